This design comes from an exercise in tuning for small area, a short achievable clock period and few clock cycles per item on the open sky130 flow, not from production work. In this exercise RTL edits were held to simulation tests only and were not proved equivalent to the original. Order is by start time. A run may have started before the one above it ended, and the first run may already hold edits. Some runs may be left out. An edit can pass the tests and still lose a function that they never use.

File: run.sh
#!/bin/bash
# synth_recipe.tcl (not shown) runs the flow's synth.tcl, then flattens the netlist and writes it again
# the make line also repeats each setting of config.mk as NAME=value (left out here)
make -C /OpenROAD-flow-scripts/flow DESIGN_CONFIG=/design/flow/config.mk WORK_HOME=/design/flow/orfs CLKGATE_MAP_FILE= SYNTH_SCRIPT=/design/flow/synth_recipe.tcl finish
File: config.mk
export PLATFORM = sky130hd
export DESIGN_NAME = gemv_top
export DESIGN_NICKNAME = gemv_top
export VERILOG_FILES = /design/flow/design.v
export SDC_FILE = /design/flow/constraint.sdc
export NUM_CORES = 4
export LEC_CHECK = 0
export CAP_MARGIN = 40
export CORE_MARGIN = 2
export CORE_UTILIZATION = 40
export SLEW_MARGIN = 20
File: constraint.sdc
create_clock -name core_clock -period 9.0 [get_ports {clk}]
set_input_delay 1.8000 -clock core_clock [delete_from_list [all_inputs] [get_ports {clk}]]
set_output_delay 1.8000 -clock core_clock [all_outputs]
set_load 0.01 [all_outputs]
File: design.v
`timescale 1ns/10ps
package gemv_arith_pkg;
    localparam int N_LANES = 4;
    localparam int ELEM_W  = 8;
    localparam int ACC_W   = 24;
    localparam int LANE_W = $clog2(N_LANES);
    typedef logic signed [ELEM_W-1:0] elem_t;
    typedef logic signed [ACC_W-1:0]  acc_t;
    typedef logic [N_LANES*ELEM_W-1:0] vec_t;
    typedef logic [LANE_W-1:0] lane_t;
    typedef logic [3:0]        shift_t;
    typedef logic [3:0]        tiles_m1_t;
endpackage
`timescale 1ns/10ps
package layerio_mem_pkg;
    localparam int MEM_DEPTH = 64;
    localparam int ADDR_W    = 8;
    localparam int IDX_W     = $clog2(MEM_DEPTH);
    localparam int WORD_W    = 32;
    typedef logic [ADDR_W-1:0] addr_t;
    typedef logic [IDX_W-1:0]  idx_t;
    typedef logic [WORD_W-1:0] word_t;
    typedef enum logic [1:0] {
        REQ_WB,
        REQ_FETCH,
        REQ_HOST
    } req_id_e;
endpackage
`timescale 1ns/10ps
module gemv_top (
    input  logic                      clk,
    input  logic                      rst_n,
    input  logic                      host_wr,
    input  logic                      host_rd,
    input  layerio_mem_pkg::addr_t    host_addr,
    input  layerio_mem_pkg::word_t    host_wdata,
    output logic                      host_ready,
    output layerio_mem_pkg::word_t    host_rdata,
    output logic                      host_rvalid,
    input  logic                      start,
    input  layerio_mem_pkg::addr_t    a_addr,
    input  layerio_mem_pkg::addr_t    w_addr,
    input  layerio_mem_pkg::addr_t    q_addr,
    input  gemv_arith_pkg::tiles_m1_t n_tiles_m1,
    input  gemv_arith_pkg::shift_t    shift,
    input  logic                      relu,
    output logic                      busy,
    output logic                      done
);
    localparam int AW = 22;    
    logic [31:0] mem [64];      
    logic [2:0]  rrow [8];      
    logic [31:0] bout [8];      
    logic        busy_q, done_q, hready_q, rvalid_q;
    logic        act_pend;      
    logic        rs_act;        
    logic        rs_bat;        
    logic [2:0]  rs_k;          
    logic        mac_v, mac_first, mac_last;
    logic [2:0]  npm1;          
    logic        todd;          
    logic [5:0]  a_q, q_q;
    logic [2:0]  wlo_q;
    logic [3:0]  sh_q;
    logic        relu_q;
    logic [7:0]  sel_q;         
    logic [1:0]  ie_q, io_q;    
    logic        ze_q, zo_q;    
    logic        hodd_q;
    logic [2:0]  wrow [8];
    logic [31:0] act [8];
    logic [31:0] wreg [8];
    logic [AW-1:0] acc [4];
    logic        accept, h_acc, h_rd_acc, hconf, go, act_rd;
    logic [5:0]  a_src;
    logic [2:0]  arow [8];
    logic [31:0] qword;
    assign busy        = busy_q;
    assign done        = done_q;
    assign host_ready  = hready_q;
    assign host_rvalid = rvalid_q;
    assign accept   = start && !busy_q;
    assign h_acc    = hready_q && (host_wr || host_rd);
    assign h_rd_acc = hready_q && host_rd;
    assign hconf    = accept && h_rd_acc;
    assign go       = (accept && !hconf) || act_pend;
    assign act_rd   = act_pend || rs_bat;
    always_comb begin
        a_src = act_rd ? {a_q[5:3] + {2'b00, rs_bat}, a_q[2:0]} : a_addr[5:0];
        for (int b = 0; b < 8; b++) begin
            arow[b] = a_src[5:3] + {2'b00, (3'(b) < a_src[2:0])};
            if (rs_act) begin
                rrow[b] = wrow[b];
            end else if (h_rd_acc) begin
                rrow[b] = host_addr[5:3];
            end else begin
                rrow[b] = arow[b];
            end
            bout[b] = mem[{rrow[b], 3'(b)}];
        end
    end
    logic        wr_en;
    logic [5:0]  wr_addr;
    logic [31:0] wr_data;
    assign wr_en   = done_q || (hready_q && host_wr);
    assign wr_addr = done_q ? q_q : host_addr[5:0];
    assign wr_data = done_q ? qword : host_wdata;
    always_ff @(posedge clk) begin
        if (wr_en) begin
            mem[wr_addr] <= wr_data;
        end
    end
    always_ff @(posedge clk or negedge rst_n) begin
        if (!rst_n) begin
            busy_q    <= 1'b0;
            done_q    <= 1'b0;
            hready_q  <= 1'b1;
            rvalid_q  <= 1'b0;
            act_pend  <= 1'b0;
            rs_act    <= 1'b0;
            rs_bat    <= 1'b0;
            rs_k      <= '0;
            mac_v     <= 1'b0;
            mac_first <= 1'b0;
            mac_last  <= 1'b0;
        end else begin
            rvalid_q  <= h_rd_acc;
            hready_q  <= !(busy_q || accept);
            busy_q    <= accept || (busy_q && !(mac_v && mac_last));
            done_q    <= mac_v && mac_last;
            act_pend  <= hconf;
            mac_v     <= rs_act;
            mac_first <= rs_k == 3'd0;
            mac_last  <= rs_k == npm1;
            rs_bat    <= 1'b0;
            if (go) begin
                rs_act <= 1'b1;
                rs_k   <= '0;
            end else if (rs_bat) begin
                rs_act <= 1'b1;
            end else if (rs_act) begin
                if (rs_k == npm1) begin
                    rs_act <= 1'b0;
                end else if (rs_k == 3'd3) begin
                    rs_act <= 1'b0;
                    rs_bat <= 1'b1;
                    rs_k   <= 3'd4;
                end else begin
                    rs_k <= rs_k + 3'd1;
                end
            end
        end
    end
    always_ff @(posedge clk) begin
        if (accept) begin
            a_q    <= a_addr[5:0];
            q_q    <= q_addr[5:0];
            wlo_q  <= w_addr[2:0];
            sh_q   <= shift;
            relu_q <= relu;
            npm1   <= n_tiles_m1[3:1];
            todd   <= !n_tiles_m1[0];
            for (int b = 0; b < 8; b++) begin
                sel_q[b] <= 1'(3'(3'(b) - w_addr[2:0]) >> 2) ^ a_addr[0];
                wrow[b]  <= w_addr[5:3] + {2'b00, (3'(b) < w_addr[2:0])};
            end
        end else if (rs_act) begin
            for (int b = 0; b < 8; b++) begin
                wrow[b] <= wrow[b] + 3'd1;
            end
        end
        if (h_rd_acc) begin
            ie_q   <= host_addr[2:1];
            io_q   <= host_addr[2:1];
            hodd_q <= host_addr[0];
        end else begin
            io_q <= a_q[2:1] + rs_k[1:0];
            ie_q <= a_q[2:1] + rs_k[1:0] + {1'b0, a_q[0]};
        end
        ze_q <= (rs_k == npm1) && todd && a_q[0];
        zo_q <= (rs_k == npm1) && todd && !a_q[0];
        for (int b = 0; b < 8; b++) begin
            wreg[b] <= bout[b];
            if (!rs_act) begin
                if (done_q && q_q[2:0] == 3'(b) && rrow[b] == q_q[5:3]) begin
                    act[b] <= qword;
                end else begin
                    act[b] <= bout[b];
                end
            end
        end
    end
    logic [31:0] act_e, act_o;
    logic [31:0] aop [8];
    logic [AW-1:0] nacc [4];
    assign act_e      = act[{ie_q, 1'b0}];
    assign act_o      = act[{io_q, 1'b1}];
    assign host_rdata = hodd_q ? act_o : act_e;
    always_comb begin
        for (int b = 0; b < 8; b++) begin
            if (sel_q[b]) begin
                aop[b] = zo_q ? 32'd0 : act_o;
            end else begin
                aop[b] = ze_q ? 32'd0 : act_e;
            end
        end
    end
    always_comb begin
        logic [AW-1:0] s;
        logic [AW-1:0] row;
        for (int c = 0; c < 4; c++) begin
            s = mac_first ? '0 : acc[c];
            s = s + AW'(22'h3C0800);
            for (int h = 0; h < 2; h++) begin
                for (int e = 0; e < 4; e++) begin
                    for (int i = 0; i < 8; i++) begin
                        row = '0;
                        for (int j = 0; j < 8; j++) begin
                            if ((i == 7) != (j == 7)) begin
                                row[i+j] = !(aop[c+4*h][8*e+i] && wreg[c+4*h][8*e+j]);
                            end else begin
                                row[i+j] = aop[c+4*h][8*e+i] && wreg[c+4*h][8*e+j];
                            end
                        end
                        s = s + row;
                    end
                end
            end
            nacc[c] = s;
        end
    end
    always_ff @(posedge clk) begin
        if (mac_v) begin
            for (int c = 0; c < 4; c++) begin
                acc[c] <= nacc[c];
            end
        end
    end
    logic [7:0] q8 [4];
    always_comb begin
        logic signed [AW-1:0] v;
        for (int c = 0; c < 4; c++) begin
            v = $signed(acc[c]) >>> sh_q;
            if (relu_q && v[AW-1]) begin
                v = '0;
            end
            if (!v[AW-1] && (|v[AW-2:7])) begin
                q8[c] = 8'h7f;
            end else if (v[AW-1] && !(&v[AW-2:7])) begin
                q8[c] = 8'h80;
            end else begin
                q8[c] = v[7:0];
            end
        end
        for (int j = 0; j < 4; j++) begin
            qword[8*j +: 8] = q8[2'(wlo_q[1:0] + 2'(j))];
        end
    end
endmodule
==> impl_metrics.ini, run 1 <==
[run_status]
status = failed layout checks
violations = negative setup slack

[logic_synthesis]
synthCells = 12900
syn_avg_cell_area_um2 = 13.7
yosys.area_share.adder_pct = 26.0
synthesis.area_mm2 = 0.176
yosysWarnings = 11
synthSimpleGateAreaFrac_pct = 8.47
synth_fp_nets = 15400
synthTopCellsByArea = edfxtp_1 (42%), fa_1 (22%), mux4_2 (7.2%)
synth_xor_area_share_pct = 0.660
synth_comb_area_leader = adder cells
synth_top_area_share_pct = 41.7
synthArstFlopShare_pct = 0.477
ys.flop_type = edfxtp_1
synthMostInstantiatedCell = edfxtp_1
yosysTopAreaCell = edfxtp_1
synth_mux_area_share_pct = 12.9
synth_seq_area_share_pct = 44.8
synth_commonest_cells = edfxtp_1 (2448), fa_1 (1980), inv_1 (1876), nand2_1 (1839), and2_1 (672)
synth-edff-count = 2448
ys_ff_latch = 2723
synth_compound_area_share_pct = 1.93
ys_types = 100

[layout]
drive_gt1_share_pct = 23.7
final_area_mm2 = 0.207
layout.cells.non_filler = 20200
synthToLayoutAreaGrowth_pct = 17.6
fin_nets = 16700
num-fill-cells = 38700

[timing]
tightest_slew_ns = 0.940
maxSlewViolCount = 0
period_share_pct = 106
fin_crit_ns = 9.53
fmax_mhz = 105
clock_skew_ns = 0.121
relSlewSlack_pct = 36.6
rsz0062_at_grt = true
final_hold_viol_count = 0
setup_ws_ns = -0.534
setup_viol = 28

[floorplan]
coreArea_mm2 = 0.439
io_pins = 114
rows = 243
initial_core_util_pct = 40.2
die_y_um = 668
die_area_mm2 = 0.447
chipWidth_um = 668

[global_routing]
grt.overflow.total = 0
grt_max_degree = 148
antenna_found_initial = 67
grt_pass1_wl_mm = 860
grt_use_total_pct = 27.7
first_global_vias = 112000

[placed_design]
dpl-instance-area_mm2 = 0.195
dpl.hpwl_mm = 479
place.gp.congestion = 1.03
io_buffers = 105
dp_cells = 19600

[detailed_routing]
antenna_left = 0
wl_mm = 620
drt_iter0_drc = 13000
vias = 111000
drcViolationCount = 0
avgRoutedWirePerCell_um = 30.6
via_per_inst = 5.47
first_pass_iters = 6

[worst_hold_path]
min_path_type = reg -> reg
hold_depth = 1

[clock_network]
clk_latency_ns = 0.98
tritoncts = built
postCtsHoldBufs = 0
h-tree-depth = 5
cts-root-buf = clkbuf_16
cts_made_buffers = 284
clkTransAtPathRegs_ns = 0.06
clock_sinks = 2723
clockBufferDepth = 4

[job]
maxCapViolCount = 0

[setup_path]
startpoint_type = register
cp_common_cell = fa_1
reg2reg_depth = 30
crit_fanout = 8
crit_required_ns = 9.70
crit_path_top_delay_cell = fa_2
critPathCaptureType = register
timing.setup.critical_path_class = reg -> reg
cp_slowest_stage_delay_ns = 0.63
arrival_ns = 10.23
cell type report:
| cell class | count | area [um2] | share of cell area [%] |
|---|---|---|---|
| clock inverters | 157 | 1500 | 0.721 |
| repair buffers | 1428 | 13500 | 6.50 |
| diodes | 54 | 135 | 0.0651 |
| clock buffers | 344 | 7480 | 3.60 |
| multi-input cells | 7780 | 91400 | 44.0 |
| flip-flops and latches | 2723 | 79100 | 38.1 |
| well taps | 5880 | 7360 | 3.55 |
| inverters | 1880 | 7060 | 3.40 |
placed cells by master, fill, tap and decap left out, drive strengths merged, types with 21 or more instances in the layout:
cell type and instances:
nand2b 115, nor2b 80, clkinv 122, nor3 30, mux4 570, nor2 190
o21a 21, a21oi 119, edfxtp 2448, mux2i 344, mux2 574, clkbuf 344
o21ai 92, o31ai 36, diode 54, nand3 211, buf 1323, dfxtp 262
ha 500, inv 1892, clkdlybuf4s50 105, or3 26, nand2 1839, fa 1980
and2 672, xor2 31, a211oi 33, xnor2 102
per-layer routing:
metal | share of wire (%) | vias up | wire (um) | global-route usage [%]
met5 | 0.067 | - | 415 | 0
met1 | 40 | 58200 | 246000 | 38.1
met2 | 44 | 5514 | 271000 | 41.1
met4 | 6.2 | 24 | 38500 | 14.2
met3 | 10 | 1094 | 64000 | 6.33
li1 | - | 45900 | - | -
timing repair:
action                                  4_1_cts  5_1_grt
hold endpoints to repair                      0        0
setup buffers                                78       70
endpoints found under the setup margin       40       41
pin swaps                                   131      157
resized for setup                           344      240
gates cloned                                  3        0
sequential cells by signal, indices dropped and copies added, names as in the netlist, 3 cells and up:
signal and count:
a_q 6, acc 88, act 256, mem 2048, npm1 3, q_q 6, rs_k 3, sel_q 8
sh_q 4, wreg 256, wrow 24
per-stage QoR:
step / hold slack, ns / setup WS, ns / util (%) / setup TNS, ns
after floorplan: 0.352 / -0.0757 / - / -0.0983
after global placement: 0.434 / -1.08 / 44.2 / -21.90
after detailed placement: 0.449 / -1.19 / 44.4 / -24.34
after CTS: 0.472 / -0.578 / 46.9 / -7.34
after global routing: 0.493 / -0.774 / 47.3 / -14.84
final: 0.467 / -0.534 / 47.3 / -7.51
cells by family after synthesis:
family,after synthesis
DFF,2723
muxes,1488
and+or+nand+nor,3220
xor gates and xnor gates,133
AOI/OAI and AO/OA,459
buffers and inverters,2368
adders and majority gates,2480
worst paths after layout:
path,from,endpoint,slack (ns)
worst max-delay path,ie_q[1]$_DFF_P_,acc[1][20]$_DFFE_PP_,-0.53
worst min-delay path,busy_q$_DFF_PN0_,hready_q$_DFF_PN1_,0.47
worst max register to register,ie_q[1]$_DFF_P_,acc[1][20]$_DFFE_PP_,-0.53
worst min register to register,busy_q$_DFF_PN0_,hready_q$_DFF_PN1_,0.47
max in group asynchronous,rst_n,done_q$_DFF_PN0_,7.21
min in group asynchronous,rst_n,rvalid_q$_DFF_PN0_,1.31
worst max-delay path: cells and delay by family, from the launching register on:
family,cells,cell delay (ns)
AO/OA/AOI/OAI,7,1.16
multiplexers,2,0.65
buffers and inverters,6,0.88
adder cells (fa/ha/maj),11,5.45
AND/OR/NAND/NOR,3,0.68
flip-flops,1,0.38
XOR/XNOR,1,0.08
Testbench counts, summed over its fixed seeds: cycles 603, jobs 128.
Power of run 1 is left out: the tool's default activity adds up to more than one toggle a clock period on the data nets, which glitch-free logic cannot reach.
==> run 2: changes to the inputs <==
--- a/design.v
+++ b/design.v
@@ -29,2 +29,1180 @@
 `timescale 1ns/10ps
+module mxu_tree (
+    input  logic [31:0] a,
+    input  logic [31:0] w,
+    input  logic [21:0] s_in,
+    input  logic [21:0] c_in,
+    output logic [21:0] s_out,
+    output logic [21:0] c_out
+);
+    logic s1;
+    logic c2;
+    logic s3;
+    logic c4;
+    logic s5;
+    logic c6;
+    logic s7;
+    logic c8;
+    logic s9;
+    logic c10;
+    logic s11;
+    logic c12;
+    logic s13;
+    logic c14;
+    logic s15;
+    logic c16;
+    logic s17;
+    logic c18;
+    logic s19;
+    logic c20;
+    logic s21;
+    logic c22;
+    logic s23;
+    logic c24;
+    logic s25;
+    logic c26;
+    logic s27;
+    logic c28;
+    logic s29;
+    logic c30;
+    logic s31;
+    logic c32;
+    logic s33;
+    logic c34;
+    logic s35;
+    logic c36;
+    logic s37;
+    logic c38;
+    logic s39;
+    logic c40;
+    logic s41;
+    logic c42;
+    logic s43;
+    logic c44;
+    logic s45;
+    logic c46;
+    logic s47;
+    logic c48;
+    logic s49;
+    logic c50;
+    logic s51;
+    logic c52;
+    logic s53;
+    logic c54;
+    logic s55;
+    logic c56;
+    logic s57;
+    logic c58;
+    logic s59;
+    logic c60;
+    logic s61;
+    logic c62;
+    logic s63;
+    logic c64;
+    logic s65;
+    logic c66;
+    logic s67;
+    logic c68;
+    logic s69;
+    logic c70;
+    logic s71;
+    logic c72;
+    logic s73;
+    logic c74;
+    logic s75;
+    logic c76;
+    logic s77;
+    logic c78;
+    logic s79;
+    logic c80;
+    logic s81;
+    logic c82;
+    logic s83;
+    logic c84;
+    logic s85;
+    logic c86;
+    logic s87;
+    logic c88;
+    logic s89;
+    logic c90;
+    logic s91;
+    logic c92;
+    logic s93;
+    logic c94;
+    logic s95;
+    logic c96;
+    logic s97;
+    logic c98;
+    logic s99;
+    logic c100;
+    logic s101;
+    logic c102;
+    logic s103;
+    logic c104;
+    logic s105;
+    logic c106;
+    logic s107;
+    logic c108;
+    logic s109;
+    logic c110;
+    logic s111;
+    logic c112;
+    logic s113;
+    logic c114;
+    logic s115;
+    logic c116;
+    logic s117;
+    logic c118;
+    logic s119;
+    logic c120;
+    logic s121;
+    logic c122;
+    logic s123;
+    logic c124;
+    logic s125;
+    logic c126;
+    logic s127;
+    logic c128;
+    logic s129;
+    logic c130;
+    logic s131;
+    logic c132;
+    logic s133;
+    logic c134;
+    logic s135;
+    logic c136;
+    logic s137;
+    logic c138;
+    logic s139;
+    logic c140;
+    logic s141;
+    logic c142;
+    logic s143;
+    logic c144;
+    logic s145;
+    logic c146;
+    logic s147;
+    logic c148;
+    logic s149;
+    logic c150;
+    logic s151;
+    logic c152;
+    logic s153;
+    logic c154;
+    logic s155;
+    logic c156;
+    logic s157;
+    logic c158;
+    logic s159;
+    logic c160;
+    logic s161;
+    logic c162;
+    logic s163;
+    logic c164;
+    logic s165;
+    logic c166;
+    logic s167;
+    logic c168;
+    logic s169;
+    logic c170;
+    logic s171;
+    logic c172;
+    logic s173;
+    logic c174;
+    logic s175;
+    logic c176;
+    logic s177;
+    logic c178;
+    logic s179;
+    logic c180;
+    logic s181;
+    logic c182;
+    logic s183;
+    logic c184;
+    logic s185;
+    logic c186;
+    logic s187;
+    logic c188;
+    logic s189;
+    logic c190;
+    logic s191;
+    logic c192;
+    logic s193;
+    logic c194;
+    logic s195;
+    logic c196;
+    logic s197;
+    logic c198;
+    logic s199;
+    logic c200;
+    logic s201;
+    logic c202;
+    logic s203;
+    logic c204;
+    logic s205;
+    logic c206;
+    logic s207;
+    logic c208;
+    logic s209;
+    logic c210;
+    logic s211;
+    logic c212;
+    logic s213;
+    logic c214;
+    logic s215;
+    logic c216;
+    logic s217;
+    logic c218;
+    logic s219;
+    logic c220;
+    logic s221;
+    logic c222;
+    logic s223;
+    logic c224;
+    logic s225;
+    logic c226;
+    logic s227;
+    logic c228;
+    logic s229;
+    logic c230;
+    logic s231;
+    logic c232;
+    logic s233;
+    logic c234;
+    logic s235;
+    logic c236;
+    logic s237;
+    logic c238;
+    logic s239;
+    logic c240;
+    logic s241;
+    logic c242;
+    logic s243;
+    logic c244;
+    logic s245;
+    logic c246;
+    logic s247;
+    logic c248;
+    logic s249;
+    logic c250;
+    logic s251;
+    logic c252;
+    logic s253;
+    logic c254;
+    logic s255;
+    logic c256;
+    logic s257;
+    logic c258;
+    logic s259;
+    logic c260;
+    logic s261;
+    logic c262;
+    logic s263;
+    logic c264;
+    logic s265;
+    logic c266;
+    logic s267;
+    logic c268;
+    logic s269;
+    logic c270;
+    logic s271;
+    logic c272;
+    logic s273;
+    logic c274;
+    logic s275;
+    logic c276;
+    logic s277;
+    logic c278;
+    logic s279;
+    logic c280;
+    logic s281;
+    logic c282;
+    logic s283;
+    logic c284;
+    logic s285;
+    logic c286;
+    logic s287;
+    logic c288;
+    logic s289;
+    logic c290;
+    logic s291;
+    logic c292;
+    logic s293;
+    logic c294;
+    logic s295;
+    logic c296;
+    logic s297;
+    logic c298;
+    logic s299;
+    logic c300;
+    logic s301;
+    logic c302;
+    logic s303;
+    logic c304;
+    logic s305;
+    logic c306;
+    logic s307;
+    logic c308;
+    logic s309;
+    logic c310;
+    logic s311;
+    logic c312;
+    logic s313;
+    logic c314;
+    logic s315;
+    logic c316;
+    logic s317;
+    logic c318;
+    logic s319;
+    logic c320;
+    logic s321;
+    logic c322;
+    logic s323;
+    logic c324;
+    logic s325;
+    logic c326;
+    logic s327;
+    logic c328;
+    logic s329;
+    logic c330;
+    logic s331;
+    logic c332;
+    logic s333;
+    logic c334;
+    logic s335;
+    logic c336;
+    logic s337;
+    logic c338;
+    logic s339;
+    logic c340;
+    logic s341;
+    logic c342;
+    logic s343;
+    logic c344;
+    logic s345;
+    logic c346;
+    logic s347;
+    logic c348;
+    logic s349;
+    logic c350;
+    logic s351;
+    logic c352;
+    logic s353;
+    logic c354;
+    logic s355;
+    logic c356;
+    logic s357;
+    logic c358;
+    logic s359;
+    logic c360;
+    logic s361;
+    logic c362;
+    logic s363;
+    logic c364;
+    logic s365;
+    logic c366;
+    logic s367;
+    logic c368;
+    logic s369;
+    logic c370;
+    logic s371;
+    logic c372;
+    logic s373;
+    logic c374;
+    logic s375;
+    logic c376;
+    logic s377;
+    logic c378;
+    logic s379;
+    logic c380;
+    logic s381;
+    logic c382;
+    logic s383;
+    logic c384;
+    logic s385;
+    logic c386;
+    logic s387;
+    logic c388;
+    logic s389;
+    logic c390;
+    logic s391;
+    logic c392;
+    logic s393;
+    logic c394;
+    logic s395;
+    logic c396;
+    logic s397;
+    logic c398;
+    logic s399;
+    logic c400;
+    logic s401;
+    logic c402;
+    logic s403;
+    logic c404;
+    logic s405;
+    logic c406;
+    logic s407;
+    logic c408;
+    logic s409;
+    logic c410;
+    logic s411;
+    logic c412;
+    logic s413;
+    logic c414;
+    logic s415;
+    logic c416;
+    logic s417;
+    logic c418;
+    logic s419;
+    logic c420;
+    logic s421;
+    logic c422;
+    logic s423;
+    logic c424;
+    logic s425;
+    logic c426;
+    logic s427;
+    logic c428;
+    logic s429;
+    logic c430;
+    logic s431;
+    logic c432;
+    logic s433;
+    logic c434;
+    logic s435;
+    logic c436;
+    logic s437;
+    logic c438;
+    logic s439;
+    logic c440;
+    logic s441;
+    logic c442;
+    logic s443;
+    logic c444;
+    logic s445;
+    logic c446;
+    logic s447;
+    logic c448;
+    logic s449;
+    logic c450;
+    logic s451;
+    logic c452;
+    logic s453;
+    logic c454;
+    logic s455;
+    logic c456;
+    logic s457;
+    logic c458;
+    logic s459;
+    logic c460;
+    logic s461;
+    logic c462;
+    logic s463;
+    logic c464;
+    logic s465;
+    logic c466;
+    logic s467;
+    logic c468;
+    logic s469;
+    logic c470;
+    logic s471;
+    logic c472;
+    logic s473;
+    logic c474;
+    logic s475;
+    logic c476;
+    logic s477;
+    logic c478;
+    logic s479;
+    logic c480;
+    logic s481;
+    logic c482;
+    logic s483;
+    logic c484;
+    logic s485;
+    logic c486;
+    logic s487;
+    logic c488;
+    logic s489;
+    logic c490;
+    logic s491;
+    logic c492;
+    logic s493;
+    logic c494;
+    logic s495;
+    logic c496;
+    logic s497;
+    logic c498;
+    logic s499;
+    logic c500;
+    logic s501;
+    logic c502;
+    logic s503;
+    logic c504;
+    logic s505;
+    logic c506;
+    logic s507;
+    logic c508;
+    logic s509;
+    logic c510;
+    logic s511;
+    logic c512;
+    logic s513;
+    logic c514;
+    logic s515;
+    logic c516;
+    logic s517;
+    logic c518;
+    logic s519;
+    logic c520;
+    logic s521;
+    logic c522;
+    logic s523;
+    logic c524;
+    logic s525;
+    logic c526;
+    logic s527;
+    logic c528;
+    logic s529;
+    logic c530;
+    logic s531;
+    logic c532;
+    logic s533;
+    logic c534;
+    logic s535;
+    logic c536;
+    logic s537;
+    logic c538;
+    logic s539;
+    logic c540;
+    logic s541;
+    logic c542;
+    logic s543;
+    logic c544;
+    logic s545;
+    logic c546;
+    logic s547;
+    logic c548;
+    logic s549;
+    logic c550;
+    logic s551;
+    logic c552;
+    logic s553;
+    logic c554;
+    logic s555;
+    logic c556;
+    logic s557;
+    logic c558;
+    logic s559;
+    logic c560;
+    logic s561;
+    logic c562;
+    assign s1 = (a[0] & w[6]) ^ (a[1] & w[5]) ^ (a[2] & w[4]);
+    assign c2 = ((a[0] & w[6]) & (a[1] & w[5])) | ((a[0] & w[6]) & (a[2] & w[4])) | ((a[1] & w[5]) & (a[2] & w[4]));
+    assign s3 = ~(a[0] & w[7]) ^ (a[1] & w[6]) ^ (a[2] & w[5]);
+    assign c4 = (~(a[0] & w[7]) & (a[1] & w[6])) | (~(a[0] & w[7]) & (a[2] & w[5])) | ((a[1] & w[6]) & (a[2] & w[5]));
+    assign s5 = (a[3] & w[4]) ^ (a[4] & w[3]) ^ (a[5] & w[2]);
+    assign c6 = ((a[3] & w[4]) & (a[4] & w[3])) | ((a[3] & w[4]) & (a[5] & w[2])) | ((a[4] & w[3]) & (a[5] & w[2]));
+    assign s7 = (a[6] & w[1]) ^ ~(a[7] & w[0]) ^ ~(a[8] & w[15]);
+    assign c8 = ((a[6] & w[1]) & ~(a[7] & w[0])) | ((a[6] & w[1]) & ~(a[8] & w[15])) | (~(a[7] & w[0]) & ~(a[8] & w[15]));
+    assign s9 = (a[9] & w[14]) ^ (a[10] & w[13]);
+    assign c10 = (a[9] & w[14]) & (a[10] & w[13]);
+    assign s11 = ~(a[1] & w[7]) ^ (a[2] & w[6]) ^ (a[3] & w[5]);
+    assign c12 = (~(a[1] & w[7]) & (a[2] & w[6])) | (~(a[1] & w[7]) & (a[3] & w[5])) | ((a[2] & w[6]) & (a[3] & w[5]));
+    assign s13 = (a[4] & w[4]) ^ (a[5] & w[3]) ^ (a[6] & w[2]);
+    assign c14 = ((a[4] & w[4]) & (a[5] & w[3])) | ((a[4] & w[4]) & (a[6] & w[2])) | ((a[5] & w[3]) & (a[6] & w[2]));
+    assign s15 = ~(a[7] & w[1]) ^ ~(a[9] & w[15]) ^ (a[10] & w[14]);
+    assign c16 = (~(a[7] & w[1]) & ~(a[9] & w[15])) | (~(a[7] & w[1]) & (a[10] & w[14])) | (~(a[9] & w[15]) & (a[10] & w[14]));
+    assign s17 = ~(a[2] & w[7]) ^ (a[3] & w[6]);
+    assign c18 = ~(a[2] & w[7]) & (a[3] & w[6]);
+    assign s19 = (a[0] & w[4]) ^ (a[1] & w[3]) ^ (a[2] & w[2]);
+    assign c20 = ((a[0] & w[4]) & (a[1] & w[3])) | ((a[0] & w[4]) & (a[2] & w[2])) | ((a[1] & w[3]) & (a[2] & w[2]));
+    assign s21 = (a[3] & w[1]) ^ (a[4] & w[0]);
+    assign c22 = (a[3] & w[1]) & (a[4] & w[0]);
+    assign s23 = (a[0] & w[5]) ^ (a[1] & w[4]) ^ (a[2] & w[3]);
+    assign c24 = ((a[0] & w[5]) & (a[1] & w[4])) | ((a[0] & w[5]) & (a[2] & w[3])) | ((a[1] & w[4]) & (a[2] & w[3]));
+    assign s25 = (a[3] & w[2]) ^ (a[4] & w[1]) ^ (a[5] & w[0]);
+    assign c26 = ((a[3] & w[2]) & (a[4] & w[1])) | ((a[3] & w[2]) & (a[5] & w[0])) | ((a[4] & w[1]) & (a[5] & w[0]));
+    assign s27 = (a[8] & w[13]) ^ (a[9] & w[12]) ^ (a[10] & w[11]);
+    assign c28 = ((a[8] & w[13]) & (a[9] & w[12])) | ((a[8] & w[13]) & (a[10] & w[11])) | ((a[9] & w[12]) & (a[10] & w[11]));
+    assign s29 = (a[11] & w[10]) ^ (a[12] & w[9]) ^ (a[13] & w[8]);
+    assign c30 = ((a[11] & w[10]) & (a[12] & w[9])) | ((a[11] & w[10]) & (a[13] & w[8])) | ((a[12] & w[9]) & (a[13] & w[8]));
+    assign s31 = (a[16] & w[21]) ^ (a[17] & w[20]);
+    assign c32 = (a[16] & w[21]) & (a[17] & w[20]);
+    assign s33 = s1 ^ (a[3] & w[3]) ^ (a[4] & w[2]);
+    assign c34 = (s1 & (a[3] & w[3])) | (s1 & (a[4] & w[2])) | ((a[3] & w[3]) & (a[4] & w[2]));
+    assign s35 = (a[5] & w[1]) ^ (a[6] & w[0]) ^ (a[8] & w[14]);
+    assign c36 = ((a[5] & w[1]) & (a[6] & w[0])) | ((a[5] & w[1]) & (a[8] & w[14])) | ((a[6] & w[0]) & (a[8] & w[14]));
+    assign s37 = (a[9] & w[13]) ^ (a[10] & w[12]) ^ (a[11] & w[11]);
+    assign c38 = ((a[9] & w[13]) & (a[10] & w[12])) | ((a[9] & w[13]) & (a[11] & w[11])) | ((a[10] & w[12]) & (a[11] & w[11]));
+    assign s39 = (a[12] & w[10]) ^ (a[13] & w[9]) ^ (a[14] & w[8]);
+    assign c40 = ((a[12] & w[10]) & (a[13] & w[9])) | ((a[12] & w[10]) & (a[14] & w[8])) | ((a[13] & w[9]) & (a[14] & w[8]));
+    assign s41 = (a[16] & w[22]) ^ (a[17] & w[21]) ^ (a[18] & w[20]);
+    assign c42 = ((a[16] & w[22]) & (a[17] & w[21])) | ((a[16] & w[22]) & (a[18] & w[20])) | ((a[17] & w[21]) & (a[18] & w[20]));
+    assign s43 = (a[19] & w[19]) ^ (a[20] & w[18]) ^ (a[21] & w[17]);
+    assign c44 = ((a[19] & w[19]) & (a[20] & w[18])) | ((a[19] & w[19]) & (a[21] & w[17])) | ((a[20] & w[18]) & (a[21] & w[17]));
+    assign s45 = (a[22] & w[16]) ^ (a[24] & w[30]) ^ (a[25] & w[29]);
+    assign c46 = ((a[22] & w[16]) & (a[24] & w[30])) | ((a[22] & w[16]) & (a[25] & w[29])) | ((a[24] & w[30]) & (a[25] & w[29]));
+    assign s47 = c2 ^ s3 ^ s5;
+    assign c48 = (c2 & s3) | (c2 & s5) | (s3 & s5);
+    assign s49 = s7 ^ s9 ^ (a[11] & w[12]);
+    assign c50 = (s7 & s9) | (s7 & (a[11] & w[12])) | (s9 & (a[11] & w[12]));
+    assign s51 = (a[12] & w[11]) ^ (a[13] & w[10]) ^ (a[14] & w[9]);
+    assign c52 = ((a[12] & w[11]) & (a[13] & w[10])) | ((a[12] & w[11]) & (a[14] & w[9])) | ((a[13] & w[10]) & (a[14] & w[9]));
+    assign s53 = ~(a[15] & w[8]) ^ ~(a[16] & w[23]) ^ (a[17] & w[22]);
+    assign c54 = (~(a[15] & w[8]) & ~(a[16] & w[23])) | (~(a[15] & w[8]) & (a[17] & w[22])) | (~(a[16] & w[23]) & (a[17] & w[22]));
+    assign s55 = (a[18] & w[21]) ^ (a[19] & w[20]) ^ (a[20] & w[19]);
+    assign c56 = ((a[18] & w[21]) & (a[19] & w[20])) | ((a[18] & w[21]) & (a[20] & w[19])) | ((a[19] & w[20]) & (a[20] & w[19]));
+    assign s57 = (a[21] & w[18]) ^ (a[22] & w[17]) ^ ~(a[23] & w[16]);
+    assign c58 = ((a[21] & w[18]) & (a[22] & w[17])) | ((a[21] & w[18]) & ~(a[23] & w[16])) | ((a[22] & w[17]) & ~(a[23] & w[16]));
+    assign s59 = ~(a[24] & w[31]) ^ (a[25] & w[30]) ^ (a[26] & w[29]);
+    assign c60 = (~(a[24] & w[31]) & (a[25] & w[30])) | (~(a[24] & w[31]) & (a[26] & w[29])) | ((a[25] & w[30]) & (a[26] & w[29]));
+    assign s61 = (a[27] & w[28]) ^ (a[28] & w[27]) ^ (a[29] & w[26]);
+    assign c62 = ((a[27] & w[28]) & (a[28] & w[27])) | ((a[27] & w[28]) & (a[29] & w[26])) | ((a[28] & w[27]) & (a[29] & w[26]));
+    assign s63 = c4 ^ c6 ^ c8;
+    assign c64 = (c4 & c6) | (c4 & c8) | (c6 & c8);
+    assign s65 = c10 ^ s11 ^ s13;
+    assign c66 = (c10 & s11) | (c10 & s13) | (s11 & s13);
+    assign s67 = s15 ^ (a[11] & w[13]) ^ (a[12] & w[12]);
+    assign c68 = (s15 & (a[11] & w[13])) | (s15 & (a[12] & w[12])) | ((a[11] & w[13]) & (a[12] & w[12]));
+    assign s69 = (a[13] & w[11]) ^ (a[14] & w[10]) ^ ~(a[15] & w[9]);
+    assign c70 = ((a[13] & w[11]) & (a[14] & w[10])) | ((a[13] & w[11]) & ~(a[15] & w[9])) | ((a[14] & w[10]) & ~(a[15] & w[9]));
+    assign s71 = ~(a[17] & w[23]) ^ (a[18] & w[22]) ^ (a[19] & w[21]);
+    assign c72 = (~(a[17] & w[23]) & (a[18] & w[22])) | (~(a[17] & w[23]) & (a[19] & w[21])) | ((a[18] & w[22]) & (a[19] & w[21]));
+    assign s73 = (a[20] & w[20]) ^ (a[21] & w[19]) ^ (a[22] & w[18]);
+    assign c74 = ((a[20] & w[20]) & (a[21] & w[19])) | ((a[20] & w[20]) & (a[22] & w[18])) | ((a[21] & w[19]) & (a[22] & w[18]));
+    assign s75 = ~(a[23] & w[17]) ^ ~(a[25] & w[31]) ^ (a[26] & w[30]);
+    assign c76 = (~(a[23] & w[17]) & ~(a[25] & w[31])) | (~(a[23] & w[17]) & (a[26] & w[30])) | (~(a[25] & w[31]) & (a[26] & w[30]));
+    assign s77 = (a[27] & w[29]) ^ (a[28] & w[28]) ^ (a[29] & w[27]);
+    assign c78 = ((a[27] & w[29]) & (a[28] & w[28])) | ((a[27] & w[29]) & (a[29] & w[27])) | ((a[28] & w[28]) & (a[29] & w[27]));
+    assign s79 = (a[30] & w[26]) ^ ~(a[31] & w[25]);
+    assign c80 = (a[30] & w[26]) & ~(a[31] & w[25]);
+    assign s81 = c12 ^ c14 ^ c16;
+    assign c82 = (c12 & c14) | (c12 & c16) | (c14 & c16);
+    assign s83 = s17 ^ (a[4] & w[5]) ^ (a[5] & w[4]);
+    assign c84 = (s17 & (a[4] & w[5])) | (s17 & (a[5] & w[4])) | ((a[4] & w[5]) & (a[5] & w[4]));
+    assign s85 = (a[6] & w[3]) ^ ~(a[7] & w[2]) ^ ~(a[10] & w[15]);
+    assign c86 = ((a[6] & w[3]) & ~(a[7] & w[2])) | ((a[6] & w[3]) & ~(a[10] & w[15])) | (~(a[7] & w[2]) & ~(a[10] & w[15]));
+    assign s87 = (a[11] & w[14]) ^ (a[12] & w[13]) ^ (a[13] & w[12]);
+    assign c88 = ((a[11] & w[14]) & (a[12] & w[13])) | ((a[11] & w[14]) & (a[13] & w[12])) | ((a[12] & w[13]) & (a[13] & w[12]));
+    assign s89 = (a[14] & w[11]) ^ ~(a[15] & w[10]) ^ ~(a[18] & w[23]);
+    assign c90 = ((a[14] & w[11]) & ~(a[15] & w[10])) | ((a[14] & w[11]) & ~(a[18] & w[23])) | (~(a[15] & w[10]) & ~(a[18] & w[23]));
+    assign s91 = (a[19] & w[22]) ^ (a[20] & w[21]) ^ (a[21] & w[20]);
+    assign c92 = ((a[19] & w[22]) & (a[20] & w[21])) | ((a[19] & w[22]) & (a[21] & w[20])) | ((a[20] & w[21]) & (a[21] & w[20]));
+    assign s93 = (a[22] & w[19]) ^ ~(a[23] & w[18]) ^ ~(a[26] & w[31]);
+    assign c94 = ((a[22] & w[19]) & ~(a[23] & w[18])) | ((a[22] & w[19]) & ~(a[26] & w[31])) | (~(a[23] & w[18]) & ~(a[26] & w[31]));
+    assign s95 = (a[27] & w[30]) ^ (a[28] & w[29]) ^ (a[29] & w[28]);
+    assign c96 = ((a[27] & w[30]) & (a[28] & w[29])) | ((a[27] & w[30]) & (a[29] & w[28])) | ((a[28] & w[29]) & (a[29] & w[28]));
+    assign s97 = (a[30] & w[27]) ^ ~(a[31] & w[26]) ^ s_in[9];
+    assign c98 = ((a[30] & w[27]) & ~(a[31] & w[26])) | ((a[30] & w[27]) & s_in[9]) | (~(a[31] & w[26]) & s_in[9]);
+    assign s99 = c18 ^ ~(a[3] & w[7]) ^ (a[4] & w[6]);
+    assign c100 = (c18 & ~(a[3] & w[7])) | (c18 & (a[4] & w[6])) | (~(a[3] & w[7]) & (a[4] & w[6]));
+    assign s101 = (a[5] & w[5]) ^ (a[6] & w[4]) ^ ~(a[7] & w[3]);
+    assign c102 = ((a[5] & w[5]) & (a[6] & w[4])) | ((a[5] & w[5]) & ~(a[7] & w[3])) | ((a[6] & w[4]) & ~(a[7] & w[3]));
+    assign s103 = ~(a[11] & w[15]) ^ (a[12] & w[14]) ^ (a[13] & w[13]);
+    assign c104 = (~(a[11] & w[15]) & (a[12] & w[14])) | (~(a[11] & w[15]) & (a[13] & w[13])) | ((a[12] & w[14]) & (a[13] & w[13]));
+    assign s105 = (a[14] & w[12]) ^ ~(a[15] & w[11]) ^ ~(a[19] & w[23]);
+    assign c106 = ((a[14] & w[12]) & ~(a[15] & w[11])) | ((a[14] & w[12]) & ~(a[19] & w[23])) | (~(a[15] & w[11]) & ~(a[19] & w[23]));
+    assign s107 = (a[20] & w[22]) ^ (a[21] & w[21]) ^ (a[22] & w[20]);
+    assign c108 = ((a[20] & w[22]) & (a[21] & w[21])) | ((a[20] & w[22]) & (a[22] & w[20])) | ((a[21] & w[21]) & (a[22] & w[20]));
+    assign s109 = ~(a[23] & w[19]) ^ ~(a[27] & w[31]) ^ (a[28] & w[30]);
+    assign c110 = (~(a[23] & w[19]) & ~(a[27] & w[31])) | (~(a[23] & w[19]) & (a[28] & w[30])) | (~(a[27] & w[31]) & (a[28] & w[30]));
+    assign s111 = (a[29] & w[29]) ^ (a[30] & w[28]) ^ ~(a[31] & w[27]);
+    assign c112 = ((a[29] & w[29]) & (a[30] & w[28])) | ((a[29] & w[29]) & ~(a[31] & w[27])) | ((a[30] & w[28]) & ~(a[31] & w[27]));
+    assign s113 = ~(a[4] & w[7]) ^ (a[5] & w[6]) ^ (a[6] & w[5]);
+    assign c114 = (~(a[4] & w[7]) & (a[5] & w[6])) | (~(a[4] & w[7]) & (a[6] & w[5])) | ((a[5] & w[6]) & (a[6] & w[5]));
+    assign s115 = ~(a[7] & w[4]) ^ ~(a[12] & w[15]) ^ (a[13] & w[14]);
+    assign c116 = (~(a[7] & w[4]) & ~(a[12] & w[15])) | (~(a[7] & w[4]) & (a[13] & w[14])) | (~(a[12] & w[15]) & (a[13] & w[14]));
+    assign s117 = (a[14] & w[13]) ^ ~(a[15] & w[12]) ^ ~(a[20] & w[23]);
+    assign c118 = ((a[14] & w[13]) & ~(a[15] & w[12])) | ((a[14] & w[13]) & ~(a[20] & w[23])) | (~(a[15] & w[12]) & ~(a[20] & w[23]));
+    assign s119 = (a[0] & w[2]) ^ (a[1] & w[1]);
+    assign c120 = (a[0] & w[2]) & (a[1] & w[1]);
+    assign s121 = (a[0] & w[3]) ^ (a[1] & w[2]) ^ (a[2] & w[1]);
+    assign c122 = ((a[0] & w[3]) & (a[1] & w[2])) | ((a[0] & w[3]) & (a[2] & w[1])) | ((a[1] & w[2]) & (a[2] & w[1]));
+    assign s123 = (a[3] & w[0]) ^ (a[8] & w[11]) ^ (a[9] & w[10]);
+    assign c124 = ((a[3] & w[0]) & (a[8] & w[11])) | ((a[3] & w[0]) & (a[9] & w[10])) | ((a[8] & w[11]) & (a[9] & w[10]));
+    assign s125 = (a[10] & w[9]) ^ (a[11] & w[8]) ^ (a[16] & w[19]);
+    assign c126 = ((a[10] & w[9]) & (a[11] & w[8])) | ((a[10] & w[9]) & (a[16] & w[19])) | ((a[11] & w[8]) & (a[16] & w[19]));
+    assign s127 = s19 ^ s21 ^ (a[8] & w[12]);
+    assign c128 = (s19 & s21) | (s19 & (a[8] & w[12])) | (s21 & (a[8] & w[12]));
+    assign s129 = (a[9] & w[11]) ^ (a[10] & w[10]) ^ (a[11] & w[9]);
+    assign c130 = ((a[9] & w[11]) & (a[10] & w[10])) | ((a[9] & w[11]) & (a[11] & w[9])) | ((a[10] & w[10]) & (a[11] & w[9]));
+    assign s131 = (a[12] & w[8]) ^ (a[16] & w[20]) ^ (a[17] & w[19]);
+    assign c132 = ((a[12] & w[8]) & (a[16] & w[20])) | ((a[12] & w[8]) & (a[17] & w[19])) | ((a[16] & w[20]) & (a[17] & w[19]));
+    assign s133 = (a[18] & w[18]) ^ (a[19] & w[17]) ^ (a[20] & w[16]);
+    assign c134 = ((a[18] & w[18]) & (a[19] & w[17])) | ((a[18] & w[18]) & (a[20] & w[16])) | ((a[19] & w[17]) & (a[20] & w[16]));
+    assign s135 = (a[24] & w[28]) ^ (a[25] & w[27]);
+    assign c136 = (a[24] & w[28]) & (a[25] & w[27]);
+    assign s137 = c20 ^ c22 ^ s23;
+    assign c138 = (c20 & c22) | (c20 & s23) | (c22 & s23);
+    assign s139 = s25 ^ s27 ^ s29;
+    assign c140 = (s25 & s27) | (s25 & s29) | (s27 & s29);
+    assign s141 = s31 ^ (a[18] & w[19]) ^ (a[19] & w[18]);
+    assign c142 = (s31 & (a[18] & w[19])) | (s31 & (a[19] & w[18])) | ((a[18] & w[19]) & (a[19] & w[18]));
+    assign s143 = (a[20] & w[17]) ^ (a[21] & w[16]) ^ (a[24] & w[29]);
+    assign c144 = ((a[20] & w[17]) & (a[21] & w[16])) | ((a[20] & w[17]) & (a[24] & w[29])) | ((a[21] & w[16]) & (a[24] & w[29]));
+    assign s145 = (a[25] & w[28]) ^ (a[26] & w[27]) ^ (a[27] & w[26]);
+    assign c146 = ((a[25] & w[28]) & (a[26] & w[27])) | ((a[25] & w[28]) & (a[27] & w[26])) | ((a[26] & w[27]) & (a[27] & w[26]));
+    assign s147 = (a[28] & w[25]) ^ (a[29] & w[24]);
+    assign c148 = (a[28] & w[25]) & (a[29] & w[24]);
+    assign s149 = c24 ^ c26 ^ c28;
+    assign c150 = (c24 & c26) | (c24 & c28) | (c26 & c28);
+    assign s151 = c30 ^ c32 ^ s33;
+    assign c152 = (c30 & c32) | (c30 & s33) | (c32 & s33);
+    assign s153 = s35 ^ s37 ^ s39;
+    assign c154 = (s35 & s37) | (s35 & s39) | (s37 & s39);
+    assign s155 = s41 ^ s43 ^ s45;
+    assign c156 = (s41 & s43) | (s41 & s45) | (s43 & s45);
+    assign s157 = (a[26] & w[28]) ^ (a[27] & w[27]) ^ (a[28] & w[26]);
+    assign c158 = ((a[26] & w[28]) & (a[27] & w[27])) | ((a[26] & w[28]) & (a[28] & w[26])) | ((a[27] & w[27]) & (a[28] & w[26]));
+    assign s159 = (a[29] & w[25]) ^ (a[30] & w[24]) ^ s_in[6];
+    assign c160 = ((a[29] & w[25]) & (a[30] & w[24])) | ((a[29] & w[25]) & s_in[6]) | ((a[30] & w[24]) & s_in[6]);
+    assign s161 = c34 ^ c36 ^ c38;
+    assign c162 = (c34 & c36) | (c34 & c38) | (c36 & c38);
+    assign s163 = c40 ^ c42 ^ c44;
+    assign c164 = (c40 & c42) | (c40 & c44) | (c42 & c44);
+    assign s165 = c46 ^ s47 ^ s49;
+    assign c166 = (c46 & s47) | (c46 & s49) | (s47 & s49);
+    assign s167 = s51 ^ s53 ^ s55;
+    assign c168 = (s51 & s53) | (s51 & s55) | (s53 & s55);
+    assign s169 = s57 ^ s59 ^ s61;
+    assign c170 = (s57 & s59) | (s57 & s61) | (s59 & s61);
+    assign s171 = (a[30] & w[25]) ^ ~(a[31] & w[24]) ^ s_in[7];
+    assign c172 = ((a[30] & w[25]) & ~(a[31] & w[24])) | ((a[30] & w[25]) & s_in[7]) | (~(a[31] & w[24]) & s_in[7]);
+    assign s173 = c48 ^ c50 ^ c52;
+    assign c174 = (c48 & c50) | (c48 & c52) | (c50 & c52);
+    assign s175 = c54 ^ c56 ^ c58;
+    assign c176 = (c54 & c56) | (c54 & c58) | (c56 & c58);
+    assign s177 = c60 ^ c62 ^ s63;
+    assign c178 = (c60 & c62) | (c60 & s63) | (c62 & s63);
+    assign s179 = s65 ^ s67 ^ s69;
+    assign c180 = (s65 & s67) | (s65 & s69) | (s67 & s69);
+    assign s181 = s71 ^ s73 ^ s75;
+    assign c182 = (s71 & s73) | (s71 & s75) | (s73 & s75);
+    assign s183 = s77 ^ s79 ^ s_in[8];
+    assign c184 = (s77 & s79) | (s77 & s_in[8]) | (s79 & s_in[8]);
+    assign s185 = c64 ^ c66 ^ c68;
+    assign c186 = (c64 & c66) | (c64 & c68) | (c66 & c68);
+    assign s187 = c70 ^ c72 ^ c74;
+    assign c188 = (c70 & c72) | (c70 & c74) | (c72 & c74);
+    assign s189 = c76 ^ c78 ^ c80;
+    assign c190 = (c76 & c78) | (c76 & c80) | (c78 & c80);
+    assign s191 = s81 ^ s83 ^ s85;
+    assign c192 = (s81 & s83) | (s81 & s85) | (s83 & s85);
+    assign s193 = s87 ^ s89 ^ s91;
+    assign c194 = (s87 & s89) | (s87 & s91) | (s89 & s91);
+    assign s195 = s93 ^ s95 ^ s97;
+    assign c196 = (s93 & s95) | (s93 & s97) | (s95 & s97);
+    assign s197 = c82 ^ c84 ^ c86;
+    assign c198 = (c82 & c84) | (c82 & c86) | (c84 & c86);
+    assign s199 = c88 ^ c90 ^ c92;
+    assign c200 = (c88 & c90) | (c88 & c92) | (c90 & c92);
+    assign s201 = c94 ^ c96 ^ c98;
+    assign c202 = (c94 & c96) | (c94 & c98) | (c96 & c98);
+    assign s203 = s99 ^ s101 ^ s103;
+    assign c204 = (s99 & s101) | (s99 & s103) | (s101 & s103);
+    assign s205 = s105 ^ s107 ^ s109;
+    assign c206 = (s105 & s107) | (s105 & s109) | (s107 & s109);
+    assign s207 = s111 ^ s_in[10] ^ c_in[10];
+    assign c208 = (s111 & s_in[10]) | (s111 & c_in[10]) | (s_in[10] & c_in[10]);
+    assign s209 = c100 ^ c102 ^ c104;
+    assign c210 = (c100 & c102) | (c100 & c104) | (c102 & c104);
+    assign s211 = c106 ^ c108 ^ c110;
+    assign c212 = (c106 & c108) | (c106 & c110) | (c108 & c110);
+    assign s213 = c112 ^ s113 ^ s115;
+    assign c214 = (c112 & s113) | (c112 & s115) | (s113 & s115);
+    assign s215 = s117 ^ (a[21] & w[22]) ^ (a[22] & w[21]);
+    assign c216 = (s117 & (a[21] & w[22])) | (s117 & (a[22] & w[21])) | ((a[21] & w[22]) & (a[22] & w[21]));
+    assign s217 = ~(a[23] & w[20]) ^ ~(a[28] & w[31]) ^ (a[29] & w[30]);
+    assign c218 = (~(a[23] & w[20]) & ~(a[28] & w[31])) | (~(a[23] & w[20]) & (a[29] & w[30])) | (~(a[28] & w[31]) & (a[29] & w[30]));
+    assign s219 = (a[30] & w[29]) ^ ~(a[31] & w[28]) ^ s_in[11];
+    assign c220 = ((a[30] & w[29]) & ~(a[31] & w[28])) | ((a[30] & w[29]) & s_in[11]) | (~(a[31] & w[28]) & s_in[11]);
+    assign s221 = c114 ^ c116 ^ c118;
+    assign c222 = (c114 & c116) | (c114 & c118) | (c116 & c118);
+    assign s223 = ~(a[5] & w[7]) ^ (a[6] & w[6]) ^ ~(a[7] & w[5]);
+    assign c224 = (~(a[5] & w[7]) & (a[6] & w[6])) | (~(a[5] & w[7]) & ~(a[7] & w[5])) | ((a[6] & w[6]) & ~(a[7] & w[5]));
+    assign s225 = ~(a[13] & w[15]) ^ (a[14] & w[14]) ^ ~(a[15] & w[13]);
+    assign c226 = (~(a[13] & w[15]) & (a[14] & w[14])) | (~(a[13] & w[15]) & ~(a[15] & w[13])) | ((a[14] & w[14]) & ~(a[15] & w[13]));
+    assign s227 = ~(a[21] & w[23]) ^ (a[22] & w[22]) ^ ~(a[23] & w[21]);
+    assign c228 = (~(a[21] & w[23]) & (a[22] & w[22])) | (~(a[21] & w[23]) & ~(a[23] & w[21])) | ((a[22] & w[22]) & ~(a[23] & w[21]));
+    assign s229 = ~(a[29] & w[31]) ^ (a[30] & w[30]) ^ ~(a[31] & w[29]);
+    assign c230 = (~(a[29] & w[31]) & (a[30] & w[30])) | (~(a[29] & w[31]) & ~(a[31] & w[29])) | ((a[30] & w[30]) & ~(a[31] & w[29]));
+    assign s231 = ~(a[6] & w[7]) ^ ~(a[7] & w[6]) ^ ~(a[14] & w[15]);
+    assign c232 = (~(a[6] & w[7]) & ~(a[7] & w[6])) | (~(a[6] & w[7]) & ~(a[14] & w[15])) | (~(a[7] & w[6]) & ~(a[14] & w[15]));
+    assign s233 = (a[0] & w[1]) ^ (a[1] & w[0]);
+    assign c234 = (a[0] & w[1]) & (a[1] & w[0]);
+    assign s235 = s119 ^ (a[2] & w[0]) ^ (a[8] & w[10]);
+    assign c236 = (s119 & (a[2] & w[0])) | (s119 & (a[8] & w[10])) | ((a[2] & w[0]) & (a[8] & w[10]));
+    assign s237 = (a[9] & w[9]) ^ (a[10] & w[8]) ^ (a[16] & w[18]);
+    assign c238 = ((a[9] & w[9]) & (a[10] & w[8])) | ((a[9] & w[9]) & (a[16] & w[18])) | ((a[10] & w[8]) & (a[16] & w[18]));
+    assign s239 = (a[17] & w[17]) ^ (a[18] & w[16]);
+    assign c240 = (a[17] & w[17]) & (a[18] & w[16]);
+    assign s241 = c120 ^ s121 ^ s123;
+    assign c242 = (c120 & s121) | (c120 & s123) | (s121 & s123);
+    assign s243 = s125 ^ (a[17] & w[18]) ^ (a[18] & w[17]);
+    assign c244 = (s125 & (a[17] & w[18])) | (s125 & (a[18] & w[17])) | ((a[17] & w[18]) & (a[18] & w[17]));
+    assign s245 = (a[19] & w[16]) ^ (a[24] & w[27]) ^ (a[25] & w[26]);
+    assign c246 = ((a[19] & w[16]) & (a[24] & w[27])) | ((a[19] & w[16]) & (a[25] & w[26])) | ((a[24] & w[27]) & (a[25] & w[26]));
+    assign s247 = (a[26] & w[25]) ^ (a[27] & w[24]);
+    assign c248 = (a[26] & w[25]) & (a[27] & w[24]);
+    assign s249 = c122 ^ c124 ^ c126;
+    assign c250 = (c122 & c124) | (c122 & c126) | (c124 & c126);
+    assign s251 = s127 ^ s129 ^ s131;
+    assign c252 = (s127 & s129) | (s127 & s131) | (s129 & s131);
+    assign s253 = s133 ^ s135 ^ (a[26] & w[26]);
+    assign c254 = (s133 & s135) | (s133 & (a[26] & w[26])) | (s135 & (a[26] & w[26]));
+    assign s255 = (a[27] & w[25]) ^ (a[28] & w[24]) ^ s_in[4];
+    assign c256 = ((a[27] & w[25]) & (a[28] & w[24])) | ((a[27] & w[25]) & s_in[4]) | ((a[28] & w[24]) & s_in[4]);
+    assign s257 = c128 ^ c130 ^ c132;
+    assign c258 = (c128 & c130) | (c128 & c132) | (c130 & c132);
+    assign s259 = c134 ^ c136 ^ s137;
+    assign c260 = (c134 & c136) | (c134 & s137) | (c136 & s137);
+    assign s261 = s139 ^ s141 ^ s143;
+    assign c262 = (s139 & s141) | (s139 & s143) | (s141 & s143);
+    assign s263 = s145 ^ s147 ^ s_in[5];
+    assign c264 = (s145 & s147) | (s145 & s_in[5]) | (s147 & s_in[5]);
+    assign s265 = c138 ^ c140 ^ c142;
+    assign c266 = (c138 & c140) | (c138 & c142) | (c140 & c142);
+    assign s267 = c144 ^ c146 ^ c148;
+    assign c268 = (c144 & c146) | (c144 & c148) | (c146 & c148);
+    assign s269 = s149 ^ s151 ^ s153;
+    assign c270 = (s149 & s151) | (s149 & s153) | (s151 & s153);
+    assign s271 = s155 ^ s157 ^ s159;
+    assign c272 = (s155 & s157) | (s155 & s159) | (s157 & s159);
+    assign s273 = c150 ^ c152 ^ c154;
+    assign c274 = (c150 & c152) | (c150 & c154) | (c152 & c154);
+    assign s275 = c156 ^ c158 ^ c160;
+    assign c276 = (c156 & c158) | (c156 & c160) | (c158 & c160);
+    assign s277 = s161 ^ s163 ^ s165;
+    assign c278 = (s161 & s163) | (s161 & s165) | (s163 & s165);
+    assign s279 = s167 ^ s169 ^ s171;
+    assign c280 = (s167 & s169) | (s167 & s171) | (s169 & s171);
+    assign s281 = c162 ^ c164 ^ c166;
+    assign c282 = (c162 & c164) | (c162 & c166) | (c164 & c166);
+    assign s283 = c168 ^ c170 ^ c172;
+    assign c284 = (c168 & c170) | (c168 & c172) | (c170 & c172);
+    assign s285 = s173 ^ s175 ^ s177;
+    assign c286 = (s173 & s175) | (s173 & s177) | (s175 & s177);
+    assign s287 = s179 ^ s181 ^ s183;
+    assign c288 = (s179 & s181) | (s179 & s183) | (s181 & s183);
+    assign s289 = c174 ^ c176 ^ c178;
+    assign c290 = (c174 & c176) | (c174 & c178) | (c176 & c178);
+    assign s291 = c180 ^ c182 ^ c184;
+    assign c292 = (c180 & c182) | (c180 & c184) | (c182 & c184);
+    assign s293 = s185 ^ s187 ^ s189;
+    assign c294 = (s185 & s187) | (s185 & s189) | (s187 & s189);
+    assign s295 = s191 ^ s193 ^ s195;
+    assign c296 = (s191 & s193) | (s191 & s195) | (s193 & s195);
+    assign s297 = c186 ^ c188 ^ c190;
+    assign c298 = (c186 & c188) | (c186 & c190) | (c188 & c190);
+    assign s299 = c192 ^ c194 ^ c196;
+    assign c300 = (c192 & c194) | (c192 & c196) | (c194 & c196);
+    assign s301 = s197 ^ s199 ^ s201;
+    assign c302 = (s197 & s199) | (s197 & s201) | (s199 & s201);
+    assign s303 = s203 ^ s205 ^ s207;
+    assign c304 = (s203 & s205) | (s203 & s207) | (s205 & s207);
+    assign s305 = c198 ^ c200 ^ c202;
+    assign c306 = (c198 & c200) | (c198 & c202) | (c200 & c202);
+    assign s307 = c204 ^ c206 ^ c208;
+    assign c308 = (c204 & c206) | (c204 & c208) | (c206 & c208);
+    assign s309 = s209 ^ s211 ^ s213;
+    assign c310 = (s209 & s211) | (s209 & s213) | (s211 & s213);
+    assign s311 = s215 ^ s217 ^ s219;
+    assign c312 = (s215 & s217) | (s215 & s219) | (s217 & s219);
+    assign s313 = c210 ^ c212 ^ c214;
+    assign c314 = (c210 & c212) | (c210 & c214) | (c212 & c214);
+    assign s315 = c216 ^ c218 ^ c220;
+    assign c316 = (c216 & c218) | (c216 & c220) | (c218 & c220);
+    assign s317 = s221 ^ s223 ^ s225;
+    assign c318 = (s221 & s223) | (s221 & s225) | (s223 & s225);
+    assign s319 = s227 ^ s229 ^ s_in[12];
+    assign c320 = (s227 & s229) | (s227 & s_in[12]) | (s229 & s_in[12]);
+    assign s321 = c222 ^ c224 ^ c226;
+    assign c322 = (c222 & c224) | (c222 & c226) | (c224 & c226);
+    assign s323 = c228 ^ c230 ^ s231;
+    assign c324 = (c228 & c230) | (c228 & s231) | (c230 & s231);
+    assign s325 = ~(a[15] & w[14]) ^ ~(a[22] & w[23]) ^ ~(a[23] & w[22]);
+    assign c326 = (~(a[15] & w[14]) & ~(a[22] & w[23])) | (~(a[15] & w[14]) & ~(a[23] & w[22])) | (~(a[22] & w[23]) & ~(a[23] & w[22]));
+    assign s327 = ~(a[30] & w[31]) ^ ~(a[31] & w[30]) ^ s_in[13];
+    assign c328 = (~(a[30] & w[31]) & ~(a[31] & w[30])) | (~(a[30] & w[31]) & s_in[13]) | (~(a[31] & w[30]) & s_in[13]);
+    assign s329 = c232 ^ (a[7] & w[7]) ^ (a[15] & w[15]);
+    assign c330 = (c232 & (a[7] & w[7])) | (c232 & (a[15] & w[15])) | ((a[7] & w[7]) & (a[15] & w[15]));
+    assign s331 = s233 ^ (a[8] & w[9]) ^ (a[9] & w[8]);
+    assign c332 = (s233 & (a[8] & w[9])) | (s233 & (a[9] & w[8])) | ((a[8] & w[9]) & (a[9] & w[8]));
+    assign s333 = (a[16] & w[17]) ^ (a[17] & w[16]);
+    assign c334 = (a[16] & w[17]) & (a[17] & w[16]);
+    assign s335 = c234 ^ s235 ^ s237;
+    assign c336 = (c234 & s235) | (c234 & s237) | (s235 & s237);
+    assign s337 = s239 ^ (a[24] & w[26]) ^ (a[25] & w[25]);
+    assign c338 = (s239 & (a[24] & w[26])) | (s239 & (a[25] & w[25])) | ((a[24] & w[26]) & (a[25] & w[25]));
+    assign s339 = (a[26] & w[24]) ^ s_in[2];
+    assign c340 = (a[26] & w[24]) & s_in[2];
+    assign s341 = c236 ^ c238 ^ c240;
+    assign c342 = (c236 & c238) | (c236 & c240) | (c238 & c240);
+    assign s343 = s241 ^ s243 ^ s245;
+    assign c344 = (s241 & s243) | (s241 & s245) | (s243 & s245);
+    assign s345 = s247 ^ s_in[3] ^ c_in[3];
+    assign c346 = (s247 & s_in[3]) | (s247 & c_in[3]) | (s_in[3] & c_in[3]);
+    assign s347 = c242 ^ c244 ^ c246;
+    assign c348 = (c242 & c244) | (c242 & c246) | (c244 & c246);
+    assign s349 = c248 ^ s249 ^ s251;
+    assign c350 = (c248 & s249) | (c248 & s251) | (s249 & s251);
+    assign s351 = s253 ^ s255 ^ c_in[4];
+    assign c352 = (s253 & s255) | (s253 & c_in[4]) | (s255 & c_in[4]);
+    assign s353 = c250 ^ c252 ^ c254;
+    assign c354 = (c250 & c252) | (c250 & c254) | (c252 & c254);
+    assign s355 = c256 ^ s257 ^ s259;
+    assign c356 = (c256 & s257) | (c256 & s259) | (s257 & s259);
+    assign s357 = s261 ^ s263 ^ c_in[5];
+    assign c358 = (s261 & s263) | (s261 & c_in[5]) | (s263 & c_in[5]);
+    assign s359 = c258 ^ c260 ^ c262;
+    assign c360 = (c258 & c260) | (c258 & c262) | (c260 & c262);
+    assign s361 = c264 ^ s265 ^ s267;
+    assign c362 = (c264 & s265) | (c264 & s267) | (s265 & s267);
+    assign s363 = s269 ^ s271 ^ c_in[6];
+    assign c364 = (s269 & s271) | (s269 & c_in[6]) | (s271 & c_in[6]);
+    assign s365 = c266 ^ c268 ^ c270;
+    assign c366 = (c266 & c268) | (c266 & c270) | (c268 & c270);
+    assign s367 = c272 ^ s273 ^ s275;
+    assign c368 = (c272 & s273) | (c272 & s275) | (s273 & s275);
+    assign s369 = s277 ^ s279 ^ c_in[7];
+    assign c370 = (s277 & s279) | (s277 & c_in[7]) | (s279 & c_in[7]);
+    assign s371 = c274 ^ c276 ^ c278;
+    assign c372 = (c274 & c276) | (c274 & c278) | (c276 & c278);
+    assign s373 = c280 ^ s281 ^ s283;
+    assign c374 = (c280 & s281) | (c280 & s283) | (s281 & s283);
+    assign s375 = s285 ^ s287 ^ c_in[8];
+    assign c376 = (s285 & s287) | (s285 & c_in[8]) | (s287 & c_in[8]);
+    assign s377 = c282 ^ c284 ^ c286;
+    assign c378 = (c282 & c284) | (c282 & c286) | (c284 & c286);
+    assign s379 = c288 ^ s289 ^ s291;
+    assign c380 = (c288 & s289) | (c288 & s291) | (s289 & s291);
+    assign s381 = s293 ^ s295 ^ c_in[9];
+    assign c382 = (s293 & s295) | (s293 & c_in[9]) | (s295 & c_in[9]);
+    assign s383 = c290 ^ c292 ^ c294;
+    assign c384 = (c290 & c292) | (c290 & c294) | (c292 & c294);
+    assign s385 = c296 ^ s297 ^ s299;
+    assign c386 = (c296 & s297) | (c296 & s299) | (s297 & s299);
+    assign s387 = s301 ^ s303 ^ 1'b1;
+    assign c388 = (s301 & s303) | (s301 & 1'b1) | (s303 & 1'b1);
+    assign s389 = c298 ^ c300 ^ c302;
+    assign c390 = (c298 & c300) | (c298 & c302) | (c300 & c302);
+    assign s391 = c304 ^ s305 ^ s307;
+    assign c392 = (c304 & s305) | (c304 & s307) | (s305 & s307);
+    assign s393 = s309 ^ s311 ^ c_in[11];
+    assign c394 = (s309 & s311) | (s309 & c_in[11]) | (s311 & c_in[11]);
+    assign s395 = c306 ^ c308 ^ c310;
+    assign c396 = (c306 & c308) | (c306 & c310) | (c308 & c310);
+    assign s397 = c312 ^ s313 ^ s315;
+    assign c398 = (c312 & s313) | (c312 & s315) | (s313 & s315);
+    assign s399 = s317 ^ s319 ^ c_in[12];
+    assign c400 = (s317 & s319) | (s317 & c_in[12]) | (s319 & c_in[12]);
+    assign s401 = c314 ^ c316 ^ c318;
+    assign c402 = (c314 & c316) | (c314 & c318) | (c316 & c318);
+    assign s403 = c320 ^ s321 ^ s323;
+    assign c404 = (c320 & s321) | (c320 & s323) | (s321 & s323);
+    assign s405 = s325 ^ s327 ^ c_in[13];
+    assign c406 = (s325 & s327) | (s325 & c_in[13]) | (s327 & c_in[13]);
+    assign s407 = c322 ^ c324 ^ c326;
+    assign c408 = (c322 & c324) | (c322 & c326) | (c324 & c326);
+    assign s409 = c328 ^ s329 ^ (a[23] & w[23]);
+    assign c410 = (c328 & s329) | (c328 & (a[23] & w[23])) | (s329 & (a[23] & w[23]));
+    assign s411 = (a[31] & w[31]) ^ s_in[14] ^ c_in[14];
+    assign c412 = ((a[31] & w[31]) & s_in[14]) | ((a[31] & w[31]) & c_in[14]) | (s_in[14] & c_in[14]);
+    assign s413 = (a[0] & w[0]) ^ (a[8] & w[8]) ^ (a[16] & w[16]);
+    assign c414 = ((a[0] & w[0]) & (a[8] & w[8])) | ((a[0] & w[0]) & (a[16] & w[16])) | ((a[8] & w[8]) & (a[16] & w[16]));
+    assign s415 = s331 ^ s333 ^ (a[24] & w[25]);
+    assign c416 = (s331 & s333) | (s331 & (a[24] & w[25])) | (s333 & (a[24] & w[25]));
+    assign s417 = (a[25] & w[24]) ^ s_in[1];
+    assign c418 = (a[25] & w[24]) & s_in[1];
+    assign s419 = c332 ^ c334 ^ s335;
+    assign c420 = (c332 & c334) | (c332 & s335) | (c334 & s335);
+    assign s421 = s337 ^ s339 ^ c_in[2];
+    assign c422 = (s337 & s339) | (s337 & c_in[2]) | (s339 & c_in[2]);
+    assign s423 = c336 ^ c338 ^ c340;
+    assign c424 = (c336 & c338) | (c336 & c340) | (c338 & c340);
+    assign s425 = s341 ^ s343 ^ s345;
+    assign c426 = (s341 & s343) | (s341 & s345) | (s343 & s345);
+    assign s427 = c342 ^ c344 ^ c346;
+    assign c428 = (c342 & c344) | (c342 & c346) | (c344 & c346);
+    assign s429 = s347 ^ s349 ^ s351;
+    assign c430 = (s347 & s349) | (s347 & s351) | (s349 & s351);
+    assign s431 = c348 ^ c350 ^ c352;
+    assign c432 = (c348 & c350) | (c348 & c352) | (c350 & c352);
+    assign s433 = s353 ^ s355 ^ s357;
+    assign c434 = (s353 & s355) | (s353 & s357) | (s355 & s357);
+    assign s435 = c354 ^ c356 ^ c358;
+    assign c436 = (c354 & c356) | (c354 & c358) | (c356 & c358);
+    assign s437 = s359 ^ s361 ^ s363;
+    assign c438 = (s359 & s361) | (s359 & s363) | (s361 & s363);
+    assign s439 = c360 ^ c362 ^ c364;
+    assign c440 = (c360 & c362) | (c360 & c364) | (c362 & c364);
+    assign s441 = s365 ^ s367 ^ s369;
+    assign c442 = (s365 & s367) | (s365 & s369) | (s367 & s369);
+    assign s443 = c366 ^ c368 ^ c370;
+    assign c444 = (c366 & c368) | (c366 & c370) | (c368 & c370);
+    assign s445 = s371 ^ s373 ^ s375;
+    assign c446 = (s371 & s373) | (s371 & s375) | (s373 & s375);
+    assign s447 = c372 ^ c374 ^ c376;
+    assign c448 = (c372 & c374) | (c372 & c376) | (c374 & c376);
+    assign s449 = s377 ^ s379 ^ s381;
+    assign c450 = (s377 & s379) | (s377 & s381) | (s379 & s381);
+    assign s451 = c378 ^ c380 ^ c382;
+    assign c452 = (c378 & c380) | (c378 & c382) | (c380 & c382);
+    assign s453 = s383 ^ s385 ^ s387;
+    assign c454 = (s383 & s385) | (s383 & s387) | (s385 & s387);
+    assign s455 = c384 ^ c386 ^ c388;
+    assign c456 = (c384 & c386) | (c384 & c388) | (c386 & c388);
+    assign s457 = s389 ^ s391 ^ s393;
+    assign c458 = (s389 & s391) | (s389 & s393) | (s391 & s393);
+    assign s459 = c390 ^ c392 ^ c394;
+    assign c460 = (c390 & c392) | (c390 & c394) | (c392 & c394);
+    assign s461 = s395 ^ s397 ^ s399;
+    assign c462 = (s395 & s397) | (s395 & s399) | (s397 & s399);
+    assign s463 = c396 ^ c398 ^ c400;
+    assign c464 = (c396 & c398) | (c396 & c400) | (c398 & c400);
+    assign s465 = s401 ^ s403 ^ s405;
+    assign c466 = (s401 & s403) | (s401 & s405) | (s403 & s405);
+    assign s467 = c402 ^ c404 ^ c406;
+    assign c468 = (c402 & c404) | (c402 & c406) | (c404 & c406);
+    assign s469 = s407 ^ s409 ^ s411;
+    assign c470 = (s407 & s409) | (s407 & s411) | (s409 & s411);
+    assign s471 = c408 ^ c410 ^ c412;
+    assign c472 = (c408 & c410) | (c408 & c412) | (c410 & c412);
+    assign s473 = c330 ^ s_in[15] ^ c_in[15];
+    assign c474 = (c330 & s_in[15]) | (c330 & c_in[15]) | (s_in[15] & c_in[15]);
+    assign s475 = s413 ^ (a[24] & w[24]);
+    assign c476 = s413 & (a[24] & w[24]);
+    assign s477 = c414 ^ s415 ^ s417;
+    assign c478 = (c414 & s415) | (c414 & s417) | (s415 & s417);
+    assign s479 = c416 ^ c418 ^ s419;
+    assign c480 = (c416 & c418) | (c416 & s419) | (c418 & s419);
+    assign s481 = c420 ^ c422 ^ s423;
+    assign c482 = (c420 & c422) | (c420 & s423) | (c422 & s423);
+    assign s483 = c424 ^ c426 ^ s427;
+    assign c484 = (c424 & c426) | (c424 & s427) | (c426 & s427);
+    assign s485 = c428 ^ c430 ^ s431;
+    assign c486 = (c428 & c430) | (c428 & s431) | (c430 & s431);
+    assign s487 = c432 ^ c434 ^ s435;
+    assign c488 = (c432 & c434) | (c432 & s435) | (c434 & s435);
+    assign s489 = c436 ^ c438 ^ s439;
+    assign c490 = (c436 & c438) | (c436 & s439) | (c438 & s439);
+    assign s491 = c440 ^ c442 ^ s443;
+    assign c492 = (c440 & c442) | (c440 & s443) | (c442 & s443);
+    assign s493 = c444 ^ c446 ^ s447;
+    assign c494 = (c444 & c446) | (c444 & s447) | (c446 & s447);
+    assign s495 = c448 ^ c450 ^ s451;
+    assign c496 = (c448 & c450) | (c448 & s451) | (c450 & s451);
+    assign s497 = c452 ^ c454 ^ s455;
+    assign c498 = (c452 & c454) | (c452 & s455) | (c454 & s455);
+    assign s499 = c456 ^ c458 ^ s459;
+    assign c500 = (c456 & c458) | (c456 & s459) | (c458 & s459);
+    assign s501 = c460 ^ c462 ^ s463;
+    assign c502 = (c460 & c462) | (c460 & s463) | (c462 & s463);
+    assign s503 = c464 ^ c466 ^ s467;
+    assign c504 = (c464 & c466) | (c464 & s467) | (c466 & s467);
+    assign s505 = c468 ^ c470 ^ s471;
+    assign c506 = (c468 & c470) | (c468 & s471) | (c470 & s471);
+    assign s507 = c472 ^ c474 ^ s_in[16];
+    assign c508 = (c472 & c474) | (c472 & s_in[16]) | (c474 & s_in[16]);
+    assign s509 = s_in[17] ^ c_in[17];
+    assign c510 = s_in[17] & c_in[17];
+    assign s511 = s_in[18] ^ c_in[18];
+    assign c512 = s_in[18] & c_in[18];
+    assign s513 = s_in[19] ^ c_in[19];
+    assign c514 = s_in[19] & c_in[19];
+    assign s515 = s_in[20] ^ c_in[20];
+    assign c516 = s_in[20] & c_in[20];
+    assign s517 = s_in[21] ^ c_in[21];
+    assign c518 = s_in[21] & c_in[21];
+    assign s519 = s475 ^ s_in[0];
+    assign c520 = s475 & s_in[0];
+    assign s521 = c476 ^ s477 ^ c_in[1];
+    assign c522 = (c476 & s477) | (c476 & c_in[1]) | (s477 & c_in[1]);
+    assign s523 = c478 ^ s479 ^ s421;
+    assign c524 = (c478 & s479) | (c478 & s421) | (s479 & s421);
+    assign s525 = c480 ^ s481 ^ s425;
+    assign c526 = (c480 & s481) | (c480 & s425) | (s481 & s425);
+    assign s527 = c482 ^ s483 ^ s429;
+    assign c528 = (c482 & s483) | (c482 & s429) | (s483 & s429);
+    assign s529 = c484 ^ s485 ^ s433;
+    assign c530 = (c484 & s485) | (c484 & s433) | (s485 & s433);
+    assign s531 = c486 ^ s487 ^ s437;
+    assign c532 = (c486 & s487) | (c486 & s437) | (s487 & s437);
+    assign s533 = c488 ^ s489 ^ s441;
+    assign c534 = (c488 & s489) | (c488 & s441) | (s489 & s441);
+    assign s535 = c490 ^ s491 ^ s445;
+    assign c536 = (c490 & s491) | (c490 & s445) | (s491 & s445);
+    assign s537 = c492 ^ s493 ^ s449;
+    assign c538 = (c492 & s493) | (c492 & s449) | (s493 & s449);
+    assign s539 = c494 ^ s495 ^ s453;
+    assign c540 = (c494 & s495) | (c494 & s453) | (s495 & s453);
+    assign s541 = c496 ^ s497 ^ s457;
+    assign c542 = (c496 & s497) | (c496 & s457) | (s497 & s457);
+    assign s543 = c498 ^ s499 ^ s461;
+    assign c544 = (c498 & s499) | (c498 & s461) | (s499 & s461);
+    assign s545 = c500 ^ s501 ^ s465;
+    assign c546 = (c500 & s501) | (c500 & s465) | (s501 & s465);
+    assign s547 = c502 ^ s503 ^ s469;
+    assign c548 = (c502 & s503) | (c502 & s469) | (s503 & s469);
+    assign s549 = c504 ^ s505 ^ s473;
+    assign c550 = (c504 & s505) | (c504 & s473) | (s505 & s473);
+    assign s551 = c506 ^ s507 ^ c_in[16];
+    assign c552 = (c506 & s507) | (c506 & c_in[16]) | (s507 & c_in[16]);
+    assign s553 = c508 ^ s509 ^ 1'b1;
+    assign c554 = (c508 & s509) | (c508 & 1'b1) | (s509 & 1'b1);
+    assign s555 = c510 ^ s511 ^ 1'b1;
+    assign c556 = (c510 & s511) | (c510 & 1'b1) | (s511 & 1'b1);
+    assign s557 = c512 ^ s513 ^ 1'b1;
+    assign c558 = (c512 & s513) | (c512 & 1'b1) | (s513 & 1'b1);
+    assign s559 = c514 ^ s515 ^ 1'b1;
+    assign c560 = (c514 & s515) | (c514 & 1'b1) | (s515 & 1'b1);
+    assign s561 = c516 ^ s517 ^ 1'b1;
+    assign c562 = (c516 & s517) | (c516 & 1'b1) | (s517 & 1'b1);
+    assign s_out[0] = s519;
+    assign c_out[0] = c_in[0];
+    assign s_out[1] = c520;
+    assign c_out[1] = s521;
+    assign s_out[2] = c522;
+    assign c_out[2] = s523;
+    assign s_out[3] = c524;
+    assign c_out[3] = s525;
+    assign s_out[4] = c526;
+    assign c_out[4] = s527;
+    assign s_out[5] = c528;
+    assign c_out[5] = s529;
+    assign s_out[6] = c530;
+    assign c_out[6] = s531;
+    assign s_out[7] = c532;
+    assign c_out[7] = s533;
+    assign s_out[8] = c534;
+    assign c_out[8] = s535;
+    assign s_out[9] = c536;
+    assign c_out[9] = s537;
+    assign s_out[10] = c538;
+    assign c_out[10] = s539;
+    assign s_out[11] = c540;
+    assign c_out[11] = s541;
+    assign s_out[12] = c542;
+    assign c_out[12] = s543;
+    assign s_out[13] = c544;
+    assign c_out[13] = s545;
+    assign s_out[14] = c546;
+    assign c_out[14] = s547;
+    assign s_out[15] = c548;
+    assign c_out[15] = s549;
+    assign s_out[16] = c550;
+    assign c_out[16] = s551;
+    assign s_out[17] = c552;
+    assign c_out[17] = s553;
+    assign s_out[18] = c554;
+    assign c_out[18] = s555;
+    assign s_out[19] = c556;
+    assign c_out[19] = s557;
+    assign s_out[20] = c558;
+    assign c_out[20] = s559;
+    assign s_out[21] = c560;
+    assign c_out[21] = s561;
+endmodule
+`timescale 1ns/10ps
 module gemv_top (
@@ -66,5 +1244,5 @@
     logic [7:0]  sel_q;         
-    logic [1:0]  ie_q, io_q;    
-    logic        ze_q, zo_q;    
-    logic        hodd_q;
+    logic [1:0]  hb_q;          
+    logic        hodd_q;        
+    logic [AW-9:0] sat_mask;    
     logic [2:0]  wrow [8];
@@ -132,3 +1310,3 @@
             mac_v     <= rs_act;
-            mac_first <= rs_k == 3'd0;
+            mac_first <= rs_act && (rs_k == 3'd0);
             mac_last  <= rs_k == npm1;
@@ -162,2 +1340,5 @@
             todd   <= !n_tiles_m1[0];
+            for (int i = 0; i < AW - 8; i++) begin
+                sat_mask[i] <= 5'(i) >= 5'(shift);
+            end
             for (int b = 0; b < 8; b++) begin
@@ -172,11 +1353,5 @@
         if (h_rd_acc) begin
-            ie_q   <= host_addr[2:1];
-            io_q   <= host_addr[2:1];
+            hb_q   <= host_addr[2:1];
             hodd_q <= host_addr[0];
-        end else begin
-            io_q <= a_q[2:1] + rs_k[1:0];
-            ie_q <= a_q[2:1] + rs_k[1:0] + {1'b0, a_q[0]};
         end
-        ze_q <= (rs_k == npm1) && todd && a_q[0];
-        zo_q <= (rs_k == npm1) && todd && !a_q[0];
         for (int b = 0; b < 8; b++) begin
@@ -192,14 +1367,27 @@
     end
+    logic [1:0]  ie, io;
+    logic        ze, zo;
     logic [31:0] act_e, act_o;
-    logic [31:0] aop [8];
-    logic [AW-1:0] nacc [4];
-    assign act_e      = act[{ie_q, 1'b0}];
-    assign act_o      = act[{io_q, 1'b1}];
-    assign host_rdata = hodd_q ? act_o : act_e;
+    logic [31:0] aop_q [8];
     always_comb begin
+        io = a_q[2:1] + rs_k[1:0];
+        ie = io + {1'b0, a_q[0]};
+        if (rvalid_q) begin
+            io = hb_q;
+            ie = hb_q;
+        end
+    end
+    assign ze    = (rs_k == npm1) && todd && a_q[0];
+    assign zo    = (rs_k == npm1) && todd && !a_q[0];
+    assign act_e = act[{ie, 1'b0}];
+    assign act_o = act[{io, 1'b1}];
+    assign host_rdata = hodd_q ? act_o : act_e;
+    always_ff @(posedge clk) begin
         for (int b = 0; b < 8; b++) begin
-            if (sel_q[b]) begin
-                aop[b] = zo_q ? 32'd0 : act_o;
+            if (!rs_act) begin
+                aop_q[b] <= '0;
+            end else if (sel_q[b]) begin
+                aop_q[b] <= zo ? 32'd0 : act_o;
             end else begin
-                aop[b] = ze_q ? 32'd0 : act_e;
+                aop_q[b] <= ze ? 32'd0 : act_e;
             end
@@ -207,47 +1395,37 @@
     end
-    always_comb begin
-        logic [AW-1:0] s;
-        logic [AW-1:0] row;
-        for (int c = 0; c < 4; c++) begin
-            s = mac_first ? '0 : acc[c];
-            s = s + AW'(22'h3C0800);
-            for (int h = 0; h < 2; h++) begin
-                for (int e = 0; e < 4; e++) begin
-                    for (int i = 0; i < 8; i++) begin
-                        row = '0;
-                        for (int j = 0; j < 8; j++) begin
-                            if ((i == 7) != (j == 7)) begin
-                                row[i+j] = !(aop[c+4*h][8*e+i] && wreg[c+4*h][8*e+j]);
-                            end else begin
-                                row[i+j] = aop[c+4*h][8*e+i] && wreg[c+4*h][8*e+j];
-                            end
-                        end
-                        s = s + row;
-                    end
-                end
-            end
-            nacc[c] = s;
-        end
+    logic [AW-1:0] acc_s [8];
+    logic [AW-1:0] acc_c [8];
+    logic [AW-1:0] tin_s [8];
+    logic [AW-1:0] tin_c [8];
+    logic [AW-1:0] nacc_s [8];
+    logic [AW-1:0] nacc_c [8];
+    for (genvar b = 0; b < 8; b++) begin : g_tree
+        assign tin_s[b] = mac_first ? '0 : acc_s[b];
+        assign tin_c[b] = mac_first ? '0 : acc_c[b];
+        mxu_tree mxu_tree_u (
+            .a(aop_q[b]), .w(wreg[b]), .s_in(tin_s[b]), .c_in(tin_c[b]),
+            .s_out(nacc_s[b]), .c_out(nacc_c[b])
+        );
     end
     always_ff @(posedge clk) begin
-        if (mac_v) begin
-            for (int c = 0; c < 4; c++) begin
-                acc[c] <= nacc[c];
-            end
+        for (int b = 0; b < 8; b++) begin
+            acc_s[b] <= nacc_s[b];
+            acc_c[b] <= nacc_c[b];
         end
     end
-    logic [7:0] q8 [4];
+    logic [AW-1:0] sum [4];
+    logic [7:0]    q8 [4];
     always_comb begin
-        logic signed [AW-1:0] v;
+        logic ovf;
+        logic [AW+14:0] ext;
         for (int c = 0; c < 4; c++) begin
-            v = $signed(acc[c]) >>> sh_q;
-            if (relu_q && v[AW-1]) begin
-                v = '0;
-            end
-            if (!v[AW-1] && (|v[AW-2:7])) begin
-                q8[c] = 8'h7f;
-            end else if (v[AW-1] && !(&v[AW-2:7])) begin
-                q8[c] = 8'h80;
+            sum[c] = acc_s[c] + acc_c[c] + acc_s[c+4] + acc_c[c+4];
+            ovf = |((sum[c][AW-2:7] ^ {(AW-8){sum[c][AW-1]}}) & sat_mask);
+            ext = {{15{sum[c][AW-1]}}, sum[c]};
+            if (relu_q && sum[c][AW-1]) begin
+                q8[c] = 8'h00;
+            end else if (ovf) begin
+                q8[c] = sum[c][AW-1] ? 8'h80 : 8'h7f;
             end else begin
-                q8[c] = v[7:0];
+                q8[c] = ext[sh_q +: 8];
             end
--- a/config.mk
+++ b/config.mk
@@ -9,3 +9,4 @@
 export CORE_MARGIN = 2
-export CORE_UTILIZATION = 40
+export CORE_UTILIZATION = 35
+export PLACE_DENSITY = 0.48
 export SLEW_MARGIN = 20
==> impl_metrics.ini, run 2 <==
[detailed_routing]
antenna_left = 1
drt_iter0_drc = 14100
first_pass_iters = 6
avgRoutedWirePerCell_um = 27.1
via_per_inst = 5.07
drcViolationCount = 0
wl_mm = 729
vias = 136000

[timing]
relSlewSlack_pct = 33.0
clock_skew_ns = 0.0839
setup_viol = 0
period_share_pct = 86.7
rsz0062_at_grt = false
fin_crit_ns = 7.80
whs_ns = 0.460
setup-tns-final_ns = 0
fmax_mhz = 128
maxSlewViolCount = 0
final_hold_viol_count = 0
tightest_slew_ns = 1.01

[global_routing]
grt_use_total_pct = 25.0
antenna_found_initial = 99
first_global_vias = 133000
grt_pass1_wl_mm = 1020
grt_max_degree = 137
grt.overflow.total = 0

[setup_path]
startpoint_type = register
crit_required_ns = 9.70
arrival_ns = 8.51
reg2reg_from = acc_s[6][14]$_DFF_P_
reg2reg_slack_ns = 1.20
timing.setup.critical_path_class = reg -> reg
critPathCaptureType = register
crit_fanout = 30
timing.rr.end = mem[52][20]$_DFFE_PP_
reg2reg_depth = 18

[floorplan]
coreArea_mm2 = 0.568
rows = 277
io_pins = 114
chipWidth_um = 759
die_y_um = 759
die_area_mm2 = 0.576
initial_core_util_pct = 35.1

[layout]
fin_nets = 21600
final_cell_mix = nand2_1 (3509), inv_1 (2754), edfxtp_1 (2376)
synthToLayoutAreaGrowth_pct = 13.8
regMostFlops = mem
layout.cells.non_filler = 26900
final_common_cell = nand2_1
largest_reg_flops = 2048
drive_gt1_share_pct = 8.74

[clock_network]
cts_made_buffers = 372
clock_sinks = 3245
cts_resized = 0
tritoncts = built
h-tree-depth = 5
postCtsHoldBufs = 0
clkTransAtPathRegs_ns = 0.06
postCtsSetupBuffers = 0
cts-root-buf = clkbuf_16
clockBufferDepth = 4
clk_latency_ns = 1.03

[logic_synthesis]
syn_avg_cell_area_um2 = 10.7
synth-edff-count = 2376
synth_fp_nets = 21200
synthTopCellsByArea = edfxtp_1 (36%), fa_1 (22%), dfxtp_1 (8.6%)
synthMostInstantiatedCell = nand2_1
synthCells = 18600
synthArstFlopShare_pct = 0.401
ys_ff_latch = 3245
ys_types = 103
yosysTopAreaCell = edfxtp_1
synth_top_area_share_pct = 35.8
synth_seq_area_share_pct = 44.5
synthesis.area_mm2 = 0.199
ys.flop_type = edfxtp_1
synth_commonest_cells = nand2_1 (3509), inv_1 (2758), edfxtp_1 (2376), fa_1 (2196), nand3_1 (1623)
yosysWarnings = 29

[placed_design]
dpl.hpwl_mm = 532
place.gp.congestion = 0.926
io_buffers = 105
dp_cells = 26100

[worst_hold_path]
hp-start = busy_q$_DFF_PN0_
hold_end = hready_q$_DFF_PN1_
hold_depth = 1
min_path_type = reg -> reg

[run_status]
status = failed layout checks
violations = antenna violations

[job]
maxCapViolCount = 0
-- run 2: worst max path at each step --
| stage | from | endpoint | slack, ns | cells past startpoint |
|---|---|---|---|---|
| detailed placement | acc_s[3][2]$_DFF_P_ | mem[0][23]$_DFFE_PP_ | 1.20 | 22 |
| floorplan | acc_s[0][2]$_DFF_P_ | mem[0][19]$_DFFE_PP_ | 0.67 | 17 |
| global route | acc_s[2][2]$_DFF_P_ | mem[28][20]$_DFFE_PP_ | 0.98 | 22 |
| global placement | acc_s[2][2]$_DFF_P_ | mem[24][23]$_DFFE_PP_ | 1.15 | 20 |
| CTS | acc_s[3][2]$_DFF_P_ | mem[36][23]$_DFFE_PP_ | 1.18 | 22 |
| finish | acc_s[6][14]$_DFF_P_ | mem[52][20]$_DFFE_PP_ | 1.20 | 18 |
-- run 2: worst max-delay path, cell delays in order (launching register included) --
cell and delay, ns:
dfxtp_1 0.50, fa_1 0.50, fa_1 0.48, ha_1 0.37, a21oi_1 0.25, o211ai_1 0.18, a221o_1 0.38, nor3_1 0.63
nor2_1 0.26, xnor2_1 0.19, a2111o_1 0.55, o31ai_2 0.26, buf_4 0.27, o31a_1 0.53, nand2_1 0.25, a32oi_4 0.27
buf_4 0.24, mux2_2 0.76, buf_4 0.57
-- run 2: layer usage --
metal	share of wire, %	global-route usage [%]
met3	9.7	7.40
met1	44	35.7
met2	42	35.9
met5	0.037	0
met4	4.1	8.95
-- run 2: cell families after synthesis --
family / count (synthesis) / share of synthesized area, %
xor gates and xnor gates: 179 / 0.879
AOI/OAI and AO/OA: 1291 / 3.91
DFF: 3245 / 44.5
buffers and inverters: 3485 / 6.58
and+or+nand+nor: 7506 / 17.7
adders and majority gates: 2524 / 24.1
muxes: 344 / 2.29
-- run 2: layout make-up --
| class | instances | area, um2 |
|---|---|---|
| Multi-Input combinational cell | 11800 | 98600 |
| Timing Repair Buffer | 760 | 7390 |
| Inverter | 2759 | 10400 |
| Clock buffer | 483 | 9990 |
| Clock inverter | 183 | 1960 |
| Sequential cell | 3245 | 88800 |
| Fill cell | 55500 | 342000 |
| Tap cell | 7533 | 9430 |
| Antenna cell | 90 | 225 |
-- run 2: metrics by stage --
stage	setup WS (ns)	util, %	area, um2
after floorplan	0.670	-	199000
after global placement	1.15	37.4	212000
after detailed placement	1.20	37.7	214000
after CTS	1.18	39.8	226000
after global routing	0.983	39.9	227000
final	1.20	39.9	227000
Testbench counts for the RTL of run 2, summed over its fixed seeds: cycles 603, jobs 128.
Power of run 2 is left out for the same reason.
==> run 3: changes to the inputs <==
==> design.v (replaced) <==
`timescale 1ns/10ps
package gemv_arith_pkg;
    localparam int N_LANES = 4;
    localparam int ELEM_W  = 8;
    localparam int ACC_W   = 24;
    localparam int LANE_W = $clog2(N_LANES);
    typedef logic signed [ELEM_W-1:0] elem_t;
    typedef logic signed [ACC_W-1:0]  acc_t;
    typedef logic [N_LANES*ELEM_W-1:0] vec_t;
    typedef logic [LANE_W-1:0] lane_t;
    typedef logic [3:0]        shift_t;
    typedef logic [3:0]        tiles_m1_t;
endpackage
`timescale 1ns/10ps
package layerio_mem_pkg;
    localparam int MEM_DEPTH = 64;
    localparam int ADDR_W    = 8;
    localparam int IDX_W     = $clog2(MEM_DEPTH);
    localparam int WORD_W    = 32;
    typedef logic [ADDR_W-1:0] addr_t;
    typedef logic [IDX_W-1:0]  idx_t;
    typedef logic [WORD_W-1:0] word_t;
    typedef enum logic [1:0] {
        REQ_WB,
        REQ_FETCH,
        REQ_HOST
    } req_id_e;
endpackage
`timescale 1ns/10ps
module mxu_tree (
    input  logic [31:0] a,
    input  logic [31:0] w,
    input  logic [21:0] s_in,
    input  logic [21:0] c_in,
    output logic [21:0] s_out,
    output logic [21:0] c_out
);
    logic s1;
    logic c2;
    logic s3;
    logic c4;
    logic s5;
    logic c6;
    logic s7;
    logic c8;
    logic s9;
    logic c10;
    logic s11;
    logic c12;
    logic s13;
    logic c14;
    logic s15;
    logic c16;
    logic s17;
    logic c18;
    logic s19;
    logic c20;
    logic s21;
    logic c22;
    logic s23;
    logic c24;
    logic s25;
    logic c26;
    logic s27;
    logic c28;
    logic s29;
    logic c30;
    logic s31;
    logic c32;
    logic s33;
    logic c34;
    logic s35;
    logic c36;
    logic s37;
    logic c38;
    logic s39;
    logic c40;
    logic s41;
    logic c42;
    logic s43;
    logic c44;
    logic s45;
    logic c46;
    logic s47;
    logic c48;
    logic s49;
    logic c50;
    logic s51;
    logic c52;
    logic s53;
    logic c54;
    logic s55;
    logic c56;
    logic s57;
    logic c58;
    logic s59;
    logic c60;
    logic s61;
    logic c62;
    logic s63;
    logic c64;
    logic s65;
    logic c66;
    logic s67;
    logic c68;
    logic s69;
    logic c70;
    logic s71;
    logic c72;
    logic s73;
    logic c74;
    logic s75;
    logic c76;
    logic s77;
    logic c78;
    logic s79;
    logic c80;
    logic s81;
    logic c82;
    logic s83;
    logic c84;
    logic s85;
    logic c86;
    logic s87;
    logic c88;
    logic s89;
    logic c90;
    logic s91;
    logic c92;
    logic s93;
    logic c94;
    logic s95;
    logic c96;
    logic s97;
    logic c98;
    logic s99;
    logic c100;
    logic s101;
    logic c102;
    logic s103;
    logic c104;
    logic s105;
    logic c106;
    logic s107;
    logic c108;
    logic s109;
    logic c110;
    logic s111;
    logic c112;
    logic s113;
    logic c114;
    logic s115;
    logic c116;
    logic s117;
    logic c118;
    logic s119;
    logic c120;
    logic s121;
    logic c122;
    logic s123;
    logic c124;
    logic s125;
    logic c126;
    logic s127;
    logic c128;
    logic s129;
    logic c130;
    logic s131;
    logic c132;
    logic s133;
    logic c134;
    logic s135;
    logic c136;
    logic s137;
    logic c138;
    logic s139;
    logic c140;
    logic s141;
    logic c142;
    logic s143;
    logic c144;
    logic s145;
    logic c146;
    logic s147;
    logic c148;
    logic s149;
    logic c150;
    logic s151;
    logic c152;
    logic s153;
    logic c154;
    logic s155;
    logic c156;
    logic s157;
    logic c158;
    logic s159;
    logic c160;
    logic s161;
    logic c162;
    logic s163;
    logic c164;
    logic s165;
    logic c166;
    logic s167;
    logic c168;
    logic s169;
    logic c170;
    logic s171;
    logic c172;
    logic s173;
    logic c174;
    logic s175;
    logic c176;
    logic s177;
    logic c178;
    logic s179;
    logic c180;
    logic s181;
    logic c182;
    logic s183;
    logic c184;
    logic s185;
    logic c186;
    logic s187;
    logic c188;
    logic s189;
    logic c190;
    logic s191;
    logic c192;
    logic s193;
    logic c194;
    logic s195;
    logic c196;
    logic s197;
    logic c198;
    logic s199;
    logic c200;
    logic s201;
    logic c202;
    logic s203;
    logic c204;
    logic s205;
    logic c206;
    logic s207;
    logic c208;
    logic s209;
    logic c210;
    logic s211;
    logic c212;
    logic s213;
    logic c214;
    logic s215;
    logic c216;
    logic s217;
    logic c218;
    logic s219;
    logic c220;
    logic s221;
    logic c222;
    logic s223;
    logic c224;
    logic s225;
    logic c226;
    logic s227;
    logic c228;
    logic s229;
    logic c230;
    logic s231;
    logic c232;
    logic s233;
    logic c234;
    logic s235;
    logic c236;
    logic s237;
    logic c238;
    logic s239;
    logic c240;
    logic s241;
    logic c242;
    logic s243;
    logic c244;
    logic s245;
    logic c246;
    logic s247;
    logic c248;
    logic s249;
    logic c250;
    logic s251;
    logic c252;
    logic s253;
    logic c254;
    logic s255;
    logic c256;
    logic s257;
    logic c258;
    logic s259;
    logic c260;
    logic s261;
    logic c262;
    logic s263;
    logic c264;
    logic s265;
    logic c266;
    logic s267;
    logic c268;
    logic s269;
    logic c270;
    logic s271;
    logic c272;
    logic s273;
    logic c274;
    logic s275;
    logic c276;
    logic s277;
    logic c278;
    logic s279;
    logic c280;
    logic s281;
    logic c282;
    logic s283;
    logic c284;
    logic s285;
    logic c286;
    logic s287;
    logic c288;
    logic s289;
    logic c290;
    logic s291;
    logic c292;
    logic s293;
    logic c294;
    logic s295;
    logic c296;
    logic s297;
    logic c298;
    logic s299;
    logic c300;
    logic s301;
    logic c302;
    logic s303;
    logic c304;
    logic s305;
    logic c306;
    logic s307;
    logic c308;
    logic s309;
    logic c310;
    logic s311;
    logic c312;
    logic s313;
    logic c314;
    logic s315;
    logic c316;
    logic s317;
    logic c318;
    logic s319;
    logic c320;
    logic s321;
    logic c322;
    logic s323;
    logic c324;
    logic s325;
    logic c326;
    logic s327;
    logic c328;
    logic s329;
    logic c330;
    logic s331;
    logic c332;
    logic s333;
    logic c334;
    logic s335;
    logic c336;
    logic s337;
    logic c338;
    logic s339;
    logic c340;
    logic s341;
    logic c342;
    logic s343;
    logic c344;
    logic s345;
    logic c346;
    logic s347;
    logic c348;
    logic s349;
    logic c350;
    logic s351;
    logic c352;
    logic s353;
    logic c354;
    logic s355;
    logic c356;
    logic s357;
    logic c358;
    logic s359;
    logic c360;
    logic s361;
    logic c362;
    logic s363;
    logic c364;
    logic s365;
    logic c366;
    logic s367;
    logic c368;
    logic s369;
    logic c370;
    logic s371;
    logic c372;
    logic s373;
    logic c374;
    logic s375;
    logic c376;
    logic s377;
    logic c378;
    logic s379;
    logic c380;
    logic s381;
    logic c382;
    logic s383;
    logic c384;
    logic s385;
    logic c386;
    logic s387;
    logic c388;
    logic s389;
    logic c390;
    logic s391;
    logic c392;
    logic s393;
    logic c394;
    logic s395;
    logic c396;
    logic s397;
    logic c398;
    logic s399;
    logic c400;
    logic s401;
    logic c402;
    logic s403;
    logic c404;
    logic s405;
    logic c406;
    logic s407;
    logic c408;
    logic s409;
    logic c410;
    logic s411;
    logic c412;
    logic s413;
    logic c414;
    logic s415;
    logic c416;
    logic s417;
    logic c418;
    logic s419;
    logic c420;
    logic s421;
    logic c422;
    logic s423;
    logic c424;
    logic s425;
    logic c426;
    logic s427;
    logic c428;
    logic s429;
    logic c430;
    logic s431;
    logic c432;
    logic s433;
    logic c434;
    logic s435;
    logic c436;
    logic s437;
    logic c438;
    logic s439;
    logic c440;
    logic s441;
    logic c442;
    logic s443;
    logic c444;
    logic s445;
    logic c446;
    logic s447;
    logic c448;
    logic s449;
    logic c450;
    logic s451;
    logic c452;
    logic s453;
    logic c454;
    logic s455;
    logic c456;
    logic s457;
    logic c458;
    logic s459;
    logic c460;
    logic s461;
    logic c462;
    logic s463;
    logic c464;
    logic s465;
    logic c466;
    logic s467;
    logic c468;
    logic s469;
    logic c470;
    logic s471;
    logic c472;
    logic s473;
    logic c474;
    logic s475;
    logic c476;
    logic s477;
    logic c478;
    logic s479;
    logic c480;
    logic s481;
    logic c482;
    logic s483;
    logic c484;
    logic s485;
    logic c486;
    logic s487;
    logic c488;
    logic s489;
    logic c490;
    logic s491;
    logic c492;
    logic s493;
    logic c494;
    logic s495;
    logic c496;
    logic s497;
    logic c498;
    logic s499;
    logic c500;
    logic s501;
    logic c502;
    logic s503;
    logic c504;
    logic s505;
    logic c506;
    logic s507;
    logic c508;
    logic s509;
    logic c510;
    logic s511;
    logic c512;
    logic s513;
    logic c514;
    logic s515;
    logic c516;
    logic s517;
    logic c518;
    logic s519;
    logic c520;
    logic s521;
    logic c522;
    logic s523;
    logic c524;
    logic s525;
    logic c526;
    logic s527;
    logic c528;
    logic s529;
    logic c530;
    logic s531;
    logic c532;
    logic s533;
    logic c534;
    logic s535;
    logic c536;
    logic s537;
    logic c538;
    logic s539;
    logic c540;
    logic s541;
    logic c542;
    logic s543;
    logic c544;
    logic s545;
    logic c546;
    logic s547;
    logic c548;
    logic s549;
    logic c550;
    logic s551;
    logic c552;
    logic s553;
    logic c554;
    logic s555;
    logic c556;
    logic s557;
    logic c558;
    logic s559;
    logic c560;
    logic s561;
    logic c562;
    assign {c2, s1} = {1'b0, (a[0] & w[6])} + {1'b0, (a[1] & w[5])} + {1'b0, (a[2] & w[4])};
    assign {c4, s3} = {1'b0, ~(a[0] & w[7])} + {1'b0, (a[1] & w[6])} + {1'b0, (a[2] & w[5])};
    assign {c6, s5} = {1'b0, (a[3] & w[4])} + {1'b0, (a[4] & w[3])} + {1'b0, (a[5] & w[2])};
    assign {c8, s7} = {1'b0, (a[6] & w[1])} + {1'b0, ~(a[7] & w[0])} + {1'b0, ~(a[8] & w[15])};
    assign {c10, s9} = {1'b0, (a[9] & w[14])} + {1'b0, (a[10] & w[13])};
    assign {c12, s11} = {1'b0, ~(a[1] & w[7])} + {1'b0, (a[2] & w[6])} + {1'b0, (a[3] & w[5])};
    assign {c14, s13} = {1'b0, (a[4] & w[4])} + {1'b0, (a[5] & w[3])} + {1'b0, (a[6] & w[2])};
    assign {c16, s15} = {1'b0, ~(a[7] & w[1])} + {1'b0, ~(a[9] & w[15])} + {1'b0, (a[10] & w[14])};
    assign {c18, s17} = {1'b0, ~(a[2] & w[7])} + {1'b0, (a[3] & w[6])};
    assign {c20, s19} = {1'b0, (a[0] & w[4])} + {1'b0, (a[1] & w[3])} + {1'b0, (a[2] & w[2])};
    assign {c22, s21} = {1'b0, (a[3] & w[1])} + {1'b0, (a[4] & w[0])};
    assign {c24, s23} = {1'b0, (a[0] & w[5])} + {1'b0, (a[1] & w[4])} + {1'b0, (a[2] & w[3])};
    assign {c26, s25} = {1'b0, (a[3] & w[2])} + {1'b0, (a[4] & w[1])} + {1'b0, (a[5] & w[0])};
    assign {c28, s27} = {1'b0, (a[8] & w[13])} + {1'b0, (a[9] & w[12])} + {1'b0, (a[10] & w[11])};
    assign {c30, s29} = {1'b0, (a[11] & w[10])} + {1'b0, (a[12] & w[9])} + {1'b0, (a[13] & w[8])};
    assign {c32, s31} = {1'b0, (a[16] & w[21])} + {1'b0, (a[17] & w[20])};
    assign {c34, s33} = {1'b0, s1} + {1'b0, (a[3] & w[3])} + {1'b0, (a[4] & w[2])};
    assign {c36, s35} = {1'b0, (a[5] & w[1])} + {1'b0, (a[6] & w[0])} + {1'b0, (a[8] & w[14])};
    assign {c38, s37} = {1'b0, (a[9] & w[13])} + {1'b0, (a[10] & w[12])} + {1'b0, (a[11] & w[11])};
    assign {c40, s39} = {1'b0, (a[12] & w[10])} + {1'b0, (a[13] & w[9])} + {1'b0, (a[14] & w[8])};
    assign {c42, s41} = {1'b0, (a[16] & w[22])} + {1'b0, (a[17] & w[21])} + {1'b0, (a[18] & w[20])};
    assign {c44, s43} = {1'b0, (a[19] & w[19])} + {1'b0, (a[20] & w[18])} + {1'b0, (a[21] & w[17])};
    assign {c46, s45} = {1'b0, (a[22] & w[16])} + {1'b0, (a[24] & w[30])} + {1'b0, (a[25] & w[29])};
    assign {c48, s47} = {1'b0, c2} + {1'b0, s3} + {1'b0, s5};
    assign {c50, s49} = {1'b0, s7} + {1'b0, s9} + {1'b0, (a[11] & w[12])};
    assign {c52, s51} = {1'b0, (a[12] & w[11])} + {1'b0, (a[13] & w[10])} + {1'b0, (a[14] & w[9])};
    assign {c54, s53} = {1'b0, ~(a[15] & w[8])} + {1'b0, ~(a[16] & w[23])} + {1'b0, (a[17] & w[22])};
    assign {c56, s55} = {1'b0, (a[18] & w[21])} + {1'b0, (a[19] & w[20])} + {1'b0, (a[20] & w[19])};
    assign {c58, s57} = {1'b0, (a[21] & w[18])} + {1'b0, (a[22] & w[17])} + {1'b0, ~(a[23] & w[16])};
    assign {c60, s59} = {1'b0, ~(a[24] & w[31])} + {1'b0, (a[25] & w[30])} + {1'b0, (a[26] & w[29])};
    assign {c62, s61} = {1'b0, (a[27] & w[28])} + {1'b0, (a[28] & w[27])} + {1'b0, (a[29] & w[26])};
    assign {c64, s63} = {1'b0, c4} + {1'b0, c6} + {1'b0, c8};
    assign {c66, s65} = {1'b0, c10} + {1'b0, s11} + {1'b0, s13};
    assign {c68, s67} = {1'b0, s15} + {1'b0, (a[11] & w[13])} + {1'b0, (a[12] & w[12])};
    assign {c70, s69} = {1'b0, (a[13] & w[11])} + {1'b0, (a[14] & w[10])} + {1'b0, ~(a[15] & w[9])};
    assign {c72, s71} = {1'b0, ~(a[17] & w[23])} + {1'b0, (a[18] & w[22])} + {1'b0, (a[19] & w[21])};
    assign {c74, s73} = {1'b0, (a[20] & w[20])} + {1'b0, (a[21] & w[19])} + {1'b0, (a[22] & w[18])};
    assign {c76, s75} = {1'b0, ~(a[23] & w[17])} + {1'b0, ~(a[25] & w[31])} + {1'b0, (a[26] & w[30])};
    assign {c78, s77} = {1'b0, (a[27] & w[29])} + {1'b0, (a[28] & w[28])} + {1'b0, (a[29] & w[27])};
    assign {c80, s79} = {1'b0, (a[30] & w[26])} + {1'b0, ~(a[31] & w[25])};
    assign {c82, s81} = {1'b0, c12} + {1'b0, c14} + {1'b0, c16};
    assign {c84, s83} = {1'b0, s17} + {1'b0, (a[4] & w[5])} + {1'b0, (a[5] & w[4])};
    assign {c86, s85} = {1'b0, (a[6] & w[3])} + {1'b0, ~(a[7] & w[2])} + {1'b0, ~(a[10] & w[15])};
    assign {c88, s87} = {1'b0, (a[11] & w[14])} + {1'b0, (a[12] & w[13])} + {1'b0, (a[13] & w[12])};
    assign {c90, s89} = {1'b0, (a[14] & w[11])} + {1'b0, ~(a[15] & w[10])} + {1'b0, ~(a[18] & w[23])};
    assign {c92, s91} = {1'b0, (a[19] & w[22])} + {1'b0, (a[20] & w[21])} + {1'b0, (a[21] & w[20])};
    assign {c94, s93} = {1'b0, (a[22] & w[19])} + {1'b0, ~(a[23] & w[18])} + {1'b0, ~(a[26] & w[31])};
    assign {c96, s95} = {1'b0, (a[27] & w[30])} + {1'b0, (a[28] & w[29])} + {1'b0, (a[29] & w[28])};
    assign {c98, s97} = {1'b0, (a[30] & w[27])} + {1'b0, ~(a[31] & w[26])} + {1'b0, s_in[9]};
    assign {c100, s99} = {1'b0, c18} + {1'b0, ~(a[3] & w[7])} + {1'b0, (a[4] & w[6])};
    assign {c102, s101} = {1'b0, (a[5] & w[5])} + {1'b0, (a[6] & w[4])} + {1'b0, ~(a[7] & w[3])};
    assign {c104, s103} = {1'b0, ~(a[11] & w[15])} + {1'b0, (a[12] & w[14])} + {1'b0, (a[13] & w[13])};
    assign {c106, s105} = {1'b0, (a[14] & w[12])} + {1'b0, ~(a[15] & w[11])} + {1'b0, ~(a[19] & w[23])};
    assign {c108, s107} = {1'b0, (a[20] & w[22])} + {1'b0, (a[21] & w[21])} + {1'b0, (a[22] & w[20])};
    assign {c110, s109} = {1'b0, ~(a[23] & w[19])} + {1'b0, ~(a[27] & w[31])} + {1'b0, (a[28] & w[30])};
    assign {c112, s111} = {1'b0, (a[29] & w[29])} + {1'b0, (a[30] & w[28])} + {1'b0, ~(a[31] & w[27])};
    assign {c114, s113} = {1'b0, ~(a[4] & w[7])} + {1'b0, (a[5] & w[6])} + {1'b0, (a[6] & w[5])};
    assign {c116, s115} = {1'b0, ~(a[7] & w[4])} + {1'b0, ~(a[12] & w[15])} + {1'b0, (a[13] & w[14])};
    assign {c118, s117} = {1'b0, (a[14] & w[13])} + {1'b0, ~(a[15] & w[12])} + {1'b0, ~(a[20] & w[23])};
    assign {c120, s119} = {1'b0, (a[0] & w[2])} + {1'b0, (a[1] & w[1])};
    assign {c122, s121} = {1'b0, (a[0] & w[3])} + {1'b0, (a[1] & w[2])} + {1'b0, (a[2] & w[1])};
    assign {c124, s123} = {1'b0, (a[3] & w[0])} + {1'b0, (a[8] & w[11])} + {1'b0, (a[9] & w[10])};
    assign {c126, s125} = {1'b0, (a[10] & w[9])} + {1'b0, (a[11] & w[8])} + {1'b0, (a[16] & w[19])};
    assign {c128, s127} = {1'b0, s19} + {1'b0, s21} + {1'b0, (a[8] & w[12])};
    assign {c130, s129} = {1'b0, (a[9] & w[11])} + {1'b0, (a[10] & w[10])} + {1'b0, (a[11] & w[9])};
    assign {c132, s131} = {1'b0, (a[12] & w[8])} + {1'b0, (a[16] & w[20])} + {1'b0, (a[17] & w[19])};
    assign {c134, s133} = {1'b0, (a[18] & w[18])} + {1'b0, (a[19] & w[17])} + {1'b0, (a[20] & w[16])};
    assign {c136, s135} = {1'b0, (a[24] & w[28])} + {1'b0, (a[25] & w[27])};
    assign {c138, s137} = {1'b0, c20} + {1'b0, c22} + {1'b0, s23};
    assign {c140, s139} = {1'b0, s25} + {1'b0, s27} + {1'b0, s29};
    assign {c142, s141} = {1'b0, s31} + {1'b0, (a[18] & w[19])} + {1'b0, (a[19] & w[18])};
    assign {c144, s143} = {1'b0, (a[20] & w[17])} + {1'b0, (a[21] & w[16])} + {1'b0, (a[24] & w[29])};
    assign {c146, s145} = {1'b0, (a[25] & w[28])} + {1'b0, (a[26] & w[27])} + {1'b0, (a[27] & w[26])};
    assign {c148, s147} = {1'b0, (a[28] & w[25])} + {1'b0, (a[29] & w[24])};
    assign {c150, s149} = {1'b0, c24} + {1'b0, c26} + {1'b0, c28};
    assign {c152, s151} = {1'b0, c30} + {1'b0, c32} + {1'b0, s33};
    assign {c154, s153} = {1'b0, s35} + {1'b0, s37} + {1'b0, s39};
    assign {c156, s155} = {1'b0, s41} + {1'b0, s43} + {1'b0, s45};
    assign {c158, s157} = {1'b0, (a[26] & w[28])} + {1'b0, (a[27] & w[27])} + {1'b0, (a[28] & w[26])};
    assign {c160, s159} = {1'b0, (a[29] & w[25])} + {1'b0, (a[30] & w[24])} + {1'b0, s_in[6]};
    assign {c162, s161} = {1'b0, c34} + {1'b0, c36} + {1'b0, c38};
    assign {c164, s163} = {1'b0, c40} + {1'b0, c42} + {1'b0, c44};
    assign {c166, s165} = {1'b0, c46} + {1'b0, s47} + {1'b0, s49};
    assign {c168, s167} = {1'b0, s51} + {1'b0, s53} + {1'b0, s55};
    assign {c170, s169} = {1'b0, s57} + {1'b0, s59} + {1'b0, s61};
    assign {c172, s171} = {1'b0, (a[30] & w[25])} + {1'b0, ~(a[31] & w[24])} + {1'b0, s_in[7]};
    assign {c174, s173} = {1'b0, c48} + {1'b0, c50} + {1'b0, c52};
    assign {c176, s175} = {1'b0, c54} + {1'b0, c56} + {1'b0, c58};
    assign {c178, s177} = {1'b0, c60} + {1'b0, c62} + {1'b0, s63};
    assign {c180, s179} = {1'b0, s65} + {1'b0, s67} + {1'b0, s69};
    assign {c182, s181} = {1'b0, s71} + {1'b0, s73} + {1'b0, s75};
    assign {c184, s183} = {1'b0, s77} + {1'b0, s79} + {1'b0, s_in[8]};
    assign {c186, s185} = {1'b0, c64} + {1'b0, c66} + {1'b0, c68};
    assign {c188, s187} = {1'b0, c70} + {1'b0, c72} + {1'b0, c74};
    assign {c190, s189} = {1'b0, c76} + {1'b0, c78} + {1'b0, c80};
    assign {c192, s191} = {1'b0, s81} + {1'b0, s83} + {1'b0, s85};
    assign {c194, s193} = {1'b0, s87} + {1'b0, s89} + {1'b0, s91};
    assign {c196, s195} = {1'b0, s93} + {1'b0, s95} + {1'b0, s97};
    assign {c198, s197} = {1'b0, c82} + {1'b0, c84} + {1'b0, c86};
    assign {c200, s199} = {1'b0, c88} + {1'b0, c90} + {1'b0, c92};
    assign {c202, s201} = {1'b0, c94} + {1'b0, c96} + {1'b0, c98};
    assign {c204, s203} = {1'b0, s99} + {1'b0, s101} + {1'b0, s103};
    assign {c206, s205} = {1'b0, s105} + {1'b0, s107} + {1'b0, s109};
    assign {c208, s207} = {1'b0, s111} + {1'b0, s_in[10]} + {1'b0, c_in[10]};
    assign {c210, s209} = {1'b0, c100} + {1'b0, c102} + {1'b0, c104};
    assign {c212, s211} = {1'b0, c106} + {1'b0, c108} + {1'b0, c110};
    assign {c214, s213} = {1'b0, c112} + {1'b0, s113} + {1'b0, s115};
    assign {c216, s215} = {1'b0, s117} + {1'b0, (a[21] & w[22])} + {1'b0, (a[22] & w[21])};
    assign {c218, s217} = {1'b0, ~(a[23] & w[20])} + {1'b0, ~(a[28] & w[31])} + {1'b0, (a[29] & w[30])};
    assign {c220, s219} = {1'b0, (a[30] & w[29])} + {1'b0, ~(a[31] & w[28])} + {1'b0, s_in[11]};
    assign {c222, s221} = {1'b0, c114} + {1'b0, c116} + {1'b0, c118};
    assign {c224, s223} = {1'b0, ~(a[5] & w[7])} + {1'b0, (a[6] & w[6])} + {1'b0, ~(a[7] & w[5])};
    assign {c226, s225} = {1'b0, ~(a[13] & w[15])} + {1'b0, (a[14] & w[14])} + {1'b0, ~(a[15] & w[13])};
    assign {c228, s227} = {1'b0, ~(a[21] & w[23])} + {1'b0, (a[22] & w[22])} + {1'b0, ~(a[23] & w[21])};
    assign {c230, s229} = {1'b0, ~(a[29] & w[31])} + {1'b0, (a[30] & w[30])} + {1'b0, ~(a[31] & w[29])};
    assign {c232, s231} = {1'b0, ~(a[6] & w[7])} + {1'b0, ~(a[7] & w[6])} + {1'b0, ~(a[14] & w[15])};
    assign {c234, s233} = {1'b0, (a[0] & w[1])} + {1'b0, (a[1] & w[0])};
    assign {c236, s235} = {1'b0, s119} + {1'b0, (a[2] & w[0])} + {1'b0, (a[8] & w[10])};
    assign {c238, s237} = {1'b0, (a[9] & w[9])} + {1'b0, (a[10] & w[8])} + {1'b0, (a[16] & w[18])};
    assign {c240, s239} = {1'b0, (a[17] & w[17])} + {1'b0, (a[18] & w[16])};
    assign {c242, s241} = {1'b0, c120} + {1'b0, s121} + {1'b0, s123};
    assign {c244, s243} = {1'b0, s125} + {1'b0, (a[17] & w[18])} + {1'b0, (a[18] & w[17])};
    assign {c246, s245} = {1'b0, (a[19] & w[16])} + {1'b0, (a[24] & w[27])} + {1'b0, (a[25] & w[26])};
    assign {c248, s247} = {1'b0, (a[26] & w[25])} + {1'b0, (a[27] & w[24])};
    assign {c250, s249} = {1'b0, c122} + {1'b0, c124} + {1'b0, c126};
    assign {c252, s251} = {1'b0, s127} + {1'b0, s129} + {1'b0, s131};
    assign {c254, s253} = {1'b0, s133} + {1'b0, s135} + {1'b0, (a[26] & w[26])};
    assign {c256, s255} = {1'b0, (a[27] & w[25])} + {1'b0, (a[28] & w[24])} + {1'b0, s_in[4]};
    assign {c258, s257} = {1'b0, c128} + {1'b0, c130} + {1'b0, c132};
    assign {c260, s259} = {1'b0, c134} + {1'b0, c136} + {1'b0, s137};
    assign {c262, s261} = {1'b0, s139} + {1'b0, s141} + {1'b0, s143};
    assign {c264, s263} = {1'b0, s145} + {1'b0, s147} + {1'b0, s_in[5]};
    assign {c266, s265} = {1'b0, c138} + {1'b0, c140} + {1'b0, c142};
    assign {c268, s267} = {1'b0, c144} + {1'b0, c146} + {1'b0, c148};
    assign {c270, s269} = {1'b0, s149} + {1'b0, s151} + {1'b0, s153};
    assign {c272, s271} = {1'b0, s155} + {1'b0, s157} + {1'b0, s159};
    assign {c274, s273} = {1'b0, c150} + {1'b0, c152} + {1'b0, c154};
    assign {c276, s275} = {1'b0, c156} + {1'b0, c158} + {1'b0, c160};
    assign {c278, s277} = {1'b0, s161} + {1'b0, s163} + {1'b0, s165};
    assign {c280, s279} = {1'b0, s167} + {1'b0, s169} + {1'b0, s171};
    assign {c282, s281} = {1'b0, c162} + {1'b0, c164} + {1'b0, c166};
    assign {c284, s283} = {1'b0, c168} + {1'b0, c170} + {1'b0, c172};
    assign {c286, s285} = {1'b0, s173} + {1'b0, s175} + {1'b0, s177};
    assign {c288, s287} = {1'b0, s179} + {1'b0, s181} + {1'b0, s183};
    assign {c290, s289} = {1'b0, c174} + {1'b0, c176} + {1'b0, c178};
    assign {c292, s291} = {1'b0, c180} + {1'b0, c182} + {1'b0, c184};
    assign {c294, s293} = {1'b0, s185} + {1'b0, s187} + {1'b0, s189};
    assign {c296, s295} = {1'b0, s191} + {1'b0, s193} + {1'b0, s195};
    assign {c298, s297} = {1'b0, c186} + {1'b0, c188} + {1'b0, c190};
    assign {c300, s299} = {1'b0, c192} + {1'b0, c194} + {1'b0, c196};
    assign {c302, s301} = {1'b0, s197} + {1'b0, s199} + {1'b0, s201};
    assign {c304, s303} = {1'b0, s203} + {1'b0, s205} + {1'b0, s207};
    assign {c306, s305} = {1'b0, c198} + {1'b0, c200} + {1'b0, c202};
    assign {c308, s307} = {1'b0, c204} + {1'b0, c206} + {1'b0, c208};
    assign {c310, s309} = {1'b0, s209} + {1'b0, s211} + {1'b0, s213};
    assign {c312, s311} = {1'b0, s215} + {1'b0, s217} + {1'b0, s219};
    assign {c314, s313} = {1'b0, c210} + {1'b0, c212} + {1'b0, c214};
    assign {c316, s315} = {1'b0, c216} + {1'b0, c218} + {1'b0, c220};
    assign {c318, s317} = {1'b0, s221} + {1'b0, s223} + {1'b0, s225};
    assign {c320, s319} = {1'b0, s227} + {1'b0, s229} + {1'b0, s_in[12]};
    assign {c322, s321} = {1'b0, c222} + {1'b0, c224} + {1'b0, c226};
    assign {c324, s323} = {1'b0, c228} + {1'b0, c230} + {1'b0, s231};
    assign {c326, s325} = {1'b0, ~(a[15] & w[14])} + {1'b0, ~(a[22] & w[23])} + {1'b0, ~(a[23] & w[22])};
    assign {c328, s327} = {1'b0, ~(a[30] & w[31])} + {1'b0, ~(a[31] & w[30])} + {1'b0, s_in[13]};
    assign {c330, s329} = {1'b0, c232} + {1'b0, (a[7] & w[7])} + {1'b0, (a[15] & w[15])};
    assign {c332, s331} = {1'b0, s233} + {1'b0, (a[8] & w[9])} + {1'b0, (a[9] & w[8])};
    assign {c334, s333} = {1'b0, (a[16] & w[17])} + {1'b0, (a[17] & w[16])};
    assign {c336, s335} = {1'b0, c234} + {1'b0, s235} + {1'b0, s237};
    assign {c338, s337} = {1'b0, s239} + {1'b0, (a[24] & w[26])} + {1'b0, (a[25] & w[25])};
    assign {c340, s339} = {1'b0, (a[26] & w[24])} + {1'b0, s_in[2]};
    assign {c342, s341} = {1'b0, c236} + {1'b0, c238} + {1'b0, c240};
    assign {c344, s343} = {1'b0, s241} + {1'b0, s243} + {1'b0, s245};
    assign {c346, s345} = {1'b0, s247} + {1'b0, s_in[3]} + {1'b0, c_in[3]};
    assign {c348, s347} = {1'b0, c242} + {1'b0, c244} + {1'b0, c246};
    assign {c350, s349} = {1'b0, c248} + {1'b0, s249} + {1'b0, s251};
    assign {c352, s351} = {1'b0, s253} + {1'b0, s255} + {1'b0, c_in[4]};
    assign {c354, s353} = {1'b0, c250} + {1'b0, c252} + {1'b0, c254};
    assign {c356, s355} = {1'b0, c256} + {1'b0, s257} + {1'b0, s259};
    assign {c358, s357} = {1'b0, s261} + {1'b0, s263} + {1'b0, c_in[5]};
    assign {c360, s359} = {1'b0, c258} + {1'b0, c260} + {1'b0, c262};
    assign {c362, s361} = {1'b0, c264} + {1'b0, s265} + {1'b0, s267};
    assign {c364, s363} = {1'b0, s269} + {1'b0, s271} + {1'b0, c_in[6]};
    assign {c366, s365} = {1'b0, c266} + {1'b0, c268} + {1'b0, c270};
    assign {c368, s367} = {1'b0, c272} + {1'b0, s273} + {1'b0, s275};
    assign {c370, s369} = {1'b0, s277} + {1'b0, s279} + {1'b0, c_in[7]};
    assign {c372, s371} = {1'b0, c274} + {1'b0, c276} + {1'b0, c278};
    assign {c374, s373} = {1'b0, c280} + {1'b0, s281} + {1'b0, s283};
    assign {c376, s375} = {1'b0, s285} + {1'b0, s287} + {1'b0, c_in[8]};
    assign {c378, s377} = {1'b0, c282} + {1'b0, c284} + {1'b0, c286};
    assign {c380, s379} = {1'b0, c288} + {1'b0, s289} + {1'b0, s291};
    assign {c382, s381} = {1'b0, s293} + {1'b0, s295} + {1'b0, c_in[9]};
    assign {c384, s383} = {1'b0, c290} + {1'b0, c292} + {1'b0, c294};
    assign {c386, s385} = {1'b0, c296} + {1'b0, s297} + {1'b0, s299};
    assign {c388, s387} = {1'b0, s301} + {1'b0, s303} + {1'b0, 1'b1};
    assign {c390, s389} = {1'b0, c298} + {1'b0, c300} + {1'b0, c302};
    assign {c392, s391} = {1'b0, c304} + {1'b0, s305} + {1'b0, s307};
    assign {c394, s393} = {1'b0, s309} + {1'b0, s311} + {1'b0, c_in[11]};
    assign {c396, s395} = {1'b0, c306} + {1'b0, c308} + {1'b0, c310};
    assign {c398, s397} = {1'b0, c312} + {1'b0, s313} + {1'b0, s315};
    assign {c400, s399} = {1'b0, s317} + {1'b0, s319} + {1'b0, c_in[12]};
    assign {c402, s401} = {1'b0, c314} + {1'b0, c316} + {1'b0, c318};
    assign {c404, s403} = {1'b0, c320} + {1'b0, s321} + {1'b0, s323};
    assign {c406, s405} = {1'b0, s325} + {1'b0, s327} + {1'b0, c_in[13]};
    assign {c408, s407} = {1'b0, c322} + {1'b0, c324} + {1'b0, c326};
    assign {c410, s409} = {1'b0, c328} + {1'b0, s329} + {1'b0, (a[23] & w[23])};
    assign {c412, s411} = {1'b0, (a[31] & w[31])} + {1'b0, s_in[14]} + {1'b0, c_in[14]};
    assign {c414, s413} = {1'b0, (a[0] & w[0])} + {1'b0, (a[8] & w[8])} + {1'b0, (a[16] & w[16])};
    assign {c416, s415} = {1'b0, s331} + {1'b0, s333} + {1'b0, (a[24] & w[25])};
    assign {c418, s417} = {1'b0, (a[25] & w[24])} + {1'b0, s_in[1]};
    assign {c420, s419} = {1'b0, c332} + {1'b0, c334} + {1'b0, s335};
    assign {c422, s421} = {1'b0, s337} + {1'b0, s339} + {1'b0, c_in[2]};
    assign {c424, s423} = {1'b0, c336} + {1'b0, c338} + {1'b0, c340};
    assign {c426, s425} = {1'b0, s341} + {1'b0, s343} + {1'b0, s345};
    assign {c428, s427} = {1'b0, c342} + {1'b0, c344} + {1'b0, c346};
    assign {c430, s429} = {1'b0, s347} + {1'b0, s349} + {1'b0, s351};
    assign {c432, s431} = {1'b0, c348} + {1'b0, c350} + {1'b0, c352};
    assign {c434, s433} = {1'b0, s353} + {1'b0, s355} + {1'b0, s357};
    assign {c436, s435} = {1'b0, c354} + {1'b0, c356} + {1'b0, c358};
    assign {c438, s437} = {1'b0, s359} + {1'b0, s361} + {1'b0, s363};
    assign {c440, s439} = {1'b0, c360} + {1'b0, c362} + {1'b0, c364};
    assign {c442, s441} = {1'b0, s365} + {1'b0, s367} + {1'b0, s369};
    assign {c444, s443} = {1'b0, c366} + {1'b0, c368} + {1'b0, c370};
    assign {c446, s445} = {1'b0, s371} + {1'b0, s373} + {1'b0, s375};
    assign {c448, s447} = {1'b0, c372} + {1'b0, c374} + {1'b0, c376};
    assign {c450, s449} = {1'b0, s377} + {1'b0, s379} + {1'b0, s381};
    assign {c452, s451} = {1'b0, c378} + {1'b0, c380} + {1'b0, c382};
    assign {c454, s453} = {1'b0, s383} + {1'b0, s385} + {1'b0, s387};
    assign {c456, s455} = {1'b0, c384} + {1'b0, c386} + {1'b0, c388};
    assign {c458, s457} = {1'b0, s389} + {1'b0, s391} + {1'b0, s393};
    assign {c460, s459} = {1'b0, c390} + {1'b0, c392} + {1'b0, c394};
    assign {c462, s461} = {1'b0, s395} + {1'b0, s397} + {1'b0, s399};
    assign {c464, s463} = {1'b0, c396} + {1'b0, c398} + {1'b0, c400};
    assign {c466, s465} = {1'b0, s401} + {1'b0, s403} + {1'b0, s405};
    assign {c468, s467} = {1'b0, c402} + {1'b0, c404} + {1'b0, c406};
    assign {c470, s469} = {1'b0, s407} + {1'b0, s409} + {1'b0, s411};
    assign {c472, s471} = {1'b0, c408} + {1'b0, c410} + {1'b0, c412};
    assign {c474, s473} = {1'b0, c330} + {1'b0, s_in[15]} + {1'b0, c_in[15]};
    assign {c476, s475} = {1'b0, s413} + {1'b0, (a[24] & w[24])};
    assign {c478, s477} = {1'b0, c414} + {1'b0, s415} + {1'b0, s417};
    assign {c480, s479} = {1'b0, c416} + {1'b0, c418} + {1'b0, s419};
    assign {c482, s481} = {1'b0, c420} + {1'b0, c422} + {1'b0, s423};
    assign {c484, s483} = {1'b0, c424} + {1'b0, c426} + {1'b0, s427};
    assign {c486, s485} = {1'b0, c428} + {1'b0, c430} + {1'b0, s431};
    assign {c488, s487} = {1'b0, c432} + {1'b0, c434} + {1'b0, s435};
    assign {c490, s489} = {1'b0, c436} + {1'b0, c438} + {1'b0, s439};
    assign {c492, s491} = {1'b0, c440} + {1'b0, c442} + {1'b0, s443};
    assign {c494, s493} = {1'b0, c444} + {1'b0, c446} + {1'b0, s447};
    assign {c496, s495} = {1'b0, c448} + {1'b0, c450} + {1'b0, s451};
    assign {c498, s497} = {1'b0, c452} + {1'b0, c454} + {1'b0, s455};
    assign {c500, s499} = {1'b0, c456} + {1'b0, c458} + {1'b0, s459};
    assign {c502, s501} = {1'b0, c460} + {1'b0, c462} + {1'b0, s463};
    assign {c504, s503} = {1'b0, c464} + {1'b0, c466} + {1'b0, s467};
    assign {c506, s505} = {1'b0, c468} + {1'b0, c470} + {1'b0, s471};
    assign {c508, s507} = {1'b0, c472} + {1'b0, c474} + {1'b0, s_in[16]};
    assign {c510, s509} = {1'b0, s_in[17]} + {1'b0, c_in[17]};
    assign {c512, s511} = {1'b0, s_in[18]} + {1'b0, c_in[18]};
    assign {c514, s513} = {1'b0, s_in[19]} + {1'b0, c_in[19]};
    assign {c516, s515} = {1'b0, s_in[20]} + {1'b0, c_in[20]};
    assign {c518, s517} = {1'b0, s_in[21]} + {1'b0, c_in[21]};
    assign {c520, s519} = {1'b0, s475} + {1'b0, s_in[0]};
    assign {c522, s521} = {1'b0, c476} + {1'b0, s477} + {1'b0, c_in[1]};
    assign {c524, s523} = {1'b0, c478} + {1'b0, s479} + {1'b0, s421};
    assign {c526, s525} = {1'b0, c480} + {1'b0, s481} + {1'b0, s425};
    assign {c528, s527} = {1'b0, c482} + {1'b0, s483} + {1'b0, s429};
    assign {c530, s529} = {1'b0, c484} + {1'b0, s485} + {1'b0, s433};
    assign {c532, s531} = {1'b0, c486} + {1'b0, s487} + {1'b0, s437};
    assign {c534, s533} = {1'b0, c488} + {1'b0, s489} + {1'b0, s441};
    assign {c536, s535} = {1'b0, c490} + {1'b0, s491} + {1'b0, s445};
    assign {c538, s537} = {1'b0, c492} + {1'b0, s493} + {1'b0, s449};
    assign {c540, s539} = {1'b0, c494} + {1'b0, s495} + {1'b0, s453};
    assign {c542, s541} = {1'b0, c496} + {1'b0, s497} + {1'b0, s457};
    assign {c544, s543} = {1'b0, c498} + {1'b0, s499} + {1'b0, s461};
    assign {c546, s545} = {1'b0, c500} + {1'b0, s501} + {1'b0, s465};
    assign {c548, s547} = {1'b0, c502} + {1'b0, s503} + {1'b0, s469};
    assign {c550, s549} = {1'b0, c504} + {1'b0, s505} + {1'b0, s473};
    assign {c552, s551} = {1'b0, c506} + {1'b0, s507} + {1'b0, c_in[16]};
    assign {c554, s553} = {1'b0, c508} + {1'b0, s509} + {1'b0, 1'b1};
    assign {c556, s555} = {1'b0, c510} + {1'b0, s511} + {1'b0, 1'b1};
    assign {c558, s557} = {1'b0, c512} + {1'b0, s513} + {1'b0, 1'b1};
    assign {c560, s559} = {1'b0, c514} + {1'b0, s515} + {1'b0, 1'b1};
    assign {c562, s561} = {1'b0, c516} + {1'b0, s517} + {1'b0, 1'b1};
    assign s_out[0] = s519;
    assign c_out[0] = c_in[0];
    assign s_out[1] = c520;
    assign c_out[1] = s521;
    assign s_out[2] = c522;
    assign c_out[2] = s523;
    assign s_out[3] = c524;
    assign c_out[3] = s525;
    assign s_out[4] = c526;
    assign c_out[4] = s527;
    assign s_out[5] = c528;
    assign c_out[5] = s529;
    assign s_out[6] = c530;
    assign c_out[6] = s531;
    assign s_out[7] = c532;
    assign c_out[7] = s533;
    assign s_out[8] = c534;
    assign c_out[8] = s535;
    assign s_out[9] = c536;
    assign c_out[9] = s537;
    assign s_out[10] = c538;
    assign c_out[10] = s539;
    assign s_out[11] = c540;
    assign c_out[11] = s541;
    assign s_out[12] = c542;
    assign c_out[12] = s543;
    assign s_out[13] = c544;
    assign c_out[13] = s545;
    assign s_out[14] = c546;
    assign c_out[14] = s547;
    assign s_out[15] = c548;
    assign c_out[15] = s549;
    assign s_out[16] = c550;
    assign c_out[16] = s551;
    assign s_out[17] = c552;
    assign c_out[17] = s553;
    assign s_out[18] = c554;
    assign c_out[18] = s555;
    assign s_out[19] = c556;
    assign c_out[19] = s557;
    assign s_out[20] = c558;
    assign c_out[20] = s559;
    assign s_out[21] = c560;
    assign c_out[21] = s561;
endmodule
`timescale 1ns/10ps
module gemv_top (
    input  logic                      clk,
    input  logic                      rst_n,
    input  logic                      host_wr,
    input  logic                      host_rd,
    input  layerio_mem_pkg::addr_t    host_addr,
    input  layerio_mem_pkg::word_t    host_wdata,
    output logic                      host_ready,
    output layerio_mem_pkg::word_t    host_rdata,
    output logic                      host_rvalid,
    input  logic                      start,
    input  layerio_mem_pkg::addr_t    a_addr,
    input  layerio_mem_pkg::addr_t    w_addr,
    input  layerio_mem_pkg::addr_t    q_addr,
    input  gemv_arith_pkg::tiles_m1_t n_tiles_m1,
    input  gemv_arith_pkg::shift_t    shift,
    input  logic                      relu,
    output logic                      busy,
    output logic                      done
);
    localparam int AW = 22;    
    logic [31:0] mem [64];      
    logic        busy_q, done_q, wb1_q, wb2_q, hready_q, rvalid_q;
    logic        pend_q;        
    logic        rs_act;        
    logic [2:0]  rs_cnt;        
    logic        swap_q;        
    logic        mac_first;
    logic [2:0]  npm1;          
    logic        todd;          
    logic [5:0]  a_q, q_q;
    logic [2:0]  wbase_q, wlo_q;
    logic [3:0]  sh_q;
    logic        relu_q;
    logic [AW-9:0] mask_q;      
    logic [7:0]  sel_q;         
    logic [31:0] wreg [8];
    logic [31:0] aop_q [8];
    logic [5:0]  wq1_q, wq2_q;
    logic [1:0]  wwlo_q;
    logic [3:0]  wsh_q;
    logic        wrelu_q;
    logic [AW-9:0] wmask_q;
    logic [31:0] qreg;          
    logic [31:0] qword;         
    assign busy        = busy_q;
    assign done        = done_q;
    assign host_ready  = hready_q;
    assign host_rvalid = rvalid_q;
    assign host_rdata  = aop_q[0];
    logic        accept, h_rd_acc, hconf;
    logic        c0, c1, swap_in, stall, go_now, rd_reg, rd, last;
    logic [2:0]  cnt, kp;
    assign accept   = start && !busy_q;
    assign h_rd_acc = hready_q && host_rd;
    assign hconf    = accept && h_rd_acc;
    logic [5:0]  qm1_q, qm2_q, qm3_q;
    logic [2:0]  qhm1_q, qhm2_q;
    logic [7:0]  qle_q;         
    logic        w0le, c0w, c1w;
    always_comb begin
        w0le = qle_q[w_addr[2:0]];
        c0w  = w0le ? (w_addr[5:3] == q_q[5:3]) : (w_addr[5:3] == qhm1_q);
        c1w  = w0le ? (w_addr[5:3] == qhm1_q)   : (w_addr[5:3] == qhm2_q);
        c0   = (a_addr[5:0] == q_q) || (a_addr[5:0] == qm1_q) || c0w;
        c1   = (a_addr[5:0] == qm2_q) || (a_addr[5:0] == qm3_q) || c1w;
    end
    assign swap_in = done_q && c0 && !c1 && (n_tiles_m1[3:1] != 3'd0);
    assign stall   = (done_q && c0 && !swap_in) || (n_tiles_m1[3:1] == 3'd0);
    assign go_now  = accept && !hconf && !stall;
    assign rd_reg = rs_act || pend_q;
    assign rd     = go_now || rd_reg;
    assign cnt    = rs_act ? rs_cnt : 3'd0;
    assign kp     = (swap_q && cnt[2:1] == 2'd0) ? {cnt[2:1], !cnt[0]} : cnt;
    assign last   = rd_reg && (cnt == npm1);
    logic [63:0] dA0, dA1;      
    logic [7:0]  dW [8];        
    logic [7:0]  s_c;           
    logic [5:0]  ar;            
    logic [63:0] din, dreg;
    logic [7:0]  wd0;
    always_comb begin
        ar   = a_q + {2'b00, kp, 1'b0};
        din  = 64'd1 << a_addr[5:0];
        dreg = 64'd1 << ar;
        if (h_rd_acc) begin
            dA0 = 64'd1 << host_addr[5:0];
        end else if (rd_reg) begin
            dA0 = dreg;
        end else if (swap_in) begin
            dA0 = {din[61:0], din[63:62]};
        end else begin
            dA0 = din;
        end
        dA1 = {dA0[62:0], dA0[63]};
        for (int b = 0; b < 8; b++) begin
            wd0 = 8'd1 << 3'(w_addr[5:3] + {2'b00, (3'(b) < w_addr[2:0])});
            if (rd_reg) begin
                dW[b] = 8'd1 << 3'(wbase_q + kp + {2'b00, (3'(b) < wlo_q)});
                s_c[b] = sel_q[b];
            end else begin
                dW[b] = swap_in ? {wd0[6:0], wd0[7]} : wd0;
                s_c[b] = 1'(3'(3'(b) - w_addr[2:0]) >> 2);
            end
        end
    end
    logic [63:0] fwm1, fwm2;
    logic [31:0] bout [8];
    logic [31:0] act_ev, act_od;
    logic [31:0] dEv, dOd;
    logic        a0odd;          
    always_comb begin
        logic f1, f2;
        fwm1 = {63'd0, wb1_q} << wq1_q;
        fwm2 = {63'd0, wb2_q} << wq2_q;
        for (int b = 0; b < 8; b++) begin
            f1 = 1'b0;
            f2 = 1'b0;
            bout[b] = '0;
            for (int r = 0; r < 8; r++) begin
                f1 = f1 || (dW[b][r] && fwm1[8*r+b]);
                f2 = f2 || (dW[b][r] && fwm2[8*r+b]);
                bout[b] = bout[b] | (mem[8*r+b] & {32{dW[b][r] && !fwm1[8*r+b] && !fwm2[8*r+b]}});
            end
            bout[b] = bout[b] | (qword & {32{f1}}) | (qreg & {32{f2}});
        end
        for (int j = 0; j < 32; j++) begin
            dEv[j] = dA0[2*j] || dA1[2*j];
            dOd[j] = dA0[2*j+1] || dA1[2*j+1];
        end
        f1 = 1'b0;
        f2 = 1'b0;
        act_ev = '0;
        for (int j = 0; j < 32; j++) begin
            f1 = f1 || (dEv[j] && fwm1[2*j]);
            f2 = f2 || (dEv[j] && fwm2[2*j]);
            act_ev = act_ev | (mem[2*j] & {32{dEv[j] && !fwm1[2*j] && !fwm2[2*j]}});
        end
        act_ev = act_ev | (qword & {32{f1}}) | (qreg & {32{f2}});
        f1 = 1'b0;
        f2 = 1'b0;
        act_od = '0;
        for (int j = 0; j < 32; j++) begin
            f1 = f1 || (dOd[j] && fwm1[2*j+1]);
            f2 = f2 || (dOd[j] && fwm2[2*j+1]);
            act_od = act_od | (mem[2*j+1] & {32{dOd[j] && !fwm1[2*j+1] && !fwm2[2*j+1]}});
        end
        act_od = act_od | (qword & {32{f1}}) | (qreg & {32{f2}});
    end
    always_comb begin
        if (h_rd_acc) begin
            a0odd = host_addr[0];
        end else if (rd_reg) begin
            a0odd = a_q[0];
        end else begin
            a0odd = a_addr[0];
        end
    end
    logic        wr_en;
    logic [5:0]  wr_addr;
    logic [31:0] wr_data;
    assign wr_en   = wb2_q || (hready_q && host_wr);
    assign wr_addr = wb2_q ? wq2_q : host_addr[5:0];
    assign wr_data = wb2_q ? qreg : host_wdata;
    always_ff @(posedge clk) begin
        if (wr_en) begin
            mem[wr_addr] <= wr_data;
        end
    end
    always_ff @(posedge clk or negedge rst_n) begin
        if (!rst_n) begin
            busy_q    <= 1'b0;
            done_q    <= 1'b0;
            wb1_q     <= 1'b0;
            wb2_q     <= 1'b0;
            hready_q  <= 1'b1;
            rvalid_q  <= 1'b0;
            pend_q    <= 1'b0;
            rs_act    <= 1'b0;
            rs_cnt    <= '0;
            mac_first <= 1'b0;
        end else begin
            rvalid_q  <= h_rd_acc;
            hready_q  <= !(busy_q || accept || done_q || wb1_q);
            busy_q    <= (busy_q || accept) && !(rd && last);
            done_q    <= rd && last;
            wb1_q     <= done_q;
            wb2_q     <= wb1_q;
            pend_q    <= accept && (hconf || stall);
            mac_first <= rd && (cnt == 3'd0);
            rs_act    <= rd && !last;
            rs_cnt    <= cnt + 3'd1;
        end
    end
    always_ff @(posedge clk) begin
        if (accept) begin
            a_q     <= a_addr[5:0];
            q_q     <= q_addr[5:0];
            qm1_q   <= q_addr[5:0] - 6'd1;
            qm2_q   <= q_addr[5:0] - 6'd2;
            qm3_q   <= q_addr[5:0] - 6'd3;
            qhm1_q  <= q_addr[5:3] - 3'd1;
            qhm2_q  <= q_addr[5:3] - 3'd2;
            for (int x = 0; x < 8; x++) begin
                qle_q[x] <= 3'(x) <= q_addr[2:0];
            end
            wbase_q <= w_addr[5:3];
            wlo_q   <= w_addr[2:0];
            sh_q    <= shift;
            relu_q  <= relu;
            npm1    <= n_tiles_m1[3:1];
            todd    <= !n_tiles_m1[0];
            swap_q  <= swap_in;
            for (int i = 0; i < AW - 8; i++) begin
                mask_q[i] <= 5'(i) >= 5'(shift);
            end
            for (int b = 0; b < 8; b++) begin
                sel_q[b] <= 1'(3'(3'(b) - w_addr[2:0]) >> 2);
            end
        end
        if (done_q) begin
            wq1_q   <= q_q;
            wwlo_q  <= wlo_q[1:0];
            wsh_q   <= sh_q;
            wrelu_q <= relu_q;
            wmask_q <= mask_q;
        end
        if (wb1_q) begin
            wq2_q <= wq1_q;
            qreg  <= qword;
        end
    end
    logic z1;
    assign z1 = rd_reg ? ((kp == npm1) && todd) : (swap_in && n_tiles_m1 == 4'd2);
    always_ff @(posedge clk) begin
        for (int b = 0; b < 8; b++) begin
            wreg[b] <= bout[b];
            if (b == 0 && h_rd_acc) begin
                aop_q[b] <= a0odd ? act_od : act_ev;
            end else if (!rd || (s_c[b] && z1)) begin
                aop_q[b] <= '0;
            end else if (s_c[b] ^ a0odd) begin
                aop_q[b] <= act_od;
            end else begin
                aop_q[b] <= act_ev;
            end
        end
    end
    logic [AW-1:0] acc_s [8];
    logic [AW-1:0] acc_c [8];
    logic [AW-1:0] tin_s [8];
    logic [AW-1:0] tin_c [8];
    logic [AW-1:0] nacc_s [8];
    logic [AW-1:0] nacc_c [8];
    for (genvar b = 0; b < 8; b++) begin : g_tree
        assign tin_s[b] = mac_first ? '0 : acc_s[b];
        assign tin_c[b] = mac_first ? '0 : acc_c[b];
        mxu_tree mxu_tree_u (
            .a(aop_q[b]), .w(wreg[b]), .s_in(tin_s[b]), .c_in(tin_c[b]),
            .s_out(nacc_s[b]), .c_out(nacc_c[b])
        );
    end
    always_ff @(posedge clk) begin
        for (int b = 0; b < 8; b++) begin
            acc_s[b] <= nacc_s[b];
            acc_c[b] <= nacc_c[b];
        end
    end
    logic [AW-1:0] sum [4];
    logic [7:0]    q8 [4];
    always_comb begin
        logic ovf;
        logic [AW+14:0] ext;
        for (int c = 0; c < 4; c++) begin
            sum[c] = acc_s[c] + acc_c[c] + acc_s[c+4] + acc_c[c+4];
            ovf = |((sum[c][AW-2:7] ^ {(AW-8){sum[c][AW-1]}}) & wmask_q);
            ext = {{15{sum[c][AW-1]}}, sum[c]};
            if (wrelu_q && sum[c][AW-1]) begin
                q8[c] = 8'h00;
            end else if (ovf) begin
                q8[c] = sum[c][AW-1] ? 8'h80 : 8'h7f;
            end else begin
                q8[c] = ext[wsh_q +: 8];
            end
        end
        for (int j = 0; j < 4; j++) begin
            qword[8*j +: 8] = q8[2'(wwlo_q + 2'(j))];
        end
    end
endmodule
--- a/config.mk
+++ b/config.mk
@@ -11,2 +11,3 @@
 export PLACE_DENSITY = 0.48
+export SETUP_SLACK_MARGIN = 3.5
 export SLEW_MARGIN = 20
==> impl_metrics.ini, run 3 <==
[layout]
final_common_cell = edfxtp_1
largest_reg_flops = 2048
regMostFlops = mem
fin_util_pct = 43.4
synthToLayoutAreaGrowth_pct = 23.5
fin_nets = 21100
final_cell_mix = edfxtp_1 (2191), fa_1 (2180), inv_1 (1904)
reg_top3 = mem x2048, aop_q x256, wreg x256
drive_gt1_share_pct = 20.7
layout.cells.non_filler = 26300

[setup_path]
crit_fanout = 8
reg2reg_slack_ns = 2.57
reg2reg_from = acc_s[0][2]$_DFF_P_
reg2reg_depth = 24
timing.rr.end = aop_q[0][2]$_DFF_P_
startpoint_type = register
crit_required_ns = 9.85
arrival_ns = 7.28
critPathCaptureType = register
timing.setup.critical_path_class = reg -> reg

[clock_network]
clk_latency_ns = 1.08
clock_sinks = 3059
clockBufferDepth = 4
postCtsHoldBufs = 0
tritoncts = built
cts-root-buf = clkbuf_16
cts_made_buffers = 356
h-tree-depth = 5
clkTransAtPathRegs_ns = 0.06

[timing]
final_hold_viol_count = 0
fin_crit_ns = 6.43
period_share_pct = 71.4
tightest_slew_ns = 1.15
fmax_mhz = 156
maxSlewViolCount = 0
relSlewSlack_pct = 23.3
setup_viol = 0
clock_skew_ns = 0.148
rsz0062_at_grt = true
setup-tns-final_ns = 0

[floorplan]
chipWidth_um = 759
initial_core_util_pct = 35.1
io_pins = 114
die_area_mm2 = 0.576
rows = 277
coreArea_mm2 = 0.568
die_y_um = 759

[logic_synthesis]
syn_avg_cell_area_um2 = 11.7
synthesis.area_mm2 = 0.200
synthCells = 17100
synth_top_area_share_pct = 33.0
synthMostInstantiatedCell = fa_1
synth-edff-count = 2191
ys_types = 130
yosysTopAreaCell = edfxtp_1
synth_seq_area_share_pct = 41.7
ys_ff_latch = 3059
ys.flop_type = edfxtp_1
synthArstFlopShare_pct = 0.392
synthTopCellsByArea = edfxtp_1 (33%), fa_1 (22%), dfxtp_1 (8.6%)
synth_fp_nets = 19700
yosysWarnings = 23
synth_commonest_cells = fa_1 (2198), edfxtp_1 (2191), inv_1 (1917), and2_1 (1531), nand2_1 (1239)

[worst_hold_path]
hold_end = wmask_q[12]$_DFFE_PP_
hold_depth = 0
min_path_type = reg -> reg
hp-start = mask_q[12]$_DFFE_PP_

[detailed_routing]
antenna_left = 0
drt_iter0_drc = 26600
drcViolationCount = 0
via_per_inst = 6.21
first_pass_iters = 14
avgRoutedWirePerCell_um = 40.7
wl_mm = 1070
vias = 163000

[global_routing]
grt_pass1_wl_mm = 1430
use_met1_pct = 46.0
met2_usage_pct = 51.9
grt.overflow.total = 0
busiest_layer = met2
grt_use_total_pct = 36.0
grt_max_degree = 91
antenna_found_initial = 86
use_met3_pct = 13.2
first_global_vias = 160000

[placed_design]
io_buffers = 105
dp_cells = 25100
place.gp.congestion = 1.08
dpl.hpwl_mm = 808

[run_status]
status = timing/DRC/antenna clean

[job]
maxCapViolCount = 0
==> run 3: final cells by class <==
cell class | instances | area (um2)
antenna | 42 | 105
clock buffer | 435 | 9450
clock inverter | 224 | 2440
fill | 53200 | 322000
inverter | 1941 | 7400
multi-input combinational | 11300 | 115000
sequential | 3059 | 83300
tap | 7533 | 9430
timing repair buffer | 1828 | 19500
==> run 3: worst max-delay path, stage by stage, from the launching register on <==
cell,delay [ns]
dfxtp_2,0.32
fa_1,0.56
fa_1,0.47
ha_4,0.19
buf_4,0.13
buf_6,0.11
a211oi_4,0.25
o211ai_1,0.12
buf_4,0.18
a221oi_4,0.29
buf_4,0.18
buf_6,0.11
o21ai_1,0.12
xor2_1,0.18
mux4_2,0.52
mux4_2,0.53
or3_4,0.44
a32o_2,0.33
mux2i_4,0.24
clkbuf_16,0.21
inv_8,0.05
a221oi_4,0.32
buf_12,0.27
a21o_1,0.11
nand2_1,0.05
==> run 3: worst max path at each step <==
| stage | cells past startpoint | to | from | slack, ns |
|---|---|---|---|---|
| 3_5_place_dp | 20 | aop_q[4][24]$_SDFF_PP0_ | w_addr[1] | 0.52 |
| 6_report | 24 | aop_q[0][2]$_DFF_P_ | acc_s[0][2]$_DFF_P_ | 2.57 |
| 5_1_grt | 26 | aop_q[2][2]$_SDFF_PP0_ | acc_s[0][2]$_DFF_P_ | 2.45 |
| 2_1_floorplan | 19 | aop_q[0][22]$_DFF_P_ | w_addr[1] | 2.98 |
| 4_1_cts | 20 | aop_q[4][25]$_SDFF_PP0_ | acc_c[0][2]$_DFF_P_ | 2.71 |
| 3_3_place_gp | 19 | aop_q[5][4]$_SDFF_PP0_ | w_addr[1] | 0.56 |
==> run 3: stage by stage <==
| step | hold WS, ns | area [um2] | setup slack [ns] |
|---|---|---|---|
| after CTS | 0.402 | 242000 | 2.71 |
| after global routing | 0.412 | 246000 | 2.45 |
| after global placement | 0.400 | 218000 | 0.555 |
| after detailed placement | 0.406 | 220000 | 0.523 |
| after floorplan | 0.400 | 200000 | 2.98 |
| final | 0.382 | 246000 | 2.57 |
==> run 3: cells by family after synthesis <==
kind of cell               Yosys count  synth area share [%]
and+or+nand+nor                   4718                  12.4
AOI/OAI and AO/OA                 3626                  14.3
DFF                               3059                  41.7
buffers and inverters             2754                  5.28
adders and majority gates         2530                  24.1
xor gates and xnor gates           235                  1.08
muxes                              168                  1.13
==> run 3: timing repair <==
| item | CTS | global route |
|---|---|---|
| cloned | 10 | 4 |
| setup buffers | 364 | 153 |
| gates resized for setup | 1699 | 542 |
| pin swaps | 484 | 296 |
| endpoints found under the setup margin | 544 | 544 |
==> run 3: metal layers <==
layer  wire length [um]  vias up  share of wire, %
met4              83600       44               7.8
li1                   -    64300                 -
met5                333        -             0.031
met3             139000     2876                13
met2             444000    11600                41
met1             405000    84700                38
Testbench counts for the RTL of run 3, summed over its fixed seeds: cycles 379, jobs 128.
Power of run 3 is left out for the same reason.
==> run 4: changes to the inputs <==
==> design.v: back to that of run 2 <==
==> flow/run.sh (new file) <==
#!/bin/bash
# The standard layout, with more post-route antenna repair rounds
# (ORFS's default is 5). The full output goes to layout.log.
set -euo pipefail
cd "$(dirname "$0")/.."
export MAX_REPAIR_ANTENNAS_ITER_DRT=12
export MAX_REPAIR_ANTENNAS_ITER_GRT=10
bash standard.sh > layout.log 2>&1
==> standard.sh (new file) <==
#!/bin/bash
# synth_recipe.tcl (not shown) runs the flow's synth.tcl, then flattens the netlist and writes it again
# the make line also repeats each setting of config.mk as NAME=value (left out here)
make -C /OpenROAD-flow-scripts/flow DESIGN_CONFIG=/design/flow/config.mk WORK_HOME=/design/flow/orfs CLKGATE_MAP_FILE= SYNTH_SCRIPT=/design/flow/synth_recipe.tcl "${@:-finish}"
--- a/config.mk
+++ b/config.mk
@@ -11,3 +11,2 @@
 export PLACE_DENSITY = 0.48
-export SETUP_SLACK_MARGIN = 3.5
 export SLEW_MARGIN = 20
removed: run.sh
==> impl_metrics.ini, run 4 <==
[setup_path]
crit_required_ns = 9.70
startpoint_type = register
reg2reg_slack_ns = 1.20
reg2reg_from = acc_s[6][14]$_DFF_P_
timing.setup.critical_path_class = reg -> reg
timing.rr.end = mem[52][20]$_DFFE_PP_
crit_fanout = 30
reg2reg_depth = 18
arrival_ns = 8.51
critPathCaptureType = register

[clock_network]
clock_sinks = 3245
postCtsHoldBufs = 0
clkTransAtPathRegs_ns = 0.06
cts_made_buffers = 372
postCtsSetupBuffers = 0
clk_latency_ns = 1.03
h-tree-depth = 5
tritoncts = built
cts-root-buf = clkbuf_16
cts_resized = 0
clockBufferDepth = 4

[detailed_routing]
antenna_left = 0
routed.top_layer = met5
vias = 136000
avgRoutedWirePerCell_um = 27.1
first_pass_iters = 6
drcViolationCount = 0
drt_iter0_drc = 14100
wl_mm = 728
wl_met1_mm = 323
wl_met2_mm = 304
wl_met3_mm = 71.0
via_per_inst = 5.06

[logic_synthesis]
synth_xor_area_share_pct = 0.879
synth_compound_area_share_pct = 3.91
synthArstFlopShare_pct = 0.401
ys_ff_latch = 3245
yosysTopAreaCell = edfxtp_1
synth_top_area_share_pct = 35.8
ys_types = 103
ys.flop_type = edfxtp_1
synth-edff-count = 2376
synth_fp_nets = 21200
synthCells = 18600
yosysWarnings = 29
synth_seq_area_share_pct = 44.5
synth_commonest_cells = nand2_1 (3509), inv_1 (2758), edfxtp_1 (2376), fa_1 (2196), nand3_1 (1623)
synth_mux_area_share_pct = 2.29
synthSimpleGateAreaFrac_pct = 17.7
synthTopCellsByArea = edfxtp_1 (36%), fa_1 (22%), dfxtp_1 (8.6%)
synth_comb_area_leader = adder cells
syn_avg_cell_area_um2 = 10.7
yosys.area_share.adder_pct = 24.1
synthMostInstantiatedCell = nand2_1
synthesis.area_mm2 = 0.199

[floorplan]
die_area_mm2 = 0.576
rows = 277
coreArea_mm2 = 0.568
die_y_um = 759
io_pins = 114
chipWidth_um = 759
initial_core_util_pct = 35.1

[timing]
tightest_slew_ns = 1.01
period_share_pct = 86.7
whs_ns = 0.460
maxSlewViolCount = 0
fin_crit_ns = 7.80
setup_viol = 0
fmax_mhz = 128
rsz0062_at_grt = false
relSlewSlack_pct = 32.8
setup_ws_ns = 1.20
clock_skew_ns = 0.0839
setup-tns-final_ns = 0
final_hold_viol_count = 0

[run_status]
status = timing/DRC/antenna clean

[layout]
largest_reg_flops = 2048
regMostFlops = mem
regArea_mm2 = 0.0888
multi_input_area_mm2 = 0.0986
fin_nets = 21600
synthToLayoutAreaGrowth_pct = 13.8
final_common_cell = nand2_1
num-fill-cells = 55500
drive_gt1_share_pct = 8.74
final_cell_mix = nand2_1 (3509), inv_1 (2754), edfxtp_1 (2376)

[placed_design]
io_buffers = 105
post-place-ws_ns = 1.20
dpl.hpwl_mm = 532
place.gp.congestion = 0.926

[global_routing]
grt_use_total_pct = 25.0
antenna_found_initial = 99
first_global_vias = 133000
grt_max_degree = 137
grt.overflow.total = 0
grt_pass1_wl_mm = 1020

[worst_hold_path]
min_path_type = reg -> reg
hold_depth = 1
hold_end = hready_q$_DFF_PN1_
hp-start = busy_q$_DFF_PN0_

[job]
maxCapViolCount = 0
run 4: metrics by stage:
step                instance area [um2]  utilization [%]  instances
floorplan                        199000                -      18600
global placement                 212000             37.4      25900
detailed placement               214000             37.7      26100
CTS                              226000             39.8      26800
global route                     227000             39.9      26800
finish                           227000             39.9      26900
run 4: kinds of logic (layout without fill, tap and decap cells):
logic type,count (synthesis),after routing
mux,344,344
simple gates,7506,7506
xor+xnor,179,179
flops,3245,3245
compound gates,1291,1291
fa+ha+maj,2524,2524
buf+inv,3485,4185
other cells,0,99
run 4: routing by layer:
| layer | track usage, % | vias to the layer above |
|---|---|---|
| met5 | 0 | - |
| met4 | 8.95 | 40 |
| met3 | 7.40 | 963 |
| met2 | 35.9 | 5001 |
| met1 | 35.7 | 69800 |
| li1 | - | 60500 |
run 4: worst max path at each step:
stage                                     from                    end
after CTS                  acc_s[3][2]$_DFF_P_  mem[36][23]$_DFFE_PP_
after detailed placement   acc_s[3][2]$_DFF_P_   mem[0][23]$_DFFE_PP_
final                     acc_s[6][14]$_DFF_P_  mem[52][20]$_DFFE_PP_
after floorplan            acc_s[0][2]$_DFF_P_   mem[0][19]$_DFFE_PP_
after global placement     acc_s[2][2]$_DFF_P_  mem[24][23]$_DFFE_PP_
after global routing       acc_s[2][2]$_DFF_P_  mem[28][20]$_DFFE_PP_
run 4: layout make-up:
type / instances / share of cell area (%)
sequential: 3245 / 39.2
tap: 7533 / 4.16
clock buffer: 483 / 4.40
inverter: 2759 / 4.57
multi-input combinational: 11800 / 43.5
clock inverter: 183 / 0.864
antenna: 99 / 0.109
timing repair buffer: 760 / 3.26
run 4: worst max-delay path: stages, from the launching register on:
cell      delay, ns
dfxtp_1        0.50
fa_1           0.50
fa_1           0.48
ha_1           0.37
a21oi_1        0.25
o211ai_1       0.18
a221o_1        0.38
nor3_1         0.63
nor2_1         0.26
xnor2_1        0.19
a2111o_1       0.55
o31ai_2        0.26
buf_4          0.27
o31a_1         0.53
nand2_1        0.25
a32oi_4        0.27
buf_4          0.24
mux2_2         0.76
buf_4          0.57
Testbench counts for the RTL of run 4, summed over its fixed seeds: cycles 603, jobs 128.
Power of run 4 is left out for the same reason.
==> run 5: changes to the inputs <==
==> design.v: back to that of run 3 <==
==> flow/run.sh (replaced) <==
#!/bin/bash
# Layout flow: the standard synthesis, then flow/polarity.py re-chooses
# the polarity of the full adders in its netlist (fewer inverters; registers
# and all other cells untouched), then the standard layout from the
# floorplan on. Each step writes its full output to a log file of its own.
set -euo pipefail
cd "$(dirname "$0")/.."
bash standard.sh synth > synth.log 2>&1
NET=orfs/results/${FLOW_PLATFORM:-sky130hd}/gemv_top/base/1_2_yosys.v
cp "$NET" synth_netlist_before_polarity.v
if ! python3 flow/polarity.py "$NET" > polarity.log 2>&1; then
    echo "polarity pass failed, netlist kept as synthesised" >> polarity.log
    cp synth_netlist_before_polarity.v "$NET"
fi
export MAX_REPAIR_ANTENNAS_ITER_DRT=12
bash standard.sh > layout.log 2>&1
==> flow/polarity.py (new file) <==
#!/usr/bin/env python3
"""Re-choose the polarity of the full adders in a mapped netlist.

A full adder is self-dual: FA(~a, ~b, ~c) = (~sum, ~carry). Yosys's adder
extraction leaves many inverters between adders. This script folds every
inverter into a (net, parity) view, picks per full adder whether it works on
true or inverted signals so that few nets need an inverted copy, and writes
the netlist back with one inverter per net that still needs one. Where an
and2 / nand2 drives only inverted loads, its type is swapped instead.

Registers, ports and all other cells are kept as they are.

usage: polarity.py NETLIST.v   (rewritten in place; prints a summary)
"""
import re
import sys
from collections import defaultdict

OUT_PINS = {"X", "Y", "Q", "Q_N", "SUM", "COUT", "HI", "LO"}
INV_RE = re.compile(r"^sky130_fd_sc_hd__(inv|clkinv)_\d+$")
FA_TYPE = "sky130_fd_sc_hd__fa_1"
SWAP = {"sky130_fd_sc_hd__and2_1": "sky130_fd_sc_hd__nand2_1",
        "sky130_fd_sc_hd__nand2_1": "sky130_fd_sc_hd__and2_1"}

path = sys.argv[1]


def ref(n):
    """Net name as written: an escaped identifier ends with a space."""
    return n + " " if n.startswith("\\") else n


text = open(path).read()

mod_start = text.index("module ")
body_end = text.rindex("endmodule")
header_end = text.index(";", mod_start) + 1

cell_re = re.compile(r"^  (sky130_fd_sc_hd__\w+) +(\S+) +\((.*?)\n  \);\n", re.S | re.M)
pin_re = re.compile(r"\.(\w+)\((.*?)\)(?:,|\s*$)", re.M)

cells = []          # [type, name, [(pin, net)]]
spans = []
for m in cell_re.finditer(text):
    pins = [(p, n.strip()) for p, n in pin_re.findall(m.group(3))]
    cells.append([m.group(1), m.group(2), pins])
    spans.append((m.start(), m.end()))

n_inst = len(re.findall(r"^  sky130_fd_sc_hd__\w+ ", text, re.M))
if n_inst != len(cells):
    sys.exit(f"polarity.py: parsed {len(cells)} of {n_inst} cells, netlist left as it is")

# ports
outputs = set()
inputs = set()
for m in re.finditer(r"^  (input|output)\s+(?:\[(\d+):(\d+)\]\s+)?(\S+);", text, re.M):
    kind, hi, lo, name = m.groups()
    names = [name] if hi is None else [f"{name}[{i}]" for i in range(int(lo), int(hi) + 1)]
    (outputs if kind == "output" else inputs).update(names)

driver = {}
for ci, (typ, name, pins) in enumerate(cells):
    for p, n in pins:
        if p in OUT_PINS:
            driver[n] = (ci, p)

# inverters that fold: output is not a port
fold = set()
for ci, (typ, name, pins) in enumerate(cells):
    if INV_RE.match(typ):
        d = dict(pins)
        if d["Y"] not in outputs:
            fold.add(ci)

base_cache = {}


def base(n):
    """(base net, parity) of net n through folded inverters."""
    if n in base_cache:
        return base_cache[n]
    chain = []
    cur, par = n, 0
    while True:
        dv = driver.get(cur)
        if dv is None or dv[0] not in fold:
            break
        chain.append(cur)
        cur = dict(cells[dv[0]][2])["A"]
        par ^= 1
    res = (cur, par)
    base_cache[n] = res
    return res


# consumers: (cell index, pin index) with its base and parity; ports too
is_fa = [typ == FA_TYPE for typ, _, _ in cells]
cons = defaultdict(list)        # base -> list of (ci or -1 for port, pin idx, parity)
for ci, (typ, name, pins) in enumerate(cells):
    if ci in fold:
        continue
    for pi, (p, n) in enumerate(pins):
        if p in OUT_PINS:
            continue
        b, par = base(n)
        cons[b].append((ci, pi, par))
for o in outputs:
    if o in driver and driver[o][0] not in fold:
        continue
    b, par = base(o)
    if b != o:
        cons[b].append((-1, o, par))

pol = [0] * len(cells)


def drv_pol(b):
    dv = driver.get(b)
    if dv is None:
        return 0
    return pol[dv[0]]


AREA = {"sky130_fd_sc_hd__and2_1": 6.256, "sky130_fd_sc_hd__nand2_1": 3.7536}
INV_AREA = 3.7536


def cost(b):
    """Area this base net adds: an inverter, or the swap of its and2 / nand2."""
    d = drv_pol(b)
    n1 = 0
    lst = cons[b]
    for ci, pi, par in lst:
        p = pol[ci] if ci >= 0 else 0
        n1 += par ^ p ^ d
    if n1 == 0:
        return 0.0
    dv = driver.get(b)
    if dv is not None and n1 == len(lst) and b not in outputs:
        typ = cells[dv[0]][0]
        if typ in SWAP:
            return AREA[SWAP[typ]] - AREA[typ]
    return INV_AREA


def fa_bases(ci):
    s = set()
    for p, n in cells[ci][2]:
        if p in OUT_PINS:
            s.add(n)
        else:
            s.add(base(n)[0])
    return s


fa_list = [ci for ci in range(len(cells)) if is_fa[ci]]
# full adders whose outputs feed ports stay as they are
fixed = set()
for ci in fa_list:
    for p, n in cells[ci][2]:
        if p in OUT_PINS and n in outputs:
            fixed.add(ci)
movable = [ci for ci in fa_list if ci not in fixed]
fab = {ci: list(fa_bases(ci)) for ci in movable}

before = sum(cost(b) for b in list(cons))
# greedy descent, then annealing with a fixed seed, keeping the best
import random
rng = random.Random(1)


def delta(ci):
    bs = fab[ci]
    c0 = sum(cost(b) for b in bs)
    pol[ci] ^= 1
    c1 = sum(cost(b) for b in bs)
    pol[ci] ^= 1
    return c1 - c0


import os
if os.environ.get("POL_NOFLIP"):
    movable = []
cur = before
for it in range(30):
    changed = 0
    for ci in movable:
        dl = delta(ci)
        if dl < -1e-9:
            pol[ci] ^= 1
            cur += dl
            changed += 1
    if not changed:
        break
best = cur
best_pol = list(pol)
T0 = 4.0
steps = 40 * len(movable)
if os.environ.get("POL_NOSWAP"):
    SWAP.clear()
for k in range(steps):
    T = T0 * (1 - k / steps) + 0.01
    ci = movable[rng.randrange(len(movable))]
    dl = delta(ci)
    if dl < 0 or rng.random() < pow(2.718281828, -dl / T):
        pol[ci] ^= 1
        cur += dl
        if cur < best - 1e-9:
            best = cur
            best_pol = list(pol)
pol = best_pol
after = sum(cost(b) for b in list(cons))


def need_inv(b):
    return 1 if cost(b) > 0 else 0


# rebuild connections
newcells = []
newwires = []
swapped = 0
ninv = 0
conn = {}                        # (ci, pi) -> net
port_drv = {}                    # port net -> (source net)
for b, lst in cons.items():
    d = drv_pol(b)
    reqs = [(ci, pi, par ^ (pol[ci] if ci >= 0 else 0) ^ d) for ci, pi, par in lst]
    want_inv = [r for r in reqs if r[2]]
    inv_net = None
    if want_inv:
        dv = driver.get(b)
        if (dv is not None and cells[dv[0]][0] in SWAP and len(want_inv) == len(reqs)
                and b not in outputs):
            cells[dv[0]][0] = SWAP[cells[dv[0]][0]]
            # and2 drives X, nand2 drives Y
            opin = "Y" if cells[dv[0]][0].startswith("sky130_fd_sc_hd__nand") else "X"
            cells[dv[0]][2] = [(opin if p in ("X", "Y") else p, n) for p, n in cells[dv[0]][2]]
            swapped += 1
            reqs = [(ci, pi, 0) for ci, pi, _ in reqs]
        else:
            ninv += 1
            inv_net = f"_pol{ninv}_"
            newwires.append(inv_net)
            newcells.append(f"  sky130_fd_sc_hd__inv_1 _polinv{ninv}_ (\n    .A({ref(b)}),\n    .Y({inv_net})\n  );\n")
    for ci, pi, r in reqs:
        src = inv_net if r else b
        if ci >= 0:
            conn[(ci, pi)] = src
        else:
            port_drv[pi] = src

# ports fed through folded inverters get a buffer from their source
for o, src in port_drv.items():
    if src != o:
        ninv += 1
        newcells.append(f"  sky130_fd_sc_hd__buf_1 _polbuf{ninv}_ (\n    .A({ref(src)}),\n    .X({ref(o)})\n  );\n")

out = [text[:header_end], "\n"]
for w in newwires:
    out.append(f"  wire {w};\n")
pos = header_end
for ci, (s0, s1) in enumerate(spans):
    out.append(text[pos:s0])
    pos = s1
    if ci in fold:
        continue
    typ, name, pins = cells[ci]
    plist = []
    for pi, (p, n) in enumerate(pins):
        plist.append(f"    .{p}({ref(conn.get((ci, pi), n))})")
    out.append(f"  {typ} {name} (\n" + ",\n".join(plist) + "\n  );\n")
out.append(text[pos:body_end])
out.extend(newcells)
out.append(text[body_end:])
open(path, "w").write("".join(out))

nflip = sum(pol[ci] for ci in fa_list)
print(f"inverters folded {len(fold)}, inverter/swap area {before:.0f} -> {after:.0f}, "
      f"full adders flipped {nflip} of {len(fa_list)}, and2/nand2 swapped {swapped}, "
      f"inverters written {ninv}")
--- a/config.mk
+++ b/config.mk
@@ -11,2 +11,3 @@
 export PLACE_DENSITY = 0.48
+export SETUP_SLACK_MARGIN = 3.5
 export SLEW_MARGIN = 20
==> impl_metrics.ini, run 5 <==
[placed_design]
dp_cells = 23600
dpl.hpwl_mm = 774
io_buffers = 105
place.gp.congestion = 1.10

[global_routing]
antenna_found_initial = 80
first_global_vias = 158000
grt.overflow.total = 0
grt_use_total_pct = 36.0
grt_pass1_wl_mm = 1380
grt_max_degree = 107

[clock_network]
clk_latency_ns = 1.10
clkTransAtPathRegs_ns = 0.06
cts-root-buf = clkbuf_16
h-tree-depth = 5
clockBufferDepth = 4
clock_sinks = 3059
cts_made_buffers = 352
tritoncts = built

[timing]
maxSlewViolCount = 0
relSlewSlack_pct = 29.6
fin_crit_ns = 6.33
rsz0062_at_grt = true
setup_viol = 0
fmax_mhz = 158
clock_skew_ns = 0.141
period_share_pct = 70.3
tightest_slew_ns = 1.05
final_hold_viol_count = 0

[setup_path]
startpoint_type = register
reg2reg_from = acc_c[0][2]$_DFF_P_
reg2reg_depth = 20
cp_num_buf_inv = 3
crit_family = compound AO/OA/AOI/OAI gates
timing.rr.end = aop_q[2][25]$_SDFF_PP0_
cp_common_cell = o211ai_1
timing.setup.critical_path_class = reg -> reg
crit_fanout = 8
crit_required_ns = 9.84
arrival_ns = 7.17
reg2reg_slack_ns = 2.67
crit_chain = fa_1 > fa_1 > ha_4 > fa_2 > a211oi_4 > o21ai_4 > o21a_1 > o211ai_1 > o211ai_1 > buf_4 > mux4_2 > mux4_2 > or3_4 > a221o_4 > o311ai_4 > buf_6 > o211ai_1 > clkbuf_16 > nor2_4 > a211oi_1
cp_slowest_stage_delay_ns = 0.55
cp.depth = 20
crit_path_top_delay_cell = a221o_4
crit_start = acc_c[0][2]$_DFF_P_
worstSetupEndpoint = aop_q[2][25]$_SDFF_PP0_
critPathCaptureType = register

[run_status]
status = timing/DRC/antenna clean

[detailed_routing]
vias = 160000
first_pass_iters = 15
wl_mm = 1030
via_per_inst = 6.42
avgRoutedWirePerCell_um = 41.5
drt_iter0_drc = 26500
drcViolationCount = 0
antenna_left = 0

[layout]
drive_gt1_share_pct = 20.7
fin_nets = 19800
reg_top3 = mem x2048, aop_q x256, wreg x256
regMostFlops = mem
fin_util_pct = 43.1
layout.cells.non_filler = 24900
final_cell_mix = edfxtp_1 (2191), fa_1 (2187), nand2_1 (1970)
regArea_mm2 = 0.0834
final_common_cell = edfxtp_1
largest_reg_flops = 2048
multi_input_area_mm2 = 0.112
num-fill-cells = 51200
synthToLayoutAreaGrowth_pct = 22.9

[logic_synthesis]
synthesis.area_mm2 = 0.193
synth_fp_nets = 18600
yosysWarnings = 23
syn_avg_cell_area_um2 = 12.1
synthCells = 16000

[floorplan]
coreArea_mm2 = 0.552
die_area_mm2 = 0.559
chipWidth_um = 747
initial_core_util_pct = 35.1
io_pins = 114
rows = 273
die_y_um = 747

[worst_hold_path]
min_path_type = reg -> reg

[job]
maxCapViolCount = 0
[run 5: layout make-up]
class                      count  area share [%]
multi-input combinational  11300            47.2
sequential                  3059            35.1
timing repair buffer        1718            7.51
clock buffer                 445            4.01
tap                         7287            3.84
inverter                     828            1.35
clock inverter               200           0.958
antenna                       50          0.0526
[run 5: repair_timing]
action                     4_1_cts  5_1_grt
setup endpoints to repair      544      551
hold buffers                     0        0
setup buffers                  398       95
pin swaps                      449      145
gates cloned                    16        1
gates resized for setup       1736      286
[run 5: layer usage]
metal | global-route usage, % | up-vias | share of wire, %
li1 | - | 61800 | -
met1 | 45.0 | 82600 | 37
met2 | 51.4 | 12100 | 41
met3 | 14.6 | 3123 | 14
met4 | 22.6 | 44 | 8.1
met5 | 1.24 | - | 0.12
[run 5: how the worst min path moves through the flow]
stage | start | end | slack [ns] | depth (start not counted)
6_report | busy_q$_DFF_PN0_ | hready_q$_DFF_PN1_ | 0.41 | 1
3_3_place_gp | sh_q[0]$_DFFE_PP_ | wsh_q[0]$_DFFE_PP_ | 0.40 | 0
5_1_grt | sh_q[0]$_DFFE_PP_ | wsh_q[0]$_DFFE_PP_ | 0.43 | 0
4_1_cts | mask_q[0]$_DFFE_PP_ | wmask_q[0]$_DFFE_PP_ | 0.42 | 0
2_1_floorplan | mask_q[0]$_DFFE_PP_ | wmask_q[0]$_DFFE_PP_ | 0.40 | 0
3_5_place_dp | sh_q[0]$_DFFE_PP_ | wsh_q[0]$_DFFE_PP_ | 0.40 | 0
[run 5: metrics by stage]
stage               setup slack (ns)  hold slack [ns]  setup TNS [ns]  cell area [um2]
CTS                             2.88            0.419               0           235000
global placement             -0.0555            0.401          -0.299           210000
global route                    2.53            0.426               0           238000
floorplan                       2.98            0.400               0           194000
detailed placement             0.470            0.405               0           213000
finish                          2.67            0.407               0           238000
Testbench counts for the RTL of run 5, summed over its fixed seeds: cycles 379, jobs 128.
Power of run 5 is left out for the same reason.

afterwards: timing with drivers on the ports:
The results above use ideal ports. As a check the final layouts listed here were re-extracted and re-timed, cells and wires unchanged. Step 1 sets driving cells, clkbuf_16 on the clock port and buf_2 on the other inputs (assumed; they add their load-dependent delay and slew). Step 2 moves the port delays by t, midway between the first and last clock arrival at a register: inputs arrive t later, outputs are due t later. That takes back most of the time a late clock gives input paths. Three values: ideal, step 1, step 2; two values: the first two.
| run | t, ns | setup slack, ns | hold WS [ns] | clock arrival spread, ns | worst data-port slew with drivers (ns) |
|---|---|---|---|---|---|
| run 1 | 1.040 | -0.534 / -0.534 / -0.534 | 0.467 / 0.467 / 0.467 | 0.123 / 0.122 | 0.14 |
| run 2 | 1.115 | 1.195 / 1.195 / 1.195 | 0.460 / 0.460 / 0.460 | 0.101 / 0.101 | 0.11 |
| run 3 | 1.149 | 2.575 / 2.575 / 1.519 | 0.382 / 0.382 / 0.382 | 0.148 / 0.148 | 0.06 |
| run 4 | 1.115 | 1.195 / 1.195 / 1.195 | 0.460 / 0.460 / 0.460 | 0.101 / 0.101 | 0.11 |
| run 5 | 1.149 | 2.669 / 2.669 / 1.656 | 0.407 / 0.407 / 0.407 | 0.172 / 0.172 | 0.07 |
The setup slack of run 3, which loses most, moves by 0.000 ns with the drivers and by -1.056 ns with both steps.
